This design comes from an exercise in tuning for small area on the open sky130 flow, not from production work. Function was checked by simulation only, so behaviour that the tests miss may differ from the original. Order is by start time. A run may have started before the one above it ended, and the first run may already hold edits. Some runs may be left out. An edit can pass the tests and still lose a function that they never use. No activity file was given, so power comes from the tool's default toggle rates.

==> flow/design.v <==
`default_nettype none
package rram_isa_pkg;
    localparam int INSTR_W      = 4;
    localparam int OPCODE_W     = 16;
    localparam int INSTR_WORD_W = INSTR_W + OPCODE_W;    
    typedef enum logic [INSTR_W-1:0] {
        INSTR_STORE_RRAM      = 4'd4,
        INSTR_READ_RRAM       = 4'd5,
        INSTR_HAM_SEG_COMPUTE = 4'd7
    } instr_code_t;
    typedef struct packed {
        logic [2:0] burst;       
        logic [2:0] col_base;    
        logic [9:0] row_addr;
    } access_op_t;
    typedef struct packed {
        logic [6:0] rsvd;
        logic       rd_en;       
        logic       acc_clear;   
        logic [3:0] col_burst;   
        logic [2:0] row_seg;
    } compute_op_t;
    typedef union packed {
        access_op_t  access;
        compute_op_t compute;
    } opcode_u;
endpackage
`default_nettype wire
`default_nettype none
package xbar_pkg;
    typedef enum logic [2:0] {
        CMD_NOP,
        CMD_WRITE_WEIGHTS,
        CMD_PROGRAM,
        CMD_READ_CELL,
        CMD_READ_ADC_OUT,
        CMD_WRITE_INPUTS,
        CMD_COMPUTE,
        CMD_READ_PHD
    } xbar_cmd_t;
    localparam logic [2:0] DRV_REF     = 3'b100;
    localparam logic [2:0] DRV_READ_BL = 3'b001;
    localparam logic [2:0] DRV_FLOAT   = 3'b000;
    localparam int ADC_W       = 4;
    localparam int ADC_THERM_W = 15;
    localparam int PHD_ACC_W   = 16;
    localparam int DEF_NUM_WL       = 64;
    localparam int DEF_NUM_SL       = 64;
    localparam int DEF_NUM_ADC      = 4;
    localparam int DEF_DATA_W       = 16;
    localparam int DEF_WRITE_PULSES = 4;
endpackage
`default_nettype wire
`timescale 1ns/1ps
`default_nettype none
import rram_isa_pkg::*;
import xbar_pkg::*;
module instr_sequencer #(
    parameter int NUM_WL       = xbar_pkg::DEF_NUM_WL,
    parameter int NUM_SL       = xbar_pkg::DEF_NUM_SL,
    parameter int NUM_ADC      = xbar_pkg::DEF_NUM_ADC,
    parameter int DATA_W       = xbar_pkg::DEF_DATA_W,
    parameter int WRITE_PULSES = xbar_pkg::DEF_WRITE_PULSES
) (
    input  logic                                  CLK,
    input  logic                                  RESET_ACC,
    input  logic [rram_isa_pkg::INSTR_WORD_W-1:0] instr_dout,
    input  logic                                  instr_empty,
    output logic                                  instr_pop_n,
    input  logic [DATA_W-1:0]                     data_dout,
    input  logic                                  data_empty,
    output logic                                  data_pop_n,
    input  logic                                  out_full,
    output logic                                  out_push_n,
    output logic                                  acc_clear_pulse,
    output xbar_pkg::xbar_cmd_t cmd_cmd,
    output logic [$clog2(NUM_WL)-1:0] cmd_row_idx,
    output logic [$clog2(NUM_WL/(2*DATA_W))-1:0] cmd_row_seg,
    output logic cmd_col_pol,
    output logic [$clog2(NUM_SL)-1:0] cmd_col_offset,
    output logic [$clog2(NUM_SL)-1:0] cmd_word_idx,
    output logic [DATA_W-1:0] cmd_data
);
    localparam int CPA       = NUM_SL / NUM_ADC;           
    localparam int GROUPS    = NUM_SL / DATA_W;            
    localparam int OUT_WORDS = NUM_SL * ADC_W / DATA_W;    
    localparam int ROW_W     = $clog2(NUM_WL);
    localparam int SEG_W     = $clog2(NUM_WL / (2 * DATA_W));
    localparam int COL_W     = $clog2(NUM_SL);
    localparam int CNT_W     = $clog2(2 * WRITE_PULSES + CPA + 1);
    localparam int BEAT_W    = ($clog2(NUM_ADC) > 3) ? $clog2(NUM_ADC) : 3;
    typedef enum logic [2:0] {
        S_INIT,          
        S_IDLE,
        S_STORE,
        S_READ_CELLS,
        S_READ_OUT,
        S_LOAD_INPUTS,
        S_COMPUTE,
        S_PHD_OUT
    } state_t;
    state_t            state;
    rram_isa_pkg::opcode_u           op_q;
    logic [CNT_W-1:0]  cnt;        
    logic [BEAT_W-1:0] beat;       
    rram_isa_pkg::instr_code_t       new_code;
    rram_isa_pkg::opcode_u           new_op;
    logic              instr_pop;
    logic              data_pop;
    logic              out_push;
    assign new_code = rram_isa_pkg::instr_code_t'(instr_dout[INSTR_WORD_W-1 -: INSTR_W]);
    assign new_op   = instr_dout[OPCODE_W-1:0];
    assign instr_pop = (state == S_IDLE) && !instr_empty;
    assign data_pop  = ((state == S_STORE && cnt == '0) || state == S_LOAD_INPUTS) && !data_empty;
    assign out_push  = (state == S_READ_OUT || state == S_PHD_OUT) && !out_full;
    assign instr_pop_n = !instr_pop;
    assign data_pop_n  = !data_pop;
    assign out_push_n  = !out_push;
    assign acc_clear_pulse = instr_pop && (new_code == INSTR_HAM_SEG_COMPUTE)
                             && new_op.compute.acc_clear && !new_op.compute.rd_en;
    always_ff @(posedge CLK) begin
        if (RESET_ACC) begin
            state <= S_INIT;
            op_q  <= '0;
            cnt   <= '0;
            beat  <= '0;
        end else begin
            case (state)
                S_INIT: state <= S_IDLE;
                S_IDLE: begin
                    cnt  <= '0;
                    beat <= '0;
                    if (instr_pop) begin
                        op_q <= new_op;
                        case (new_code)
                            INSTR_STORE_RRAM:      state <= S_STORE;
                            INSTR_READ_RRAM:       state <= S_READ_CELLS;
                            INSTR_HAM_SEG_COMPUTE: begin
                                state <= new_op.compute.rd_en ? S_PHD_OUT : S_LOAD_INPUTS;
                            end
                            default:               state <= S_IDLE;    
                        endcase
                    end
                end
                S_STORE: begin
                    if (cnt == '0) begin
                        if (data_pop) cnt <= cnt + 1'b1;     
                    end else if (cnt == CNT_W'(2 * WRITE_PULSES)) begin
                        cnt <= '0;                           
                        if (beat == BEAT_W'(op_q.access.burst)) state <= S_IDLE;
                        else beat <= beat + 1'b1;
                    end else begin
                        cnt <= cnt + 1'b1;
                    end
                end
                S_READ_CELLS: begin
                    if (cnt == CNT_W'(CPA - 1)) begin
                        cnt   <= '0;
                        state <= S_READ_OUT;
                    end else begin
                        cnt <= cnt + 1'b1;
                    end
                end
                S_READ_OUT: begin
                    if (out_push) begin
                        if (beat == BEAT_W'(op_q.access.burst)) state <= S_IDLE;
                        else beat <= beat + 1'b1;
                    end
                end
                S_LOAD_INPUTS: if (data_pop) state <= S_COMPUTE;
                S_COMPUTE: begin
                    if (cnt == CNT_W'(op_q.compute.col_burst)) state <= S_IDLE;
                    else cnt <= cnt + 1'b1;
                end
                S_PHD_OUT: begin
                    if (out_push) begin
                        if (beat == BEAT_W'(NUM_ADC - 1)) state <= S_IDLE;
                        else beat <= beat + 1'b1;
                    end
                end
                default: state <= S_IDLE;
            endcase
        end
    end
    always_comb begin
        cmd_cmd        = CMD_NOP;
        cmd_row_idx    = op_q.access.row_addr[ROW_W-1:0];    
        cmd_row_seg    = op_q.compute.row_seg[SEG_W-1:0];
        cmd_col_pol    = (cnt > CNT_W'(WRITE_PULSES));       
        cmd_col_offset = COL_W'(cnt);
        cmd_word_idx   = '0;
        cmd_data       = data_dout;
        case (state)
            S_STORE: begin
                if (cnt != '0) cmd_cmd = CMD_PROGRAM;
                else if (!data_empty) cmd_cmd = CMD_WRITE_WEIGHTS;
                cmd_word_idx = COL_W'((int'(op_q.access.col_base) + int'(beat)) % GROUPS);
            end
            S_READ_CELLS: cmd_cmd = CMD_READ_CELL;
            S_READ_OUT: begin
                cmd_cmd      = CMD_READ_ADC_OUT;    
                cmd_word_idx = COL_W'((int'(op_q.access.col_base) + int'(beat)) % OUT_WORDS);
            end
            S_LOAD_INPUTS: if (!data_empty) cmd_cmd = CMD_WRITE_INPUTS;
            S_COMPUTE:     cmd_cmd = CMD_COMPUTE;
            S_PHD_OUT: begin
                cmd_cmd      = CMD_READ_PHD;
                cmd_word_idx = COL_W'(beat);
            end
            default: ;
        endcase
    end
endmodule
`default_nettype wire
`timescale 1ns/1ps
`default_nettype none
import xbar_pkg::*;
module row_driver #(
    parameter int NUM_WL = xbar_pkg::DEF_NUM_WL,
    parameter int DATA_W = xbar_pkg::DEF_DATA_W
) (
    input  logic              CLK,
    input  logic              RESET_ACC,
    input  xbar_pkg::xbar_cmd_t cmd_cmd,
    input  logic [$clog2(NUM_WL)-1:0] cmd_row_idx,
    input  logic [$clog2(NUM_WL/(2*DATA_W))-1:0] cmd_row_seg,
    input  logic [DATA_W-1:0] cmd_data,
    output logic [NUM_WL-1:0] wl_sel,
    output logic              wl_bias_sel    
);
    localparam int SEG_LINES = 2 * DATA_W;   
    logic [NUM_WL-1:0] in_q;                 
    always_ff @(posedge CLK) begin
        if (RESET_ACC) begin
            in_q <= '0;
        end else if (cmd_cmd == CMD_WRITE_INPUTS) begin
            for (int i = 0; i < DATA_W; i++) begin
                in_q[int'(cmd_row_seg) * SEG_LINES + 2 * i]     <= cmd_data[i];
                in_q[int'(cmd_row_seg) * SEG_LINES + 2 * i + 1] <= ~cmd_data[i];    
            end
        end
    end
    always_comb begin
        wl_sel      = '0;
        wl_bias_sel = 1'b0;
        case (cmd_cmd)
            CMD_PROGRAM: begin
                wl_sel[cmd_row_idx] = 1'b1;
                wl_bias_sel         = 1'b1;
            end
            CMD_READ_CELL: wl_sel[cmd_row_idx] = 1'b1;
            CMD_COMPUTE: begin
                wl_sel[int'(cmd_row_seg) * SEG_LINES +: SEG_LINES] =
                    in_q[int'(cmd_row_seg) * SEG_LINES +: SEG_LINES];
            end
            default: ;
        endcase
    end
endmodule
`default_nettype wire
`timescale 1ns/1ps
`default_nettype none
import xbar_pkg::*;
module column_driver #(
    parameter int NUM_SL  = xbar_pkg::DEF_NUM_SL,
    parameter int NUM_ADC = xbar_pkg::DEF_NUM_ADC,
    parameter int DATA_W  = xbar_pkg::DEF_DATA_W
) (
    input  logic                CLK,
    input  logic                RESET_ACC,
    input  xbar_pkg::xbar_cmd_t cmd_cmd,
    input  logic cmd_col_pol,
    input  logic [$clog2(NUM_SL)-1:0] cmd_col_offset,
    input  logic [$clog2(NUM_SL)-1:0] cmd_word_idx,
    input  logic [DATA_W-1:0] cmd_data,
    output logic [NUM_SL*3-1:0] bl_sel,        
    output logic [NUM_SL*3-1:0] sl_sel,
    output logic [NUM_SL-1:0]   sl_mux_sel,    
    output logic [2:0]          bl_bias_sel,
    output logic                sl_bias_sel
);
    localparam int CPA    = NUM_SL / NUM_ADC;
    localparam int GROUPS = NUM_SL / DATA_W;
    logic [NUM_SL-1:0] weight_q;
    logic [NUM_SL-1:0] colsel_q;    
    always_ff @(posedge CLK) begin
        if (RESET_ACC) begin
            weight_q <= '0;
            colsel_q <= '0;
        end else if (cmd_cmd == CMD_WRITE_WEIGHTS) begin
            colsel_q <= '0;
            colsel_q[(int'(cmd_word_idx) % GROUPS) * DATA_W +: DATA_W] <= '1;
            weight_q[(int'(cmd_word_idx) % GROUPS) * DATA_W +: DATA_W] <= cmd_data;
        end
    end
    always_comb begin
        int col;
        col         = 0;
        bl_bias_sel = 3'b000;    
        sl_bias_sel = 1'b0;
        sl_mux_sel  = '0;
        for (int i = 0; i < NUM_SL; i++) begin
            bl_sel[3 * i +: 3] = DRV_REF;
            sl_sel[3 * i +: 3] = DRV_REF;
        end
        case (cmd_cmd)
            CMD_PROGRAM: begin
                for (int i = 0; i < NUM_SL; i++) begin
                    if (colsel_q[i] && !cmd_col_pol) begin
                        bl_sel[3 * i +: 3] = {1'b0, ~weight_q[i], weight_q[i]};
                        sl_sel[3 * i +: 3] = {1'b0, weight_q[i], ~weight_q[i]};
                    end else if (colsel_q[i]) begin
                        bl_sel[3 * i +: 3] = {1'b0, weight_q[i], ~weight_q[i]};    
                        sl_sel[3 * i +: 3] = {1'b0, ~weight_q[i], weight_q[i]};
                    end
                end
                bl_bias_sel = 3'b111;    
                sl_bias_sel = 1'b1;
            end
            CMD_READ_CELL, CMD_COMPUTE: begin
                for (int a = 0; a < NUM_ADC; a++) begin
                    col = a * CPA + (int'(cmd_col_offset) % CPA);
                    bl_sel[3 * col +: 3] = DRV_READ_BL;
                    sl_sel[3 * col +: 3] = DRV_FLOAT;       
                    sl_mux_sel[col]      = 1'b1;
                end
            end
            default: ;
        endcase
    end
endmodule
`default_nettype wire
`timescale 1ns/1ps
`default_nettype none
import xbar_pkg::*;
module adc_readout #(
    parameter int NUM_SL  = xbar_pkg::DEF_NUM_SL,
    parameter int NUM_ADC = xbar_pkg::DEF_NUM_ADC,
    parameter int DATA_W  = xbar_pkg::DEF_DATA_W
) (
    input  logic                                     CLK,
    input  logic                                     RESET_ACC,
    input  xbar_pkg::xbar_cmd_t cmd_cmd,
    input  logic [$clog2(NUM_SL)-1:0] cmd_col_offset,
    input  logic [$clog2(NUM_SL)-1:0] cmd_word_idx,
    input  logic                                     acc_clear_pulse,
    input  logic [NUM_ADC*xbar_pkg::ADC_THERM_W-1:0] adc_therm,
    output logic [DATA_W-1:0]                        out_din
);
    localparam int CPA       = NUM_SL / NUM_ADC;
    localparam int CODES     = DATA_W / ADC_W;      
    localparam int OUT_WORDS = NUM_SL / CODES;
    logic [ADC_W-1:0]     lane_code [NUM_ADC];
    logic [ADC_W-1:0]     code_q    [NUM_SL];       
    logic [PHD_ACC_W-1:0] acc_q     [NUM_ADC];      
    always_comb begin
        for (int a = 0; a < NUM_ADC; a++) begin
            lane_code[a] = '0;
            for (int b = 0; b < ADC_THERM_W; b++) begin
                lane_code[a] = lane_code[a] + ADC_W'(adc_therm[a * ADC_THERM_W + b]);
            end
        end
    end
    always_ff @(posedge CLK) begin
        if (RESET_ACC) begin
            for (int c = 0; c < NUM_SL; c++) code_q[c] <= '0;
            for (int a = 0; a < NUM_ADC; a++) acc_q[a] <= '0;
        end else begin
            for (int a = 0; a < NUM_ADC; a++) begin
                if (cmd_cmd == CMD_READ_CELL)
                    code_q[a * CPA + (int'(cmd_col_offset) % CPA)] <= lane_code[a];
                if (acc_clear_pulse) acc_q[a] <= '0;
                else if (cmd_cmd == CMD_COMPUTE) acc_q[a] <= acc_q[a] + PHD_ACC_W'(lane_code[a]);
            end
        end
    end
    always_comb begin
        out_din = '0;
        case (cmd_cmd)
            CMD_READ_ADC_OUT: begin
                for (int j = 0; j < CODES; j++) begin    
                    out_din[j * ADC_W +: ADC_W] =
                        code_q[(int'(cmd_word_idx) % OUT_WORDS) * CODES + j];
                end
            end
            CMD_READ_PHD: out_din = DATA_W'(acc_q[int'(cmd_word_idx) % NUM_ADC]);
            default: ;
        endcase
    end
endmodule
`default_nettype wire
`timescale 1ns/1ps
`default_nettype none
module rram_ctrl_top #(
    parameter int NUM_WL       = xbar_pkg::DEF_NUM_WL,
    parameter int NUM_SL       = xbar_pkg::DEF_NUM_SL,
    parameter int NUM_ADC      = xbar_pkg::DEF_NUM_ADC,
    parameter int DATA_W       = xbar_pkg::DEF_DATA_W,
    parameter int WRITE_PULSES = xbar_pkg::DEF_WRITE_PULSES
) (
    input  logic                                     CLK,
    input  logic                                     RESET_ACC,
    input  logic [rram_isa_pkg::INSTR_WORD_W-1:0]    instr_dout,    
    input  logic                                     instr_empty,
    output logic                                     instr_pop_n,
    input  logic [DATA_W-1:0]                        data_dout,     
    input  logic                                     data_empty,
    output logic                                     data_pop_n,
    input  logic                                     out_full,      
    output logic                                     out_push_n,
    output logic [DATA_W-1:0]                        out_din,
    output logic [NUM_WL-1:0]                        wl_sel,        
    output logic                                     wl_bias_sel,
    output logic [NUM_SL*3-1:0]                      bl_sel,
    output logic [NUM_SL*3-1:0]                      sl_sel,
    output logic [NUM_SL-1:0]                        sl_mux_sel,
    output logic [2:0]                               bl_bias_sel,
    output logic                                     sl_bias_sel,
    input  logic [NUM_ADC*xbar_pkg::ADC_THERM_W-1:0] adc_therm
);
    logic acc_clear_pulse;    
    xbar_pkg::xbar_cmd_t                  cmd_cmd;
    logic [$clog2(NUM_WL)-1:0]            cmd_row_idx;
    logic [$clog2(NUM_WL/(2*DATA_W))-1:0] cmd_row_seg;
    logic                                 cmd_col_pol;
    logic [$clog2(NUM_SL)-1:0]            cmd_col_offset;
    logic [$clog2(NUM_SL)-1:0]            cmd_word_idx;
    logic [DATA_W-1:0]                    cmd_data;
    instr_sequencer #(
        .NUM_WL(NUM_WL), .NUM_SL(NUM_SL), .NUM_ADC(NUM_ADC),
        .DATA_W(DATA_W), .WRITE_PULSES(WRITE_PULSES)
    ) u_seq (
        .CLK(CLK), .RESET_ACC(RESET_ACC),
        .instr_dout(instr_dout), .instr_empty(instr_empty), .instr_pop_n(instr_pop_n),
        .data_dout(data_dout), .data_empty(data_empty), .data_pop_n(data_pop_n),
        .out_full(out_full), .out_push_n(out_push_n),
        .acc_clear_pulse(acc_clear_pulse),
        .cmd_cmd(cmd_cmd), .cmd_row_idx(cmd_row_idx), .cmd_row_seg(cmd_row_seg),
        .cmd_col_pol(cmd_col_pol), .cmd_col_offset(cmd_col_offset), .cmd_word_idx(cmd_word_idx),
        .cmd_data(cmd_data)
    );
    row_driver #(.NUM_WL(NUM_WL), .DATA_W(DATA_W)) u_row (
        .CLK(CLK), .RESET_ACC(RESET_ACC),
        .cmd_cmd(cmd_cmd), .cmd_row_idx(cmd_row_idx), .cmd_row_seg(cmd_row_seg), .cmd_data(cmd_data),
        .wl_sel(wl_sel), .wl_bias_sel(wl_bias_sel)
    );
    column_driver #(.NUM_SL(NUM_SL), .NUM_ADC(NUM_ADC), .DATA_W(DATA_W)) u_col (
        .CLK(CLK), .RESET_ACC(RESET_ACC),
        .cmd_cmd(cmd_cmd), .cmd_col_pol(cmd_col_pol), .cmd_col_offset(cmd_col_offset),
        .cmd_word_idx(cmd_word_idx), .cmd_data(cmd_data),
        .bl_sel(bl_sel), .sl_sel(sl_sel), .sl_mux_sel(sl_mux_sel),
        .bl_bias_sel(bl_bias_sel), .sl_bias_sel(sl_bias_sel)
    );
    adc_readout #(.NUM_SL(NUM_SL), .NUM_ADC(NUM_ADC), .DATA_W(DATA_W)) u_adc (
        .CLK(CLK), .RESET_ACC(RESET_ACC),
        .cmd_cmd(cmd_cmd), .cmd_col_offset(cmd_col_offset), .cmd_word_idx(cmd_word_idx),
        .acc_clear_pulse(acc_clear_pulse), .adc_therm(adc_therm), .out_din(out_din)
    );
endmodule
`default_nettype wire
==> flow/run.sh <==
#!/bin/bash
# synth_recipe.tcl (not shown) runs the flow's synth.tcl, then flattens the netlist and writes it again
# the make line also repeats each setting of config.mk as NAME=value (left out here)
make -C /OpenROAD-flow-scripts/flow DESIGN_CONFIG=/design/flow/config.mk WORK_HOME=/design/flow/orfs CLKGATE_MAP_FILE= SYNTH_SCRIPT=/design/flow/synth_recipe.tcl finish
==> flow/config.mk <==
export PLATFORM = sky130hd
export DESIGN_NAME = rram_ctrl_top
export DESIGN_NICKNAME = rram_ctrl_top
export VERILOG_FILES = /design/flow/design.v
export SDC_FILE = /design/flow/constraint.sdc
export NUM_CORES = 4
export LEC_CHECK = 0
export CAP_MARGIN = 20
export CORE_MARGIN = 2
export CORE_UTILIZATION = 40
export SLEW_MARGIN = 20
==> flow/constraint.sdc <==
create_clock -name core_clock -period 10.0 [get_ports {CLK}]
set_input_delay 2.0000 -clock core_clock [delete_from_list [all_inputs] [get_ports {CLK}]]
set_output_delay 2.0000 -clock core_clock [all_outputs]
set_load 0.01 [all_outputs]
==> flow_summary.ini, run 1 <==
[pwr]
p_clk_frac = 0.378
p_sw_frac = 0.331
p_int_w = 0.00368
power_frac_seq = 0.386
power_density_nw_per_um2 = 139
netSwitchingPower_w = 0.00182
static-leakage-power_nw = 14.2
p_comb_frac = 0.236
vdd_ir_drop_max_mv = 0.167

[synthesis]
synth_xor_area_frac = 0.0501
synth.area.mux_share = 0.0159
synth_ff_type = edfxtp_1
synth_cell_type_count = 91
synth_warnings = 134
ys_seq_area_frac = 0.391
synthAdderAreaFrac = 0.0613
async_reset_ff_frac = 0
ys_ff_latch = 476
synth-simple-area-share = 0.227
synth_nets = 4030
synth.avg_cell_area_sq_um = 8.12
synth_compound_area_frac = 0.193
synth_edf_count = 256
synth_area_sq_um = 30900
synth_comb_area_leader = simple AND/OR/NAND/NOR gates
synth_cells = 3804

[sta]
slew_headroom = 0.230
period_share = 0.854
finalHoldViolCount = 0
rsz0062_at_grt = no
drv_slew = 0
setup_viol = 0
max_freq_mhz = 117
fin_crit_ns = 8.54
fin_tns_setup_ns = 0
worstMarginPinSlew_ns = 1.15
skew_ns = 0.0304

[cts]
clock_sinks = 476
cts_made_buffers = 53
cts-hold-fix-buffers = 0
cts_buffer_depth = 3
htree_levels = 2
ctsResizeCount = 0
worstSkewPairLatency_ns = 0.63
clock-root-buffer = clkbuf_16
post_cts.repair.setup_buffers = 0
cts_tree = done
clkTransAtPathRegs_ns = 0.07

[routing]
firstDrtPassIters = 8
detail_route.wl_per_cell_um = 27.7
first_iter_violations = 4504
ant_nets = 0
drt_wl_total_um = 147000
drcViolationCount = 0
via_per_inst = 6.04
dr_total_vias = 32120

[hold_path]
hold_path.class = reg2reg

[grt]
grt_pass1_wl_um = 207000
busiest_layer = met2
globalRouteMet2Util = 0.515
grt_max_degree = 83
gr-usage-met1 = 0.499
grt_pass1_vias = 28972
overflow = 0
track_usage = 0.357
use_met3 = 0.108
antenna_found_initial = 13

[finish]
utilization = 0.518
synthToLayoutAreaGrowth_pct = 27.9
layout-drive-gt1-share = 0.0486
fin_nets = 4469
regArea_sq_um = 12100
nFillCells = 7337
multiInputGateArea_sq_um = 17000

[die]
dieWidth_um = 282
start_util = 0.405
io_pins = 637
fp.dieH_um = 282
core_sq_um = 76200
fp.dieArea_sq_um = 79500
rows = 101

[worst_setup_path]
crit_path_end_kind = primary output
slowest_stage = dfxtp_1
max_stage_delay_ns = 0.80
worstPathRequired_ns = 8.00
cp.arrival_ns = 6.54
critPathKind = reg2out
start_kind = register
path_cells = inv_1 > ha_1 > ha_1 > inv_1 > fa_1 > nor2b_1 > nand2_1 > a2bb2oi_1 > nand2_1 > o31ai_1 > clkdlybuf4s50_1
regToRegSetupSlack_ns = 6.08
worstPathMaxFanout = 12

[placement]
io_buffers = 635
dp_hpwl_um = 108000
place.gp.congestion = 1.07

[outcome]
status = timing/DRC/antenna clean

[run]
maxCapViolCount = 0
-- through the flow --
step	setup slack (ns)	area [sq um]	std cells	power [W]	hold WS [ns]
final	1.46	39500	5316	0.00549	0.457
after global routing	1.59	39500	5314	0.00569	0.471
after CTS	1.91	39500	5312	0.00549	0.455
after detailed placement	1.85	37700	5217	0.00344	0.447
after global placement	1.86	37700	5217	0.00342	0.443
after floorplan	2.98	30900	3804	0.00290	0.437
-- worst max-delay path: cells and delay by family, from the launching register on --
| family | cells | cell delay (ns) |
|---|---|---|
| flops | 1 | 0.80 |
| buf+inv | 3 | 1.10 |
| fa+ha+maj | 3 | 1.50 |
| simple gates | 3 | 1.01 |
| compound gates | 2 | 1.48 |
-- cells in the mapped netlist (71+ instances only) --
cell type	n	area (sq um)
and2_1	89	557
ha_1	81	1010
buf_2	74	370
xor2_1	72	631
nand2_1	535	2010
nor2_1	701	2630
o21ai_0	224	1120
edfxtp_1	256	7690
o22ai_1	124	776
a21oi_1	236	1180
clkbuf_1	186	698
nand3_1	71	355
xnor2_1	101	885
a22oi_1	78	586
inv_1	127	477
dfxtp_1	220	4400
-- area by class of cell --
class	instances	share of cell area
multi-input combinational	2881	0.429
sequential	476	0.306
timing repair buffer	696	0.172
tap	1030	0.0326
clock inverter	26	0.00969
clock buffer	69	0.0366
inverter	135	0.0130
antenna	3	0.000190
-- layer usage --
metal | vias to the layer above | wire length, um
met5 | - | 111
met4 | 10 | 6050
met3 | 335 | 17800
met2 | 2065 | 61500
met1 | 15635 | 61900
li1 | 14075 | -
-- power groups by stage --
stage,clock (W),combinational [W],sequential (W)
after detailed placement,0,0.00128,0.00216
after floorplan,0,0.000748,0.00215
after CTS,0.00209,0.00129,0.00212
after global placement,0,0.00126,0.00216
after global routing,0.00217,0.00140,0.00212
final,0.00208,0.00130,0.00212
-- final timing paths --
check                                                start                             end  cells past startpoint
worst max-delay path             u_seq.cnt[2]$_SDFFE_PP0P_                     sl_sel[113]                     11
worst min register to register                    register                        register                      2
worst min-delay path                              register                        register                      2
worst max register to register  u_seq.beat[0]$_SDFFE_PP0P_  u_col.weight_q[0]$_SDFFE_PP0N_                     11
-- cells by family after synthesis --
logic type / after synthesis
compound gates: 925
xor+xnor: 175
simple gates: 1607
fa+ha+maj: 125
mux: 49
flops: 476
buf+inv: 447
-- placed cells by master, fill, tap and decap left out, types with 78 or more instances in the layout --
cell / Yosys / layout
nor2_1: 701 / 698
a22oi_1: 78 / 78
o22ai_1: 124 / 124
and2_1: 89 / 88
edfxtp_1: 256 / 256
xnor2_1: 101 / 101
nand2_1: 535 / 531
dfxtp_1: 220 / 220
inv_1: 127 / 127
o21ai_0: 224 / 224
clkdlybuf4s50_1: 0 / 634
a21oi_1: 236 / 235
ha_1: 81 / 81
==> inputs of run 2 (changes only) <==
==> flow/design.v (replaced) <==
`default_nettype none
package rram_isa_pkg;
    localparam int INSTR_W      = 4;
    localparam int OPCODE_W     = 16;
    localparam int INSTR_WORD_W = INSTR_W + OPCODE_W;    
    typedef enum logic [INSTR_W-1:0] {
        INSTR_STORE_RRAM      = 4'd4,
        INSTR_READ_RRAM       = 4'd5,
        INSTR_HAM_SEG_COMPUTE = 4'd7
    } instr_code_t;
    typedef struct packed {
        logic [2:0] burst;       
        logic [2:0] col_base;    
        logic [9:0] row_addr;
    } access_op_t;
    typedef struct packed {
        logic [6:0] rsvd;
        logic       rd_en;       
        logic       acc_clear;   
        logic [3:0] col_burst;   
        logic [2:0] row_seg;
    } compute_op_t;
    typedef union packed {
        access_op_t  access;
        compute_op_t compute;
    } opcode_u;
endpackage
`default_nettype wire
`default_nettype none
package xbar_pkg;
    typedef enum logic [2:0] {
        CMD_NOP,
        CMD_WRITE_WEIGHTS,
        CMD_PROGRAM,
        CMD_READ_CELL,
        CMD_READ_ADC_OUT,
        CMD_WRITE_INPUTS,
        CMD_COMPUTE,
        CMD_READ_PHD
    } xbar_cmd_t;
    localparam logic [2:0] DRV_REF     = 3'b100;
    localparam logic [2:0] DRV_READ_BL = 3'b001;
    localparam logic [2:0] DRV_FLOAT   = 3'b000;
    localparam int ADC_W       = 4;
    localparam int ADC_THERM_W = 15;
    localparam int PHD_ACC_W   = 16;
    localparam int DEF_NUM_WL       = 64;
    localparam int DEF_NUM_SL       = 64;
    localparam int DEF_NUM_ADC      = 4;
    localparam int DEF_DATA_W       = 16;
    localparam int DEF_WRITE_PULSES = 4;
endpackage
`default_nettype wire
`timescale 1ns/1ps
`default_nettype none
module rram_ctrl_top #(
    parameter int NUM_WL       = xbar_pkg::DEF_NUM_WL,
    parameter int NUM_SL       = xbar_pkg::DEF_NUM_SL,
    parameter int NUM_ADC      = xbar_pkg::DEF_NUM_ADC,
    parameter int DATA_W       = xbar_pkg::DEF_DATA_W,
    parameter int WRITE_PULSES = xbar_pkg::DEF_WRITE_PULSES
) (
    input  logic                                     CLK,
    input  logic                                     RESET_ACC,
    input  logic [rram_isa_pkg::INSTR_WORD_W-1:0]    instr_dout,    
    input  logic                                     instr_empty,
    output logic                                     instr_pop_n,
    input  logic [DATA_W-1:0]                        data_dout,     
    input  logic                                     data_empty,
    output logic                                     data_pop_n,
    input  logic                                     out_full,      
    output logic                                     out_push_n,
    output logic [DATA_W-1:0]                        out_din,
    output logic [NUM_WL-1:0]                        wl_sel,        
    output logic                                     wl_bias_sel,
    output logic [NUM_SL*3-1:0]                      bl_sel,
    output logic [NUM_SL*3-1:0]                      sl_sel,
    output logic [NUM_SL-1:0]                        sl_mux_sel,
    output logic [2:0]                               bl_bias_sel,
    output logic                                     sl_bias_sel,
    input  logic [NUM_ADC*xbar_pkg::ADC_THERM_W-1:0] adc_therm
);
    localparam logic [2:0] S_INIT    = 3'b000;
    localparam logic [2:0] S_IDLE    = 3'b001;
    localparam logic [2:0] S_LOAD    = 3'b010;
    localparam logic [2:0] S_STORE   = 3'b011;
    localparam logic [2:0] S_PHD     = 3'b100;
    localparam logic [2:0] S_RDOUT   = 3'b101;
    localparam logic [2:0] S_COMPUTE = 3'b110;
    localparam logic [2:0] S_RDCELL  = 3'b111;
    logic [2:0]  state;
    logic [6:0]  op;       
    logic [3:0]  cnt;      
    logic [2:0]  ptr;
    logic [2:0]  rem;
    logic [15:0] dq;       
    logic [63:0] bank_l, bank_h;
    logic [15:0] acc [4];
    logic [3:0]  code [4];
    logic [3:0] new_code;
    assign new_code = instr_dout[19:16];
    logic st_idle, st_store, st_load, st_rdcell, st_compute, st_rdout, st_phd;
    assign st_idle    = (state == S_IDLE);
    assign st_store   = (state == S_STORE);
    assign st_load    = (state == S_LOAD);
    assign st_rdcell  = (state == S_RDCELL);
    assign st_compute = (state == S_COMPUTE);
    assign st_rdout   = (state == S_RDOUT);
    assign st_phd     = (state == S_PHD);
    logic instr_pop, data_pop, out_push, prog, rc, last;
    assign instr_pop = st_idle && !instr_empty;
    assign data_pop  = ((st_store && !cnt[3]) || st_load) && !data_empty;
    assign out_push  = (st_rdout || st_phd) && !out_full;
    assign prog      = st_store && cnt[3];
    assign rc        = st_rdcell || st_compute;
    assign last      = (rem == 3'd0);
    assign instr_pop_n = !instr_pop;
    assign data_pop_n  = !data_pop;
    assign out_push_n  = !out_push;
    always_ff @(posedge CLK) begin
        if (RESET_ACC) begin
            state <= S_INIT;
        end else begin
            case (state)
                S_INIT: state <= S_IDLE;
                S_IDLE: begin
                    if (!instr_empty) begin
                        case (new_code)
                            4'd4:    state <= S_STORE;
                            4'd5:    state <= S_RDCELL;
                            4'd7:    state <= instr_dout[8] ? S_PHD : S_LOAD;
                            default: state <= S_IDLE;
                        endcase
                    end
                end
                S_STORE:   if (cnt == 4'd15 && last) state <= S_IDLE;
                S_RDCELL:  if (cnt == 4'd15) state <= S_RDOUT;
                S_RDOUT:   if (!out_full && last) state <= S_IDLE;
                S_LOAD:    if (!data_empty) state <= S_COMPUTE;
                S_COMPUTE: if (cnt == op[6:3]) state <= S_IDLE;
                S_PHD:     if (!out_full && last) state <= S_IDLE;
                default:   state <= S_IDLE;
            endcase
        end
    end
    always_ff @(posedge CLK) begin
        if (st_idle) begin
            cnt <= 4'd0;
            op  <= instr_dout[6:0];
            if (new_code == 4'd7) begin
                ptr <= 3'd0;
                rem <= 3'd3;
            end else begin
                ptr <= instr_dout[12:10];
                rem <= instr_dout[15:13];
            end
        end else begin
            if (st_store && !cnt[3]) begin
                if (!data_empty) cnt <= 4'd8;
            end else if (st_store || rc) begin
                cnt <= cnt + 4'd1;
            end
            if ((st_store && cnt == 4'd15) || out_push) begin
                ptr <= ptr + 3'd1;
                rem <= rem - 3'd1;
            end
        end
    end
    always_ff @(posedge CLK) begin
        if (data_pop) dq <= data_dout;
    end
    always_comb begin
        for (int a = 0; a < 4; a++) begin
            code[a] = 4'd0;
            for (int b = 0; b < 15; b++) code[a] = code[a] + 4'(adc_therm[15 * a + b]);
        end
    end
    logic [3:0] in_l, in_h;
    assign in_l = ({1'b0, cnt[3:2]} < ptr) ? code[2] : code[0];
    assign in_h = ({1'b1, cnt[3:2]} < ptr) ? code[3] : code[1];
    always_ff @(posedge CLK) begin
        if (st_rdcell) begin
            bank_l <= {in_l, bank_l[63:4]};
            bank_h <= {in_h, bank_h[63:4]};
        end
    end
    logic clear;
    assign clear = instr_pop && new_code == 4'd7 && instr_dout[7] && !instr_dout[8];
    always_ff @(posedge CLK) begin
        for (int a = 0; a < 4; a++) begin
            if (RESET_ACC || clear) acc[a] <= 16'd0;
            else if (st_compute)    acc[a] <= acc[a] + 16'(code[a]);
        end
    end
    always_comb begin
        if (st_rdout) out_din = ptr[2] ? bank_h[16 * ptr[1:0] +: 16] : bank_l[16 * ptr[1:0] +: 16];
        else          out_din = acc[ptr[1:0]];
    end
    logic rowsel;
    assign rowsel      = prog || st_rdcell;
    assign wl_bias_sel = prog;
    always_comb begin
        for (int k = 0; k < 64; k++) begin
            wl_sel[k] = (rowsel && op[5:0] == 6'(k))
                     || (st_compute && op[0] == k[5] && (dq[(k >> 1) & 15] ^ k[0]));
        end
    end
    logic [15:0] x;
    logic [3:0]  gsel;
    logic [15:0] rsel;
    assign x = dq ^ {16{cnt[2]}};    
    always_comb begin
        for (int g = 0; g < 4; g++) gsel[g] = prog && ptr[1:0] == 2'(g);
        for (int b = 0; b < 16; b++) rsel[b] = rc && cnt == 4'(b);
        for (int i = 0; i < 64; i++) begin
            bl_sel[3 * i + 2] = !(gsel[i / 16] || rsel[i % 16]);
            bl_sel[3 * i + 1] = gsel[i / 16] && !x[i % 16];
            bl_sel[3 * i + 0] = (gsel[i / 16] && x[i % 16]) || rsel[i % 16];
            sl_sel[3 * i + 2] = !(gsel[i / 16] || rsel[i % 16]);
            sl_sel[3 * i + 1] = gsel[i / 16] && x[i % 16];
            sl_sel[3 * i + 0] = gsel[i / 16] && !x[i % 16];
            sl_mux_sel[i]     = rsel[i % 16];
        end
    end
    assign bl_bias_sel = {3{prog}};
    assign sl_bias_sel = prog;
endmodule
`default_nettype wire
--- a/flow/config.mk
+++ b/flow/config.mk
@@ -7,5 +7,5 @@
 export LEC_CHECK = 0
 export CAP_MARGIN = 20
 export CORE_MARGIN = 2
-export CORE_UTILIZATION = 40
+export CORE_UTILIZATION = 60
 export SLEW_MARGIN = 20
==> flow_summary.ini, run 2 <==
[die]
fp.dieH_um = 165
dieWidth_um = 165
start_util = 0.614
rows = 58

[synthesis]
synth_edf_count = 157
synth_area_sq_um = 15500
ys_seq_area_frac = 0.395
synth_cells = 1626
synth.most_common_cell = nor2_1
synth.avg_cell_area_sq_um = 9.56
synthTopCellsByCount = nor2_1, buf_4, edfxtp_1
netlist.area_leader.share = 0.303
synth_top_area_cell = edfxtp_1
async_reset_ff_frac = 0
synth_cell_type_count = 63
netlist_top_cells_area = edfxtp_1, dfxtp_1, buf_4
ys_ff_latch = 228
synth_warnings = 3
synth_ff_type = edfxtp_1
synth_nets = 1808

[outcome]
status = stopped before the end
lastStage = I/O pin placement
firstError = [ERROR PPL-0024] Number of IO pins (637) exceeds maximum number of available positions (588). Increase the die perimeter from 659.84um to 866.32um.
-- run 2: cell types whose count changed after synthesis, moves of 120 or more --
| cell | before | now |
|---|---|---|
| dfxtp_1 | 220 | 71 |
| clkbuf_1 | 186 | 66 |
| a21oi_1 | 236 | 31 |
| buf_4 | 31 | 182 |
| nor2_1 | 701 | 256 |
| nand2_1 | 535 | 106 |
-- run 2: logic make-up after synthesis --
kind of cell,Yosys count,synth area share
XOR/XNOR,86,0.0485
flip-flops,228,0.395
buffers and inverters,403,0.148
AO/OA/AOI/OAI,287,0.118
AND/OR/NAND/NOR,486,0.143
adder cells (fa/ha/maj),81,0.0864
multiplexers,55,0.0615
==> inputs of run 3 (changes only) <==
--- a/flow/design.v
+++ b/flow/design.v
@@ -93,8 +93,8 @@
     logic [3:0]  cnt;      
     logic [2:0]  ptr;
     logic [2:0]  rem;
+    logic [63:0] bank_l, bank_h;
     logic [15:0] dq;       
-    logic [63:0] bank_l, bank_h;
     logic [15:0] acc [4];
     logic [3:0]  code [4];
     logic [3:0] new_code;
@@ -166,9 +166,6 @@
             end
         end
     end
-    always_ff @(posedge CLK) begin
-        if (data_pop) dq <= data_dout;
-    end
     always_comb begin
         for (int a = 0; a < 4; a++) begin
             code[a] = 4'd0;
@@ -182,19 +179,26 @@
         if (st_rdcell) begin
             bank_l <= {in_l, bank_l[63:4]};
             bank_h <= {in_h, bank_h[63:4]};
-        end
-    end
+        end else if (data_pop) begin
+            bank_l[63:48] <= data_dout;
+        end
+    end
+    assign dq = bank_l[63:48];
     logic clear;
     assign clear = instr_pop && new_code == 4'd7 && instr_dout[7] && !instr_dout[8];
     always_ff @(posedge CLK) begin
         for (int a = 0; a < 4; a++) begin
-            if (RESET_ACC || clear) acc[a] <= 16'd0;
-            else if (st_compute)    acc[a] <= acc[a] + 16'(code[a]);
-        end
-    end
-    always_comb begin
-        if (st_rdout) out_din = ptr[2] ? bank_h[16 * ptr[1:0] +: 16] : bank_l[16 * ptr[1:0] +: 16];
-        else          out_din = acc[ptr[1:0]];
+            acc[a] <= (RESET_ACC || clear) ? 16'd0 : acc[a] + 16'(code[a] & {4{st_compute}});
+        end
+    end
+    always_comb begin
+        out_din = 16'd0;
+        for (int w = 0; w < 4; w++) begin
+            out_din = out_din
+                    | ({16{state[0] && !ptr[2] && ptr[1:0] == 2'(w)}} & bank_l[16 * w +: 16])
+                    | ({16{state[0] &&  ptr[2] && ptr[1:0] == 2'(w)}} & bank_h[16 * w +: 16])
+                    | ({16{!state[0] && ptr[1:0] == 2'(w)}} & acc[w]);
+        end
     end
     logic rowsel;
     assign rowsel      = prog || st_rdcell;
==> flow/flow/run.sh (new file) <==
#!/bin/bash
set -euo pipefail
export BUFFER_PORTS_ARGS="-buffer_cell sky130_fd_sc_hd__buf_1"
bash standard.sh > standard_flow.log 2>&1
==> flow/standard.sh (new file) <==
#!/bin/bash
# synth_recipe.tcl (not shown) runs the flow's synth.tcl, then flattens the netlist and writes it again
# the make line also repeats each setting of config.mk as NAME=value (left out here)
make -C /OpenROAD-flow-scripts/flow DESIGN_CONFIG=/design/flow/config.mk WORK_HOME=/design/flow/orfs CLKGATE_MAP_FILE= SYNTH_SCRIPT=/design/flow/synth_recipe.tcl "${@:-finish}"
--- a/flow/config.mk
+++ b/flow/config.mk
@@ -6,6 +6,7 @@
 export NUM_CORES = 4
 export LEC_CHECK = 0
 export CAP_MARGIN = 20
-export CORE_MARGIN = 2
-export CORE_UTILIZATION = 60
+export CORE_AREA = 2 2 318 80
+export DIE_AREA = 0 0 320 82
+export PLACE_DENSITY = 0.7
 export SLEW_MARGIN = 20
removed: flow/run.sh
==> flow_summary.ini, run 3 <==
[synthesis]
synth_cells = 1720
synth_edf_count = 141
async_reset_ff_frac = 0
synth_compound_area_frac = 0.177
synth_comb_area_leader = compound AO/OA/AOI/OAI gates
synth_xor_area_frac = 0.0327
synth.area.mux_share = 0.00642
synthAdderAreaFrac = 0.0878
ys_ff_latch = 212
synth.most_common_cell = nor2_1
synth-simple-area-share = 0.165
netlist.area_leader.share = 0.282
synth_cell_type_count = 69
synth_warnings = 3
synth.avg_cell_area_sq_um = 8.73
netlist_top_cells_area = edfxtp_1, dfxtp_1, buf_4
ys_seq_area_frac = 0.377
synth_area_sq_um = 15000
synth_top_area_cell = edfxtp_1
synthTopCellsByCount = nor2_1, buf_4, edfxtp_1
synth_nets = 1900
synth_ff_type = edfxtp_1

[worst_setup_path]
slowest_stage = nor3b_4
path_depth = 5
crit_family = simple AND/OR/NAND/NOR gates
regToRegSetupSlack_ns = 6.05
cp.arrival_ns = 4.72
worst_r2r_startpoint = state[1]$_SDFFE_PP0P_
rr_worst_depth = 7
cp.buffers_inverters = 1
worstPathMaxFanout = 48
r2r_end = acc[1][15]$_SDFF_PP0_
max_stage_delay_ns = 0.94
start_kind = register
worstPathRequired_ns = 8.00
path_cells = nand2_1 > nor3b_4 > nand2_2 > nor2_1 > buf_1
critPathKind = reg2out
crit_path_end_kind = primary output

[sta]
setup_viol = 0
max_freq_mhz = 149
rsz0062_at_grt = no
slew_headroom = 0.0714
worstMarginPinSlew_ns = 1.38
drv_slew = 0
skew_ns = 0.0156
finalHoldViolCount = 0
fin_tns_setup_ns = 0
fin_crit_ns = 6.72
period_share = 0.672

[finish]
final_cell_mix = buf_1, nor2_1, edfxtp_1, o21ai_0, inv_1
utilization = 0.697
largest_registers = acc (64), bank_h (64), bank_l (64)
multiInputGateArea_sq_um = 7070
fin_nets = 2280
regArea_sq_um = 5660
layout-drive-gt1-share = 0.0360
nFillCells = 1882
synthToLayoutAreaGrowth_pct = 11.5
final_common_cell = buf_1
fin_cells = 2446

[hold_path]
min_path_cells = 0
hold-path-endpoint = bank_h[32]$_DFFE_PP_
hold_path.class = reg2reg
min_from = bank_h[36]$_DFFE_PP_

[routing]
drt_wl_total_um = 77200
detail_route.wl_per_cell_um = 31.6
drcViolationCount = 0
via_per_inst = 6.81
dr_total_vias = 16653
first_iter_violations = 3638
ant_nets = 0
firstDrtPassIters = 12

[cts]
cts_tree = done
cts_buffer_depth = 3
cts-hold-fix-buffers = 0
worstSkewPairLatency_ns = 0.54
clkTransAtPathRegs_ns = 0.09
clock-root-buffer = clkbuf_16
post_cts.repair.setup_buffers = 0
ctsResizeCount = 0
htree_levels = 1
clock_sinks = 212
cts_made_buffers = 17

[outcome]
status = timing/DRC/antenna clean

[grt]
use_met3 = 0.382
grt_pass1_vias = 14118
grt_max_degree = 92
antenna_found_initial = 5
globalRouteMet2Util = 0.757
gr-usage-met1 = 0.667
track_usage = 0.558
overflow = 0
busiest_layer = met2
grt_pass1_wl_um = 101000

[placement]
io_buffers = 635
place_inst = 2409
dp_hpwl_um = 58500
place.gp.congestion = 1.16

[die]
io_pins = 637
start_util = 0.625
fp.dieArea_sq_um = 26200
rows = 28
core_sq_um = 24000
fp.dieH_um = 82
dieWidth_um = 320

[pwr]
vdd_ir_drop_max_mv = 0.101
power_density_nw_per_um2 = 152
static-leakage-power_nw = 6.17
power_w = 0.00254

[run]
maxCapViolCount = 0
[run 3: changes by cell type after synthesis, moves of 15 or more]
cell / change
o211ai_1: -17
mux2i_1: -15
a22oi_1: +44
edfxtp_1: -16
a221oi_1: +16
or3_1: +26
mux4_2: -32
buf_2: +23
xnor2_1: -27
a21oi_1: +44
[run 3: metrics by stage]
stage / hold WS (ns) / setup slack (ns) / area, sq um
floorplan: 0.418 / 3.60 / 15000
global placement: 0.422 / 3.05 / 16100
detailed placement: 0.433 / 2.81 / 16100
CTS: 0.449 / 3.32 / 16700
global route: 0.458 / 3.15 / 16700
finish: 0.446 / 3.28 / 16700
[run 3: cells by family (layout without fill, tap and decap cells)]
kind of cell               count (synthesis)  in the layout
other                                      0              5
adders and majority gates                 79             79
buffers and inverters                    418            809
muxes                                      9              9
xor gates and xnor gates                  56             56
AOI/OAI and AO/OA                        414            414
DFF                                      212            212
and+or+nand+nor                          532            532
[run 3: how the worst max path moves through the flow]
stage	from	to	slack [ns]
after global routing	adc_therm[15]	acc[1][13]$_SDFF_PP0_	3.15
after floorplan	adc_therm[15]	acc[1][15]$_SDFF_PP0_	3.60
final	state[1]$_SDFFE_PP0P_	sl_sel[138]	3.28
after global placement	adc_therm[15]	acc[1][15]$_SDFF_PP0_	3.05
after detailed placement	adc_therm[15]	acc[1][9]$_SDFF_PP0_	2.81
after CTS	adc_therm[15]	acc[1][15]$_SDFF_PP0_	3.32
[run 3: final cells by class]
class,instances,area share
antenna,5,0.000747
clock buffer,19,0.0259
timing repair buffer,659,0.154
inverter,120,0.0271
sequential,212,0.338
clock inverter,11,0.00710
multi-input combinational,1090,0.422
tap,330,0.0247
[run 3: layer usage]
| metal | wire length [um] | part of all wire |
|---|---|---|
| met3 | 16200 | 0.21 |
| met5 | 759 | 0.0098 |
| met4 | 4260 | 0.055 |
| met1 | 26600 | 0.35 |
| met2 | 29400 | 0.38 |
[run 3: worst reg2reg max path, delay by kind of cell, from the launching register on]
family	cells	cell delay, ns
DFF	1	0.91
and+or+nand+nor	3	1.45
AOI/OAI and AO/OA	3	1.16
adders and majority gates	1	0.29
[run 3: where the power goes]
| group | total (W) | internal (W) | switching [W] |
|---|---|---|---|
| Combinational | 0.000780 | 0.000265 | 0.000516 |
| Clock | 0.000749 | 0.000371 | 0.000378 |
| Sequential | 0.00101 | 0.000958 | 0.0000490 |
==> inputs of run 4 (changes only) <==
--- a/flow/design.v
+++ b/flow/design.v
@@ -138,7 +138,7 @@
                 S_RDOUT:   if (!out_full && last) state <= S_IDLE;
                 S_LOAD:    if (!data_empty) state <= S_COMPUTE;
                 S_COMPUTE: if (cnt == op[6:3]) state <= S_IDLE;
-                S_PHD:     if (!out_full && last) state <= S_IDLE;
+                S_PHD:     if (!out_full && cnt[1:0] == 2'd3) state <= S_IDLE;
                 default:   state <= S_IDLE;
             endcase
         end
@@ -147,29 +147,40 @@
         if (st_idle) begin
             cnt <= 4'd0;
             op  <= instr_dout[6:0];
-            if (new_code == 4'd7) begin
-                ptr <= 3'd0;
-                rem <= 3'd3;
-            end else begin
-                ptr <= instr_dout[12:10];
-                rem <= instr_dout[15:13];
-            end
+            ptr <= instr_dout[12:10];
+            rem <= instr_dout[15:13];
         end else begin
             if (st_store && !cnt[3]) begin
                 if (!data_empty) cnt <= 4'd8;
-            end else if (st_store || rc) begin
+            end else if (st_store || rc || (st_phd && !out_full)) begin
                 cnt <= cnt + 4'd1;
             end
-            if ((st_store && cnt == 4'd15) || out_push) begin
+            if ((st_store && cnt == 4'd15) || (st_rdout && !out_full)) begin
                 ptr <= ptr + 3'd1;
                 rem <= rem - 3'd1;
             end
         end
     end
+    function automatic logic [1:0] fa(input logic x, input logic y, input logic z);
+        fa = {(x & y) | (x & z) | (y & z), x ^ y ^ z};
+    endfunction
     always_comb begin
         for (int a = 0; a < 4; a++) begin
-            code[a] = 4'd0;
-            for (int b = 0; b < 15; b++) code[a] = code[a] + 4'(adc_therm[15 * a + b]);
+            logic [14:0] t;
+            logic [1:0]  f0, f1, f2, f3, f4, g0, g1, h0, h1, h2, k0;
+            t  = adc_therm[15 * a +: 15];
+            f0 = fa(t[0], t[1], t[2]);
+            f1 = fa(t[3], t[4], t[5]);
+            f2 = fa(t[6], t[7], t[8]);
+            f3 = fa(t[9], t[10], t[11]);
+            f4 = fa(t[12], t[13], t[14]);
+            g0 = fa(f0[0], f1[0], f2[0]);
+            g1 = fa(f3[0], f4[0], g0[0]);              
+            h0 = fa(f0[1], f1[1], f2[1]);
+            h1 = fa(f3[1], f4[1], g0[1]);
+            h2 = fa(g1[1], h0[0], h1[0]);              
+            k0 = fa(h0[1], h1[1], h2[1]);              
+            code[a] = {k0, h2[0], g1[0]};
         end
     end
     logic [3:0] in_l, in_h;
@@ -186,9 +197,27 @@
     assign dq = bank_l[63:48];
     logic clear;
     assign clear = instr_pop && new_code == 4'd7 && instr_dout[7] && !instr_dout[8];
-    always_ff @(posedge CLK) begin
+    logic [15:0] acc_sum [4];
+    always_comb begin
         for (int a = 0; a < 4; a++) begin
-            acc[a] <= (RESET_ACC || clear) ? 16'd0 : acc[a] + 16'(code[a] & {4{st_compute}});
+            logic [3:0] add;
+            logic       c;
+            add = code[a] & {4{st_compute}};
+            c   = 1'b0;
+            for (int b = 0; b < 16; b++) begin
+                if (b < 4) begin
+                    acc_sum[a][b] = acc[a][b] ^ add[b] ^ c;
+                    c = (acc[a][b] & add[b]) | (acc[a][b] & c) | (add[b] & c);
+                end else begin
+                    acc_sum[a][b] = acc[a][b] ^ c;
+                    c = acc[a][b] & c;
+                end
+            end
+        end
+    end
+    always_ff @(posedge CLK) begin
+        for (int a = 0; a < 4; a++) begin
+            acc[a] <= (RESET_ACC || clear) ? 16'd0 : acc_sum[a];
         end
     end
     always_comb begin
@@ -197,7 +226,7 @@
             out_din = out_din
                     | ({16{state[0] && !ptr[2] && ptr[1:0] == 2'(w)}} & bank_l[16 * w +: 16])
                     | ({16{state[0] &&  ptr[2] && ptr[1:0] == 2'(w)}} & bank_h[16 * w +: 16])
-                    | ({16{!state[0] && ptr[1:0] == 2'(w)}} & acc[w]);
+                    | ({16{!state[0] && cnt[1:0] == 2'(w)}} & acc[w]);
         end
     end
     logic rowsel;
==> flow/flow/run.sh (replaced) <==
#!/bin/bash
set -euo pipefail
export BUFFER_PORTS_ARGS="-buffer_cell sky130_fd_sc_hd__buf_1"
export CTS_ARGS="-sink_clustering_enable -repair_clock_nets -dont_use_dummy_load -buf_list sky130_fd_sc_hd__clkbuf_8 -root_buf sky130_fd_sc_hd__clkbuf_8 -sink_clustering_size 14 -sink_clustering_max_diameter 60"
bash standard.sh > standard_flow.log 2>&1
--- a/flow/config.mk
+++ b/flow/config.mk
@@ -6,7 +6,7 @@
 export NUM_CORES = 4
 export LEC_CHECK = 0
 export CAP_MARGIN = 20
-export CORE_AREA = 2 2 318 80
-export DIE_AREA = 0 0 320 82
-export PLACE_DENSITY = 0.7
+export CORE_AREA = 50 50 210 180
+export DIE_AREA = 0 0 260 230
+export PLACE_DENSITY = 0.8
 export SLEW_MARGIN = 20
==> flow_summary.ini, run 4 <==
[outcome]
status = timing/DRC/antenna clean

[grt]
track_usage = 0.264
grt_pass1_wl_um = 119000
grt_pass1_vias = 12835
overflow = 0
grt_max_degree = 79
antenna_found_initial = 48

[synthesis]
synth_warnings = 4
ys_seq_area_frac = 0.395
async_reset_ff_frac = 0
synth_ff_type = edfxtp_1
synthTopCellsByCount = nor2_1, buf_4, edfxtp_1
synth_edf_count = 141
synth.most_common_cell = nor2_1
synth.avg_cell_area_sq_um = 9.35
netlist_top_cells_area = edfxtp_1, dfxtp_1, buf_4
synth_cell_type_count = 55
synth_area_sq_um = 14300
synth_cells = 1531
synth_top_area_cell = edfxtp_1
ys_ff_latch = 212
netlist.area_leader.share = 0.296
synth_nets = 1747

[sta]
worstMarginPinSlew_ns = 1.17
drv_slew = 0
fin_tns_setup_ns = 0
period_share = 0.746
hold_ws_ns = 0.410
setup_viol = 0
finalHoldViolCount = 0
rsz0062_at_grt = no
skew_ns = 0.0561
slew_headroom = 0.212
max_freq_mhz = 134
fin_crit_ns = 7.46

[cts]
clock-root-buffer = clkbuf_8
cts_tree = done
htree_levels = 1
worstSkewPairLatency_ns = 0.53
clkTransAtPathRegs_ns = 0.09
clock_sinks = 212
ctsResizeCount = 0
cts_buffer_depth = 3
cts-hold-fix-buffers = 0
post_cts.repair.setup_buffers = 0
cts_made_buffers = 19

[routing]
detail_route.wl_per_cell_um = 42.0
first_iter_violations = 2312
dr_total_vias = 13793
firstDrtPassIters = 9
drcViolationCount = 0
via_per_inst = 6.31
drt_wl_total_um = 91900
ant_nets = 0

[worst_setup_path]
start_kind = input port
crit_path_end_kind = register
cp.buffers_inverters = 3
worstPathRequired_ns = 10.43
worstPathMaxFanout = 2
slowest_stage = fa_1
path_cells = buf_1 > fa_1 > inv_1 > fa_1 > inv_1 > fa_1 > fa_1 > and3_1 > fa_1 > fa_1 > fa_1 > ha_1 > ha_1 > ha_1 > ha_1 > ha_1 > ha_1 > ha_1 > ha_1 > ha_1 > ha_1 > ha_1 > xor2_1 > and2_1
cp.arrival_ns = 7.90
max_stage_delay_ns = 0.53
crit_path_frequent_cell = ha_1
crit_family = adder cells
critPathKind = in2reg

[finish]
synthToLayoutAreaGrowth_pct = 8.97
layout-drive-gt1-share = 0.0310
final_common_cell = buf_1
fin_nets = 2120
largest_registers = acc (64), bank_h (64), bank_l (64)
final_cell_mix = buf_1, nor2_1, edfxtp_1, nand2_1, o21ai_0
utilization = 0.765

[die]
start_util = 0.702
core_sq_um = 20400
fp.dieH_um = 230
rows = 47
io_pins = 637
dieWidth_um = 260
fp.dieArea_sq_um = 59800

[pwr]
power_density_nw_per_um2 = 116
vdd_ir_drop_max_mv = 0.0857
power_w = 0.00180
static-leakage-power_nw = 6.09

[hold_path]
hold_path.class = reg2reg

[run]
maxCapViolCount = 0

[placement]
io_buffers = 635
dp_hpwl_um = 79400
place.gp.congestion = 0.969
==> run 4: changes by cell type after synthesis, sizes merged, moves of 24 or more <==
cell and delta:
inv -28, and2 +57, ha +24, a21oi -45, or3 -38, o21ai -40
==> run 4: logic make-up (layout without fill, tap and decap cells) <==
kind of cell,Yosys count,after routing,share of synthesized area
XOR/XNOR,44,44,0.0269
buffers and inverters,386,757,0.152
AO/OA/AOI/OAI,270,270,0.124
other,0,16,0
flip-flops,212,212,0.395
multiplexers,26,26,0.0197
AND/OR/NAND/NOR,478,478,0.152
adder cells (fa/ha/maj),115,115,0.130
==> run 4: worst register-to-register path, delay by kind of cell, from the launching register on <==
family,cells,cell delay [ns]
XOR/XNOR,1,0.13
adder cells (fa/ha/maj),15,3.51
flip-flops,1,0.52
AND/OR/NAND/NOR,4,0.97
==> run 4: metrics by stage <==
stage	area, sq um	std cells	setup slack (ns)
after floorplan	14300	1531	2.46
after global placement	15300	2152	2.04
after detailed placement	15300	2152	2.01
after CTS	15600	2171	2.55
after global routing	15600	2183	2.32
final	15600	2187	2.54
==> run 4: final cells by class <==
class                      count  area (sq um)
antenna                       16          40.0
fill                        1516          4800
tap                          269           337
sequential                   212          5660
multi-input combinational    933          6500
timing repair buffer         645          2460
clock buffer                  19           262
inverter                      93           352
==> run 4: path summary, 6_finish.rpt <==
| path | end | startpoint | slack [ns] | depth (start not counted) |
|---|---|---|---|---|
| worst max-delay path | acc[0][15]$_SDFF_PP0_ | adc_therm[0] | 2.54 | 24 |
| worst min-delay path | bank_h[43]$_DFFE_PP_ | bank_h[47]$_DFFE_PP_ | 0.41 | 0 |
| worst max register to register | acc[3][15]$_SDFF_PP0_ | state[0]$_SDFFE_PP0P_ | 4.80 | 20 |
| worst min register to register | bank_h[43]$_DFFE_PP_ | bank_h[47]$_DFFE_PP_ | 0.41 | 0 |
==> run 4: routing by layer <==
layer	vias to the layer above	wire length, um	track usage
li1	5734	-	-
met1	6481	26600	0.246
met2	1259	42300	0.429
met3	251	19300	0.216
met4	68	3100	0.0722
met5	-	434	0
==> run 4: report_power, final <==
part	switching, W	internal (W)	total (W)
Clock	0.000272	0.000171	0.000443
Sequential	0.0000191	0.000943	0.000962
Combinational	0.000249	0.000150	0.000399
==> inputs of run 5 (changes only) <==
--- a/flow/config.mk
+++ b/flow/config.mk
@@ -6,7 +6,7 @@
 export NUM_CORES = 4
 export LEC_CHECK = 0
 export CAP_MARGIN = 20
-export CORE_AREA = 50 50 210 180
-export DIE_AREA = 0 0 260 230
-export PLACE_DENSITY = 0.8
+export CORE_AREA = 50 50 230 200
+export DIE_AREA = 0 0 280 250
+export PLACE_DENSITY = 0.65
 export SLEW_MARGIN = 20
==> flow_summary.ini, run 5 <==
[outcome]
status = timing/DRC/antenna clean

[routing]
detail_route.wl_per_cell_um = 39.8
drcViolationCount = 0
firstDrtPassIters = 7
drt_wl_total_um = 90800
first_iter_violations = 1477
ant_nets = 0
dr_total_vias = 13405
via_per_inst = 5.88

[worst_setup_path]
rr_worst_depth = 20
r2r_end = acc[3][15]$_SDFF_PP0_
worstPathRequired_ns = 10.42
regToRegSetupSlack_ns = 4.84
start_kind = input port
worstPathMaxFanout = 2
critPathKind = in2reg
crit_path_end_kind = register
cp.arrival_ns = 7.87
worst_r2r_startpoint = state[1]$_SDFFE_PP0P_

[placement]
dp_hpwl_um = 78700
place.gp.congestion = 1.00
io_buffers = 635
pre_cts_ws_ns = 2.00

[sta]
max_freq_mhz = 134
slew_headroom = 0.234
skew_ns = 0.0460
worstMarginPinSlew_ns = 1.14
fin_crit_ns = 7.45
rsz0062_at_grt = no
finalHoldViolCount = 0
fin_tns_setup_ns = 0
drv_slew = 0
setup_viol = 0
final.setup.worst_slack_ns = 2.55
period_share = 0.745

[cts]
cts_tree = done
clock-root-buffer = clkbuf_8
clock_sinks = 212
post_cts.repair.setup_buffers = 0
htree_levels = 1
ctsResizeCount = 0
worstSkewPairLatency_ns = 0.52
cts_made_buffers = 19
clkTransAtPathRegs_ns = 0.10
cts_buffer_depth = 3
cts-hold-fix-buffers = 0

[grt]
grt_max_degree = 75
track_usage = 0.225
grt_pass1_wl_um = 119000
grt_pass1_vias = 12734
overflow = 0
antenna_found_initial = 47

[pwr]
vdd_ir_drop_max_mv = 0.0741
power_density_nw_per_um2 = 114
static-leakage-power_nw = 6.11

[synthesis]
synth_cells = 1531
synth_nets = 1747
synth.most_common_cell = nor2_1
synth_cell_type_count = 55
netlist.area_leader.share = 0.296
synth.avg_cell_area_sq_um = 9.35
async_reset_ff_frac = 0
synth_area_sq_um = 14300
synthTopCellsByCount = nor2_1, buf_4, edfxtp_1
synth_edf_count = 141
ys_seq_area_frac = 0.395
synth_top_area_cell = edfxtp_1
ys_ff_latch = 212
synth_ff_type = edfxtp_1
synth_warnings = 4
netlist_top_cells_area = edfxtp_1, dfxtp_1, buf_4

[die]
dieWidth_um = 280
rows = 54
fp.dieH_um = 250
start_util = 0.542
fp.dieArea_sq_um = 70000
core_sq_um = 26400
io_pins = 637

[hold_path]
hold_path.class = reg2reg
hold-path-endpoint = bank_l[20]$_DFFE_PP_
min_path_cells = 0
min_from = bank_l[24]$_DFFE_PP_

[finish]
final_common_cell = buf_1
utilization = 0.596
nFillCells = 2412
largest_registers = acc (64), bank_h (64), bank_l (64)
fin_nets = 2124
final_cell_mix = buf_1, nor2_1, edfxtp_1, nand2_1, o21ai_0
regArea_sq_um = 5660
layout-drive-gt1-share = 0.0331
synthToLayoutAreaGrowth_pct = 9.90
multiInputGateArea_sq_um = 6500

[run]
maxCapViolCount = 0
## run 5: per-stage QoR
| step | instances | cell area, sq um | power [W] | hold slack, ns |
|---|---|---|---|---|
| 2_1_floorplan | 1531 | 14300 | 0.00123 | 0.420 |
| 3_3_place_gp | 2251 | 15400 | 0.00136 | 0.429 |
| 3_5_place_dp | 2251 | 15400 | 0.00137 | 0.435 |
| 4_1_cts | 2270 | 15700 | 0.00180 | 0.446 |
| 5_1_grt | 2277 | 15700 | 0.00187 | 0.453 |
| 6_report | 2280 | 15700 | 0.00179 | 0.443 |
## run 5: critical path, stage by stage
cell and delay, ns:
buf_1 0.09, fa_1 0.53, inv_1 0.05, fa_1 0.41, inv_1 0.07, fa_1 0.42, fa_1 0.50, and3_1 0.21
fa_1 0.41, fa_1 0.42, fa_1 0.43, ha_1 0.20, ha_1 0.18, ha_1 0.18, ha_1 0.18, ha_1 0.18
ha_1 0.18, ha_1 0.18, ha_1 0.19, ha_1 0.18, ha_1 0.19, ha_1 0.20, xor2_1 0.14, and2_1 0.15
## run 5: routing by layer
metal | track usage | up-vias | part of all wire
met4 | 0.0447 | 74 | 0.022
met1 | 0.220 | 6481 | 0.33
met3 | 0.186 | 199 | 0.18
met5 | 0 | - | 0.0052
li1 | - | 5755 | -
met2 | 0.362 | 896 | 0.46
## run 5: report_power, final
part / switching (W) / total (W) / internal, W
combinational: 0.000243 / 0.000390 / 0.000147
clock: 0.000271 / 0.000442 / 0.000171
sequential: 0.0000173 / 0.000960 / 0.000943
## run 5: worst max path at each step
stage	slack (ns)	end	cells past startpoint	startpoint
2_1_floorplan	2.46	acc[3][15]$_SDFF_PP0_	23	adc_therm[45]
3_3_place_gp	2.07	acc[3][15]$_SDFF_PP0_	24	adc_therm[45]
3_5_place_dp	2.00	acc[3][15]$_SDFF_PP0_	24	adc_therm[45]
4_1_cts	2.54	acc[3][15]$_SDFF_PP0_	24	adc_therm[45]
5_1_grt	2.25	acc[3][15]$_SDFF_PP0_	24	adc_therm[45]
6_report	2.55	acc[3][15]$_SDFF_PP0_	24	adc_therm[45]
## run 5: final cells by class
class                           count  area share
Multi-Input combinational cell    933       0.413
Sequential cell                   212       0.359
Timing Repair Buffer              649       0.158
Tap cell                          364      0.0289
Inverter                           93      0.0223
Clock buffer                       19      0.0166
Antenna cell                       10     0.00159
## run 5: cells by family after synthesis
logic type               count (synthesis)  share of synthesized area
flip-flops                             212                      0.395
buffers and inverters                  386                      0.152
XOR/XNOR                                44                     0.0269
AND/OR/NAND/NOR                        478                      0.152
AO/OA/AOI/OAI                          270                      0.124
adder cells (fa/ha/maj)                115                      0.130
multiplexers                            26                     0.0197
==> inputs of run 6 (changes only) <==
--- a/flow/design.v
+++ b/flow/design.v
@@ -248,10 +248,10 @@
         for (int i = 0; i < 64; i++) begin
             bl_sel[3 * i + 2] = !(gsel[i / 16] || rsel[i % 16]);
             bl_sel[3 * i + 1] = gsel[i / 16] && !x[i % 16];
-            bl_sel[3 * i + 0] = (gsel[i / 16] && x[i % 16]) || rsel[i % 16];
-            sl_sel[3 * i + 2] = !(gsel[i / 16] || rsel[i % 16]);
+            bl_sel[3 * i + 0] = !(bl_sel[3 * i + 2] || bl_sel[3 * i + 1]);
+            sl_sel[3 * i + 2] = bl_sel[3 * i + 2];
             sl_sel[3 * i + 1] = gsel[i / 16] && x[i % 16];
-            sl_sel[3 * i + 0] = gsel[i / 16] && !x[i % 16];
+            sl_sel[3 * i + 0] = bl_sel[3 * i + 1];
             sl_mux_sel[i]     = rsel[i % 16];
         end
     end
==> flow/flow/run.sh (replaced) <==
#!/bin/bash
# The standard layout (standard.sh) with three changes:
#  - after the standard synthesis, reopt.tcl re-maps its combinational logic
#    with an area-oriented ABC script (registers untouched), and the flow
#    goes on from that netlist
#  - each port is buffered by the smallest buffer, sky130_fd_sc_hd__buf_1,
#    instead of the one buffer_ports picks itself
#  - clock tree built from clkbuf_8 buffers, each driving a cluster of up to
#    14 registers, without dummy loads
set -euo pipefail
export BUFFER_PORTS_ARGS="-buffer_cell sky130_fd_sc_hd__buf_1"
export CTS_ARGS="-sink_clustering_enable -repair_clock_nets -dont_use_dummy_load -buf_list sky130_fd_sc_hd__clkbuf_8 -root_buf sky130_fd_sc_hd__clkbuf_8 -sink_clustering_size 14 -sink_clustering_max_diameter 60"
W=$PWD
R=$W/orfs/results/$FLOW_PLATFORM/rram_ctrl_top/base
YOSYS=$FLOW_HOME/../tools/install/yosys/bin/yosys
[[ -x $YOSYS ]] || YOSYS=yosys

bash standard.sh synth > standard_synth.log 2>&1
cp $R/1_2_yosys.v $W/standard_synth_netlist.v
RO_LIB=$FLOW_HOME/platforms/$FLOW_PLATFORM/lib/sky130_fd_sc_hd__tt_025C_1v80.lib \
RO_NET=$W/standard_synth_netlist.v RO_TOP=$FLOW_TOP RO_ABC=$W/flow/area.abc \
RO_STAT=$W/reopt_stat.txt RO_OUT=$R/1_2_yosys.v \
  $YOSYS -c $W/flow/reopt.tcl > reopt_yosys.log 2>&1
bash standard.sh > standard_flow.log 2>&1
==> flow/flow/area.abc (new file) <==
strash
&get -n
&st
&dch
&nf -R 1000
&put
dnsize
==> flow/flow/reopt.tcl (new file) <==
# Re-map the combinational logic of the standard synthesis netlist with an
# area-oriented ABC script (area.abc). Registers (the *df* cells), full and
# half adders and tie cells are kept as instances, with their names.
yosys -import
set lib $::env(RO_LIB)
read_liberty -ignore_miss_func $lib
read_verilog $::env(RO_NET)
hierarchy -top $::env(RO_TOP)
setattr -mod -set keep_hierarchy 1 sky130_fd_sc_hd__*df* sky130_fd_sc_hd__fa_* sky130_fd_sc_hd__ha_* sky130_fd_sc_hd__conb_*
flatten
opt_clean -purge
# The platform's don't-use cells
set dont_use {}
foreach c {sky130_fd_sc_hd__probe_p_8 sky130_fd_sc_hd__probec_p_8 sky130_fd_sc_hd__lpflow_bleeder_1 sky130_fd_sc_hd__lpflow_clkbufkapwr_1 sky130_fd_sc_hd__lpflow_clkbufkapwr_16 sky130_fd_sc_hd__lpflow_clkbufkapwr_2 sky130_fd_sc_hd__lpflow_clkbufkapwr_4 sky130_fd_sc_hd__lpflow_clkbufkapwr_8 sky130_fd_sc_hd__lpflow_clkinvkapwr_1 sky130_fd_sc_hd__lpflow_clkinvkapwr_16 sky130_fd_sc_hd__lpflow_clkinvkapwr_2 sky130_fd_sc_hd__lpflow_clkinvkapwr_4 sky130_fd_sc_hd__lpflow_clkinvkapwr_8 sky130_fd_sc_hd__lpflow_decapkapwr_12 sky130_fd_sc_hd__lpflow_decapkapwr_3 sky130_fd_sc_hd__lpflow_decapkapwr_4 sky130_fd_sc_hd__lpflow_decapkapwr_6 sky130_fd_sc_hd__lpflow_decapkapwr_8 sky130_fd_sc_hd__lpflow_inputiso0n_1 sky130_fd_sc_hd__lpflow_inputiso0p_1 sky130_fd_sc_hd__lpflow_inputiso1n_1 sky130_fd_sc_hd__lpflow_inputiso1p_1 sky130_fd_sc_hd__lpflow_inputisolatch_1 sky130_fd_sc_hd__lpflow_isobufsrc_1 sky130_fd_sc_hd__lpflow_isobufsrc_16 sky130_fd_sc_hd__lpflow_isobufsrc_2 sky130_fd_sc_hd__lpflow_isobufsrc_4 sky130_fd_sc_hd__lpflow_isobufsrc_8 sky130_fd_sc_hd__lpflow_isobufsrckapwr_16 sky130_fd_sc_hd__lpflow_lsbuf_lh_hl_isowell_tap_1 sky130_fd_sc_hd__lpflow_lsbuf_lh_hl_isowell_tap_2 sky130_fd_sc_hd__lpflow_lsbuf_lh_hl_isowell_tap_4 sky130_fd_sc_hd__lpflow_lsbuf_lh_isowell_4 sky130_fd_sc_hd__lpflow_lsbuf_lh_isowell_tap_1 sky130_fd_sc_hd__lpflow_lsbuf_lh_isowell_tap_2 sky130_fd_sc_hd__lpflow_lsbuf_lh_isowell_tap_4 } { lappend dont_use -dont_use $c }
abc -liberty $lib {*}$dont_use -script $::env(RO_ABC)
opt_clean -purge
setundef -zero
hilomap -singleton -hicell sky130_fd_sc_hd__conb_1 HI -locell sky130_fd_sc_hd__conb_1 LO
insbuf -buf sky130_fd_sc_hd__buf_4 A X
splitnets
opt_clean -purge
blackbox sky130_fd_sc_hd__*
tee -o $::env(RO_STAT) stat -liberty $lib
write_verilog -noattr -nohex -nodec $::env(RO_OUT)
==> flow_summary.ini, run 6 <==
[sta]
setup_viol = 0
drv_slew = 0
finalHoldViolCount = 0
skew_ns = 0.0500
max_freq_mhz = 133
final.setup.worst_slack_ns = 2.46
fin_tns_setup_ns = 0
fin_crit_ns = 7.54
rsz0062_at_grt = no
period_share = 0.754
worstMarginPinSlew_ns = 1.17
slew_headroom = 0.219

[worst_setup_path]
path_cells = buf_1 > fa_1 > clkinv_1 > fa_1 > fa_1 > clkinv_1 > fa_1 > and3_1 > fa_1 > fa_1 > fa_1 > ha_1 > ha_1 > ha_1 > ha_1 > ha_1 > ha_1 > ha_1 > ha_1 > ha_1 > ha_1 > ha_1 > xor2_1 > and2_0
crit_path_frequent_cell = ha_1
cp.arrival_ns = 7.95
start_kind = input port
crit_path_end_kind = register
worstPathRequired_ns = 10.41
regToRegSetupSlack_ns = 4.58
crit_family = adder cells
max_stage_delay_ns = 0.53
r2r_end = acc[2][15]$_SDFF_PP0_
slowest_stage = fa_1
worst_r2r_startpoint = state[0]$_SDFFE_PP0P_
critPathKind = in2reg
worstPathMaxFanout = 2
rr_worst_depth = 21
cp.buffers_inverters = 3

[routing]
via_per_inst = 5.78
detail_route.wl_per_cell_um = 39.6
first_iter_violations = 1962
ant_nets = 0
firstDrtPassIters = 6
dr_total_vias = 13224
drcViolationCount = 0
drt_wl_total_um = 90600

[finish]
final_cell_mix = buf_1, nor2_1, edfxtp_1, nand2_1, and2_0
synthToLayoutAreaGrowth_pct = 14.7
final_area_sq_um = 15500
fin_nets = 2121
final_common_cell = buf_1
layout-drive-gt1-share = 0.0242
regArea_sq_um = 5660
multiInputGateArea_sq_um = 6260
nFillCells = 2436
largest_registers = acc (64), bank_h (64), bank_l (64)

[cts]
cts_tree = done
cts_made_buffers = 19
clock-root-buffer = clkbuf_8
htree_levels = 1
ctsResizeCount = 0
clkTransAtPathRegs_ns = 0.09
clock_sinks = 212
cts_buffer_depth = 3
cts-hold-fix-buffers = 0
worstSkewPairLatency_ns = 0.51
post_cts.repair.setup_buffers = 0

[hold_path]
min_from = bank_h[20]$_DFFE_PP_
hold-path-endpoint = bank_h[16]$_DFFE_PP_
hold_path.class = reg2reg
min_path_cells = 0

[pwr]
power_w = 0.00259
static-leakage-power_nw = 5.83
power_density_nw_per_um2 = 167
vdd_ir_drop_max_mv = 0.126

[grt]
grt_max_degree = 86
overflow = 0
track_usage = 0.224
grt_pass1_wl_um = 118000
grt_pass1_vias = 12641
antenna_found_initial = 61

[die]
start_util = 0.512
core_sq_um = 26400
fp.dieArea_sq_um = 70000
rows = 54
dieWidth_um = 280
io_pins = 637
fp.dieH_um = 250

[synthesis]
synth_nets = 1622
synth_cells = 1406
synth.avg_cell_area_sq_um = 9.62
synth_warnings = 4
synth_area_sq_um = 13500

[placement]
dp_hpwl_um = 79200
placed_area_sq_um = 15200
place.gp.congestion = 1.01
pre_cts_ws_ns = 1.87
io_buffers = 635

[run]
maxCapViolCount = 0

[outcome]
status = timing/DRC/antenna clean
==> run 6: cell types whose count changed in the layout (fill, tap and decap cells not counted), sizes merged, moves of 7 or more <==
cell    previous run  this run
inv               92         1
diode             10        19
and2              73        88
clkinv             1        74
a22oi             48         8
o21ai             97        35
a222oi             9        40
buf              649       658
nand2            101       132
a21oi             31        40
a221o              7         0
mux2              18         3
nor2             223       287
==> run 6: cell type report <==
cell class                 instances  share of cell area
timing repair buffer             658               0.165
clock buffer                      19              0.0169
sequential                       212               0.365
antenna                           19             0.00306
tap                              364              0.0294
multi-input combinational        939               0.403
inverter                          75              0.0183
==> run 6: worst max path at each step <==
stage	slack (ns)	from	depth (start not counted)	endpoint
final	2.46	adc_therm[36]	24	acc[2][15]$_SDFF_PP0_
after global routing	2.24	adc_therm[6]	24	acc[0][15]$_SDFF_PP0_
after floorplan	2.39	adc_therm[6]	23	acc[0][15]$_SDFF_PP0_
after detailed placement	1.87	adc_therm[36]	24	acc[2][15]$_SDFF_PP0_
after CTS	2.43	adc_therm[36]	24	acc[2][15]$_SDFF_PP0_
after global placement	1.98	adc_therm[36]	24	acc[2][15]$_SDFF_PP0_
==> run 6: per-stage QoR <==
stage / hold slack, ns / utilization / cells
floorplan: 0.417 / - / 1406
global placement: 0.424 / 0.576 / 2248
detailed placement: 0.434 / 0.576 / 2248
CTS: 0.438 / 0.586 / 2267
global route: 0.455 / 0.587 / 2284
finish: 0.447 / 0.587 / 2286
==> run 6: routing by layer <==
metal	part of all wire	GRT usage	up-vias	wire, um
met5	0.0060	0	-	547
met4	0.019	0.0427	88	1760
met3	0.18	0.173	189	16200
met2	0.45	0.355	960	41200
met1	0.34	0.229	6309	31000
li1	-	-	5678	-
==> run 6: power breakdown <==
group	total, W	internal, W	switching (W)
combinational	0.00104	0.000323	0.000716
clock	0.000442	0.000171	0.000271
sequential	0.00111	0.00100	0.000100
total	0.00259	0.00150	0.00109
==> inputs of run 7 (changes only) <==
==> flow/flow/area.abc (replaced) <==
strash
dc2
&get -n
&st
&dch
&nf -R 1000
&st
&dch
&nf -R 1000
&put
dnsize
==> flow_summary.ini, run 7 <==
[finish]
final_cell_mix = buf_1, nor2_1, edfxtp_1, and2_0
final_area_sq_um = 15400
fin_cells = 2262
largest_registers = acc (64), bank_h (64), bank_l (64)
final_common_cell = buf_1
synthToLayoutAreaGrowth_pct = 14.4
fin_nets = 2102
layout-drive-gt1-share = 0.0223

[placement]
dp_hpwl_um = 78500
io_buffers = 635
placed_area_sq_um = 15100
place.gp.congestion = 1.05
place_inst = 2229
pre_cts_ws_ns = 1.91

[routing]
dr_total_vias = 13206
drt_wl_total_um = 90100
firstDrtPassIters = 8
via_per_inst = 5.84
first_iter_violations = 1818
detail_route.wl_per_cell_um = 39.8
ant_nets = 0
drcViolationCount = 0

[die]
core_sq_um = 26400
fp.dieH_um = 250
fp.dieArea_sq_um = 70000
rows = 54
start_util = 0.509
io_pins = 637
dieWidth_um = 280

[synthesis]
synth_cells = 1391
synth_nets = 1607
synth.avg_cell_area_sq_um = 9.67
synth_warnings = 4
synth_area_sq_um = 13500

[sta]
hold_ws_ns = 0.418
final.setup.worst_slack_ns = 2.47
slew_headroom = 0.285
skew_ns = 0.0430
fin_crit_ns = 7.53
fin_tns_setup_ns = 0
drv_slew = 0
setup_viol = 0
rsz0062_at_grt = no
worstMarginPinSlew_ns = 1.07
finalHoldViolCount = 0
max_freq_mhz = 133
period_share = 0.753

[grt]
antenna_found_initial = 51
overflow = 0
track_usage = 0.222
grt_pass1_wl_um = 117000
grt_max_degree = 86
grt_pass1_vias = 12424

[hold_path]
hold_path.class = reg2reg
min_from = bank_h[25]$_DFFE_PP_
hold-path-endpoint = bank_h[21]$_DFFE_PP_
min_path_cells = 0

[worst_setup_path]
worstPathMaxFanout = 2
path_cells = buf_1 > fa_1 > clkinv_1 > fa_1 > fa_1 > clkinv_1 > fa_1 > and3_1 > fa_1 > fa_1 > fa_1 > ha_1 > ha_1 > ha_1 > ha_1 > ha_1 > ha_1 > ha_1 > ha_1 > ha_1 > ha_1 > ha_1 > xor2_1 > and2_0
r2r_end = acc[0][15]$_SDFF_PP0_
rr_worst_depth = 20
crit_path_end_kind = register
slowest_stage = fa_1
worst_r2r_startpoint = state[0]$_SDFFE_PP0P_
crit_family = adder cells
cp.arrival_ns = 7.94
critPathKind = in2reg
worstPathRequired_ns = 10.41
cp.buffers_inverters = 3
max_stage_delay_ns = 0.55
regToRegSetupSlack_ns = 4.20
crit_path_frequent_cell = ha_1
start_kind = input port

[cts]
cts_made_buffers = 19
clock_sinks = 212
clock-root-buffer = clkbuf_8
worstSkewPairLatency_ns = 0.52
ctsResizeCount = 0
htree_levels = 1
cts_tree = done
cts_buffer_depth = 3
cts-hold-fix-buffers = 0
post_cts.repair.setup_buffers = 0
clkTransAtPathRegs_ns = 0.09

[outcome]
status = timing/DRC/antenna clean

[pwr]
vdd_ir_drop_max_mv = 0.139
static-leakage-power_nw = 5.71
power_density_nw_per_um2 = 174

[run]
maxCapViolCount = 0
==> run 7: layout make-up <==
| class | instances | area, sq um |
|---|---|---|
| well taps | 364 | 455 |
| inverters | 78 | 295 |
| clock buffers | 19 | 262 |
| multi-input cells | 921 | 6160 |
| fillers | 2455 | 11000 |
| flip-flops and latches | 212 | 5660 |
| diodes | 14 | 35.0 |
| repair buffers | 654 | 2530 |
==> run 7: power breakdown <==
group	total (W)	internal (W)	switching (W)	leakage [nW]
Sequential	0.00114	0.00102	0.000129	1.85
Combinational	0.00109	0.000338	0.000751	3.72
Clock	0.000443	0.000171	0.000272	0.137
==> run 7: worst max-delay path by stage <==
stage / start / endpoint / slack, ns / depth (start not counted)
floorplan: adc_therm[36] / acc[2][15]$_SDFF_PP0_ / 2.39 / 23
detailed placement: adc_therm[0] / acc[0][15]$_SDFF_PP0_ / 1.91 / 24
CTS: adc_therm[0] / acc[0][15]$_SDFF_PP0_ / 2.45 / 24
finish: adc_therm[0] / acc[0][15]$_SDFF_PP0_ / 2.47 / 24
global route: adc_therm[36] / acc[2][15]$_SDFF_PP0_ / 2.26 / 24
global placement: adc_therm[0] / acc[0][15]$_SDFF_PP0_ / 2.01 / 24
==> run 7: per-stage QoR <==
step | utilization | total power [W]
6_report | 0.583 | 0.00267
2_1_floorplan | - | 0.00177
3_5_place_dp | 0.571 | 0.00224
4_1_cts | 0.581 | 0.00268
3_3_place_gp | 0.571 | 0.00223
5_1_grt | 0.583 | 0.00282
==> run 7: per-layer routing <==
layer,part of all wire,GRT usage
met5,0.0053,0
met1,0.33,0.220
met3,0.19,0.186
met2,0.45,0.352
met4,0.022,0.0427
==> inputs of run 8 (changes only) <==
--- a/flow/design.v
+++ b/flow/design.v
@@ -162,7 +162,7 @@
         end
     end
     function automatic logic [1:0] fa(input logic x, input logic y, input logic z);
-        fa = {(x & y) | (x & z) | (y & z), x ^ y ^ z};
+        fa = 2'(x) + 2'(y) + 2'(z);
     endfunction
     always_comb begin
         for (int a = 0; a < 4; a++) begin
--- a/flow/flow/run.sh
+++ b/flow/flow/run.sh
@@ -5,11 +5,11 @@
 #    goes on from that netlist
 #  - each port is buffered by the smallest buffer, sky130_fd_sc_hd__buf_1,
 #    instead of the one buffer_ports picks itself
-#  - clock tree built from clkbuf_8 buffers, each driving a cluster of up to
-#    14 registers, without dummy loads
+#  - clock tree built from clkbuf_4 buffers, each driving a cluster of up to
+#    10 registers, without dummy loads
 set -euo pipefail
 export BUFFER_PORTS_ARGS="-buffer_cell sky130_fd_sc_hd__buf_1"
-export CTS_ARGS="-sink_clustering_enable -repair_clock_nets -dont_use_dummy_load -buf_list sky130_fd_sc_hd__clkbuf_8 -root_buf sky130_fd_sc_hd__clkbuf_8 -sink_clustering_size 14 -sink_clustering_max_diameter 60"
+export CTS_ARGS="-sink_clustering_enable -repair_clock_nets -dont_use_dummy_load -buf_list sky130_fd_sc_hd__clkbuf_4 -root_buf sky130_fd_sc_hd__clkbuf_4 -sink_clustering_size 10 -sink_clustering_max_diameter 50"
 W=$PWD
 R=$W/orfs/results/$FLOW_PLATFORM/rram_ctrl_top/base
 YOSYS=$FLOW_HOME/../tools/install/yosys/bin/yosys
==> flow_summary.ini, run 8 <==
[outcome]
status = timing/DRC/antenna clean

[sta]
slew_headroom = 0.259
fin_tns_setup_ns = 0
fin_crit_ns = 7.53
worstMarginPinSlew_ns = 1.11
hold_ws_ns = 0.439
setup_viol = 0
skew_ns = 0.0604
period_share = 0.753
rsz0062_at_grt = no
finalHoldViolCount = 0
drv_slew = 0
max_freq_mhz = 133

[cts]
clock_sinks = 212
cts_tree = done
htree_levels = 1
cts_made_buffers = 26
ctsResizeCount = 0
worstSkewPairLatency_ns = 0.66
post_cts.repair.setup_buffers = 0
clock-root-buffer = clkbuf_4
cts_buffer_depth = 3
cts-hold-fix-buffers = 0
clkTransAtPathRegs_ns = 0.10

[worst_setup_path]
regToRegSetupSlack_ns = 4.77
worstPathRequired_ns = 10.56
worstPathMaxFanout = 2
critPathKind = in2reg
cp.arrival_ns = 8.08
crit_path_end_kind = register
setup.worst_path.start = adc_therm[0]
worst_r2r_startpoint = state[1]$_SDFFE_PP0P_
start_kind = input port

[finish]
fin_cells = 2246
nFillCells = 2468
multiInputGateArea_sq_um = 6220
largest_registers = acc (64), bank_h (64), bank_l (64)
layout-drive-gt1-share = 0.0268
regArea_sq_um = 5660
synthToLayoutAreaGrowth_pct = 14.1
final_common_cell = buf_1
final_cell_mix = buf_1, nor2_1, edfxtp_1, and2_0, nand2_1
fin_nets = 2086

[die]
fp.dieArea_sq_um = 70000
rows = 54
dieWidth_um = 280
fp.dieH_um = 250
io_pins = 637
core_sq_um = 26400
start_util = 0.507

[grt]
grt_pass1_vias = 12565
antenna_found_initial = 50
grt_max_degree = 77
track_usage = 0.227
grt_pass1_wl_um = 120000
overflow = 0

[pwr]
netSwitchingPower_w = 0.00115
p_sw_frac = 0.439
p_int_w = 0.00147
p_comb_frac = 0.428
power_frac_seq = 0.424
p_clk_frac = 0.148
power_density_nw_per_um2 = 171
static-leakage-power_nw = 5.65
vdd_ir_drop_max_mv = 0.150

[routing]
via_per_inst = 5.88
detail_route.wl_per_cell_um = 40.8
dr_total_vias = 13204
drt_wl_total_um = 91700
ant_nets = 0
first_iter_violations = 1938
drcViolationCount = 0
firstDrtPassIters = 9

[synthesis]
synth_nets = 1583
synth_cells = 1367
synth_area_sq_um = 13400
synth.avg_cell_area_sq_um = 9.79
synth_warnings = 4

[placement]
place_inst = 2206
dp_hpwl_um = 80300
io_buffers = 635
place.gp.congestion = 1.02

[hold_path]
hold_path.class = reg2reg
min_from = bank_h[35]$_DFFE_PP_

[run]
maxCapViolCount = 0
-- run 8: power groups by stage --
stage	combinational (W)	sequential [W]	clock [W]
after floorplan	0.000647	0.00111	0
after global placement	0.00110	0.00112	0
after detailed placement	0.00112	0.00113	0
after CTS	0.00112	0.00111	0.000397
after global routing	0.00123	0.00112	0.000429
final	0.00112	0.00111	0.000387
-- run 8: final cells by class --
| cell class | instances | area share |
|---|---|---|
| clock buffers | 26 | 0.0128 |
| inverters | 47 | 0.0117 |
| repair buffers | 655 | 0.166 |
| flip-flops and latches | 212 | 0.370 |
| diodes | 14 | 0.00229 |
| multi-input cells | 928 | 0.407 |
| well taps | 364 | 0.0298 |
-- run 8: worst paths after layout --
| path | depth (start not counted) | endpoint |
|---|---|---|
| worst max-delay path | 24 | acc[0][15]$_SDFF_PP0_ |
| worst min-delay path | 0 | bank_h[31]$_DFFE_PP_ |
| worst max register to register | 20 | acc[0][15]$_SDFF_PP0_ |
| worst min register to register | 0 | bank_h[31]$_DFFE_PP_ |
-- run 8: critical path, cell delays in order --
cell and delay [ns]:
buf_1 0.11, fa_1 0.55, clkinv_1 0.09, fa_1 0.54, clkinv_1 0.08, fa_1 0.42, fa_1 0.52, and2_0 0.19
fa_1 0.43, fa_1 0.40, fa_1 0.42, ha_1 0.20, ha_1 0.18, ha_1 0.18, ha_1 0.18, ha_1 0.19
ha_1 0.19, ha_1 0.19, ha_1 0.19, ha_1 0.18, ha_1 0.18, ha_1 0.19, xor2_1 0.13, and2_0 0.14
-- run 8: metrics by stage --
stage,total power (W),area (sq um),setup WS [ns],utilization
after floorplan,0.00176,13400,2.26,-
after global placement,0.00223,15000,1.83,0.569
final,0.00262,15300,2.47,0.578
after CTS,0.00263,15200,2.47,0.577
after detailed placement,0.00225,15000,1.76,0.570
after global routing,0.00278,15300,2.26,0.578
-- run 8: layer usage --
metal  track usage  vias up  part of all wire
met5             0        -            0.0050
met4        0.0512       72             0.024
met3         0.188      185              0.19
met2         0.350      919              0.44
met1         0.230     6414              0.34
li1              -     5614                 -
==> inputs of run 9 (changes only) <==
==> flow/flow/run.sh (replaced) <==
#!/bin/bash
# The standard layout (standard.sh) with three changes:
#  - synthesis is the standard one except that ABC maps the logic with an
#    area-oriented script (area.abc, used as the ORFS abc_area.script of a
#    copy of the ORFS scripts, with ABC_AREA=1); the registers come out the
#    same as in the standard synthesis
#  - each port is buffered by the smallest buffer, sky130_fd_sc_hd__buf_1,
#    instead of the one buffer_ports picks itself
#  - clock tree built from clkbuf_4 buffers, each driving a cluster of up to
#    10 registers, without dummy loads
set -euo pipefail
export BUFFER_PORTS_ARGS="-buffer_cell sky130_fd_sc_hd__buf_1"
export CTS_ARGS="-sink_clustering_enable -repair_clock_nets -dont_use_dummy_load -buf_list sky130_fd_sc_hd__clkbuf_4 -root_buf sky130_fd_sc_hd__clkbuf_4 -sink_clustering_size 10 -sink_clustering_max_diameter 50"
W=$PWD
rm -rf "$W/scripts_area"
cp -r "$FLOW_HOME/scripts" "$W/scripts_area"
cp "$W/flow/area.abc" "$W/scripts_area/abc_area.script"
bash standard.sh SCRIPTS_DIR="$W/scripts_area" ABC_AREA=1 synth > standard_synth.log 2>&1
bash standard.sh > standard_flow.log 2>&1
removed: flow/flow/reopt.tcl
==> flow_summary.ini, run 9 <==
[run]
maxCapViolCount = 0

[routing]
detail_route.wl_per_cell_um = 42.3
firstDrtPassIters = 10
drt_wl_total_um = 93800
first_iter_violations = 1645
dr_total_vias = 13064
drcViolationCount = 0
ant_nets = 0
via_per_inst = 5.88

[synthesis]
ys_seq_area_frac = 0.425
synth.avg_cell_area_sq_um = 9.95
synth_warnings = 4
synthTopCellsByCount = nor2_1, buf_4, edfxtp_1
synth_ff_type = edfxtp_1
ys_ff_latch = 212
synth_edf_count = 141
synth_area_sq_um = 13300
synth_cell_type_count = 37
synth.most_common_cell = nor2_1
synth_top_area_cell = edfxtp_1
synth_cells = 1336
netlist_top_cells_area = edfxtp_1, dfxtp_1, buf_4
synth_nets = 1552
async_reset_ff_frac = 0
netlist.area_leader.share = 0.318

[die]
fp.dieH_um = 250
rows = 54
io_pins = 637
fp.dieArea_sq_um = 70000
start_util = 0.503
core_sq_um = 26400
dieWidth_um = 280

[cts]
cts_tree = done
clock-root-buffer = clkbuf_4
clock_sinks = 212
post_cts.repair.setup_buffers = 0
clkTransAtPathRegs_ns = 0.11
cts_made_buffers = 25
cts_buffer_depth = 3
htree_levels = 1
worstSkewPairLatency_ns = 0.67
cts-hold-fix-buffers = 0
ctsResizeCount = 0

[finish]
layout-drive-gt1-share = 0.0256
largest_registers = acc (64), bank_h (64), bank_l (64)
synthToLayoutAreaGrowth_pct = 14.2
final_cell_mix = buf_1, nor2_1, edfxtp_1, and2_0, dfxtp_1
final_common_cell = buf_1
utilization = 0.575
fin_nets = 2052

[worst_setup_path]
slowest_stage = fa_1
path_cells = buf_1 > fa_1 > clkinv_1 > fa_1 > clkinv_1 > fa_1 > fa_1 > and2_0 > fa_1 > fa_1 > fa_1 > ha_1 > ha_1 > ha_1 > ha_1 > ha_1 > ha_1 > ha_1 > ha_1 > ha_1 > ha_1 > ha_1 > xor2_1 > and2_0
worstPathMaxFanout = 2
max_stage_delay_ns = 0.54
cp.buffers_inverters = 3
cp.arrival_ns = 8.04
crit_family = adder cells
crit_path_frequent_cell = ha_1
worstPathRequired_ns = 10.54
start_kind = input port
crit_path_end_kind = register
critPathKind = in2reg

[sta]
drv_slew = 0
rsz0062_at_grt = no
setup_viol = 0
skew_ns = 0.0345
max_freq_mhz = 133
finalHoldViolCount = 0
fin_crit_ns = 7.50
worstMarginPinSlew_ns = 1.18
period_share = 0.750
fin_tns_setup_ns = 0
slew_headroom = 0.215

[placement]
io_buffers = 635
place.gp.congestion = 1.06
dp_hpwl_um = 82300

[grt]
track_usage = 0.231
grt_pass1_wl_um = 121000
overflow = 0
grt_pass1_vias = 12302
grt_max_degree = 81
antenna_found_initial = 58

[pwr]
static-leakage-power_nw = 5.74
power_w = 0.00243
power_density_nw_per_um2 = 160
vdd_ir_drop_max_mv = 0.0743

[outcome]
status = timing/DRC/antenna clean

[hold_path]
hold_path.class = reg2reg
-- run 9: final timing paths --
kind | from | endpoint | slack (ns) | depth (start not counted)
max reg2reg | state[0]$_SDFFE_PP0P_ | acc[1][15]$_SDFF_PP0_ | 4.88 | 20
min | bank_l[44]$_DFFE_PP_ | bank_l[40]$_DFFE_PP_ | 0.44 | 0
max | adc_therm[15] | acc[1][15]$_SDFF_PP0_ | 2.50 | 24
min reg2reg | bank_l[44]$_DFFE_PP_ | bank_l[40]$_DFFE_PP_ | 0.44 | 0
-- run 9: logic make-up after synthesis --
kind of cell | Yosys count | share of synthesized area
simple gates | 564 | 0.188
buf+inv | 229 | 0.115
mux | 4 | 0.00320
xor+xnor | 44 | 0.0290
flops | 212 | 0.425
fa+ha+maj | 115 | 0.140
compound gates | 168 | 0.0995
-- run 9: layer usage --
metal,vias to the layer above,GRT usage,part of all wire
li1,5491,-,-
met1,6272,0.236,0.34
met2,1013,0.362,0.45
met3,216,0.185,0.19
met4,72,0.0473,0.023
met5,-,0,0.0046
-- run 9: through the flow --
step	hold WS, ns	worst slack (ns)	std cells	area, sq um
final	0.438	2.50	2220	15200
after global routing	0.462	2.22	2216	15200
after CTS	0.421	2.50	2198	15100
after detailed placement	0.431	1.80	2173	14900
after global placement	0.426	1.85	2173	14900
after floorplan	0.421	2.28	1336	13300
-- run 9: cell type report --
class                   instances  area [sq um]
diodes                         22          55.1
inverters                      49           186
clock buffers                  25           188
multi-input cells             895          6130
fillers                      2471         11200
flip-flops and latches        212          5660
well taps                     364           455
repair buffers                653          2520
-- run 9: power breakdown --
part / total, W / switching, W / internal (W)
clock network: 0.000391 / 0.000276 / 0.000115
logic: 0.000915 / 0.000627 / 0.000288
registers: 0.00113 / 0.000110 / 0.00102
==> inputs of run 10 (changes only) <==
--- a/flow/design.v
+++ b/flow/design.v
@@ -232,10 +232,20 @@
     logic rowsel;
     assign rowsel      = prog || st_rdcell;
     assign wl_bias_sel = prog;
+    logic [7:0] row_hi, row_lo;
+    logic [1:0] seg_on;
+    always_comb begin
+        for (int j = 0; j < 8; j++) begin
+            row_hi[j] = rowsel && op[5:3] == 3'(j);
+            row_lo[j] = op[2:0] == 3'(j);
+        end
+        seg_on[0] = st_compute && !op[0];
+        seg_on[1] = st_compute && op[0];
+    end
     always_comb begin
         for (int k = 0; k < 64; k++) begin
-            wl_sel[k] = (rowsel && op[5:0] == 6'(k))
-                     || (st_compute && op[0] == k[5] && (dq[(k >> 1) & 15] ^ k[0]));
+            wl_sel[k] = (row_hi[k / 8] && row_lo[k % 8])
+                     || (seg_on[k / 32] && (dq[(k >> 1) & 15] ^ k[0]));
         end
     end
     logic [15:0] x;
==> flow_summary.ini, run 10 <==
[outcome]
status = timing/DRC/antenna clean

[die]
fp.dieArea_sq_um = 70000
start_util = 0.501
io_pins = 637
core_sq_um = 26400
fp.dieH_um = 250
rows = 54
dieWidth_um = 280

[synthesis]
synth.most_common_cell = nor2_1
ys_seq_area_frac = 0.427
netlist_top_cells_area = edfxtp_1, dfxtp_1, buf_4
netlist.area_leader.share = 0.320
synthTopCellsByCount = nor2_1, buf_4, edfxtp_1
synth_warnings = 4
synth_edf_count = 141
synth_cell_type_count = 40
synth_area_sq_um = 13200
synth_cells = 1350
synth_ff_type = edfxtp_1
synth_top_area_cell = edfxtp_1
synth.avg_cell_area_sq_um = 9.81
ys_ff_latch = 212
async_reset_ff_frac = 0
synth_nets = 1566

[routing]
dr_total_vias = 13425
detail_route.wl_per_cell_um = 42.9
first_iter_violations = 1941
drt_wl_total_um = 95800
via_per_inst = 6.01
drcViolationCount = 0
ant_nets = 0
firstDrtPassIters = 8

[hold_path]
hold_path.class = reg2reg

[worst_setup_path]
start_kind = input port
crit_family = adder cells
crit_path_frequent_cell = ha_1
cp.buffers_inverters = 3
worstPathRequired_ns = 10.56
path_cells = buf_1 > fa_1 > clkinv_1 > fa_1 > clkinv_1 > fa_1 > fa_1 > and2_0 > fa_1 > fa_1 > fa_1 > ha_1 > ha_1 > ha_1 > ha_1 > ha_1 > ha_1 > ha_1 > ha_1 > ha_1 > ha_1 > ha_1 > xor2_1 > and2_0
max_stage_delay_ns = 0.55
critPathKind = in2reg
cp.arrival_ns = 8.04
worstPathMaxFanout = 2
slowest_stage = fa_1
crit_path_end_kind = register

[cts]
ctsResizeCount = 0
cts_buffer_depth = 3
post_cts.repair.setup_buffers = 0
clock-root-buffer = clkbuf_4
htree_levels = 1
clkTransAtPathRegs_ns = 0.11
worstSkewPairLatency_ns = 0.66
cts_tree = done
clock_sinks = 212
cts_made_buffers = 26
cts-hold-fix-buffers = 0

[sta]
fin_tns_setup_ns = 0
drv_slew = 0
hold_ws_ns = 0.437
setup_viol = 0
finalHoldViolCount = 0
worstMarginPinSlew_ns = 1.26
final.setup.worst_slack_ns = 2.52
fin_crit_ns = 7.48
max_freq_mhz = 134
rsz0062_at_grt = no
slew_headroom = 0.162
skew_ns = 0.0478
period_share = 0.748

[grt]
antenna_found_initial = 54
grt_pass1_wl_um = 123000
track_usage = 0.236
overflow = 0
grt_max_degree = 71
grt_pass1_vias = 12582

[finish]
final_cell_mix = buf_1, nor2_1, edfxtp_1, and2_0, nand2_1
final_common_cell = buf_1
nFillCells = 2457
largest_registers = acc (64), bank_h (64), bank_l (64)
fin_cells = 2234
layout-drive-gt1-share = 0.0307
synthToLayoutAreaGrowth_pct = 14.6
utilization = 0.575
fin_nets = 2075

[placement]
place_inst = 2195
io_buffers = 635
place.gp.congestion = 1.04
dp_hpwl_um = 83700
pre_cts_ws_ns = 1.83

[pwr]
vdd_ir_drop_max_mv = 0.0822
static-leakage-power_nw = 5.69
power_density_nw_per_um2 = 164

[run]
maxCapViolCount = 0
run 10: worst reg2reg max path, stage by stage, from the launching register on:
cell	delay [ns]
dfxtp_1	0.71
and3b_1	0.36
and2_0	0.21
ha_1	0.19
fa_1	0.39
fa_1	0.39
fa_1	0.41
ha_1	0.21
ha_1	0.18
ha_1	0.18
ha_1	0.19
ha_1	0.21
ha_1	0.19
ha_1	0.18
ha_1	0.18
ha_1	0.18
ha_1	0.18
ha_1	0.19
xor2_1	0.14
and2_0	0.14
run 10: where the power goes:
part	switching [W]	total (W)	internal (W)
registers	0.000135	0.00117	0.00103
logic	0.000637	0.000934	0.000296
clock network	0.000278	0.000397	0.000120
total	0.00105	0.00250	0.00145
run 10: metal layers:
layer,up-vias,GRT usage,share of wire
li1,5537,-,-
met1,6452,0.241,0.33
met2,1118,0.365,0.44
met3,236,0.192,0.20
met4,82,0.0539,0.026
met5,-,0,0.0051
run 10: cell families (layout without fill, tap and decap cells):
group	Yosys count	in the layout	synth area share
flops	212	212	0.427
other cells	0	13	0
mux	4	4	0.00321
simple gates	576	576	0.194
xor+xnor	43	43	0.0284
buf+inv	231	738	0.116
fa+ha+maj	115	115	0.140
compound gates	169	169	0.0911
run 10: final timing paths:
path | start | to | slack (ns) | depth (start not counted)
min | bank_h[56]$_DFFE_PP_ | bank_h[52]$_DFFE_PP_ | 0.44 | 0
max reg2reg | state[0]$_SDFFE_PP0P_ | acc[1][15]$_SDFF_PP0_ | 4.91 | 19
max | adc_therm[30] | acc[2][15]$_SDFF_PP0_ | 2.52 | 24
min reg2reg | bank_h[56]$_DFFE_PP_ | bank_h[52]$_DFFE_PP_ | 0.44 | 0
run 10: cell type report:
type / count / area [sq um] / share of cell area
antenna: 13 / 32.5 / 0.00214
clock buffer: 26 / 195 / 0.0129
inverter: 51 / 194 / 0.0128
multi-input combinational: 907 / 6070 / 0.400
sequential: 212 / 5660 / 0.373
tap: 364 / 455 / 0.0300
timing repair buffer: 661 / 2580 / 0.170
run 10: stage by stage:
stage	total power [W]	cell area (sq um)
floorplan	0.00166	13200
global placement	0.00209	15000
detailed placement	0.00211	15000
CTS	0.00249	15100
global route	0.00262	15200
finish	0.00250	15200
==> inputs of run 11 (changes only) <==
--- a/flow/flow/run.sh
+++ b/flow/flow/run.sh
@@ -6,11 +6,11 @@
 #    same as in the standard synthesis
 #  - each port is buffered by the smallest buffer, sky130_fd_sc_hd__buf_1,
 #    instead of the one buffer_ports picks itself
-#  - clock tree built from clkbuf_4 buffers, each driving a cluster of up to
-#    10 registers, without dummy loads
+#  - clock tree built from clkbuf_8 buffers, each driving a cluster of up to
+#    14 registers, without dummy loads
 set -euo pipefail
 export BUFFER_PORTS_ARGS="-buffer_cell sky130_fd_sc_hd__buf_1"
-export CTS_ARGS="-sink_clustering_enable -repair_clock_nets -dont_use_dummy_load -buf_list sky130_fd_sc_hd__clkbuf_4 -root_buf sky130_fd_sc_hd__clkbuf_4 -sink_clustering_size 10 -sink_clustering_max_diameter 50"
+export CTS_ARGS="-sink_clustering_enable -repair_clock_nets -dont_use_dummy_load -buf_list sky130_fd_sc_hd__clkbuf_8 -root_buf sky130_fd_sc_hd__clkbuf_8 -sink_clustering_size 14 -sink_clustering_max_diameter 60"
 W=$PWD
 rm -rf "$W/scripts_area"
 cp -r "$FLOW_HOME/scripts" "$W/scripts_area"
==> flow_summary.ini, run 11 <==
[grt]
track_usage = 0.236
overflow = 0
grt_max_degree = 71
grt_pass1_vias = 12489
grt_pass1_wl_um = 123000
antenna_found_initial = 53

[finish]
fin_nets = 2068
largest_registers = acc (64), bank_h (64), bank_l (64)
layout-drive-gt1-share = 0.0270
synthToLayoutAreaGrowth_pct = 15.1
final_cell_mix = buf_1, nor2_1, edfxtp_1, and2_0, nand2_1
final_common_cell = buf_1
fin_cells = 2226

[sta]
worstMarginPinSlew_ns = 1.24
skew_ns = 0.0192
rsz0062_at_grt = no
slew_headroom = 0.172
period_share = 0.764
finalHoldViolCount = 0
fin_tns_setup_ns = 0
drv_slew = 0
setup_viol = 0
max_freq_mhz = 131
fin_crit_ns = 7.64
hold_ws_ns = 0.454

[synthesis]
synth_xor_area_frac = 0.0284
synth_warnings = 4
synth.most_common_cell = nor2_1
ys_ff_latch = 212
synth-simple-area-share = 0.194
synth_nets = 1566
synthAdderAreaFrac = 0.140
synth_edf_count = 141
synth_cells = 1350
synth_ff_type = edfxtp_1
ys_seq_area_frac = 0.427
synth_top_area_cell = edfxtp_1
netlist_top_cells_area = edfxtp_1, dfxtp_1, buf_4
async_reset_ff_frac = 0
synth_comb_area_leader = simple AND/OR/NAND/NOR gates
synth.area.mux_share = 0.00321
synth_compound_area_frac = 0.0911
synth.avg_cell_area_sq_um = 9.81
synth_cell_type_count = 40
synth_area_sq_um = 13200
synthTopCellsByCount = nor2_1, buf_4, edfxtp_1
netlist.area_leader.share = 0.320

[pwr]
vdd_ir_drop_max_mv = 0.0909
power_frac_seq = 0.457
p_sw_frac = 0.413
p_clk_frac = 0.177
power_density_nw_per_um2 = 167
netSwitchingPower_w = 0.00105
p_int_w = 0.00150
static-leakage-power_nw = 5.70
p_comb_frac = 0.366

[routing]
via_per_inst = 5.97
drt_wl_total_um = 95700
drcViolationCount = 0
detail_route.wl_per_cell_um = 43.0
ant_nets = 0
first_iter_violations = 1867
firstDrtPassIters = 8
dr_total_vias = 13296

[worst_setup_path]
start_kind = input port
max_stage_delay_ns = 0.55
worstPathMaxFanout = 2
path_depth = 24
r2r_end = acc[1][15]$_SDFF_PP0_
cp.buffers_inverters = 3
worstPathRequired_ns = 10.41
critPathKind = in2reg
slowest_stage = fa_1
setup.worst_path.start = adc_therm[30]
regToRegSetupSlack_ns = 4.90
crit_family = adder cells
cp-endpoint = acc[2][15]$_SDFF_PP0_
rr_worst_depth = 19
path_cells = buf_1 > fa_1 > clkinv_1 > fa_1 > clkinv_1 > fa_1 > fa_1 > and2_0 > fa_1 > fa_1 > fa_1 > ha_1 > ha_1 > ha_1 > ha_1 > ha_1 > ha_1 > ha_1 > ha_1 > ha_1 > ha_1 > ha_1 > xor2_1 > and2_0
cp.arrival_ns = 8.05
crit_path_frequent_cell = ha_1
worst_r2r_startpoint = state[0]$_SDFFE_PP0P_
crit_path_end_kind = register

[cts]
cts_buffer_depth = 3
ctsResizeCount = 0
worstSkewPairLatency_ns = 0.53
clock_sinks = 212
cts_made_buffers = 19
clkTransAtPathRegs_ns = 0.09
cts_tree = done
htree_levels = 1
cts-hold-fix-buffers = 0
post_cts.repair.setup_buffers = 0
clock-root-buffer = clkbuf_8

[die]
start_util = 0.501
fp.dieArea_sq_um = 70000
fp.dieH_um = 250
rows = 54
dieWidth_um = 280
core_sq_um = 26400
io_pins = 637

[outcome]
status = timing/DRC/antenna clean

[run]
maxCapViolCount = 0

[hold_path]
min_from = bank_l[9]$_DFFE_PP_
hold_path.class = reg2reg

[placement]
place.gp.congestion = 1.04
dp_hpwl_um = 83700
place_inst = 2195
io_buffers = 635
-- run 11: cell counts after synthesis --
No cell type changed its count.
-- run 11: worst reg2reg max path, delay by kind of cell, from the launching register on --
| kind | cells | cell delay, ns |
|---|---|---|
| adder cells (fa/ha/maj) | 15 | 3.45 |
| AND/OR/NAND/NOR | 3 | 0.71 |
| flip-flops | 1 | 0.69 |
| XOR/XNOR | 1 | 0.14 |
-- run 11: cell families after synthesis --
kind of cell | after synthesis
flip-flops | 212
AND/OR/NAND/NOR | 576
XOR/XNOR | 43
adder cells (fa/ha/maj) | 115
multiplexers | 4
AO/OA/AOI/OAI | 169
buffers and inverters | 231
-- run 11: layer usage --
layer / track usage / part of all wire
met1: 0.238 / 0.33
met3: 0.196 / 0.20
met2: 0.364 / 0.44
met4: 0.0544 / 0.026
met5: 0 / 0.0052
-- run 11: area by class of cell --
type                    instances  area, sq um
fillers                      2437        11200
inverters                      51          194
flip-flops and latches        212         5660
clock buffers                  19          262
diodes                         12         30.0
repair buffers                661         2580
well taps                     364          455
multi-input cells             907         6070
-- run 11: power by group through the flow --
stage	clock network, W	logic (W)	registers [W]
floorplan	0	0.000540	0.00112
global placement	0	0.000917	0.00117
detailed placement	0	0.000932	0.00118
CTS	0.000454	0.000934	0.00116
global route	0.000484	0.00102	0.00117
finish	0.000452	0.000932	0.00117
-- run 11: worst min-delay path by stage --
| stage | cells after the start | endpoint | slack (ns) |
|---|---|---|---|
| after detailed placement | 0 | bank_l[3]$_DFFE_PP_ | 0.44 |
| after floorplan | 0 | bank_l[10]$_DFFE_PP_ | 0.42 |
| after CTS | 0 | bank_l[32]$_DFFE_PP_ | 0.45 |
| after global routing | 0 | bank_l[26]$_DFFE_PP_ | 0.46 |
| after global placement | 0 | bank_l[10]$_DFFE_PP_ | 0.43 |
| final | 0 | bank_l[5]$_DFFE_PP_ | 0.45 |
-- run 11: stage by stage --
stage / total power (W) / utilization / cell area [sq um] / setup slack, ns
after detailed placement: 0.00211 / 0.566 / 15000 / 1.83
after floorplan: 0.00166 / - / 13200 / 2.28
after CTS: 0.00255 / 0.576 / 15200 / 2.37
after global routing: 0.00267 / 0.577 / 15200 / 2.09
after global placement: 0.00209 / 0.566 / 15000 / 1.86
final: 0.00255 / 0.577 / 15200 / 2.36
==> inputs of run 12 (changes only) <==
--- a/flow/config.mk
+++ b/flow/config.mk
@@ -6,7 +6,7 @@
 export NUM_CORES = 4
 export LEC_CHECK = 0
 export CAP_MARGIN = 20
-export CORE_AREA = 50 50 230 200
-export DIE_AREA = 0 0 280 250
-export PLACE_DENSITY = 0.65
+export CORE_AREA = 50 50 210 180
+export DIE_AREA = 0 0 260 230
+export PLACE_DENSITY = 0.8
 export SLEW_MARGIN = 20
==> flow_summary.ini, run 12 <==
[outcome]
status = timing/DRC/antenna clean

[sta]
final.setup.worst_slack_ns = 2.30
setup_viol = 0
slew_headroom = 0.262
rsz0062_at_grt = no
fin_tns_setup_ns = 0
max_freq_mhz = 130
period_share = 0.770
drv_slew = 0
skew_ns = 0.0536
finalHoldViolCount = 0
worstMarginPinSlew_ns = 1.10
fin_crit_ns = 7.70
hold_ws_ns = 0.418

[cts]
post_cts.repair.setup_buffers = 0
cts-hold-fix-buffers = 0
clkTransAtPathRegs_ns = 0.10
cts_made_buffers = 19
ctsResizeCount = 0
worstSkewPairLatency_ns = 0.53
htree_levels = 1
clock_sinks = 212
clock-root-buffer = clkbuf_8
cts_buffer_depth = 3
cts_tree = done

[run]
maxCapViolCount = 0

[finish]
final_cell_mix = buf_1, nor2_1, edfxtp_1, and2_0, nand2_1
utilization = 0.740
final_common_cell = buf_1
layout-drive-gt1-share = 0.0238
fin_nets = 2063
largest_registers = acc (64), bank_h (64), bank_l (64)
synthToLayoutAreaGrowth_pct = 14.0

[grt]
track_usage = 0.268
grt_max_degree = 85
overflow = 0
grt_pass1_vias = 12606
antenna_found_initial = 47
grt_pass1_wl_um = 121000

[pwr]
static-leakage-power_nw = 5.68
power_density_nw_per_um2 = 168
vdd_ir_drop_max_mv = 0.106

[worst_setup_path]
path_depth = 24
cp.buffers_inverters = 3
worstPathMaxFanout = 2
cp-endpoint = acc[1][15]$_SDFF_PP0_
max_stage_delay_ns = 0.56
slowest_stage = fa_1
worst_r2r_startpoint = state[0]$_SDFFE_PP0P_
crit_path_frequent_cell = ha_1
rr_worst_depth = 19
worstPathRequired_ns = 10.43
path_cells = buf_1 > fa_1 > clkinv_1 > fa_1 > clkinv_1 > fa_1 > fa_1 > and2_0 > fa_1 > fa_1 > fa_1 > ha_1 > ha_1 > ha_1 > ha_1 > ha_1 > ha_1 > ha_1 > ha_1 > ha_1 > ha_1 > ha_1 > xor2_1 > and2_0
critPathKind = in2reg
regToRegSetupSlack_ns = 4.84
r2r_end = acc[1][15]$_SDFF_PP0_
cp.arrival_ns = 8.13
crit_path_end_kind = register
setup.worst_path.start = adc_therm[21]
start_kind = input port
crit_family = adder cells

[routing]
detail_route.wl_per_cell_um = 43.6
ant_nets = 0
first_iter_violations = 2290
drcViolationCount = 0
drt_wl_total_um = 93000
firstDrtPassIters = 9
via_per_inst = 6.29
dr_total_vias = 13392

[die]
fp.dieH_um = 230
start_util = 0.649
io_pins = 637
fp.dieArea_sq_um = 59800
core_sq_um = 20400
dieWidth_um = 260
rows = 47

[synthesis]
netlist_top_cells_area = edfxtp_1, dfxtp_1, buf_4
synth_warnings = 4
synth_nets = 1566
synth.avg_cell_area_sq_um = 9.81
synth_ff_type = edfxtp_1
synth_top_area_cell = edfxtp_1
synth_edf_count = 141
synthTopCellsByCount = nor2_1, buf_4, edfxtp_1
ys_ff_latch = 212
synth_cells = 1350
netlist.area_leader.share = 0.320
ys_seq_area_frac = 0.427
synth_cell_type_count = 40
synth_area_sq_um = 13200
synth.most_common_cell = nor2_1
async_reset_ff_frac = 0

[placement]
place.gp.congestion = 0.994
io_buffers = 635
dp_hpwl_um = 81100
pre_cts_ws_ns = 1.79

[hold_path]
hold_path.class = reg2reg
min_path_cells = 0
[run 12: cell type report]
type | instances | area, sq um
antenna | 16 | 40.0
clock buffer | 19 | 262
fill | 1586 | 5310
inverter | 51 | 194
multi-input combinational | 907 | 6070
sequential | 212 | 5660
tap | 269 | 337
timing repair buffer | 656 | 2540
[run 12: power by group]
| group | switching [W] | internal (W) | total (W) |
|---|---|---|---|
| sequential | 0.000137 | 0.00103 | 0.00117 |
| clock | 0.000278 | 0.000171 | 0.000449 |
| combinational | 0.000625 | 0.000290 | 0.000915 |
[run 12: cell families after synthesis]
kind of cell,count (synthesis),share of synthesized area
AND/OR/NAND/NOR,576,0.194
buffers and inverters,231,0.116
flip-flops,212,0.427
AO/OA/AOI/OAI,169,0.0911
adder cells (fa/ha/maj),115,0.140
XOR/XNOR,43,0.0284
multiplexers,4,0.00321
[run 12: routing by layer]
| metal | part of all wire | up-vias | global-route usage |
|---|---|---|---|
| met5 | 0.0044 | - | 0 |
| met4 | 0.033 | 64 | 0.0711 |
| met3 | 0.21 | 252 | 0.219 |
| met2 | 0.45 | 1249 | 0.425 |
| met1 | 0.31 | 6326 | 0.261 |
| li1 | - | 5501 | - |
[run 12: stage by stage]
| stage | power [W] | instances | area, sq um |
|---|---|---|---|
| 6_report | 0.00253 | 2130 | 15100 |
| 5_1_grt | 0.00264 | 2121 | 15100 |
| 4_1_cts | 0.00250 | 2114 | 15100 |
| 3_5_place_dp | 0.00207 | 2095 | 14800 |
| 3_3_place_gp | 0.00205 | 2094 | 14800 |
| 2_1_floorplan | 0.00166 | 1350 | 13200 |
[run 12: worst min path at each step]
stage                         startpoint  slack (ns)                    to
floorplan           bank_l[14]$_DFFE_PP_        0.42  bank_l[10]$_DFFE_PP_
global placement    bank_l[14]$_DFFE_PP_        0.42  bank_l[10]$_DFFE_PP_
detailed placement  bank_l[14]$_DFFE_PP_        0.43  bank_l[10]$_DFFE_PP_
CTS                 bank_l[37]$_DFFE_PP_        0.42  bank_l[33]$_DFFE_PP_
global route        bank_l[37]$_DFFE_PP_        0.43  bank_l[33]$_DFFE_PP_
finish              bank_l[37]$_DFFE_PP_        0.42  bank_l[33]$_DFFE_PP_
==> inputs of run 13 (changes only) <==
==> flow/flow/run.sh (replaced) <==
#!/bin/bash
set -euo pipefail
export BUFFER_PORTS_ARGS="-buffer_cell sky130_fd_sc_hd__buf_1"
export CTS_ARGS="-sink_clustering_enable -repair_clock_nets -dont_use_dummy_load -buf_list sky130_fd_sc_hd__clkbuf_8 -root_buf sky130_fd_sc_hd__clkbuf_8 -sink_clustering_size 14 -sink_clustering_max_diameter 60"
W=$PWD
export PRE_GLOBAL_PLACE_TCL="$W/flow/pre_gpl.tcl"
rm -rf "$W/scripts_area"
cp -r "$FLOW_HOME/scripts" "$W/scripts_area"
cp "$W/flow/area.abc" "$W/scripts_area/abc_area.script"
bash standard.sh SCRIPTS_DIR="$W/scripts_area" ABC_AREA=1 synth > standard_synth.log 2>&1
bash standard.sh > standard_flow.log 2>&1
==> flow/flow/pre_gpl.tcl (new file) <==
# Timing-driven global placement is off (GPL_TIMING_DRIVEN 0), which also
# skips its remove_buffers; remove synthesis buffers here instead.
remove_buffers
--- a/flow/config.mk
+++ b/flow/config.mk
@@ -8,5 +8,6 @@
 export CAP_MARGIN = 20
 export CORE_AREA = 50 50 210 180
 export DIE_AREA = 0 0 260 230
+export GPL_TIMING_DRIVEN = 0
 export PLACE_DENSITY = 0.8
 export SLEW_MARGIN = 20
==> flow_summary.ini, run 13 <==
[sta]
finalHoldViolCount = 0
skew_ns = 0.0424
fin_tns_setup_ns = 0
slew_headroom = 0.190
final.setup.worst_slack_ns = 2.34
fin_crit_ns = 7.66
worstMarginPinSlew_ns = 1.21
period_share = 0.766
setup_viol = 0
drv_slew = 0
max_freq_mhz = 131
rsz0062_at_grt = no

[placement]
placed_area_sq_um = 14800
place_inst = 2078
io_buffers = 635
dp_hpwl_um = 81000
pre_cts_ws_ns = 1.81
place.gp.congestion = 1.00

[routing]
detail_route.wl_per_cell_um = 43.9
firstDrtPassIters = 8
ant_nets = 0
dr_total_vias = 13254
via_per_inst = 6.28
first_iter_violations = 2196
drcViolationCount = 0
drt_wl_total_um = 92600

[cts]
cts_made_buffers = 19
htree_levels = 1
cts_tree = done
clock-root-buffer = clkbuf_8
worstSkewPairLatency_ns = 0.52
ctsResizeCount = 0
post_cts.repair.setup_buffers = 0
cts_buffer_depth = 3
cts-hold-fix-buffers = 0
clock_sinks = 212
clkTransAtPathRegs_ns = 0.09

[finish]
final_area_sq_um = 15100
final_common_cell = buf_1
fin_cells = 2110
final_cell_mix = buf_1, nor2_1, edfxtp_1, and2_0, nand2_1
layout-drive-gt1-share = 0.0208
utilization = 0.738
largest_registers = acc (64), bank_h (64), bank_l (64)
synthToLayoutAreaGrowth_pct = 13.7
fin_nets = 2046

[run]
maxCapViolCount = 0

[synthesis]
synth-simple-area-share = 0.194
synth_compound_area_frac = 0.0911
synth_xor_area_frac = 0.0284
synth_edf_count = 141
synth_ff_type = edfxtp_1
synth.area.mux_share = 0.00321
synth_top_area_cell = edfxtp_1
synth_area_sq_um = 13200
synth_cell_type_count = 40
ys_ff_latch = 212
netlist_top_cells_area = edfxtp_1, dfxtp_1, buf_4
synth_nets = 1566
synthAdderAreaFrac = 0.140
synth_cells = 1350
synth.avg_cell_area_sq_um = 9.81
ys_seq_area_frac = 0.427
async_reset_ff_frac = 0
synth_comb_area_leader = simple AND/OR/NAND/NOR gates
synth.most_common_cell = nor2_1
synthTopCellsByCount = nor2_1, buf_4, edfxtp_1
synth_warnings = 4
netlist.area_leader.share = 0.320

[worst_setup_path]
critPathKind = in2reg
worst_r2r_startpoint = state[0]$_SDFFE_PP0P_
regToRegSetupSlack_ns = 4.85
crit_path_end_kind = register
worstPathMaxFanout = 2
cp.arrival_ns = 8.08
setup.worst_path.start = adc_therm[30]
worstPathRequired_ns = 10.42
start_kind = input port

[pwr]
vdd_ir_drop_max_mv = 0.121
power_density_nw_per_um2 = 168
power_frac_seq = 0.465
p_int_w = 0.00149
p_clk_frac = 0.176
p_comb_frac = 0.359
static-leakage-power_nw = 5.62
netSwitchingPower_w = 0.00104
p_sw_frac = 0.412

[die]
fp.dieArea_sq_um = 59800
io_pins = 637
start_util = 0.649
rows = 47
dieWidth_um = 260
core_sq_um = 20400
fp.dieH_um = 230

[grt]
grt_pass1_wl_um = 120000
antenna_found_initial = 49
overflow = 0
track_usage = 0.267
grt_max_degree = 81
grt_pass1_vias = 12596

[outcome]
status = timing/DRC/antenna clean

[hold_path]
min_from = bank_h[37]$_DFFE_PP_
hold_path.class = reg2reg
[run 13: final timing paths]
check	endpoint	depth (start not counted)
min reg2reg	bank_h[33]$_DFFE_PP_	0
max	acc[2][15]$_SDFF_PP0_	24
min	bank_h[33]$_DFFE_PP_	0
max reg2reg	acc[1][15]$_SDFF_PP0_	19
[run 13: critical path, stage by stage]
cell and delay (ns):
buf_1 0.10, fa_1 0.55, clkinv_1 0.09, fa_1 0.56, clkinv_1 0.08, fa_1 0.42, fa_1 0.53, and2_0 0.19
fa_1 0.42, fa_1 0.40, fa_1 0.42, ha_1 0.20, ha_1 0.18, ha_1 0.19, ha_1 0.19, ha_1 0.18
ha_1 0.18, ha_1 0.18, ha_1 0.17, ha_1 0.18, ha_1 0.18, ha_1 0.18, xor2_1 0.14, and2_0 0.14
[run 13: layout make-up]
type                            count  area [sq um]
Timing Repair Buffer              639          2470
Tap cell                          269           337
Antenna cell                       13          32.5
Clock buffer                       19           262
Multi-Input combinational cell    907          6100
Fill cell                        1559          5350
Inverter                           51           196
Sequential cell                   212          5660
[run 13: logic make-up after synthesis]
family          count (synthesis)
compound gates                169
xor+xnor                       43
mux                             4
simple gates                  576
buf+inv                       231
flops                         212
fa+ha+maj                     115
[run 13: per-layer routing]
layer	part of all wire	global-route usage
met5	0.0047	0
met1	0.30	0.247
met3	0.22	0.236
met2	0.45	0.427
met4	0.033	0.0712
[run 13: power groups by stage]
stage / Clock [W] / Sequential, W / Combinational, W
floorplan: 0 / 0.00112 / 0.000540
global placement: 0 / 0.00119 / 0.000855
detailed placement: 0 / 0.00119 / 0.000894
CTS: 0.000443 / 0.00117 / 0.000898
global route: 0.000473 / 0.00118 / 0.000989
finish: 0.000446 / 0.00118 / 0.000909
[run 13: stage by stage]
step	hold slack (ns)	total power, W
floorplan	0.421	0.00166
global placement	0.429	0.00204
detailed placement	0.433	0.00208
CTS	0.431	0.00251
global route	0.445	0.00264
finish	0.439	0.00253
==> inputs of run 14 (changes only) <==
==> flow/flow/run.sh (replaced) <==
#!/bin/bash
# The standard layout (standard.sh) with three changes:
#  - synthesis is the standard one except that ABC maps the logic with an
#    area-oriented script (area.abc, used as the ORFS abc_area.script of a
#    copy of the ORFS scripts, with ABC_AREA=1); the registers come out the
#    same as in the standard synthesis
#  - each port is buffered by the smallest buffer, sky130_fd_sc_hd__buf_1,
#    instead of the one buffer_ports picks itself
#  - clock tree built from clkbuf_8 buffers, each driving a cluster of up to
#    16 registers, without dummy loads
set -euo pipefail
export BUFFER_PORTS_ARGS="-buffer_cell sky130_fd_sc_hd__buf_1"
export CTS_ARGS="-sink_clustering_enable -repair_clock_nets -dont_use_dummy_load -buf_list sky130_fd_sc_hd__clkbuf_8 -root_buf sky130_fd_sc_hd__clkbuf_8 -sink_clustering_size 16 -sink_clustering_max_diameter 70"
W=$PWD
rm -rf "$W/scripts_area"
cp -r "$FLOW_HOME/scripts" "$W/scripts_area"
cp "$W/flow/area.abc" "$W/scripts_area/abc_area.script"
bash standard.sh SCRIPTS_DIR="$W/scripts_area" ABC_AREA=1 synth > standard_synth.log 2>&1
bash standard.sh > standard_flow.log 2>&1
--- a/flow/config.mk
+++ b/flow/config.mk
@@ -8,6 +8,5 @@
 export CAP_MARGIN = 20
 export CORE_AREA = 50 50 210 180
 export DIE_AREA = 0 0 260 230
-export GPL_TIMING_DRIVEN = 0
 export PLACE_DENSITY = 0.8
 export SLEW_MARGIN = 20
removed: flow/flow/pre_gpl.tcl
==> flow_summary.ini, run 14 <==
[outcome]
status = timing/DRC/antenna clean

[routing]
via_per_inst = 6.25
firstDrtPassIters = 6
first_iter_violations = 2303
drt_wl_total_um = 92600
ant_nets = 0
dr_total_vias = 13297
detail_route.wl_per_cell_um = 43.5
drcViolationCount = 0

[finish]
final_common_cell = buf_1
final_area_sq_um = 15100
synthToLayoutAreaGrowth_pct = 13.8
largest_registers = acc (64), bank_h (64), bank_l (64)
final_cell_mix = buf_1, nor2_1, edfxtp_1, and2_0, nand2_1
layout-drive-gt1-share = 0.0233
nFillCells = 1592
fin_nets = 2062

[pwr]
power_w = 0.00250
vdd_ir_drop_max_mv = 0.106
netSwitchingPower_w = 0.00103
power_frac_seq = 0.465
p_comb_frac = 0.365
p_sw_frac = 0.410
static-leakage-power_nw = 5.67
p_clk_frac = 0.169
p_int_w = 0.00148
power_density_nw_per_um2 = 166

[synthesis]
ys_seq_area_frac = 0.427
netlist.area_leader.share = 0.320
synth_warnings = 4
synth_ff_type = edfxtp_1
synthTopCellsByCount = nor2_1, buf_4, edfxtp_1
synth_cells = 1350
synth.most_common_cell = nor2_1
synth_top_area_cell = edfxtp_1
synth.avg_cell_area_sq_um = 9.81
ys_ff_latch = 212
netlist_top_cells_area = edfxtp_1, dfxtp_1, buf_4
synth_area_sq_um = 13200
synth_edf_count = 141
async_reset_ff_frac = 0
synth_cell_type_count = 40
synth_nets = 1566

[grt]
grt_max_degree = 85
antenna_found_initial = 45
track_usage = 0.267
grt_pass1_wl_um = 120000
grt_pass1_vias = 12515
overflow = 0

[run]
maxCapViolCount = 0

[sta]
slew_headroom = 0.226
period_share = 0.770
fin_tns_setup_ns = 0
setup_viol = 0
worstMarginPinSlew_ns = 1.15
rsz0062_at_grt = no
finalHoldViolCount = 0
fin_crit_ns = 7.70
drv_slew = 0
skew_ns = 0.0566
max_freq_mhz = 130

[die]
dieWidth_um = 260
start_util = 0.649
rows = 47
io_pins = 637
core_sq_um = 20400
fp.dieArea_sq_um = 59800
fp.dieH_um = 230

[cts]
clock-root-buffer = clkbuf_8
cts_tree = done
clock_sinks = 212
ctsResizeCount = 0
cts-hold-fix-buffers = 0
post_cts.repair.setup_buffers = 0
cts_buffer_depth = 3
cts_made_buffers = 17
clkTransAtPathRegs_ns = 0.10
worstSkewPairLatency_ns = 0.52
htree_levels = 1

[worst_setup_path]
critPathKind = in2reg
worstPathMaxFanout = 2
worstPathRequired_ns = 10.43
cp.buffers_inverters = 3
cp.arrival_ns = 8.12
max_stage_delay_ns = 0.56
regToRegSetupSlack_ns = 4.89
crit_family = adder cells
crit_path_end_kind = register
path_cells = buf_1 > fa_1 > clkinv_1 > fa_1 > clkinv_1 > fa_1 > fa_1 > and2_0 > fa_1 > fa_1 > fa_1 > ha_1 > ha_1 > ha_1 > ha_1 > ha_1 > ha_1 > ha_1 > ha_1 > ha_1 > ha_1 > ha_1 > xor2_1 > and2_0
start_kind = input port
slowest_stage = fa_1
crit_path_frequent_cell = ha_1

[placement]
placed_area_sq_um = 14800
dp_hpwl_um = 81100
io_buffers = 635
place.gp.congestion = 0.994

[hold_path]
hold_path.class = reg2reg
-- run 14: cell counts after synthesis --
No cell type changed its count.
-- run 14: power groups by stage --
stage                     clock network (W)  logic [W]  registers [W]
final                              0.000424   0.000914        0.00116
after global routing               0.000453   0.000998        0.00117
after CTS                          0.000420   0.000902        0.00116
after detailed placement                  0   0.000898        0.00118
after global placement                    0   0.000875        0.00117
after floorplan                           0   0.000540        0.00112
-- run 14: layer usage --
layer / share of wire / routed length [um] / GRT usage
met1: 0.31 / 28400 / 0.261
met4: 0.035 / 3220 / 0.0781
met2: 0.45 / 41300 / 0.419
met5: 0.0048 / 443 / 0
met3: 0.21 / 19200 / 0.218
-- run 14: kinds of logic (layout without fill, tap and decap cells) --
| family | count (synthesis) | after routing | synth area share |
|---|---|---|---|
| AO/OA/AOI/OAI | 169 | 169 | 0.0911 |
| XOR/XNOR | 43 | 43 | 0.0284 |
| adder cells (fa/ha/maj) | 115 | 115 | 0.140 |
| buffers and inverters | 231 | 725 | 0.116 |
| flip-flops | 212 | 212 | 0.427 |
| multiplexers | 4 | 4 | 0.00321 |
| other | 0 | 14 | 0 |
| AND/OR/NAND/NOR | 576 | 576 | 0.194 |
-- run 14: worst paths after layout --
kind,cells after the start,endpoint,from
worst max-delay path,24,acc[1][15]$_SDFF_PP0_,adc_therm[21]
worst min-delay path,0,bank_l[36]$_DFFE_PP_,bank_l[40]$_DFFE_PP_
worst max register to register,19,acc[1][15]$_SDFF_PP0_,state[0]$_SDFFE_PP0P_
worst min register to register,0,bank_l[36]$_DFFE_PP_,bank_l[40]$_DFFE_PP_
-- run 14: worst reg2reg max path: stages (launching register included) --
cell and delay (ns):
dfxtp_1 0.68, and3b_1 0.37, and2_0 0.22, ha_1 0.19, fa_1 0.40, fa_1 0.41, fa_1 0.41, ha_1 0.20
ha_1 0.18, ha_1 0.18, ha_1 0.18, ha_1 0.23, ha_1 0.20, ha_1 0.18, ha_1 0.19, ha_1 0.19
ha_1 0.18, ha_1 0.19, xor2_1 0.14, and2_0 0.14
-- run 14: metrics by stage --
step | hold WS (ns) | instances | utilization | setup WS (ns)
floorplan | 0.421 | 1350 | - | 2.28
global placement | 0.425 | 2094 | 0.725 | 1.91
detailed placement | 0.432 | 2095 | 0.725 | 1.79
CTS | 0.422 | 2112 | 0.736 | 2.32
global route | 0.442 | 2120 | 0.738 | 2.12
finish | 0.422 | 2127 | 0.739 | 2.30
-- run 14: final cells by class --
cell class                 count  area, sq um  share of cell area
antenna                       14         35.0             0.00232
multi-input combinational    907         6070               0.402
inverter                      51          194              0.0129
timing repair buffer         657         2550               0.169
clock buffer                  17          234              0.0155
sequential                   212         5660               0.375
tap                          269          337              0.0223
==> inputs of run 15 (changes only) <==
==> flow/flow/run.sh (replaced) <==
#!/bin/bash
set -euo pipefail
export BUFFER_PORTS_ARGS="-buffer_cell sky130_fd_sc_hd__buf_1"
export CTS_ARGS="-sink_clustering_enable -repair_clock_nets -dont_use_dummy_load -buf_list sky130_fd_sc_hd__clkbuf_8 -root_buf sky130_fd_sc_hd__clkbuf_8 -sink_clustering_size 16 -sink_clustering_max_diameter 70"
W=$PWD
export PRE_GLOBAL_PLACE_TCL="$W/flow/pre_gpl.tcl"
rm -rf "$W/scripts_area"
cp -r "$FLOW_HOME/scripts" "$W/scripts_area"
cp "$W/flow/area.abc" "$W/scripts_area/abc_area.script"
bash standard.sh SCRIPTS_DIR="$W/scripts_area" ABC_AREA=1 synth > standard_synth.log 2>&1
bash standard.sh > standard_flow.log 2>&1
==> flow/flow/pre_gpl.tcl (new file) <==
# Timing-driven global placement is off (GPL_TIMING_DRIVEN 0), which also
# skips its remove_buffers; remove synthesis buffers here instead.
remove_buffers
--- a/flow/config.mk
+++ b/flow/config.mk
@@ -8,5 +8,6 @@
 export CAP_MARGIN = 20
 export CORE_AREA = 50 50 210 180
 export DIE_AREA = 0 0 260 230
+export GPL_TIMING_DRIVEN = 0
 export PLACE_DENSITY = 0.8
 export SLEW_MARGIN = 20
==> flow_summary.ini, run 15 <==
[sta]
drv_slew = 0
fin_tns_setup_ns = 0
rsz0062_at_grt = no
final.setup.worst_slack_ns = 2.33
skew_ns = 0.0609
max_freq_mhz = 130
finalHoldViolCount = 0
setup_viol = 0
worstMarginPinSlew_ns = 1.21
fin_crit_ns = 7.67
slew_headroom = 0.190
period_share = 0.767

[pwr]
p_clk_frac = 0.170
power_frac_seq = 0.467
power_density_nw_per_um2 = 167
p_int_w = 0.00147
p_sw_frac = 0.414
p_comb_frac = 0.363
netSwitchingPower_w = 0.00104
vdd_ir_drop_max_mv = 0.105
static-leakage-power_nw = 5.61

[worst_setup_path]
regToRegSetupSlack_ns = 4.85
path_cells = buf_1 > fa_1 > clkinv_1 > fa_1 > clkinv_1 > fa_1 > fa_1 > and2_0 > fa_1 > fa_1 > fa_1 > ha_1 > ha_1 > ha_1 > ha_1 > ha_1 > ha_1 > ha_1 > ha_1 > ha_1 > ha_1 > ha_1 > xor2_1 > and2_0
cp.arrival_ns = 8.09
max_stage_delay_ns = 0.56
crit_path_frequent_cell = ha_1
crit_path_end_kind = register
worstPathMaxFanout = 2
start_kind = input port
critPathKind = in2reg
slowest_stage = fa_1
worstPathRequired_ns = 10.43

[hold_path]
hold_path.class = reg2reg

[finish]
final_cell_mix = buf_1, nor2_1, edfxtp_1, and2_0, nand2_1
nFillCells = 1558
layout-drive-gt1-share = 0.0197
largest_registers = acc (64), bank_h (64), bank_l (64)
final_common_cell = buf_1
fin_nets = 2044
synthToLayoutAreaGrowth_pct = 13.5
fin_cells = 2111

[die]
start_util = 0.649
rows = 47
io_pins = 637
core_sq_um = 20400
fp.dieH_um = 230
fp.dieArea_sq_um = 59800
dieWidth_um = 260

[synthesis]
synth_area_sq_um = 13200
synth_nets = 1566
synth_cell_type_count = 40
async_reset_ff_frac = 0
synth_top_area_cell = edfxtp_1
synth_warnings = 4
synth_cells = 1350
synth_edf_count = 141
synth.most_common_cell = nor2_1
synthTopCellsByCount = nor2_1, buf_4, edfxtp_1
ys_seq_area_frac = 0.427
synth_ff_type = edfxtp_1
netlist_top_cells_area = edfxtp_1, dfxtp_1, buf_4
netlist.area_leader.share = 0.320
ys_ff_latch = 212
synth.avg_cell_area_sq_um = 9.81

[run]
maxCapViolCount = 0

[cts]
cts-hold-fix-buffers = 0
clkTransAtPathRegs_ns = 0.10
worstSkewPairLatency_ns = 0.52
clock-root-buffer = clkbuf_8
htree_levels = 1
ctsResizeCount = 0
cts_tree = done
cts_made_buffers = 17
post_cts.repair.setup_buffers = 0
cts_buffer_depth = 3
clock_sinks = 212

[routing]
ant_nets = 0
via_per_inst = 6.30
drt_wl_total_um = 92700
first_iter_violations = 2247
firstDrtPassIters = 9
dr_total_vias = 13306
drcViolationCount = 0
detail_route.wl_per_cell_um = 43.9

[grt]
antenna_found_initial = 48
grt_pass1_wl_um = 120000
busiest_layer = met2
gr-usage-met1 = 0.248
globalRouteMet2Util = 0.427
grt_max_degree = 81
grt_pass1_vias = 12515
overflow = 0
use_met3 = 0.234
track_usage = 0.267

[outcome]
status = timing/DRC/antenna clean

[placement]
pre_cts_ws_ns = 1.81
dp_hpwl_um = 81000
place_inst = 2078
place.gp.congestion = 1.00
io_buffers = 635
==> run 15: cell types whose count changed in the layout (fill, tap and decap cells not counted), moves of 2 or more <==
cell,change
nor2b_2,+2
and2_0,-5
buf_4,-21
nor2_2,+3
nor2_1,-3
and2_1,+5
buf_16,+2
nand2_2,+4
diode_2,+2
nand2_1,-4
nor2b_1,-2
==> run 15: cell type report <==
class,count,area (sq um),area share
antenna,16,40.0,0.00266
clock buffer,17,234,0.0156
inverter,51,196,0.0131
multi-input combinational,907,6100,0.406
sequential,212,5660,0.376
tap,269,337,0.0224
timing repair buffer,639,2470,0.165
==> run 15: path summary, 6_finish.rpt <==
path | cells past startpoint | end | start
min reg2reg | 0 | bank_h[16]$_DFFE_PP_ | bank_h[20]$_DFFE_PP_
max | 24 | acc[2][15]$_SDFF_PP0_ | adc_therm[30]
max reg2reg | 19 | acc[1][15]$_SDFF_PP0_ | state[0]$_SDFFE_PP0P_
min | 0 | bank_h[16]$_DFFE_PP_ | bank_h[20]$_DFFE_PP_
==> run 15: power groups by stage <==
stage          sequential [W]  clock, W  combinational, W
3_3_place_gp          0.00119         0          0.000855
4_1_cts               0.00117  0.000420          0.000900
6_report              0.00117  0.000427          0.000913
3_5_place_dp          0.00119         0          0.000894
5_1_grt               0.00118  0.000449          0.000990
2_1_floorplan         0.00112         0          0.000540
==> run 15: routing by layer <==
layer,up-vias,part of all wire
met5,-,0.0044
met4,64,0.032
met3,253,0.21
met2,1275,0.45
met1,6245,0.30
li1,5469,-
==> run 15: metrics by stage <==
stage	utilization	area (sq um)	power (W)	hold slack [ns]
floorplan	-	13200	0.00166	0.421
finish	0.737	15000	0.00251	0.427
detailed placement	0.723	14800	0.00208	0.433
CTS	0.735	15000	0.00249	0.424
global route	0.736	15000	0.00262	0.433
global placement	0.716	14600	0.00204	0.429
==> run 15: logic make-up after synthesis <==
group / share of synthesized area
muxes: 0.00321
AOI/OAI and AO/OA: 0.0911
and+or+nand+nor: 0.194
buffers and inverters: 0.116
DFF: 0.427
xor gates and xnor gates: 0.0284
adders and majority gates: 0.140
==> run 15: critical path, delay by kind of cell <==
| kind | cells | cell delay [ns] |
|---|---|---|
| buf+inv | 3 | 0.26 |
| simple gates | 2 | 0.33 |
| fa+ha+maj | 18 | 5.36 |
| xor+xnor | 1 | 0.14 |
==> inputs of run 16 (changes only) <==
--- a/flow/config.mk
+++ b/flow/config.mk
@@ -6,8 +6,8 @@
 export NUM_CORES = 4
 export LEC_CHECK = 0
 export CAP_MARGIN = 20
-export CORE_AREA = 50 50 210 180
-export DIE_AREA = 0 0 260 230
+export CORE_AREA = 50 50 200 175
+export DIE_AREA = 0 0 250 225
 export GPL_TIMING_DRIVEN = 0
-export PLACE_DENSITY = 0.8
+export PLACE_DENSITY = 0.85
 export SLEW_MARGIN = 20
==> flow_summary.ini, run 16 <==
[placement]
place.gp.congestion = 1.08
place_inst = 2043
dp_hpwl_um = 82700
io_buffers = 635

[pwr]
static-leakage-power_nw = 5.60
power_density_nw_per_um2 = 169
vdd_ir_drop_max_mv = 0.0960

[die]
core_sq_um = 18300
rows = 45
io_pins = 637
fp.dieH_um = 225
fp.dieArea_sq_um = 56300
dieWidth_um = 250
start_util = 0.724

[synthesis]
netlist_top_cells_area = edfxtp_1, dfxtp_1, buf_4
synthAdderAreaFrac = 0.140
synth_warnings = 4
synth.avg_cell_area_sq_um = 9.81
synth_compound_area_frac = 0.0911
synth_comb_area_leader = simple AND/OR/NAND/NOR gates
ys_seq_area_frac = 0.427
synth_nets = 1566
synth.area.mux_share = 0.00321
netlist.area_leader.share = 0.320
synth_ff_type = edfxtp_1
synth_cell_type_count = 40
synth_area_sq_um = 13200
synthTopCellsByCount = nor2_1, buf_4, edfxtp_1
synth_edf_count = 141
synth-simple-area-share = 0.194
synth_top_area_cell = edfxtp_1
synth_cells = 1350
synth_xor_area_frac = 0.0284
async_reset_ff_frac = 0
ys_ff_latch = 212
synth.most_common_cell = nor2_1

[cts]
post_cts.repair.setup_buffers = 0
clkTransAtPathRegs_ns = 0.10
cts-hold-fix-buffers = 0
clock-root-buffer = clkbuf_8
cts_made_buffers = 17
worstSkewPairLatency_ns = 0.53
htree_levels = 1
cts_buffer_depth = 3
ctsResizeCount = 0
cts_tree = done
clock_sinks = 212

[grt]
antenna_found_initial = 48
grt_max_degree = 86
overflow = 0
grt_pass1_vias = 13250
track_usage = 0.293
grt_pass1_wl_um = 124000

[finish]
fin_nets = 2043
largest_registers = acc (64), bank_h (64), bank_l (64)
fin_cells = 2075
final_common_cell = buf_1
synthToLayoutAreaGrowth_pct = 13.0
utilization = 0.818
layout-drive-gt1-share = 0.0186
final_cell_mix = buf_1, nor2_1, edfxtp_1, and2_0, nand2_1

[worst_setup_path]
worstPathRequired_ns = 10.43
crit_path_end_kind = register
start_kind = input port
critPathKind = in2reg
worstPathMaxFanout = 2
cp.arrival_ns = 8.15

[sta]
finalHoldViolCount = 0
fin_tns_setup_ns = 0
rsz0062_at_grt = no
hold_ws_ns = 0.455
period_share = 0.772
drv_slew = 0
fin_crit_ns = 7.72
max_freq_mhz = 130
slew_headroom = 0.207
worstMarginPinSlew_ns = 1.19
skew_ns = 0.0869
setup_viol = 0

[routing]
firstDrtPassIters = 9
drt_wl_total_um = 96300
ant_nets = 0
via_per_inst = 6.75
first_iter_violations = 2723
detail_route.wl_per_cell_um = 46.4
drcViolationCount = 0
dr_total_vias = 14001

[hold_path]
hold_path.class = reg2reg

[outcome]
status = timing/DRC/antenna clean

[run]
maxCapViolCount = 0
==> run 16: cell counts after synthesis <==
No cell type changed its count.
==> run 16: metal layers <==
| metal | up-vias | share of wire | global-route usage |
|---|---|---|---|
| li1 | 5463 | - | - |
| met1 | 6389 | 0.26 | 0.242 |
| met2 | 1623 | 0.44 | 0.465 |
| met3 | 454 | 0.23 | 0.286 |
| met4 | 72 | 0.059 | 0.131 |
| met5 | - | 0.0049 | 0 |
==> run 16: worst paths after layout <==
check / startpoint / to / slack (ns) / cells past startpoint
max: adc_therm[30] / acc[2][15]$_SDFF_PP0_ / 2.28 / 24
min: bank_h[12]$_DFFE_PP_ / bank_h[8]$_DFFE_PP_ / 0.46 / 0
max reg2reg: state[0]$_SDFFE_PP0P_ / acc[2][15]$_SDFF_PP0_ / 4.79 / 19
min reg2reg: bank_h[12]$_DFFE_PP_ / bank_h[8]$_DFFE_PP_ / 0.46 / 0
==> run 16: kinds of logic (layout without fill, tap and decap cells) <==
| logic type | Yosys count | count (layout) |
|---|---|---|
| simple gates | 576 | 576 |
| fa+ha+maj | 115 | 115 |
| other cells | 0 | 15 |
| flops | 212 | 212 |
| buf+inv | 231 | 706 |
| xor+xnor | 43 | 43 |
| compound gates | 169 | 169 |
| mux | 4 | 4 |
==> run 16: metrics by stage <==
step / setup slack, ns / cell area (sq um) / power (W)
after floorplan: 2.28 / 13200 / 0.00166
after global placement: 0.774 / 14600 / 0.00203
after detailed placement: 1.80 / 14700 / 0.00208
after CTS: 2.31 / 14900 / 0.00248
after global routing: 2.10 / 15000 / 0.00262
final: 2.28 / 15000 / 0.00253
==> run 16: cell type report <==
| class | count | area (sq um) |
|---|---|---|
| Fill cell | 1198 | 3330 |
| Clock buffer | 17 | 234 |
| Antenna cell | 15 | 37.5 |
| Multi-Input combinational cell | 907 | 6100 |
| Timing Repair Buffer | 638 | 2450 |
| Tap cell | 235 | 294 |
| Inverter | 51 | 196 |
| Sequential cell | 212 | 5660 |
==> run 16: power by group <==
part	internal, W	leakage [nW]	switching, W
clock network	0.000154	0.122	0.000272
registers	0.00103	1.85	0.000163
logic	0.000285	3.63	0.000624
total	0.00147	5.60	0.00106
==> run 16: worst max-delay path, cell delays in order <==
cell and delay, ns:
buf_1 0.09, fa_1 0.57, clkinv_1 0.10, fa_1 0.54, clkinv_1 0.08, fa_1 0.43, fa_1 0.50, and2_0 0.17
fa_1 0.43, fa_1 0.42, fa_1 0.41, ha_1 0.21, ha_1 0.18, ha_1 0.18, ha_1 0.21, ha_1 0.20
ha_1 0.19, ha_1 0.18, ha_1 0.18, ha_1 0.19, ha_1 0.18, ha_1 0.20, xor2_1 0.14, and2_0 0.14

port drivers added, routing unchanged:
In the flow no input, the clock included, has a driving cell. The finished layouts below were timed again as built, in two steps.
Step 1 assumes that a clkbuf_16 drives the clock port and a buf_2 every other input.
Step 2 times the ports against the registers' clock, not the clock port: input delays grow and output delays shrink by t, the midpoint of the rising clock arrivals with the driver on.
Slacks: ideal / step 1 / step 2; pairs: ideal / step 1.
run | shift t [ns] | slack for setup (ns) | worst setup path after step 2 | clock arrival spread, ns | worst data-port slew with drivers (ns)
run 1 | 0.676 | 1.465 / 1.401 / 1.751 | input to register | 0.032 / 0.032 | 0.10
run 3 | 0.585 | 3.278 / 3.223 / 2.725 | input to register | 0.016 / 0.016 | 0.20
run 4 | 0.556 | 2.537 / 2.536 / 1.980 | input to register | 0.057 / 0.056 | 0.14
run 5 | 0.544 | 2.549 / 2.560 / 2.016 | input to register | 0.048 / 0.048 | 0.13
run 6 | 0.536 | 2.458 / 2.456 / 1.920 | input to register | 0.051 / 0.051 | 0.19
run 7 | 0.552 | 2.473 / 2.477 / 1.925 | input to register | 0.045 / 0.044 | 0.14
run 8 | 0.679 | 2.473 / 2.470 / 1.791 | input to register | 0.060 / 0.060 | 0.14
run 9 | 0.694 | 2.499 / 2.489 / 1.795 | input to register | 0.036 / 0.035 | 0.15
run 10 | 0.679 | 2.520 / 2.503 / 1.824 | input to register | 0.048 / 0.048 | 0.13
run 11 | 0.557 | 2.362 / 2.350 / 1.793 | input to register | 0.020 / 0.020 | 0.13
run 12 | 0.546 | 2.298 / 2.292 / 1.746 | input to register | 0.058 / 0.058 | 0.14
run 13 | 0.543 | 2.344 / 2.323 / 1.780 | input to register | 0.043 / 0.043 | 0.15
run 14 | 0.537 | 2.302 / 2.298 / 1.761 | input to register | 0.059 / 0.060 | 0.13
run 15 | 0.536 | 2.333 / 2.317 / 1.781 | input to register | 0.062 / 0.062 | 0.16
run 16 | 0.527 | 2.281 / 2.270 / 1.743 | input to register | 0.091 / 0.091 | 0.16
After both steps every run listed still meets setup and hold. The setup slack of run 9, which loses most, moves by -0.010 ns with the drivers and by -0.704 ns with both steps.
